Context: an optimization exercise on an open-source flow, tuned for small area. The choices shown serve that exercise and are no tape-out recipe. In this exercise RTL edits were held to simulation tests only and were not proved equivalent to the original. Runs are listed by start time; runs that overlapped did not see each other's results, and the first one shown may already differ from the original design. Not every run is shown, and edits may drop behaviour that the tests do not exercise. No activity file was given, so power comes from the tool's default toggle rates.

**flow/config.mk**
```make
export PLATFORM = sky130hd
export DESIGN_NAME = ahb_config_bridge
export DESIGN_NICKNAME = ahb_config_bridge
export VERILOG_FILES = /design/flow/design.v
export SDC_FILE = /design/flow/constraint.sdc
export NUM_CORES = 4
export LEC_CHECK = 0
export CAP_MARGIN = 20
export CORE_MARGIN = 2
export CORE_UTILIZATION = 40
export SLEW_MARGIN = 20
```
**flow/constraint.sdc**
```tcl
create_clock -name core_clock -period 10.0 [get_ports {Hclk}]
set_input_delay 2.0000 -clock core_clock [delete_from_list [all_inputs] [get_ports {Hclk}]]
set_output_delay 2.0000 -clock core_clock [all_outputs]
set_load 0.01 [all_outputs]
```
**flow/design.v**
```verilog
`timescale 1ns/1ps
package ahb_cfg_pkg;
	localparam int DATA_W     = 32;    
	localparam int NUM_SLAVES = 4;
	localparam int CFG_LAST   = 8;     
	localparam int CFG_AW     = $clog2(CFG_LAST + 1);
	localparam logic [2:0] MAX_HSIZE = 3'd2;
	localparam logic [NUM_SLAVES*DATA_W-1:0] RESET_BASE = {
		32'h8c00_0000,
		32'h8800_0000,
		32'h8400_0000,
		32'h8000_0000
	};
	localparam logic [NUM_SLAVES*DATA_W-1:0] RESET_SIZE = {NUM_SLAVES{32'h0000_03ff}};
	localparam logic [1:0] IDLE   = 2'b00;
	localparam logic [1:0] BUSY   = 2'b01;
	localparam logic [1:0] NONSEQ = 2'b10;
	localparam logic [1:0] SEQ    = 2'b11;
	localparam logic [1:0] OKAY  = 2'b00;
	localparam logic [1:0] ERROR = 2'b10;
	localparam logic [1:0] RESP_OK        = 2'd0;
	localparam logic [1:0] RESP_ERR_FIRST = 2'd1;
	localparam logic [1:0] RESP_ERR_LAST  = 2'd2;
endpackage
`timescale 1ns/1ps
module ahb_cfg_regs
(
	input  logic                         Hclk,
	input  logic                         Hresetn,
	input  logic [1:0]                   Htrans,
	input  logic                         Hwrite,
	input  logic [ahb_cfg_pkg::DATA_W-1:0]            Haddr,
	input  logic                         Hreadyin,
	input  logic [ahb_cfg_pkg::DATA_W-1:0]            Hwdata,
	input  logic                         error_flag,
	input  logic                         resp_busy,
	output logic [ahb_cfg_pkg::NUM_SLAVES*ahb_cfg_pkg::DATA_W-1:0] win_base,
	output logic [ahb_cfg_pkg::NUM_SLAVES*ahb_cfg_pkg::DATA_W-1:0] win_size,
	output logic [ahb_cfg_pkg::DATA_W-1:0]            config_reg_data,
	output logic                         cfg_write_phase
);
	localparam int DATA_W = ahb_cfg_pkg::DATA_W;
	localparam int NUM_SLAVES = ahb_cfg_pkg::NUM_SLAVES;
	localparam int CFG_LAST = ahb_cfg_pkg::CFG_LAST;
	localparam int CFG_AW = ahb_cfg_pkg::CFG_AW;
	localparam logic [NUM_SLAVES*DATA_W-1:0] RESET_BASE = ahb_cfg_pkg::RESET_BASE;
	localparam logic [NUM_SLAVES*DATA_W-1:0] RESET_SIZE = ahb_cfg_pkg::RESET_SIZE;
	localparam logic [1:0] NONSEQ = ahb_cfg_pkg::NONSEQ;
	localparam logic [1:0] SEQ = ahb_cfg_pkg::SEQ;
	logic              active;
	logic              accept;
	logic              cfg_hit;
	logic              wr_pending;    
	logic [CFG_AW-1:0] wr_idx;
	logic              wr_en;
	logic [DATA_W-1:0] rd_word;
	assign active          = (Htrans == NONSEQ) || (Htrans == SEQ);
	assign accept          = Hreadyin && active && !resp_busy;
	assign cfg_hit         = Haddr <= DATA_W'(CFG_LAST);
	assign cfg_write_phase = active && Hwrite && cfg_hit;
	assign wr_en = wr_pending && Hreadyin && !error_flag && !resp_busy;
	always_ff @(posedge Hclk or negedge Hresetn)
	begin
		if (!Hresetn)
			wr_pending <= 1'b0;
		else if (Hreadyin || error_flag)
			wr_pending <= accept && cfg_hit && Hwrite;
	end
	always_ff @(posedge Hclk)
	begin
		if (accept)
			wr_idx <= Haddr[CFG_AW-1:0];
	end
	always_ff @(posedge Hclk or negedge Hresetn)
	begin
		if (!Hresetn)
		begin
			win_base <= RESET_BASE;
			win_size <= RESET_SIZE;
		end
		else if (wr_en)
		begin
			for (int k = 0; k < NUM_SLAVES; k++)
			begin
				if (wr_idx == CFG_AW'(2 * k + 1))
					win_base[k*DATA_W +: DATA_W] <= Hwdata;
				if (wr_idx == CFG_AW'(2 * k + 2))
					win_size[k*DATA_W +: DATA_W] <= Hwdata;
			end
		end
	end
	always_comb
	begin
		rd_word = '0;    
		for (int k = 0; k < NUM_SLAVES; k++)
		begin
			if (Haddr[CFG_AW-1:0] == CFG_AW'(2 * k + 1))
				rd_word = win_base[k*DATA_W +: DATA_W];
			if (Haddr[CFG_AW-1:0] == CFG_AW'(2 * k + 2))
				rd_word = win_size[k*DATA_W +: DATA_W];
		end
	end
	always_ff @(posedge Hclk or negedge Hresetn)
	begin
		if (!Hresetn)
			config_reg_data <= '0;
		else
			config_reg_data <= (accept && cfg_hit && !Hwrite) ? rd_word : '0;
	end
endmodule
`timescale 1ns/1ps
module ahb_slave_decoder
(
	input  logic [1:0]                   Htrans,
	input  logic                         Hwrite,
	input  logic [ahb_cfg_pkg::DATA_W-1:0]            Haddr,
	input  logic [ahb_cfg_pkg::NUM_SLAVES*ahb_cfg_pkg::DATA_W-1:0] win_base,
	input  logic [ahb_cfg_pkg::NUM_SLAVES*ahb_cfg_pkg::DATA_W-1:0] win_size,
	input  logic                         Hreadyin,
	input  logic [1:0]                   Hresp,
	output logic [ahb_cfg_pkg::NUM_SLAVES-1:0]        Pselx_out,
	output logic                         valid
);
	localparam int DATA_W = ahb_cfg_pkg::DATA_W;
	localparam int NUM_SLAVES = ahb_cfg_pkg::NUM_SLAVES;
	localparam int CFG_LAST = ahb_cfg_pkg::CFG_LAST;
	localparam logic [1:0] NONSEQ = ahb_cfg_pkg::NONSEQ;
	localparam logic [1:0] SEQ = ahb_cfg_pkg::SEQ;
	localparam logic [1:0] OKAY = ahb_cfg_pkg::OKAY;
	always_comb
	begin
		for (int k = 0; k < NUM_SLAVES; k++)
			Pselx_out[k] = (Haddr >= win_base[k*DATA_W +: DATA_W]) &&
				({1'b0, Haddr} < {1'b0, win_base[k*DATA_W +: DATA_W]} + {1'b0, win_size[k*DATA_W +: DATA_W]});
	end
	assign valid = Hreadyin && ((Htrans == NONSEQ) || (Htrans == SEQ)) && (Hresp == OKAY) &&
		(!Hwrite || !(Haddr <= DATA_W'(CFG_LAST)));
endmodule
`timescale 1ns/1ps
module ahb_protocol_checker
(
	input  logic              Hclk,
	input  logic              Hresetn,
	input  logic [1:0]        Htrans,
	input  logic [2:0]        Hsize,
	input  logic              Hwrite,
	input  logic [ahb_cfg_pkg::DATA_W-1:0] Haddr,
	input  logic              Hreadyin,
	input  logic              resp_busy,
	output logic              error_flag
);
	localparam int DATA_W = ahb_cfg_pkg::DATA_W;
	localparam int CFG_LAST = ahb_cfg_pkg::CFG_LAST;
	localparam logic [2:0] MAX_HSIZE = ahb_cfg_pkg::MAX_HSIZE;
	localparam logic [1:0] IDLE = ahb_cfg_pkg::IDLE;
	localparam logic [1:0] NONSEQ = ahb_cfg_pkg::NONSEQ;
	localparam logic [1:0] SEQ = ahb_cfg_pkg::SEQ;
	logic              accept;
	logic              misaligned;
	logic              seq_after_idle;
	logic              burst_change;
	logic              oversize;
	logic [DATA_W-1:0] size_mask;
	logic [1:0]        prev_trans;    
	logic [2:0]        last_size;
	logic              last_write;
	assign accept = Hreadyin && ((Htrans == NONSEQ) || (Htrans == SEQ)) && !resp_busy;
	assign size_mask  = (DATA_W'(1) << Hsize) - DATA_W'(1);
	assign misaligned = !(Haddr <= DATA_W'(CFG_LAST)) && ((Haddr & size_mask) != '0);
	assign seq_after_idle = (Htrans == SEQ) && (prev_trans == IDLE);
	assign burst_change   = (Htrans == SEQ) && (prev_trans == NONSEQ) &&
		((Hsize != last_size) || (Hwrite != last_write));
	assign oversize = Hsize > MAX_HSIZE;    
	always_ff @(posedge Hclk or negedge Hresetn)
	begin
		if (!Hresetn)
		begin
			error_flag <= 1'b0;
			prev_trans <= IDLE;
			last_size  <= '0;
			last_write <= 1'b0;
		end
		else
		begin
			error_flag <= accept && (misaligned || seq_after_idle || burst_change || oversize);
			if (Hreadyin)
				prev_trans <= Htrans;
			if (accept)
			begin
				last_size  <= Hsize;
				last_write <= Hwrite;
			end
		end
	end
endmodule
`timescale 1ns/1ps
module ahb_error_responder
(
	input  logic       Hclk,
	input  logic       Hresetn,
	input  logic       error_flag,
	input  logic       cfg_write_phase,
	input  logic       Hreadyout_in,
	output logic [1:0] Hresp,
	output logic       Hreadyout,
	output logic       resp_busy
);
	localparam logic [1:0] OKAY = ahb_cfg_pkg::OKAY;
	localparam logic [1:0] ERROR = ahb_cfg_pkg::ERROR;
	localparam logic [1:0] RESP_OK = ahb_cfg_pkg::RESP_OK;
	localparam logic [1:0] RESP_ERR_FIRST = ahb_cfg_pkg::RESP_ERR_FIRST;
	localparam logic [1:0] RESP_ERR_LAST = ahb_cfg_pkg::RESP_ERR_LAST;
	logic [1:0] state;
	always_ff @(posedge Hclk or negedge Hresetn)
	begin
		if (!Hresetn)
			state <= RESP_OK;
		else
		begin
			case (state)
				RESP_OK:
				begin
					if (error_flag)
						state <= RESP_ERR_FIRST;
				end
				RESP_ERR_FIRST: state <= RESP_ERR_LAST;
				default:        state <= RESP_OK;
			endcase
		end
	end
	assign resp_busy = (state != RESP_OK);
	assign Hresp     = resp_busy ? ERROR : OKAY;
	always_comb
	begin
		case (state)
			RESP_ERR_FIRST: Hreadyout = 1'b0;    
			RESP_ERR_LAST:  Hreadyout = 1'b1;
			default:        Hreadyout = cfg_write_phase ? 1'b1 : Hreadyout_in;
		endcase
	end
endmodule
`timescale 1ns/1ps
module ahb_config_bridge
(
	input  logic                  Hclk,
	input  logic                  Hresetn,
	input  logic [1:0]            Htrans,
	input  logic [2:0]            Hsize,
	input  logic                  Hwrite,
	input  logic [ahb_cfg_pkg::DATA_W-1:0]     Haddr,
	input  logic [ahb_cfg_pkg::DATA_W-1:0]     Hwdata,
	input  logic                  Hreadyin,
	input  logic                  Hreadyout_in,
	output logic [1:0]            Hresp,
	output logic                  Hreadyout,
	output logic [ahb_cfg_pkg::NUM_SLAVES-1:0] Pselx_out,
	output logic                  valid,
	output logic [ahb_cfg_pkg::DATA_W-1:0]     config_reg_data
);
	localparam int DATA_W = ahb_cfg_pkg::DATA_W;
	localparam int NUM_SLAVES = ahb_cfg_pkg::NUM_SLAVES;
	logic [NUM_SLAVES*DATA_W-1:0] win_base;
	logic [NUM_SLAVES*DATA_W-1:0] win_size;
	logic                         error_flag;
	logic                         resp_busy;
	logic                         cfg_write_phase;
	ahb_cfg_regs u_regs (
		.Hclk(Hclk), .Hresetn(Hresetn), .Htrans(Htrans), .Hwrite(Hwrite), .Haddr(Haddr),
		.Hreadyin(Hreadyin), .Hwdata(Hwdata),
		.error_flag(error_flag), .resp_busy(resp_busy), .win_base(win_base), .win_size(win_size),
		.config_reg_data(config_reg_data), .cfg_write_phase(cfg_write_phase)
	);
	ahb_slave_decoder u_decoder (
		.Htrans(Htrans), .Hwrite(Hwrite), .Haddr(Haddr), .win_base(win_base), .win_size(win_size),
		.Hreadyin(Hreadyin), .Hresp(Hresp), .Pselx_out(Pselx_out), .valid(valid)
	);
	ahb_protocol_checker u_checker (
		.Hclk(Hclk), .Hresetn(Hresetn), .Htrans(Htrans), .Hsize(Hsize), .Hwrite(Hwrite),
		.Haddr(Haddr), .Hreadyin(Hreadyin), .resp_busy(resp_busy), .error_flag(error_flag)
	);
	ahb_error_responder u_responder (
		.Hclk(Hclk), .Hresetn(Hresetn), .error_flag(error_flag),
		.cfg_write_phase(cfg_write_phase), .Hreadyout_in(Hreadyout_in),
		.Hresp(Hresp), .Hreadyout(Hreadyout), .resp_busy(resp_busy)
	);
endmodule
```
**flow/run.sh**
```bash
#!/bin/bash
# synth_recipe.tcl (not shown) runs the flow's synth.tcl, then flattens the netlist and writes it again
# the make line also repeats each setting of config.mk as NAME=value (left out here)
make -C /OpenROAD-flow-scripts/flow DESIGN_CONFIG=/design/flow/config.mk WORK_HOME=/design/flow/orfs CLKGATE_MAP_FILE= SYNTH_SCRIPT=/design/flow/synth_recipe.tcl finish
```
==> results by group, run 1 <==
Logic synthesis
  – Count of cell types in the netlist: 79
  – EDFF count, synth: 4
  – Area leader, netlist: dfrtp_1
  – Ys Warns: 4
  – Flops & latches, synth: about 300
  – Synth Flop Type: dfrtp_1
  – Mapped cell area: about 25000 um^2
  – Top-area cell type share of the netlist area: 0.2538
  – FFs w/ async S/R, synth: 0.9868
  – Syn_area_per_cell: 9.948 um^2
  – Synth area leaders: dfrtp_1 (25%), ha_1 (20%), mux2_2 (12%), dfstp_2 (5.1%), a21o_1 (4.0%)
  – Post-Syn Nets: ~3000
  – Mapped Cells: 2478
  – Register area share after synthesis: 0.3098

STA
  – Fin crit share: 0.8429
  – Fin crit period: 8.429 ns
  – RSZ-0062 raised after global routing: no
  – Pins Over Slew Limit: 0
  – Hold Violations, Final: 0
  – # setup viols final: 0
  – Slew @ Worst Pin: 1.145 ns
  – Slew headroom: 0.2361
  – Setup TNS: 0 ns
  – F_max: roughly 0.12 GHz
  – Clock skew: approximately 0.043 ns

Detailed routing
  – Final antenna-violating net count: 0
  – # DRC: 0
  – Routed WL per cell: approximately 26 um
  – Drt initial violations: 2019
  – Via density: ~6.2
  – Drt first pass iters: 8
  – Total wire length: 87.16 mm
  – DR vias: 21030

Worst setup path
  – CP max stage cell: clkdlybuf4s50_1
  – CP Class: reg -> out
  – CP Buf/Inv Count: 2
  – Crit-path max cell delay: between 0.6 and 0.7 ns
  – Element type at the critical path end: output pin
  – Worst path top cell family by delay: compound AO/OA/AOI/OAI gates
  – Crit start category: register
  – CP required: 8.00 ns
  – Critical path data arrival time: approximately 6.4 ns
  – Max FO, Critical Path: 4
  – Crit path cell chain: ha_1 > fa_1 > a21oi_1 > nand4b_1 > a21boi_0 > o311ai_0 > buf_4 > o21ai_0 > o21ai_0 > nand2_1 > xnor2_1 > ha_1 > a21o_1 > a21o_1 > a21oi_1 > nand2_1 > a211o_1 > nor3_1 > o211a_1 > o31ai_1 > a31oi_1 > clkdlybuf4s50_1

Finish
  – Final #Nets: between 3000 and 4000
  – Most common cell after layout, fill and taps aside: ha_1
  – Final core utilization: 0.4591
  – Design area: between 20000 and 30000 um^2
  – Most frequent cells in the layout: ha_1 (386), mux2_2 (262), dfrtp_1 (250)
  – Layout cell share with drive strength beyond 1: 0.1679
  – Synth-to-Final Area Change: 14.30%
  – Filler cell count: between 5000 and 6000

Placed design
  – Number of I/O port buffers: around 110
  – Post-DP Area: 26760 um^2
  – Final GP Congestion: 0.9762
  – Hpwl dp: around 65 mm

Status
  – Status: no timing/DRC/antenna violations

Pwr
  – Clk pwr share: 0.488
  – Psw: ~0.8 mW
  – Tot Pwr: about 3.1 mW
  – Internal power: 2.339 mW
  – P_leak: 13.18 nW
  – Switch share: 0.2573
  – Pwr Density: 111.8 nW/um^2
  – VDD IR max: 0.00009699 V
  – Seq pwr share: 0.398
  – Combinational share of power: 0.114

Floorplan
  – I/O pin count: between 100 and 150
  – Core area: slightly above 60000 um^2
  – Num rows: 91
  – Die Wd: 252.3 um
  – Initial Util: 0.4017
  – Die Y: approximately 250 um
  – Area of the die: 63630 um^2

Global routing
  – Number of global-route vias before repair: 21340
  – Initial antenna violation count: 1
  – Total global-route track usage: 0.2732
  – Largest net degree at the start of global routing: 87
  – GRT overflow: 0
  – First-pass GRT wire length: 131.9 mm

Clock network
  – CTS tree: done
  – Htree depth: 2
  – CTS sink count: 302
  – Clk Tree Root Cell: clkbuf_16
  – Post_cts resized: 0
  – Num CTS Buffers: 38
  – Post-CTS Repair Setup Buffers: 0
  – Clock Latency Late Sink: around 0.57 ns
  – Hold_buf cts: 0
  – Worst-path clk slew: approximately 0.060 ns
  – CTS Buffer Depth: 3

Hold path
  – HP Class: reg -> reg

Flow run
  – Max Cap Viol: 0
[synth_stat cells (21+ instances only)]
| cell | count |
|---|---|
| nand2b_1 | 29 |
| a22oi_1 | 34 |
| dfstp_2 | 48 |
| a222oi_1 | 32 |
| nand3_1 | 67 |
| nand2_1 | 78 |
| a21oi_1 | 142 |
| a211oi_1 | 53 |
| clkbuf_1 | 62 |
| ha_1 | 386 |
| nor2_1 | 88 |
| nand4_1 | 38 |
| inv_1 | 164 |
| o22ai_1 | 36 |
| o21ai_0 | 136 |
| nor3_1 | 24 |
| xor2_1 | 60 |
| nor2b_1 | 21 |
| xnor2_1 | 51 |
| mux2_2 | 262 |
| dfrtp_1 | 250 |
| o21a_1 | 25 |
| a21o_1 | 132 |
[sequential cells by signal, indices dropped and copies added (netlist names)]
signal	cells
u_responder.state	2
u_regs.wr_pending	1
u_regs.config_reg_data	32
u_regs.win_base	128
u_checker.prev_trans	2
u_checker.last_size	3
u_checker.error_flag	1
u_regs.wr_idx	4
u_regs.win_size	128
u_checker.last_write	1
[routing by layer]
metal | GRT usage | routed length [um]
met2 | 0.4362 | 39110
met4 | 0.1072 | 3458
met3 | 0.03069 | 4799
met5 | 0 | 0
met1 | 0.3784 | 39780
[cell type report]
type,count,area (um^2),share of cell area
diodes,2,5.005,0.0001776
clock inverters,18,300.3,0.01066
inverters,164,615.6,0.02185
clock buffers,51,1071,0.03801
multi-input cells,1932,16180,0.5744
repair buffers,142,1375,0.04880
flip-flops and latches,302,7637,0.2710
well taps,790,988.4,0.03508
[power by group through the flow]
stage               Clock, mW  Combinational [mW]  Sequential [mW]
global route             1.61               0.398             1.25
detailed placement          0               0.355             1.27
global placement            0               0.345             1.27
finish                   1.54               0.359             1.25
CTS                      1.56               0.357             1.25
floorplan                   0               0.170             1.27
[kinds of logic after synthesis]
family / Yosys count / synth area share
AO/OA/AOI/OAI: 734 / 0.2015
multiplexers: 264 / 0.1205
XOR/XNOR: 111 / 0.03944
buffers and inverters: 244 / 0.03746
adder cells (fa/ha/maj): 390 / 0.1992
other: 1 / 0.0001521
AND/OR/NAND/NOR: 432 / 0.09197
flip-flops: 302 / 0.3098
[worst paths after layout]
path | start | end | slack (ns) | depth (start not counted)
worst max-delay path | u_regs.win_base[64] | Pselx_out[2] | 1.57 | 22
worst min-delay path | u_checker.last_size[2] | u_checker.last_size[2] | 0.50 | 2
worst max register to register | u_responder.state[1] | u_regs.win_base[120] | 6.97 | 8
worst min register to register | u_checker.last_size[2] | u_checker.last_size[2] | 0.50 | 2
max in group asynchronous | Hresetn | u_regs.win_base[108] | 7.08 | 2
min in group asynchronous | Hresetn | u_regs.config_reg_data[23] | 1.42 | 1
[stage by stage]
step                      setup slack [ns]  hold WS (ns)  cells
after floorplan                      3.654        0.4508   2478
after global placement               1.639        0.4669   3328
after detailed placement             1.663        0.4845   3328
after CTS                            1.642        0.4967   3397
after global routing                 1.225        0.5355   3399
final                                1.571        0.5010   3401
[worst reg2reg max path, stage by stage (launching register included)]
cell	delay (ns)
dfrtp_1	0.40
inv_1	0.10
ha_1	0.17
inv_1	0.07
nor2_1	0.26
and4_1	0.39
nand4b_1	0.64
buf_4	0.54
mux2_2	0.34
==> run 2, diff against run 1 <==
==> flow/design.v (replaced) <==
`timescale 1ns/1ps
package ahb_cfg_pkg;
	localparam int DATA_W     = 32;    
	localparam int NUM_SLAVES = 4;
	localparam int CFG_LAST   = 8;     
	localparam int CFG_AW     = $clog2(CFG_LAST + 1);
	localparam logic [2:0] MAX_HSIZE = 3'd2;
	localparam logic [NUM_SLAVES*DATA_W-1:0] RESET_BASE = {
		32'h8c00_0000,
		32'h8800_0000,
		32'h8400_0000,
		32'h8000_0000
	};
	localparam logic [NUM_SLAVES*DATA_W-1:0] RESET_SIZE = {NUM_SLAVES{32'h0000_03ff}};
	localparam logic [1:0] IDLE   = 2'b00;
	localparam logic [1:0] BUSY   = 2'b01;
	localparam logic [1:0] NONSEQ = 2'b10;
	localparam logic [1:0] SEQ    = 2'b11;
	localparam logic [1:0] OKAY  = 2'b00;
	localparam logic [1:0] ERROR = 2'b10;
	localparam logic [1:0] RESP_OK        = 2'd0;
	localparam logic [1:0] RESP_ERR_FIRST = 2'd1;
	localparam logic [1:0] RESP_ERR_LAST  = 2'd2;
endpackage
`timescale 1ns/1ps
module ahb_config_bridge
(
	input  logic        Hclk,
	input  logic        Hresetn,
	input  logic [1:0]  Htrans,
	input  logic [2:0]  Hsize,
	input  logic        Hwrite,
	input  logic [31:0] Haddr,
	input  logic [31:0] Hwdata,
	input  logic        Hreadyin,
	input  logic        Hreadyout_in,
	output logic [1:0]  Hresp,
	output logic        Hreadyout,
	output logic [3:0]  Pselx_out,
	output logic        valid,
	output logic [31:0] config_reg_data
);
	localparam logic [127:0] RESET_BASE = ahb_cfg_pkg::RESET_BASE;
	localparam logic [127:0] RESET_SIZE = ahb_cfg_pkg::RESET_SIZE;
	logic       err_first;     
	logic       err_last;      
	logic       error_flag;
	logic [1:0] prev_trans;    
	logic [1:0] last_size;     
	logic       last_write;
	logic [3:0] wr_code;       
	logic       ready;         
	logic busy, active, cfg_hit, accept;
	assign busy    = err_first | err_last;
	assign active  = Htrans[1];
	assign cfg_hit = (Haddr[31:4] == 28'd0) && (!Haddr[3] || (Haddr[2:0] == 3'd0));
	assign accept  = Hreadyin && active && !busy;
	logic oversize, misaligned, seq_after_idle, burst_change;
	assign oversize       = Hsize[2] || (Hsize[1] && Hsize[0]);
	assign misaligned     = !cfg_hit && ((Hsize[0] && Haddr[0]) || (Hsize[1] && (Haddr[1] || Haddr[0])));
	assign seq_after_idle = (Htrans == 2'b11) && (prev_trans == 2'b00);
	assign burst_change   = (Htrans == 2'b11) && (prev_trans == 2'b10) &&
		((Hsize[1:0] != last_size) || (Hwrite != last_write));
	always_ff @(posedge Hclk or negedge Hresetn)
	begin
		if (!Hresetn)
		begin
			err_first  <= 1'b0;
			err_last   <= 1'b0;
			error_flag <= 1'b0;
			prev_trans <= 2'b00;
			last_size  <= 2'b00;
			last_write <= 1'b0;
			wr_code    <= 4'd0;
			ready      <= 1'b0;
		end
		else
		begin
			ready      <= 1'b1;
			err_first  <= !busy && error_flag;
			err_last   <= err_first;
			error_flag <= accept && (oversize || misaligned || seq_after_idle || burst_change);
			if (Hreadyin)
				prev_trans <= Htrans;
			if (accept)
			begin
				last_size  <= {Hsize[2] | Hsize[1], Hsize[2] | Hsize[0]};
				last_write <= Hwrite;
			end
			if (Hreadyin || error_flag)
				wr_code <= (accept && cfg_hit && Hwrite) ? Haddr[3:0] : 4'd0;
		end
	end
	assign Hresp     = {busy, 1'b0};
	assign Hreadyout = !err_first && (err_last || (active && Hwrite && cfg_hit) || Hreadyout_in);
	assign valid     = accept && !(Hwrite && cfg_hit);
	logic        wr_go;
	logic [31:0] nq   [1:8];
	logic [31:0] rv   [1:8];    
	assign wr_go = Hreadyin && !error_flag && !busy;
	genvar w;
	generate
		for (w = 1; w <= 8; w++)
		begin : g_word
			if (w % 2 == 1)
				assign rv[w] = RESET_BASE[(w/2)*32 +: 32];
			else
				assign rv[w] = RESET_SIZE[(w/2-1)*32 +: 32];
			always_ff @(posedge Hclk)
			begin
				if (!ready || (wr_go && wr_code == 4'(w)))
					nq[w] <= ready ? ~Hwdata : ~rv[w];
			end
		end
	endgenerate
	genvar k, i;
	generate
		for (k = 0; k < 4; k++)
		begin : g_win
			logic [31:0] nb, ns, d;
			logic [32:0] c, ge;
			assign nb = nq[2*k+1];
			assign ns = nq[2*k+2];
			assign c[0]  = 1'b1;
			assign ge[0] = 1'b1;
			for (i = 0; i < 32; i++)
			begin : g_bit
				assign d[i]    = Haddr[i] ^ nb[i] ^ c[i];
				assign c[i+1]  = (Haddr[i] & nb[i]) | (Haddr[i] & c[i]) | (nb[i] & c[i]);
				assign ge[i+1] = (d[i] & ns[i]) | (d[i] & ge[i]) | (ns[i] & ge[i]);
			end
			assign Pselx_out[k] = ready ? (c[32] && !ge[32]) :
				((Haddr[31:10] == RESET_BASE[k*32+10 +: 22]) && (Haddr[9:0] != 10'h3ff));
		end
	endgenerate
	logic        rd_en;
	logic [31:0] rd_word;
	assign rd_en = accept && cfg_hit && !Hwrite;
	always_comb
	begin
		rd_word = '0;
		for (int j = 1; j <= 8; j++)
			if (Haddr[3:0] == 4'(j))
				rd_word = ready ? ~nq[j] : rv[j];
	end
	always_ff @(posedge Hclk or negedge Hresetn)
	begin
		if (!Hresetn)
			config_reg_data <= '0;
		else
			config_reg_data <= rd_en ? rd_word : '0;
	end
endmodule
==> results by group, run 2 <==
Logic synthesis
  – Ys Warns: 3
  – Register area share after synthesis: 0.5469
  – Top cells by count, synth: edfxtp_1 (256), fa_1 (124), nand2_1 (106)
  – Flops & latches, synth: about 300
  – Count leader, synth: edfxtp_1
  – Area leader, netlist: edfxtp_1
  – Synth Flop Type: edfxtp_1
  – Count of cell types in the netlist: 74
  – Syn_area_per_cell: around 13 um^2
  – Synth area leaders: edfxtp_1 (48%), fa_1 (15%), dfrtp_1 (7.0%), o22ai_1 (3.2%), nand2_1 (2.5%)
  – EDFF count, synth: ~260
  – Mapped cell area: about 16000 um^2
  – Post-Syn Nets: ~1400
  – Top-area cell type share of the netlist area: 0.4770
  – FFs w/ async S/R, synth: 0.1495
  – Mapped Cells: approximately 1200

Clock network
  – Num CTS Buffers: 31
  – Htree depth: 1
  – CTS tree: done
  – Clock Latency Late Sink: roughly 0.6 ns
  – Hold_buf cts: 0
  – CTS sink count: 301
  – CTS Buffer Depth: 3
  – Worst-path clk slew: about 0.06 ns
  – Clk Tree Root Cell: clkbuf_16

Pwr
  – P_leak: roughly 6.8 nW
  – Tot Pwr: around 3.2 mW
  – VDD IR max: roughly 0.00011 V
  – Pwr Density: 158.1 nW/um^2

STA
  – # setup viols final: 4
  – Clock skew: 0.01942 ns
  – Slew headroom: 0.2647
  – RSZ-0062 raised after global routing: yes
  – Fin crit period: 16.57 ns
  – Worst setup margin: -6.569 ns
  – Setup TNS: -25.81 ns
  – Hold Violations, Final: 0
  – Fin crit share: 1.657
  – F_max: about 0.060 GHz
  – Pins Over Slew Limit: 0
  – Slew @ Worst Pin: approximately 1.1 ns

Global routing
  – Number of global-route vias before repair: roughly 12000
  – GRT overflow: 0
  – Total global-route track usage: 0.2554
  – Initial antenna violation count: 0
  – First-pass GRT wire length: 78.59 mm
  – Largest net degree at the start of global routing: 53

Worst setup path
  – Worst R2R Start: ready
  – R2R Setup Slk: 6.28 ns
  – Reg2Reg Depth: 7
  – CP required: roughly 8.0 ns
  – Critical Path Most Common Cell: fa_2
  – Crit start category: input port
  – Crit-path max cell delay: around 0.42 ns
  – Critical path data arrival time: about 15 ns
  – CP max stage cell: fa_1
  – Element type at the critical path end: output pin
  – Reg2reg end: config_reg_data[8]
  – Max FO, Critical Path: 3
  – CP Class: in -> out

Placed design
  – Number of I/O port buffers: ~110
  – Final GP Congestion: slightly above 0.9
  – Hpwl dp: roughly 37 mm
  – Pre-CTS setup slack: -7.309 ns
  – Post-DP Area: approximately 19000 um^2
  – DP Cell Count: 1952

Detailed routing
  – Drt initial violations: 1145
  – Total wire length: 53.10 mm
  – Final antenna-violating net count: 0
  – Drt first pass iters: 5
  – Via density: roughly 6
  – DR vias: 12040
  – Routed WL per cell: ~26 um
  – # DRC: 0

Finish
  – Max FFs per register: 256
  – Filler cell count: 3480
  – Layout cell share with drive strength beyond 1: 0.2490
  – Final #Nets: roughly 1700
  – Design area: about 20000 um^2
  – Most frequent cells in the layout: edfxtp_1 (256), buf_4 (124), fa_2 (118)
  – Synth-to-Final Area Change: 24.71%
  – Largest regs: nq x256, config_reg_data x32, wr_code x4
  – Most common cell after layout, fill and taps aside: edfxtp_1
  – Antenna Cells: 0
  – Top reg by flops: nq
  – Non-filler instance count after layout: 2011

Flow run
  – Max Cap Viol: 0

Floorplan
  – Core area: slightly below 40000 um^2
  – Die Y: between 200 and 250 um
  – Area of the die: 41910 um^2
  – Initial Util: 0.4056
  – Num rows: between 70 and 80
  – Die Wd: slightly above 200 um
  – I/O pin count: about 110

Hold path
  – WHS Endpoint: err_last
  – Hold path depth: 0
  – Hold_sp: err_first
  – HP Class: reg -> reg

Status
  – Status: finished with violations
  – Fail Reasons: setup timing
## run 2: layout make-up
class | count | area (um^2) | area share
sequential | 301 | 8817 | 0.4387
multi-input combinational | 839 | 7330 | 0.3647
timing repair buffer | 237 | 2034 | 0.1012
clock buffer | 32 | 779.5 | 0.03878
tap | 525 | 656.9 | 0.03268
clock inverter | 26 | 286.5 | 0.01426
inverter | 51 | 193.9 | 0.009650
## run 2: metrics by stage
stage	utilization	hold WS [ns]
after floorplan	-	0.3751
after global placement	0.4782	0.3882
after detailed placement	0.4782	0.3999
after CTS	0.5056	0.4141
after global routing	0.5058	0.4404
final	0.5058	0.4075
## run 2: cells by family (layout without fill, tap and decap cells)
kind of cell,after synthesis,count (layout),share of synthesized area
xor gates and xnor gates,4,4,0.002174
and+or+nand+nor,296,296,0.08385
other,2,2,0.0004660
AOI/OAI and AO/OA,366,366,0.1557
buffers and inverters,97,346,0.02547
DFF,301,301,0.5469
adders and majority gates,138,138,0.1634
muxes,33,33,0.02205
## run 2: timing repair
| action | 4_1_cts | 5_1_grt |
|---|---|---|
| pin swaps | 6 | 5 |
| setup endpoints to repair | 4 | 4 |
| setup buffers | 1 | 0 |
| gates resized for setup | 31 | 4 |
## run 2: how the worst max path moves through the flow
stage / start / endpoint / slack [ns] / depth (start not counted)
after floorplan: Haddr[0] / Pselx_out[1] / -6.03 / 42
after global placement: Haddr[0] / Pselx_out[1] / -7.23 / 43
after detailed placement: Haddr[0] / Pselx_out[3] / -7.31 / 43
after CTS: Haddr[0] / Pselx_out[1] / -6.55 / 43
after global routing: Haddr[0] / Pselx_out[1] / -6.86 / 43
final: Haddr[0] / Pselx_out[1] / -6.57 / 43
## run 2: critical path: cells and delay by family
family	cells	cell delay (ns)
AO/OA/AOI/OAI	4	0.68
AND/OR/NAND/NOR	2	0.29
adder cells (fa/ha/maj)	32	11.15
buffers and inverters	5	0.46
## run 2: per-layer routing
layer / wire length (um) / up-vias / GRT usage / share of wire
li1: - / 5186 / - / -
met1: 21460 / 6113 / 0.3402 / 0.40
met2: 25620 / 615 / 0.4233 / 0.48
met3: 4070 / 125 / 0.04216 / 0.077
met4: 1958 / 0 / 0.09006 / 0.037
met5: 0 / - / 0 / 0
## run 2: power breakdown
group	switching, mW	total (mW)	internal [mW]
registers	0.0424	1.46	1.42
logic	0.275	0.499	0.224
clock network	0.519	1.22	0.701
==> run 3, diff against run 2 <==
--- a/flow/design.v
+++ b/flow/design.v
@@ -117,19 +117,21 @@
 	generate
 		for (k = 0; k < 4; k++)
 		begin : g_win
-			logic [31:0] nb, ns, d;
-			logic [32:0] c, ge;
+			logic [31:0] nb, ns, smn;
+			logic [32:0] kn, cn, ge;
 			assign nb = nq[2*k+1];
 			assign ns = nq[2*k+2];
-			assign c[0]  = 1'b1;
+			assign kn[0] = 1'b1;
+			assign cn[0] = 1'b1;
 			assign ge[0] = 1'b1;
 			for (i = 0; i < 32; i++)
 			begin : g_bit
-				assign d[i]    = Haddr[i] ^ nb[i] ^ c[i];
-				assign c[i+1]  = (Haddr[i] & nb[i]) | (Haddr[i] & c[i]) | (nb[i] & c[i]);
-				assign ge[i+1] = (d[i] & ns[i]) | (d[i] & ge[i]) | (ns[i] & ge[i]);
+				assign smn[i]  = nb[i] ^ ns[i] ^ Haddr[i];
+				assign kn[i+1] = (nb[i] & ns[i]) | (nb[i] & Haddr[i]) | (ns[i] & Haddr[i]);
+				assign cn[i+1] = (smn[i] & kn[i]) | ((smn[i] | kn[i]) & cn[i]);
+				assign ge[i+1] = (Haddr[i] & nb[i]) | ((Haddr[i] | nb[i]) & ge[i]);
 			end
-			assign Pselx_out[k] = ready ? (c[32] && !ge[32]) :
+			assign Pselx_out[k] = ready ? (!(kn[32] && cn[32]) && ge[32]) :
 				((Haddr[31:10] == RESET_BASE[k*32+10 +: 22]) && (Haddr[9:0] != 10'h3ff));
 		end
 	endgenerate
--- a/flow/config.mk
+++ b/flow/config.mk
@@ -8,4 +8,5 @@
 export CAP_MARGIN = 20
 export CORE_MARGIN = 2
 export CORE_UTILIZATION = 40
+export CTS_BUF_LIST = sky130_fd_sc_hd__clkbuf_4
 export SLEW_MARGIN = 20
==> results by group, run 3 <==
Global routing
  – Met2 usage: 0.4296
  – GRT met1 Usage: 0.3603
  – Number of global-route vias before repair: between 10000 and 15000
  – First-pass GRT wire length: between 80 and 90 mm
  – Met3 global-route usage: 0.06001
  – GRT overflow: 0
  – Initial antenna violation count: 2
  – Largest net degree at the start of global routing: between 60 and 70
  – Total global-route track usage: 0.2724
  – GRT busiest layer: met2

Clock network
  – Clk Tree Root Cell: clkbuf_4
  – CTS sink count: 301
  – Post_cts resized: 0
  – CTS tree: done
  – Worst-path clk slew: 0.06 ns
  – Clock Latency Late Sink: 0.78 ns
  – Hold_buf cts: 0
  – Num CTS Buffers: 82
  – CTS Buffer Depth: 3
  – Htree depth: 3
  – Post-CTS Repair Setup Buffers: 0

Placed design
  – Hpwl dp: approximately 42 mm
  – Post-DP Area: between 15000 and 20000 um^2
  – Final GP Congestion: just over 0.9
  – Pre-CTS setup slack: 1.174 ns
  – Number of I/O port buffers: 112
  – DP Cell Count: ~2200

STA
  – F_max: 0.1128 GHz
  – Setup TNS: 0 ns
  – # setup viols final: 0
  – Fin crit period: between 8 and 9 ns
  – Pins Over Slew Limit: 0
  – Slew @ Worst Pin: roughly 1.0 ns
  – Worst setup margin: approximately 1.1 ns
  – Hold Violations, Final: 0
  – Slew headroom: 0.3005
  – Clock skew: between 0.04 and 0.05 ns
  – Fin crit share: 0.8867
  – RSZ-0062 raised after global routing: no

Logic synthesis
  – Count leader, synth: edfxtp_1
  – Adder-cell share of the synthesized area: 0.1608
  – XOR/XNOR Fraction of Synth Area: 0.001502
  – Flops & latches, synth: between 300 and 400
  – Synth Flop Type: edfxtp_1
  – Post-Syn Nets: ~1700
  – Largest family of logic cells by synthesized area: compound AO/OA/AOI/OAI gates
  – Mapped Cells: 1529
  – Compound-Gate Fraction of Synth Area: 0.1999
  – Top-area cell type share of the netlist area: 0.4395
  – Register area share after synthesis: 0.5038
  – Area leader, netlist: edfxtp_1
  – Syn_area_per_cell: 11.44 um^2
  – Post-synthesis mux area share: 0.001931
  – Count of cell types in the netlist: between 70 and 80
  – EDFF count, synth: ~260
  – Ys Warns: 3
  – Simple-gate share of the synthesized area: 0.1103
  – Mapped cell area: between 15000 and 20000 um^2
  – Synth area leaders: edfxtp_1 (44%), fa_1 (14%), dfrtp_1 (6.4%), nor2_1 (3.9%), o22ai_1 (3.6%)
  – FFs w/ async S/R, synth: 0.1495
  – Top cells by count, synth: edfxtp_1 (256), nor2_1 (183), nand2_1 (141)

Worst setup path
  – Reg2reg end: config_reg_data[9]
  – Crit-path max cell delay: about 0.60 ns
  – Worst R2R Start: ready
  – R2R Setup Slk: 6.14 ns
  – Max FO, Critical Path: 16
  – Critical path data arrival time: just under 7 ns
  – Critical Path Start: Haddr[1]
  – Crit start category: input port
  – Reg2Reg Depth: 8
  – CP Buf/Inv Count: 4
  – CP max stage cell: fa_1
  – Element type at the critical path end: output pin
  – CP Class: in -> out
  – Worst path top cell family by delay: adder cells
  – Crit path cell chain: clkdlybuf4s50_1 > buf_4 > inv_1 > fa_1 > o221ai_1 > a222oi_1 > o21ai_0 > a221oi_1 > o311ai_1 > maj3_1 > maj3_2 > maj3_2 > nand2_1 > a21oi_1 > and3b_1 > clkdlybuf4s50_1
  – CP required: about 8 ns

Floorplan
  – I/O pin count: between 100 and 150
  – Core area: roughly 43000 um^2
  – Initial Util: 0.4061
  – Area of the die: between 40000 and 50000 um^2
  – Die Y: 213.1 um
  – Die Wd: ~210 um
  – Num rows: 76

Hold path
  – WHS Endpoint: err_last
  – HP Class: reg -> reg
  – Hold_sp: err_first
  – Hold path depth: 0

Detailed routing
  – Routed WL per cell: 25.78 um
  – # DRC: 0
  – Drt first pass iters: 6
  – DR vias: about 14000
  – Via density: roughly 6
  – Drt initial violations: between 1500 and 2000
  – Total wire length: between 60 and 70 mm
  – Final antenna-violating net count: 0

Finish
  – Top reg by flops: nq
  – Most common cell after layout, fill and taps aside: edfxtp_1
  – Largest regs: nq x256, config_reg_data x32, wr_code x4
  – Filler cell count: between 3000 and 4000
  – Most frequent cells in the layout: edfxtp_1 (256), nor2_1 (182), nand2_1 (140)
  – Max FFs per register: about 260
  – Register Area: about 9000 um^2
  – Design area: just over 20000 um^2
  – Layout cell share with drive strength beyond 1: 0.1084
  – Final #Nets: between 1500 and 2000
  – Multi-input logic area: 8398 um^2
  – Non-filler instance count after layout: approximately 2300
  – Synth-to-Final Area Change: 16.89%

Pwr
  – VDD IR max: ~0.000072 V
  – P_leak: just under 7 nW
  – Tot Pwr: a little over 3 mW
  – Pwr Density: approximately 150 nW/um^2

Flow run
  – Max Cap Viol: 0

Status
  – Status: no timing/DRC/antenna violations
-- run 3: report_power, final --
group	internal, mW	switching (mW)
Clock	0.584	0.542
Combinational	0.181	0.286
Sequential	1.42	0.0471
-- run 3: worst max-delay path by stage --
stage,endpoint,slack [ns],cells after the start
3_5_place_dp,Pselx_out[3],1.17,16
4_1_cts,Pselx_out[3],1.13,16
2_1_floorplan,Pselx_out[3],2.92,14
3_3_place_gp,Pselx_out[3],1.16,16
6_report,Pselx_out[3],1.13,16
5_1_grt,Pselx_out[3],0.92,16
-- run 3: final cells by class --
cell class / count / share of cell area
diodes: 1 / 0.0001224
clock buffers: 114 / 0.04185
clock inverters: 37 / 0.01016
inverters: 21 / 0.003855
multi-input cells: 1136 / 0.4107
flip-flops and latches: 301 / 0.4312
well taps: 585 / 0.03580
repair buffers: 144 / 0.06633
-- run 3: per-stage QoR --
stage,hold WS [ns],util
floorplan,0.3754,-
global placement,0.3965,0.4499
detailed placement,0.4010,0.4499
CTS,0.4080,0.4746
global route,0.4315,0.4747
finish,0.4091,0.4747
-- run 3: kinds of logic after synthesis --
logic type | Yosys count
mux | 3
compound gates | 527
fa+ha+maj | 156
xor+xnor | 3
simple gates | 445
flops | 301
buf+inv | 92
other cells | 2
-- run 3: per-layer routing --
layer	part of all wire	up-vias
li1	-	6298
met1	0.40	7162
met2	0.46	828
met3	0.094	152
met4	0.038	2
met5	0.00030	-
==> run 4, diff against run 3 <==
==> flow/flow/run.sh (new file) <==
#!/bin/bash
# Layout flow: the standard ORFS flow (standard.sh) with three changes:
#  - synthesis is the standard flow's script (synth_recipe.tcl, so synth -nofsm -noshare, flatten and the
#    renames are unchanged), but ABC maps the logic with flow/area.abc; flip-flops are mapped
#    by dfflibmap before ABC runs, so the registers are those of the standard synthesis
#  - every input and output port still gets a buffer, of the cell in PORT_BUF
#  - CTS uses the buffers in CTS_BUFS
# Each tool's output is in flow.log and in ORFS's per-step logs under orfs/logs.
set -euo pipefail
W=$(pwd)
F=$W/flow
PORT_BUF=${PORT_BUF:-sky130_fd_sc_hd__buf_1}
CTS_BUFS=${CTS_BUFS:-sky130_fd_sc_hd__clkbuf_4}

sed 's#^  log_cmd abc {\*}\$abc_args#  set abc_args [lreplace $abc_args 1 1 '"$F"'/area.abc]\n  log_cmd abc {*}$abc_args#' \
	"$FLOW_HOME/scripts/synth.tcl" > "$W/my_synth.tcl"
grep -q 'area.abc' "$W/my_synth.tcl"
sed 's#source $::env(SCRIPTS_DIR)/synth.tcl#source '"$W"'/my_synth.tcl#' "$W/synth_recipe.tcl" > "$W/my_synth_recipe.tcl"
grep -q 'my_synth.tcl' "$W/my_synth_recipe.tcl"
sed 's#SYNTH_SCRIPT=[^ ]*#SYNTH_SCRIPT='"$W"'/my_synth_recipe.tcl#' "$W/standard.sh" > "$W/my_standard.sh"
grep -q 'my_synth_recipe.tcl' "$W/my_standard.sh"

export BUFFER_PORTS_ARGS="-buffer_cell $PORT_BUF"
export CTS_ARGS="-sink_clustering_enable -repair_clock_nets -buf_list {$CTS_BUFS}"

bash "$W/my_standard.sh" > "$W/flow.log" 2>&1
==> flow/flow/area.abc (new file) <==
&get -n
&st
&syn2
&dch
&nf -a -R 1000
&put
topo
stime -c
==> flow/standard.sh (new file) <==
#!/bin/bash
# synth_recipe.tcl (not shown) runs the flow's synth.tcl, then flattens the netlist and writes it again
# the make line also repeats each setting of config.mk as NAME=value (left out here)
make -C /OpenROAD-flow-scripts/flow DESIGN_CONFIG=/design/flow/config.mk WORK_HOME=/design/flow/orfs CLKGATE_MAP_FILE= SYNTH_SCRIPT=/design/flow/synth_recipe.tcl "${@:-finish}"
--- a/flow/config.mk
+++ b/flow/config.mk
@@ -8,5 +8,4 @@
 export CAP_MARGIN = 20
 export CORE_MARGIN = 2
 export CORE_UTILIZATION = 40
-export CTS_BUF_LIST = sky130_fd_sc_hd__clkbuf_4
 export SLEW_MARGIN = 20
removed: flow/run.sh
==> results by group, run 4 <==
Logic synthesis
  – Count leader, synth: edfxtp_1
  – Flops & latches, synth: between 300 and 400
  – Synth area leaders: edfxtp_1 (48%), fa_1 (16%), dfrtp_1 (7.0%), o22ai_1 (5.3%), a22oi_1 (3.1%)
  – Mapped Cells: roughly 1200
  – Adder-cell share of the synthesized area: 0.1557
  – Largest family of logic cells by synthesized area: compound AO/OA/AOI/OAI gates
  – Count of cell types in the netlist: between 40 and 50
  – Register area share after synthesis: 0.5507
  – EDFF count, synth: roughly 260
  – FFs w/ async S/R, synth: 0.1495
  – Compound-Gate Fraction of Synth Area: 0.2126
  – Syn_area_per_cell: about 13 um^2
  – Top cells by count, synth: edfxtp_1 (256), o22ai_1 (135), fa_1 (124)
  – Area leader, netlist: edfxtp_1
  – Ys Warns: 3
  – Mapped cell area: roughly 16000 um^2
  – Top-area cell type share of the netlist area: 0.4803
  – Simple-gate share of the synthesized area: 0.07301
  – Post-Syn Nets: 1439
  – Synth Flop Type: edfxtp_1
  – XOR/XNOR Fraction of Synth Area: 0.001642
  – Post-synthesis mux area share: 0.0007036

Clock network
  – Num CTS Buffers: 86
  – CTS sink count: about 300
  – Clock Latency Late Sink: 0.76 ns
  – CTS Buffer Depth: 3
  – CTS tree: done
  – Hold_buf cts: 0
  – Post-CTS Repair Setup Buffers: 0
  – Htree depth: 3
  – Post_cts resized: 0
  – Worst-path clk slew: around 0.06 ns
  – Clk Tree Root Cell: clkbuf_4

Finish
  – Largest regs: nq x256, config_reg_data x32, wr_code x4
  – Max FFs per register: 256
  – Top reg by flops: nq
  – Most frequent cells in the layout: edfxtp_1 (256), o22ai_1 (135), fa_1 (124), clkbuf_4 (124), buf_1 (111)
  – Layout cell share with drive strength beyond 1: 0.1263
  – Most common cell after layout, fill and taps aside: edfxtp_1
  – Synth-to-Final Area Change: 16.64%
  – Design area: about 19000 um^2
  – Final #Nets: ~1700

Detailed routing
  – Via density: between 6 and 7
  – Drt first pass iters: 5
  – Routed WL per cell: 24.65 um
  – Final antenna-violating net count: 0
  – Drt initial violations: around 1100
  – # DRC: 0
  – DR vias: around 13000
  – Total wire length: roughly 50 mm

Pwr
  – Pwr Density: 162.5 nW/um^2
  – VDD IR max: approximately 0.000072 V
  – P_leak: between 6 and 7 nW
  – Tot Pwr: ~3.0 mW

Placed design
  – Number of I/O port buffers: ~110
  – Hpwl dp: between 30 and 40 mm
  – Final GP Congestion: 0.8985
  – Post-DP Area: about 18000 um^2

STA
  – Fin crit share: 0.9341
  – F_max: 0.1071 GHz
  – Fin crit period: just over 9 ns
  – Final Hold Slack: 0.4041 ns
  – Slew @ Worst Pin: about 1.0 ns
  – Setup TNS: 0 ns
  – Hold Violations, Final: 0
  – Pins Over Slew Limit: 0
  – # setup viols final: 0
  – RSZ-0062 raised after global routing: no
  – Slew headroom: 0.3049
  – Clock skew: approximately 0.035 ns

Global routing
  – Largest net degree at the start of global routing: 55
  – Initial antenna violation count: 3
  – First-pass GRT wire length: 78.81 mm
  – GRT overflow: 0
  – Number of global-route vias before repair: about 13000
  – Total global-route track usage: 0.2523

Worst setup path
  – Element type at the critical path end: output pin
  – Crit start category: input port
  – Max FO, Critical Path: 5
  – Reg2Reg Depth: 10
  – CP Class: in -> out
  – Crit-path max cell delay: 0.50 ns
  – CP required: approximately 8.0 ns
  – CP max stage cell: fa_1
  – Critical path data arrival time: approximately 7.3 ns

Floorplan
  – Area of the die: around 42000 um^2
  – I/O pin count: between 100 and 150
  – Core area: ~40000 um^2
  – Die Wd: ~200 um
  – Num rows: 73
  – Initial Util: 0.4038
  – Die Y: between 200 and 250 um

Hold path
  – Hold path depth: 0
  – HP Class: reg -> reg

Flow run
  – Max Cap Viol: 0

Status
  – Status: no timing/DRC/antenna violations
-- run 4: changes by cell type in the layout (fill, tap and decap cells not counted), moves of 34 or more --
cell | before | now
buf_1 | 0 | 111
a22oi_1 | 25 | 67
clkdlybuf4s50_1 | 111 | 0
nand2_1 | 140 | 86
a31oi_1 | 35 | 1
nor2_1 | 182 | 101
-- run 4: worst paths after layout --
check	from	to	slack, ns
worst max-delay path	Haddr[1]	Pselx_out[3]	0.66
min in group asynchronous	Hresetn	config_reg_data[12]	1.37
worst min register to register	err_first	err_last	0.40
worst max register to register	ready	config_reg_data[3]	6.04
max in group asynchronous	Hresetn	ready	8.06
worst min-delay path	err_first	err_last	0.40
-- run 4: critical path, delay by kind of cell --
family                     cells  cell delay, ns
adders and majority gates      1            0.50
buffers and inverters          3            0.49
AOI/OAI and AO/OA             25            4.02
and+or+nand+nor                2            0.32
-- run 4: kinds of logic (layout without fill, tap and decap cells) --
kind of cell / after synthesis / count (layout)
AND/OR/NAND/NOR: 271 / 271
AO/OA/AOI/OAI: 518 / 518
other: 2 / 6
multiplexers: 1 / 1
flip-flops: 301 / 301
XOR/XNOR: 3 / 3
buffers and inverters: 20 / 331
adder cells (fa/ha/maj): 125 / 125
-- run 4: per-stage QoR --
stage                     worst slack, ns    util  instances
after floorplan                     2.101       -       1241
after global placement             0.6409  0.4415       1918
after detailed placement           0.7312  0.4416       1918
after CTS                          0.6925  0.4707       2077
after global routing              0.04924  0.4709       2081
final                              0.6592  0.4709       2081
-- run 4: final cells by class --
| type | instances | area, um^2 |
|---|---|---|
| repair buffers | 154 | 737.0 |
| well taps | 525 | 656.9 |
| flip-flops and latches | 301 | 8817 |
| inverters | 18 | 67.56 |
| fillers | 3683 | 20970 |
| clock buffers | 124 | 930.9 |
| diodes | 4 | 10.01 |
| multi-input cells | 920 | 7226 |
| clock inverters | 35 | 222.7 |
-- run 4: layer usage --
layer / vias up / GRT usage / wire length [um]
li1: 5617 / - / -
met1: 6470 / 0.3361 / 20970
met2: 652 / 0.4031 / 24550
met3: 106 / 0.05899 / 4352
met4: 2 / 0.09524 / 1422
met5: - / 0 / 12
-- run 4: report_power, final --
| part | internal, mW | switching (mW) |
|---|---|---|
| combinational | 0.139 | 0.236 |
| clock | 0.652 | 0.551 |
| sequential | 1.42 | 0.0416 |
==> run 5, diff against run 4 <==
--- a/flow/flow/run.sh
+++ b/flow/flow/run.sh
@@ -4,13 +4,12 @@
 #    renames are unchanged), but ABC maps the logic with flow/area.abc; flip-flops are mapped
 #    by dfflibmap before ABC runs, so the registers are those of the standard synthesis
 #  - every input and output port still gets a buffer, of the cell in PORT_BUF
-#  - CTS uses the buffers in CTS_BUFS
+#  - CTS uses clkbuf_8 with small sink clusters and no dummy loads
 # Each tool's output is in flow.log and in ORFS's per-step logs under orfs/logs.
 set -euo pipefail
 W=$(pwd)
 F=$W/flow
 PORT_BUF=${PORT_BUF:-sky130_fd_sc_hd__buf_1}
-CTS_BUFS=${CTS_BUFS:-sky130_fd_sc_hd__clkbuf_4}
 
 sed 's#^  log_cmd abc {\*}\$abc_args#  set abc_args [lreplace $abc_args 1 1 '"$F"'/area.abc]\n  log_cmd abc {*}$abc_args#' \
 	"$FLOW_HOME/scripts/synth.tcl" > "$W/my_synth.tcl"
@@ -21,6 +20,6 @@
 grep -q 'my_synth_recipe.tcl' "$W/my_standard.sh"
 
 export BUFFER_PORTS_ARGS="-buffer_cell $PORT_BUF"
-export CTS_ARGS="-sink_clustering_enable -repair_clock_nets -buf_list {$CTS_BUFS}"
+export CTS_ARGS="-sink_clustering_enable -repair_clock_nets -dont_use_dummy_load -buf_list {sky130_fd_sc_hd__clkbuf_8} -sink_clustering_size 16 -sink_clustering_max_diameter 50"
 
 bash "$W/my_standard.sh" > "$W/flow.log" 2>&1
--- a/flow/config.mk
+++ b/flow/config.mk
@@ -7,5 +7,5 @@
 export LEC_CHECK = 0
 export CAP_MARGIN = 20
 export CORE_MARGIN = 2
-export CORE_UTILIZATION = 40
+export CORE_UTILIZATION = 60
 export SLEW_MARGIN = 20
==> results by group, run 5 <==
Worst setup path
  – CP max stage cell: fa_1
  – Max FO, Critical Path: 9
  – Crit-path max cell delay: roughly 0.52 ns
  – Critical path data arrival time: 7.28 ns
  – Worst R2R Start: ready
  – Element type at the critical path end: output pin
  – Reg2Reg Depth: 10
  – Critical Path Most Common Cell: a21oi_1
  – Reg2reg end: config_reg_data[3]
  – R2R Setup Slk: ~6.1 ns
  – Crit start category: input port
  – CP Class: in -> out
  – CP required: roughly 8.0 ns

Placed design
  – Number of I/O port buffers: around 110
  – Pre-CTS setup slack: roughly 0.8 ns
  – Final GP Congestion: between 0.9 and 1
  – Post-DP Area: around 17000 um^2
  – Hpwl dp: roughly 33 mm

Pwr
  – Seq pwr share: 0.584
  – P_leak: ~5.5 nW
  – Tot Pwr: about 2.5 mW
  – Combinational share of power: 0.149
  – Switch share: 0.2687
  – Clk pwr share: 0.267
  – Psw: approximately 0.67 mW
  – Pwr Density: roughly 140 nW/um^2
  – Internal power: 1.824 mW
  – VDD IR max: around 0.00012 V

Finish
  – Max FFs per register: between 200 and 300
  – Synth-to-Final Area Change: 10.14%
  – Most common cell after layout, fill and taps aside: edfxtp_1
  – Top reg by flops: nq
  – Largest regs: nq x256, config_reg_data x32, wr_code x4
  – Final #Nets: about 1600
  – Register Area: ~8800 um^2
  – Multi-input logic area: approximately 7200 um^2
  – Design area: about 18000 um^2
  – Filler cell count: 1987
  – Final core utilization: 0.6746
  – Antenna Cells: 0
  – Most frequent cells in the layout: edfxtp_1 (256), o22ai_1 (135), fa_1 (124)
  – Layout cell share with drive strength beyond 1: 0.05516

Detailed routing
  – Final antenna-violating net count: 0
  – # DRC: 0
  – Drt first pass iters: 17
  – Total wire length: 49.18 mm
  – Drt initial violations: ~1900
  – Routed WL per cell: 28.12 um
  – Via density: 7.268
  – DR vias: around 13000

Floorplan
  – Area of the die: about 28000 um^2
  – Die Wd: 167.3 um
  – Core area: 26130 um^2
  – I/O pin count: about 110
  – Num rows: 59
  – Die Y: ~170 um
  – Initial Util: 0.6125

Logic synthesis
  – Top cells by count, synth: edfxtp_1 (256), o22ai_1 (135), fa_1 (124)
  – Flops & latches, synth: between 300 and 400
  – EDFF count, synth: roughly 260
  – Count of cell types in the netlist: 42
  – Register area share after synthesis: 0.5507
  – Top-area cell type share of the netlist area: 0.4803
  – Mapped Cells: around 1200
  – FFs w/ async S/R, synth: 0.1495
  – Post-Syn Nets: roughly 1400
  – Count leader, synth: edfxtp_1
  – Syn_area_per_cell: 12.90 um^2
  – Synth area leaders: edfxtp_1 (48%), fa_1 (16%), dfrtp_1 (7.0%), o22ai_1 (5.3%), a22oi_1 (3.1%)
  – Ys Warns: 3
  – Mapped cell area: ~16000 um^2
  – Synth Flop Type: edfxtp_1
  – Area leader, netlist: edfxtp_1

Global routing
  – First-pass GRT wire length: 75.86 mm
  – Largest net degree at the start of global routing: 64
  – Initial antenna violation count: 0
  – Number of global-route vias before repair: roughly 13000
  – GRT overflow: 0
  – Total global-route track usage: 0.3585

Hold path
  – WHS Endpoint: config_reg_data[8]
  – HP Class: reg -> reg
  – Hold_sp: nq[8][8]
  – Hold path depth: 1

Clock network
  – Post-CTS Repair Setup Buffers: 0
  – Worst-path clk slew: approximately 0.10 ns
  – Htree depth: 1
  – Num CTS Buffers: 31
  – Clock Latency Late Sink: between 0.6 and 0.7 ns
  – CTS sink count: ~300
  – Clk Tree Root Cell: clkbuf_8
  – CTS Buffer Depth: 3
  – Post_cts resized: 0
  – CTS tree: done
  – Hold_buf cts: 0

STA
  – Pins Over Slew Limit: 0
  – Clock skew: ~0.096 ns
  – Hold Violations, Final: 0
  – Slew @ Worst Pin: 1.057 ns
  – Setup TNS: 0 ns
  – Worst setup margin: between 0.7 and 0.8 ns
  – Fin crit period: roughly 9.3 ns
  – # setup viols final: 0
  – RSZ-0062 raised after global routing: no
  – Slew headroom: 0.2861
  – F_max: 0.1078 GHz
  – Fin crit share: 0.9280

Flow run
  – Max Cap Viol: 0

Status
  – Status: no timing/DRC/antenna violations
==> run 5: cell counts after synthesis <==
No cell type changed its count.
==> run 5: per-layer routing <==
metal | share of wire | wire (um) | up-vias | GRT usage
li1 | - | - | 5386 | -
met1 | 0.39 | 19100 | 6281 | 0.5133
met2 | 0.47 | 23250 | 915 | 0.5766
met3 | 0.11 | 5372 | 130 | 0.05649
met4 | 0.030 | 1468 | 0 | 0.1089
met5 | 0 | 0 | - | 0
==> run 5: final cells by class <==
class,instances,share of cell area
multi-input combinational,920,0.4096
inverter,18,0.003833
clock buffer,31,0.02420
sequential,301,0.5002
tap,335,0.02378
timing repair buffer,144,0.03840
==> run 5: worst max-delay path by stage <==
stage / start / endpoint / slack, ns
2_1_floorplan: Haddr[1] / Pselx_out[0] / 2.10
3_3_place_gp: Haddr[1] / Pselx_out[2] / 0.93
3_5_place_dp: Haddr[3] / Pselx_out[1] / 0.80
4_1_cts: Haddr[3] / Pselx_out[1] / 0.76
5_1_grt: Haddr[1] / Pselx_out[2] / 0.34
6_report: Haddr[3] / Pselx_out[1] / 0.72
==> run 5: metrics by stage <==
stage               hold WS (ns)  cells
floorplan                 0.3754   1241
global placement          0.3908   1715
detailed placement        0.3916   1717
CTS                       0.4018   1748
global route              0.4294   1749
finish                    0.4009   1749
==> run 5: power by group through the flow <==
stage	clock, mW	sequential, mW	combinational (mW)
6_report	0.665	1.46	0.372
2_1_floorplan	0	1.47	0.207
3_5_place_dp	0	1.48	0.360
5_1_grt	0.715	1.46	0.410
4_1_cts	0.672	1.46	0.365
3_3_place_gp	0	1.48	0.353
==> run 5: logic make-up after synthesis <==
logic type,count (synthesis),synth area share
DFF,301,0.5507
other,2,0.0004692
AOI/OAI and AO/OA,518,0.2126
adders and majority gates,125,0.1557
xor gates and xnor gates,3,0.001642
muxes,1,0.0007035
buffers and inverters,20,0.005159
and+or+nand+nor,271,0.07301
==> run 5: critical path: cells and delay by family <==
kind	cells	cell delay, ns
AOI/OAI and AO/OA	23	3.86
buffers and inverters	2	0.67
adders and majority gates	1	0.52
and+or+nand+nor	2	0.21
==> run 6, diff against run 5 <==
--- a/flow/design.v
+++ b/flow/design.v
@@ -69,8 +69,6 @@
 			err_last   <= 1'b0;
 			error_flag <= 1'b0;
 			prev_trans <= 2'b00;
-			last_size  <= 2'b00;
-			last_write <= 1'b0;
 			wr_code    <= 4'd0;
 			ready      <= 1'b0;
 		end
@@ -82,11 +80,6 @@
 			error_flag <= accept && (oversize || misaligned || seq_after_idle || burst_change);
 			if (Hreadyin)
 				prev_trans <= Htrans;
-			if (accept)
-			begin
-				last_size  <= {Hsize[2] | Hsize[1], Hsize[2] | Hsize[0]};
-				last_write <= Hwrite;
-			end
 			if (Hreadyin || error_flag)
 				wr_code <= (accept && cfg_hit && Hwrite) ? Haddr[3:0] : 4'd0;
 		end
@@ -94,6 +87,14 @@
 	assign Hresp     = {busy, 1'b0};
 	assign Hreadyout = !err_first && (err_last || (active && Hwrite && cfg_hit) || Hreadyout_in);
 	assign valid     = accept && !(Hwrite && cfg_hit);
+	always_ff @(posedge Hclk)
+	begin
+		if (accept)
+		begin
+			last_size  <= {Hsize[2] | Hsize[1], Hsize[2] | Hsize[0]};
+			last_write <= Hwrite;
+		end
+	end
 	logic        wr_go;
 	logic [31:0] nq   [1:8];
 	logic [31:0] rv   [1:8];    
@@ -136,20 +137,25 @@
 		end
 	endgenerate
 	logic        rd_en;
+	logic [8:1]  rsel;         
+	logic [8:1]  csel;         
 	logic [31:0] rd_word;
 	assign rd_en = accept && cfg_hit && !Hwrite;
 	always_comb
 	begin
 		rd_word = '0;
 		for (int j = 1; j <= 8; j++)
-			if (Haddr[3:0] == 4'(j))
-				rd_word = ready ? ~nq[j] : rv[j];
+		begin
+			rsel[j] = rd_en && ready && (Haddr[3:0] == 4'(j));
+			csel[j] = rd_en && !ready && (Haddr[3:0] == 4'(j));
+			rd_word = rd_word | ({32{rsel[j]}} & ~nq[j]) | ({32{csel[j]}} & rv[j]);
+		end
 	end
 	always_ff @(posedge Hclk or negedge Hresetn)
 	begin
 		if (!Hresetn)
 			config_reg_data <= '0;
 		else
-			config_reg_data <= rd_en ? rd_word : '0;
+			config_reg_data <= rd_word;
 	end
 endmodule
==> flow/flow/area.abc (replaced) <==
&get -n
&st
&syn2
&dch
&nf -a -R 1000
&st
&syn2
&dch
&nf -a -R 1000
&put
topo
stime -c
--- a/flow/config.mk
+++ b/flow/config.mk
@@ -7,5 +7,5 @@
 export LEC_CHECK = 0
 export CAP_MARGIN = 20
 export CORE_MARGIN = 2
-export CORE_UTILIZATION = 60
+export CORE_UTILIZATION = 70
 export SLEW_MARGIN = 20
==> results by group, run 6 <==
Global routing
  – First-pass GRT wire length: 72.59 mm
  – Largest net degree at the start of global routing: 48
  – Number of global-route vias before repair: 12510
  – GRT overflow: 0
  – Total global-route track usage: 0.4078
  – Initial antenna violation count: 0

Finish
  – Non-filler instance count after layout: 1615
  – Synth-to-Final Area Change: 9.200%
  – Most frequent cells in the layout: edfxtp_1 (259), o22ai_1 (192), fa_1 (124)
  – Max FFs per register: approximately 260
  – Antenna Cells: 0
  – Final #Nets: 1535
  – Final core utilization: 0.7825
  – Design area: 17180 um^2
  – Most common cell after layout, fill and taps aside: edfxtp_1
  – Top reg by flops: nq
  – Layout cell share with drive strength beyond 1: 0.05094
  – Largest regs: nq x256, config_reg_data x32, wr_code x4

Logic synthesis
  – Ys Warns: 3
  – Post-Syn Nets: between 1000 and 1500
  – Top-area cell type share of the netlist area: 0.4943
  – Top cells by count, synth: edfxtp_1 (259), o22ai_1 (192), fa_1 (124)
  – Synth area leaders: edfxtp_1 (49%), fa_1 (16%), o22ai_1 (7.6%), dfrtp_1 (6.7%), a22oi_1 (3.2%)
  – EDFF count, synth: 259
  – Count of cell types in the netlist: 39
  – Syn_area_per_cell: 13.44 um^2
  – Register area share after synthesis: 0.5611
  – Area leader, netlist: edfxtp_1
  – Mapped cell area: between 15000 and 20000 um^2
  – Flops & latches, synth: approximately 300
  – Count leader, synth: edfxtp_1
  – FFs w/ async S/R, synth: 0.1395
  – Mapped Cells: ~1200
  – Synth Flop Type: edfxtp_1

Detailed routing
  – Total wire length: roughly 47 mm
  – Via density: 7.800
  – Final antenna-violating net count: 0
  – Drt first pass iters: 6
  – Drt initial violations: 1963
  – Routed WL per cell: about 30 um
  – # DRC: 0
  – DR vias: around 13000

Floorplan
  – Initial Util: 0.7166
  – Area of the die: about 24000 um^2
  – Num rows: 54
  – Die Y: approximately 150 um
  – Core area: ~22000 um^2
  – I/O pin count: 114
  – Die Wd: between 150 and 200 um

Clock network
  – Htree depth: 1
  – Hold_buf cts: 0
  – CTS sink count: between 300 and 400
  – CTS tree: done
  – Clk Tree Root Cell: clkbuf_8
  – CTS Buffer Depth: 3
  – Clock Latency Late Sink: 0.61 ns
  – Worst-path clk slew: approximately 0.080 ns
  – Num CTS Buffers: 29

Worst setup path
  – CP max stage cell: fa_1
  – Element type at the critical path end: output pin
  – Critical Path Most Common Cell: o21ai_0
  – CP required: roughly 8 ns
  – Reg2Reg Depth: 9
  – Reg2reg end: config_reg_data[3]
  – Critical path data arrival time: about 7.5 ns
  – Crit-path max cell delay: approximately 0.48 ns
  – Worst R2R Start: err_last
  – Crit start category: input port
  – R2R Setup Slk: 6.03 ns
  – Max FO, Critical Path: 14
  – CP Class: in -> out

STA
  – Slew @ Worst Pin: 1.177 ns
  – Slew headroom: 0.2152
  – Setup TNS: 0 ns
  – Clock skew: 0.02855 ns
  – Fin crit share: 0.9534
  – # setup viols final: 0
  – RSZ-0062 raised after global routing: no
  – Fin crit period: roughly 9.5 ns
  – F_max: between 0.1 and 0.15 GHz
  – Hold Violations, Final: 0
  – Pins Over Slew Limit: 0

Flow run
  – Max Cap Viol: 0

Hold path
  – Hold path depth: 0
  – Hold_sp: err_first
  – WHS Endpoint: err_last
  – HP Class: reg -> reg

Placed design
  – Final GP Congestion: 0.9537
  – DP Cell Count: 1583
  – Hpwl dp: ~31 mm
  – Number of I/O port buffers: about 110
  – Post-DP Area: 16750 um^2

Pwr
  – VDD IR max: between 0.0001 and 0.00015 V
  – P_leak: roughly 5.4 nW
  – Pwr Density: ~140 nW/um^2

Status
  – Status: no timing/DRC/antenna violations
-- run 6: worst max-delay path by stage --
| stage | start | end | slack [ns] | depth (start not counted) |
|---|---|---|---|---|
| detailed placement | Haddr[2] | Pselx_out[2] | 0.59 | 31 |
| floorplan | Haddr[1] | Pselx_out[0] | 2.16 | 28 |
| global route | Haddr[2] | Pselx_out[2] | 0.05 | 31 |
| finish | Haddr[2] | Pselx_out[2] | 0.47 | 31 |
| CTS | Haddr[2] | Pselx_out[2] | 0.54 | 31 |
| global placement | Haddr[2] | Pselx_out[2] | 0.72 | 31 |
-- run 6: cell type report --
type                       count  area [um^2]
tap                          280        350.3
timing repair buffer         137        611.8
multi-input combinational    852         6925
sequential                   301         8832
clock buffer                  29        399.1
fill                        1384         4776
inverter                      16        63.81
-- run 6: metal layers --
metal  routed length [um]  share of wire  up-vias  track usage
met1                17190           0.36     6069       0.5922
met3                 7150           0.15      208       0.1116
met2                20860           0.44     1186       0.6000
li1                     -              -     5134            -
met4                 2242          0.047        0       0.1620
met5                    0              0        -            0
-- run 6: metrics by stage --
stage	setup slack (ns)	total power [mW]	hold WS [ns]
CTS	0.5356	2.445	0.4062
global route	0.05400	2.534	0.4273
detailed placement	0.5947	1.826	0.3896
floorplan	2.160	1.675	0.3755
global placement	0.7214	1.815	0.3813
finish	0.4662	2.462	0.4056
-- run 6: kinds of logic after synthesis --
family | count (synthesis) | synth area share
compound gates | 475 | 0.2010
xor+xnor | 3 | 0.001670
fa+ha+maj | 127 | 0.1597
buf+inv | 18 | 0.004771
flops | 301 | 0.5611
mux | 3 | 0.002862
other cells | 2 | 0.0004773
simple gates | 242 | 0.06846
-- run 6: critical path: cells and delay by family --
kind | cells | cell delay [ns]
buf+inv | 4 | 0.68
fa+ha+maj | 1 | 0.48
compound gates | 24 | 4.16
simple gates | 2 | 0.19
-- run 6: repair_timing --
action | in CTS | in global routing
setup endpoints to repair | 0 | 2
setup buffers | 0 | 2
resized for setup | 0 | 4
-- run 6: power breakdown --
part           internal [mW]  switching, mW  leakage, nW  total (mW)
combinational          0.130          0.220         2.42       0.349
clock                  0.257          0.388        0.209       0.644
sequential              1.42         0.0490         2.81        1.47
total                   1.81          0.656         5.44        2.46
==> run 7, diff against run 6 <==
--- a/flow/config.mk
+++ b/flow/config.mk
@@ -7,5 +7,5 @@
 export LEC_CHECK = 0
 export CAP_MARGIN = 20
 export CORE_MARGIN = 2
-export CORE_UTILIZATION = 70
+export CORE_UTILIZATION = 60
 export SLEW_MARGIN = 20
==> results by group, run 7 <==
STA
  – Fin crit share: 0.9464
  – Setup TNS: 0 ns
  – Slew @ Worst Pin: between 1 and 1.5 ns
  – # setup viols final: 0
  – RSZ-0062 raised after global routing: no
  – Pins Over Slew Limit: 0
  – F_max: 0.1057 GHz
  – Fin crit period: between 9 and 10 ns
  – Clock skew: between 0.05 and 0.06 ns
  – Hold Violations, Final: 0
  – Slew headroom: 0.2778

Pwr
  – P_leak: ~5.4 nW
  – Pwr Density: approximately 140 nW/um^2
  – VDD IR max: 0.0001378 V
  – Tot Pwr: about 2.5 mW

Floorplan
  – I/O pin count: roughly 110
  – Core area: about 26000 um^2
  – Area of the die: 27540 um^2
  – Die Wd: around 170 um
  – Initial Util: 0.6073
  – Die Y: approximately 170 um
  – Num rows: between 50 and 60

Clock network
  – Post_cts resized: 0
  – Worst-path clk slew: approximately 0.1 ns
  – Clk Tree Root Cell: clkbuf_8
  – Clock Latency Late Sink: roughly 0.62 ns
  – Hold_buf cts: 0
  – CTS Buffer Depth: 3
  – CTS sink count: 301
  – Htree depth: 1
  – CTS tree: done
  – Post-CTS Repair Setup Buffers: 0
  – Num CTS Buffers: 30

Finish
  – Largest regs: nq x256, config_reg_data x32, wr_code x4
  – Layout cell share with drive strength beyond 1: 0.04726
  – Most frequent cells in the layout: edfxtp_1 (259), o22ai_1 (192), fa_1 (124)
  – Top reg by flops: nq
  – Max FFs per register: between 200 and 300
  – Final #Nets: between 1500 and 2000
  – Most common cell after layout, fill and taps aside: edfxtp_1
  – Filler cell count: 1913
  – Final core utilization: 0.6654
  – Synth-to-Final Area Change: 9.574%

Hold path
  – HP Class: reg -> reg
  – WHS Endpoint: err_last
  – Hold path depth: 0
  – Hold_sp: err_first

Worst setup path
  – Reg2Reg Depth: 8
  – CP Class: in -> out
  – Critical Path Most Common Cell: o21ai_0
  – CP max stage cell: fa_1
  – CP Buf/Inv Count: 4
  – Critical path data arrival time: 7.46 ns
  – Max FO, Critical Path: 19
  – Worst path top cell family by delay: compound AO/OA/AOI/OAI gates
  – Reg2reg end: config_reg_data[12]
  – R2R Setup Slk: 5.86 ns
  – CP required: ~8 ns
  – Crit start category: input port
  – Crit-path max cell delay: 0.55 ns
  – Element type at the critical path end: output pin
  – Stages on worst setup path: 31
  – Worst R2R Start: ready

Logic synthesis
  – Register area share after synthesis: 0.5611
  – Top cells by count, synth: edfxtp_1 (259), o22ai_1 (192), fa_1 (124)
  – Post-Syn Nets: ~1400
  – Mapped cell area: between 15000 and 20000 um^2
  – Count of cell types in the netlist: 39
  – Synth area leaders: edfxtp_1 (49%), fa_1 (16%), o22ai_1 (7.6%), dfrtp_1 (6.7%), a22oi_1 (3.2%)
  – FFs w/ async S/R, synth: 0.1395
  – Mapped Cells: roughly 1200
  – EDFF count, synth: roughly 260
  – Top-area cell type share of the netlist area: 0.4943
  – Count leader, synth: edfxtp_1
  – Area leader, netlist: edfxtp_1
  – Syn_area_per_cell: roughly 13 um^2
  – Flops & latches, synth: around 300
  – Synth Flop Type: edfxtp_1
  – Ys Warns: 3

Detailed routing
  – Final antenna-violating net count: 0
  – Drt first pass iters: 6
  – Drt initial violations: roughly 2000
  – Met2 wire length: between 20 and 25 mm
  – DR vias: 12170
  – Top sig layer: met4
  – Total wire length: between 40 and 50 mm
  – Met3 WL: 6.089 mm
  – Wl on met1: roughly 19 mm
  – # DRC: 0
  – Via density: between 7 and 8
  – Routed WL per cell: 28.84 um

Global routing
  – Initial antenna violation count: 2
  – GRT overflow: 0
  – Largest net degree at the start of global routing: 54
  – Total global-route track usage: 0.3528
  – Number of global-route vias before repair: around 12000
  – First-pass GRT wire length: approximately 73 mm

Placed design
  – Hpwl dp: approximately 32 mm
  – Final GP Congestion: about 0.92
  – Number of I/O port buffers: between 100 and 150

Flow run
  – Max Cap Viol: 0

Status
  – Status: no timing/DRC/antenna violations
## run 7: cell counts after synthesis
Identical to the previous run, type by type.
## run 7: cell families (layout without fill, tap and decap cells)
logic type      Yosys count  in the layout  synth area share
compound gates          475            475            0.2010
flops                   301            301            0.5611
simple gates            242            242           0.06846
fa+ha+maj               127            127            0.1597
buf+inv                  18            180          0.004771
xor+xnor                  3              3          0.001670
mux                       3              3          0.002862
other cells               2              4         0.0004773
## run 7: how the worst max path moves through the flow
stage               startpoint      endpoint  slack [ns]
floorplan             Haddr[1]  Pselx_out[0]        2.16
global placement      Haddr[3]  Pselx_out[0]        0.85
detailed placement    Haddr[2]  Pselx_out[1]        0.84
CTS                   Haddr[2]  Pselx_out[1]        0.76
global route          Haddr[3]  Pselx_out[0]        0.14
finish                Haddr[2]  Pselx_out[1]        0.54
## run 7: cell type report
cell class                      count  area [um^2]  area share
Inverter                           16        60.06    0.003483
Antenna cell                        2        5.005   0.0002903
Timing Repair Buffer              134        586.8     0.03403
Multi-Input combinational cell    852         6925      0.4017
Tap cell                          335        419.2     0.02431
Sequential cell                   301         8832      0.5123
Clock buffer                       30        412.9     0.02395
## run 7: stage by stage
stage	instances	setup WS, ns	area (um^2)	hold WS, ns
global placement	1638	0.8468	16820	0.3791
floorplan	1171	2.160	15740	0.3755
finish	1670	0.5356	17240	0.3870
CTS	1668	0.7626	17240	0.3848
global route	1669	0.1383	17240	0.3995
detailed placement	1638	0.8440	16820	0.3849
## run 7: report_power, final
part	internal (mW)	switching (mW)	total (mW)
clock network	0.265	0.382	0.647
registers	1.42	0.0488	1.47
logic	0.128	0.216	0.344
total	1.81	0.647	2.46
## run 7: layer usage
| metal | track usage | up-vias |
|---|---|---|
| met1 | 0.5274 | 5933 |
| met3 | 0.07698 | 156 |
| li1 | - | 5130 |
| met4 | 0.1180 | 0 |
| met2 | 0.5239 | 946 |
| met5 | 0 | - |
==> run 8, diff against run 7 <==
--- a/flow/flow/run.sh
+++ b/flow/flow/run.sh
@@ -20,6 +20,6 @@
 grep -q 'my_synth_recipe.tcl' "$W/my_standard.sh"
 
 export BUFFER_PORTS_ARGS="-buffer_cell $PORT_BUF"
-export CTS_ARGS="-sink_clustering_enable -repair_clock_nets -dont_use_dummy_load -buf_list {sky130_fd_sc_hd__clkbuf_8} -sink_clustering_size 16 -sink_clustering_max_diameter 50"
+export CTS_ARGS="-sink_clustering_enable -repair_clock_nets -dont_use_dummy_load -buf_list {sky130_fd_sc_hd__clkbuf_8} -sink_clustering_size 16 -sink_clustering_max_diameter 60 -sink_clustering_levels 1"
 
 bash "$W/my_standard.sh" > "$W/flow.log" 2>&1
==> results by group, run 8 <==
Finish
  – Top reg by flops: nq
  – Final #Nets: approximately 1500
  – Synth-to-Final Area Change: 9.224%
  – Max FFs per register: between 200 and 300
  – Layout cell share with drive strength beyond 1: 0.04439
  – Largest regs: nq x256, config_reg_data x32, wr_code x4
  – Most frequent cells in the layout: edfxtp_1 (259), o22ai_1 (192), fa_1 (124)
  – Most common cell after layout, fill and taps aside: edfxtp_1
  – Filler cell count: ~1900
  – Design area: about 17000 um^2

Placed design
  – Number of I/O port buffers: approximately 110
  – Final GP Congestion: just over 0.9
  – Hpwl dp: ~32 mm
  – Post-DP Area: 16820 um^2

Floorplan
  – Num rows: 59
  – Die Y: 165.9 um
  – Area of the die: 27540 um^2
  – Die Wd: 165.9 um
  – I/O pin count: 114
  – Core area: roughly 26000 um^2
  – Initial Util: 0.6073

Detailed routing
  – Drt first pass iters: 6
  – Routed WL per cell: 28.93 um
  – # DRC: 0
  – Total wire length: between 40 and 50 mm
  – Via density: 7.326
  – DR vias: 12210
  – Drt initial violations: 1906
  – Final antenna-violating net count: 0

Global routing
  – Total global-route track usage: 0.3537
  – First-pass GRT wire length: approximately 73 mm
  – Number of global-route vias before repair: 11840
  – Initial antenna violation count: 2
  – Largest net degree at the start of global routing: 54
  – GRT overflow: 0

Worst setup path
  – CP Class: in -> out
  – Crit start category: input port
  – CP required: approximately 8.0 ns
  – Element type at the critical path end: output pin
  – Critical Path Most Common Cell: o21ai_0
  – Critical path data arrival time: 7.42 ns
  – Max FO, Critical Path: 19
  – Crit-path max cell delay: roughly 0.55 ns
  – CP max stage cell: fa_1

STA
  – Final Hold Slack: between 0.4 and 0.5 ns
  – Pins Over Slew Limit: 0
  – Fin crit period: between 9 and 10 ns
  – # setup viols final: 0
  – Slew headroom: 0.3017
  – RSZ-0062 raised after global routing: no
  – F_max: 0.1061 GHz
  – Setup TNS: 0 ns
  – Clock skew: ~0.045 ns
  – Slew @ Worst Pin: 1.043 ns
  – Hold Violations, Final: 0
  – Fin crit share: 0.9422

Clock network
  – CTS sink count: around 300
  – Clock Latency Late Sink: approximately 0.6 ns
  – Worst-path clk slew: 0.10 ns
  – CTS Buffer Depth: 3
  – CTS tree: done
  – Post-CTS Repair Setup Buffers: 0
  – Htree depth: 1
  – Num CTS Buffers: 26
  – Hold_buf cts: 0
  – Clk Tree Root Cell: clkbuf_8
  – Post_cts resized: 0

Logic synthesis
  – Post-Syn Nets: about 1400
  – Synth area leaders: edfxtp_1 (49%), fa_1 (16%), o22ai_1 (7.6%), dfrtp_1 (6.7%), a22oi_1 (3.2%)
  – Ys Warns: 3
  – EDFF count, synth: 259
  – Mapped cell area: between 15000 and 20000 um^2
  – Largest family of logic cells by synthesized area: compound AO/OA/AOI/OAI gates
  – Count of cell types in the netlist: 39
  – Simple-gate share of the synthesized area: 0.06846
  – Compound-Gate Fraction of Synth Area: 0.2010
  – Syn_area_per_cell: roughly 13 um^2
  – Register area share after synthesis: 0.5611
  – Count leader, synth: edfxtp_1
  – Area leader, netlist: edfxtp_1
  – Synth Flop Type: edfxtp_1
  – XOR/XNOR Fraction of Synth Area: 0.001670
  – Adder-cell share of the synthesized area: 0.1597
  – Mapped Cells: roughly 1200
  – Top cells by count, synth: edfxtp_1 (259), o22ai_1 (192), fa_1 (124)
  – FFs w/ async S/R, synth: 0.1395
  – Flops & latches, synth: 301
  – Top-area cell type share of the netlist area: 0.4943
  – Post-synthesis mux area share: 0.002863

Hold path
  – HP Class: reg -> reg

Flow run
  – Max Cap Viol: 0

Pwr
  – VDD IR max: 0.0001208 V
  – P_leak: 5.398 nW
  – Pwr Density: 141.2 nW/um^2

Status
  – Status: no timing/DRC/antenna violations
run 8: cell counts after synthesis:
Identical to the previous run, type by type.
run 8: worst paths after layout:
check | start | endpoint | slack, ns | depth (start not counted)
max | Haddr[2] | Pselx_out[1] | 0.58 | 31
min | err_first | err_last | 0.41 | 0
max reg2reg | ready | config_reg_data[12] | 5.80 | 8
min reg2reg | err_first | err_last | 0.41 | 0
max in group asynchronous | Hresetn | ready | 7.92 | 2
min in group asynchronous | Hresetn | prev_trans[1] | 1.52 | 2
run 8: power breakdown:
group / internal (mW) / leakage (nW) / switching [mW]
sequential: 1.42 / 2.81 / 0.0491
clock: 0.231 / 0.187 / 0.383
combinational: 0.128 / 2.40 / 0.215
total: 1.78 / 5.40 / 0.648
run 8: layout make-up:
class | count | area, um^2 | area share
well taps | 335 | 419.2 | 0.02439
diodes | 2 | 5.005 | 0.0002912
flip-flops and latches | 301 | 8832 | 0.5139
inverters | 16 | 60.06 | 0.003494
multi-input cells | 852 | 6925 | 0.4030
clock buffers | 26 | 357.8 | 0.02082
repair buffers | 134 | 586.8 | 0.03414
run 8: worst max-delay path: cells and delay by family:
kind,cells,cell delay (ns)
buffers and inverters,4,0.58
AOI/OAI and AO/OA,24,4.01
adders and majority gates,1,0.55
and+or+nand+nor,2,0.29
run 8: kinds of logic (layout without fill, tap and decap cells):
group,count (synthesis),after routing
other cells,2,4
compound gates,475,475
buf+inv,18,176
simple gates,242,242
mux,3,3
flops,301,301
fa+ha+maj,127,127
xor+xnor,3,3
run 8: per-stage QoR:
stage          power [mW]  std cells  worst slack, ns    util
2_1_floorplan       1.675       1171            2.160       -
3_3_place_gp        1.823       1638           0.8468  0.6493
3_5_place_dp        1.827       1638           0.8440  0.6493
4_1_cts             2.426       1664           0.7626  0.6631
5_1_grt             2.515       1665           0.1199  0.6632
6_report            2.427       1666           0.5779  0.6633
run 8: layer usage:
metal  share of wire  GRT usage  wire length [um]
met1            0.39     0.5266             18920
met2            0.44     0.5268             21330
met3            0.13    0.07769              6174
met4           0.037     0.1187              1775
met5               0          0                 0
==> run 9, diff against run 8 <==
--- a/flow/config.mk
+++ b/flow/config.mk
@@ -5,7 +5,7 @@
 export SDC_FILE = /design/flow/constraint.sdc
 export NUM_CORES = 4
 export LEC_CHECK = 0
-export CAP_MARGIN = 20
+export CAP_MARGIN = 10
 export CORE_MARGIN = 2
 export CORE_UTILIZATION = 60
-export SLEW_MARGIN = 20
+export SLEW_MARGIN = 10
==> results by group, run 9 <==
Logic synthesis
  – Top-area cell type share of the netlist area: 0.4943
  – Post-Syn Nets: between 1000 and 1500
  – FFs w/ async S/R, synth: 0.1395
  – XOR/XNOR Fraction of Synth Area: 0.001670
  – Flops & latches, synth: about 300
  – Register area share after synthesis: 0.5611
  – Compound-Gate Fraction of Synth Area: 0.2010
  – Mapped Cells: approximately 1200
  – Syn_area_per_cell: between 10 and 15 um^2
  – Ys Warns: 3
  – Top cells by count, synth: edfxtp_1 (259), o22ai_1 (192), fa_1 (124)
  – Area leader, netlist: edfxtp_1
  – Post-synthesis mux area share: 0.002863
  – Simple-gate share of the synthesized area: 0.06846
  – Mapped cell area: 15740 um^2
  – Synth area leaders: edfxtp_1 (49%), fa_1 (16%), o22ai_1 (7.6%), dfrtp_1 (6.7%), a22oi_1 (3.2%)
  – Count of cell types in the netlist: 39
  – EDFF count, synth: 259
  – Adder-cell share of the synthesized area: 0.1597
  – Synth Flop Type: edfxtp_1
  – Count leader, synth: edfxtp_1
  – Largest family of logic cells by synthesized area: compound AO/OA/AOI/OAI gates

Detailed routing
  – Drt first pass iters: 6
  – DR vias: ~12000
  – Total wire length: roughly 48 mm
  – Met2 wire length: around 21 mm
  – Drt initial violations: approximately 1900
  – Final antenna-violating net count: 0
  – Top sig layer: met4
  – Routed WL per cell: 28.93 um
  – Via density: 7.326
  – Met3 WL: 6.174 mm
  – # DRC: 0
  – Wl on met1: ~19 mm

STA
  – F_max: between 0.1 and 0.15 GHz
  – Clock skew: 0.04542 ns
  – RSZ-0062 raised after global routing: no
  – Setup TNS: 0 ns
  – # setup viols final: 0
  – Slew @ Worst Pin: 1.043 ns
  – Hold Violations, Final: 0
  – Slew headroom: 0.3017
  – Fin crit period: between 9 and 10 ns
  – Fin crit share: 0.9422
  – Pins Over Slew Limit: 0

Worst setup path
  – Crit-path max cell delay: 0.55 ns
  – R2R Setup Slk: 5.80 ns
  – Max FO, Critical Path: 19
  – CP Class: in -> out
  – CP required: about 8 ns
  – Crit start category: input port
  – Element type at the critical path end: output pin
  – Reg2Reg Depth: 8
  – CP max stage cell: fa_1
  – Critical Path Most Common Cell: o21ai_0
  – Critical path data arrival time: between 7 and 8 ns

Placed design
  – Final GP Congestion: approximately 0.9
  – Post-DP Area: ~17000 um^2
  – Hpwl dp: between 30 and 40 mm
  – DP Cell Count: 1638
  – Number of I/O port buffers: 112

Finish
  – Synth-to-Final Area Change: 9.224%
  – Final #Nets: 1529
  – Most common cell after layout, fill and taps aside: edfxtp_1
  – Max FFs per register: between 200 and 300
  – Multi-input logic area: 6925 um^2
  – Design area: 17190 um^2
  – Layout cell share with drive strength beyond 1: 0.04439
  – Final core utilization: 0.6633
  – Filler cell count: roughly 1900
  – Top reg by flops: nq
  – Register Area: about 9000 um^2
  – Non-filler instance count after layout: roughly 1700
  – Largest regs: nq x256, config_reg_data x32, wr_code x4
  – Most frequent cells in the layout: edfxtp_1 (259), o22ai_1 (192), fa_1 (124)

Clock network
  – Post_cts resized: 0
  – CTS sink count: about 300
  – Clock Latency Late Sink: 0.60 ns
  – Num CTS Buffers: 26
  – CTS tree: done
  – Worst-path clk slew: about 0.1 ns
  – Clk Tree Root Cell: clkbuf_8
  – CTS Buffer Depth: 3
  – Post-CTS Repair Setup Buffers: 0
  – Hold_buf cts: 0
  – Htree depth: 1

Floorplan
  – Area of the die: 27540 um^2
  – Initial Util: 0.6073
  – Core area: between 20000 and 30000 um^2
  – Num rows: between 50 and 60
  – Die Wd: approximately 170 um
  – Die Y: ~170 um
  – I/O pin count: around 110

Status
  – Status: no timing/DRC/antenna violations

Global routing
  – First-pass GRT wire length: 73.25 mm
  – Largest net degree at the start of global routing: 54
  – Total global-route track usage: 0.3537
  – Number of global-route vias before repair: between 10000 and 15000
  – Initial antenna violation count: 2
  – GRT overflow: 0

Pwr
  – Pwr Density: 141.2 nW/um^2
  – VDD IR max: around 0.00012 V
  – Tot Pwr: roughly 2.4 mW
  – P_leak: roughly 5.4 nW

Flow run
  – Max Cap Viol: 0

Hold path
  – HP Class: reg -> reg
  – Hold path depth: 0
-- run 9: cell type report --
cell class	count	share of cell area
Inverter	16	0.003494
Clock buffer	26	0.02082
Timing Repair Buffer	134	0.03414
Multi-Input combinational cell	852	0.4030
Antenna cell	2	0.0002912
Tap cell	335	0.02439
Sequential cell	301	0.5139
-- run 9: routing by layer --
layer | up-vias | GRT usage
met3 | 141 | 0.07769
met4 | 0 | 0.1187
met2 | 962 | 0.5268
li1 | 5126 | -
met1 | 5976 | 0.5266
met5 | - | 0
-- run 9: cell families after synthesis --
group	count (synthesis)
multiplexers	3
buffers and inverters	18
adder cells (fa/ha/maj)	127
other	2
AO/OA/AOI/OAI	475
flip-flops	301
AND/OR/NAND/NOR	242
XOR/XNOR	3
-- run 9: power by group --
group / switching (mW) / leakage, nW / total (mW) / internal (mW)
Clock: 0.383 / 0.187 / 0.615 / 0.231
Combinational: 0.215 / 2.40 / 0.344 / 0.128
Sequential: 0.0491 / 2.81 / 1.47 / 1.42
-- run 9: final timing paths --
| kind | startpoint | end |
|---|---|---|
| worst min register to register | err_first | err_last |
| max in group asynchronous | Hresetn | ready |
| worst max-delay path | Haddr[2] | Pselx_out[1] |
| worst max register to register | ready | config_reg_data[12] |
| worst min-delay path | err_first | err_last |
| min in group asynchronous | Hresetn | prev_trans[1] |
-- run 9: critical path: cells and delay by family --
family          cells  cell delay, ns
fa+ha+maj           1            0.55
buf+inv             4            0.58
compound gates     24            4.01
simple gates        2            0.29
-- run 9: metrics by stage --
stage	worst slack [ns]	hold WS, ns
floorplan	2.160	0.3755
global placement	0.8468	0.3791
detailed placement	0.8440	0.3849
CTS	0.7626	0.4089
global route	0.1199	0.4265
finish	0.5779	0.4072
==> run 10, diff against run 9 <==
--- a/flow/config.mk
+++ b/flow/config.mk
@@ -5,7 +5,7 @@
 export SDC_FILE = /design/flow/constraint.sdc
 export NUM_CORES = 4
 export LEC_CHECK = 0
-export CAP_MARGIN = 10
+export CAP_MARGIN = 20
 export CORE_MARGIN = 2
-export CORE_UTILIZATION = 60
-export SLEW_MARGIN = 10
+export CORE_UTILIZATION = 50
+export SLEW_MARGIN = 20
==> results by group, run 10 <==
Global routing
  – Met3 global-route usage: 0.05836
  – Number of global-route vias before repair: ~12000
  – GRT met1 Usage: 0.4716
  – Total global-route track usage: 0.3050
  – Initial antenna violation count: 1
  – First-pass GRT wire length: 74.50 mm
  – GRT busiest layer: met1
  – GRT overflow: 0
  – Met2 usage: 0.4495
  – Largest net degree at the start of global routing: 43

Floorplan
  – Area of the die: roughly 33000 um^2
  – Die Y: about 180 um
  – I/O pin count: roughly 110
  – Num rows: 64
  – Die Wd: about 180 um
  – Initial Util: 0.5104
  – Core area: around 30000 um^2

Finish
  – Antenna Cells: 0
  – Top reg by flops: nq
  – Non-filler instance count after layout: roughly 1700
  – Final core utilization: 0.5622
  – Max FFs per register: around 260
  – Largest regs: nq x256, config_reg_data x32, wr_code x4
  – Layout cell share with drive strength beyond 1: 0.05082
  – Synth-to-Final Area Change: 10.15%
  – Most common cell after layout, fill and taps aside: edfxtp_1
  – Final #Nets: 1538
  – Most frequent cells in the layout: edfxtp_1 (259), o22ai_1 (192), fa_1 (124)
  – Design area: about 17000 um^2
  – Filler cell count: ~2600

STA
  – Fin crit share: 0.9570
  – Pins Over Slew Limit: 0
  – Final Hold Slack: ~0.42 ns
  – # setup viols final: 0
  – Setup TNS: 0 ns
  – Slew @ Worst Pin: 0.9839 ns
  – Fin crit period: between 9 and 10 ns
  – Slew headroom: 0.3441
  – Worst setup margin: between 0.4 and 0.5 ns
  – Clock skew: 0.05681 ns
  – Hold Violations, Final: 0
  – RSZ-0062 raised after global routing: no
  – F_max: roughly 0.10 GHz

Clock network
  – CTS sink count: 301
  – CTS tree: done
  – CTS Buffer Depth: 3
  – Htree depth: 1
  – Num CTS Buffers: 27
  – Clock Latency Late Sink: slightly above 0.6 ns
  – Clk Tree Root Cell: clkbuf_8
  – Post_cts resized: 0
  – Worst-path clk slew: about 0.08 ns
  – Hold_buf cts: 0
  – Post-CTS Repair Setup Buffers: 0

Logic synthesis
  – FFs w/ async S/R, synth: 0.1395
  – Synth Flop Type: edfxtp_1
  – Synth area leaders: edfxtp_1 (49%), fa_1 (16%), o22ai_1 (7.6%), dfrtp_1 (6.7%), a22oi_1 (3.2%)
  – Flops & latches, synth: 301
  – Top cells by count, synth: edfxtp_1 (259), o22ai_1 (192), fa_1 (124)
  – Syn_area_per_cell: between 10 and 15 um^2
  – Area leader, netlist: edfxtp_1
  – Count leader, synth: edfxtp_1
  – Post-Syn Nets: 1369
  – EDFF count, synth: between 200 and 300
  – Ys Warns: 3
  – Mapped cell area: approximately 16000 um^2
  – Top-area cell type share of the netlist area: 0.4943
  – Mapped Cells: about 1200
  – Register area share after synthesis: 0.5611
  – Count of cell types in the netlist: 39

Worst setup path
  – CP Buf/Inv Count: 4
  – Max FO, Critical Path: 13
  – Crit-path max cell delay: approximately 0.55 ns
  – CP max stage cell: fa_1
  – CP Class: in -> out
  – CP required: 8.00 ns
  – Critical path data arrival time: 7.57 ns
  – Critical Path Most Common Cell: o21ai_0
  – Element type at the critical path end: output pin
  – Crit start category: input port
  – Worst path top cell family by delay: compound AO/OA/AOI/OAI gates

Flow run
  – Max Cap Viol: 0

Placed design
  – Post-DP Area: around 17000 um^2
  – Hpwl dp: approximately 34 mm
  – Pre-CTS setup slack: roughly 0.72 ns
  – Number of I/O port buffers: between 100 and 150
  – DP Cell Count: 1706
  – Final GP Congestion: about 0.93

Pwr
  – Pwr Density: ~140 nW/um^2
  – P_leak: between 5 and 6 nW
  – Tot Pwr: roughly 2.4 mW
  – VDD IR max: 0.0001143 V

Detailed routing
  – Drt first pass iters: 6
  – Final antenna-violating net count: 0
  – DR vias: 12010
  – Drt initial violations: 1640
  – Total wire length: around 50 mm
  – Routed WL per cell: 28.82 um
  – # DRC: 0
  – Via density: a little under 7

Status
  – Status: no timing/DRC/antenna violations

Hold path
  – HP Class: reg -> reg
-- run 10: changes by cell type in the layout (fill, tap and decap cells not counted), sizes merged --
cell / change
clkbuf: +1
buf: +8
diode: -2
-- run 10: path summary, 6_finish.rpt --
check,startpoint,end,slack (ns),cells past startpoint
worst min register to register,err_first,err_last,0.42,0
worst max-delay path,Haddr[2],Pselx_out[1],0.43,31
worst min-delay path,err_first,err_last,0.42,0
max in group asynchronous,Hresetn,ready,7.93,2
min in group asynchronous,Hresetn,config_reg_data[1],1.52,2
worst max register to register,ready,config_reg_data[31],6.06,7
-- run 10: per-layer routing --
metal  up-vias  wire length, um
met3        98             5240
met5         -               16
met1      6019            21680
li1       5134                -
met2       754            21960
met4         2             1079
-- run 10: cells by family after synthesis --
group / Yosys count / synth area share
xor gates and xnor gates: 3 / 0.001670
buffers and inverters: 18 / 0.004771
other: 2 / 0.0004773
DFF: 301 / 0.5611
muxes: 3 / 0.002862
and+or+nand+nor: 242 / 0.06846
AOI/OAI and AO/OA: 475 / 0.2010
adders and majority gates: 127 / 0.1597
-- run 10: area by class of cell --
class                   instances  area, um^2  share of cell area
flip-flops and latches        301        8832              0.5096
multi-input cells             852        6925              0.3996
clock buffers                  27       371.6             0.02144
well taps                     396       495.5             0.02859
repair buffers                142       646.9             0.03732
inverters                      16       60.06            0.003465
-- run 10: power breakdown --
part           internal [mW]  total (mW)  switching, mW  leakage, nW
logic                  0.130       0.349          0.219         2.44
registers               1.42        1.47         0.0480         2.81
clock network          0.239       0.624          0.385        0.194
total                   1.79        2.44          0.652         5.44
==> run 11, diff against run 10 <==
--- a/flow/config.mk
+++ b/flow/config.mk
@@ -7,5 +7,6 @@
 export LEC_CHECK = 0
 export CAP_MARGIN = 20
 export CORE_MARGIN = 2
-export CORE_UTILIZATION = 50
+export CORE_UTILIZATION = 60
+export GPL_TIMING_DRIVEN = 0
 export SLEW_MARGIN = 20
==> results by group, run 11 <==
STA
  – Fin crit period: roughly 9.6 ns
  – Slew @ Worst Pin: 1.175 ns
  – Pins Over Slew Limit: 0
  – Hold Violations, Final: 0
  – Fin crit share: 0.9569
  – RSZ-0062 raised after global routing: no
  – # setup viols final: 0
  – F_max: around 0.10 GHz
  – Setup TNS: 0 ns
  – Slew headroom: 0.2151
  – Clock skew: 0.05236 ns

Logic synthesis
  – Top-area cell type share of the netlist area: 0.4943
  – Top cells by count, synth: edfxtp_1 (259), o22ai_1 (192), fa_1 (124)
  – FFs w/ async S/R, synth: 0.1395
  – Mapped cell area: between 15000 and 20000 um^2
  – Mapped Cells: between 1000 and 1500
  – Ys Warns: 3
  – Synth area leaders: edfxtp_1 (49%), fa_1 (16%), o22ai_1 (7.6%), dfrtp_1 (6.7%), a22oi_1 (3.2%)
  – Area leader, netlist: edfxtp_1
  – Register area share after synthesis: 0.5611
  – Count leader, synth: edfxtp_1
  – Count of cell types in the netlist: 39
  – Flops & latches, synth: roughly 300
  – Syn_area_per_cell: approximately 13 um^2
  – Post-Syn Nets: between 1000 and 1500
  – Synth Flop Type: edfxtp_1
  – EDFF count, synth: between 200 and 300

Worst setup path
  – Crit start category: input port
  – CP max stage cell: fa_1
  – Critical path data arrival time: approximately 7.6 ns
  – Crit-path max cell delay: between 0.5 and 0.6 ns
  – Max FO, Critical Path: 16
  – Critical Path Start: Haddr[1]
  – Reg2Reg Depth: 10
  – Worst setup endpoint: Pselx_out[0]
  – Worst R2R Start: err_first
  – Reg2reg end: config_reg_data[14]
  – CP Class: in -> out
  – R2R Setup Slk: ~6 ns
  – CP required: 8.00 ns
  – Element type at the critical path end: output pin
  – Critical Path Most Common Cell: o21ai_0

Global routing
  – Largest net degree at the start of global routing: 46
  – Total global-route track usage: 0.3519
  – First-pass GRT wire length: 73.53 mm
  – Initial antenna violation count: 1
  – GRT overflow: 0
  – Number of global-route vias before repair: 11970

Placed design
  – Hpwl dp: 34.27 mm
  – Final GP Congestion: just under 0.9
  – DP Cell Count: 1651
  – Number of I/O port buffers: roughly 110

Detailed routing
  – Drt initial violations: 1750
  – # DRC: 0
  – DR vias: between 10000 and 15000
  – Routed WL per cell: roughly 29 um
  – Via density: about 7.3
  – Final antenna-violating net count: 0
  – Total wire length: roughly 48 mm
  – Drt first pass iters: 8

Floorplan
  – Die Wd: 165.9 um
  – Area of the die: approximately 28000 um^2
  – Die Y: around 170 um
  – I/O pin count: 114
  – Num rows: just under 60
  – Initial Util: 0.6073
  – Core area: roughly 26000 um^2

Pwr
  – P_leak: roughly 5.6 nW
  – VDD IR max: around 0.00011 V
  – Pwr Density: between 100 and 150 nW/um^2

Clock network
  – CTS tree: done
  – Clk Tree Root Cell: clkbuf_8
  – CTS sink count: approximately 300
  – Clock Latency Late Sink: approximately 0.6 ns
  – Htree depth: 1
  – Worst-path clk slew: ~0.070 ns
  – Num CTS Buffers: 28
  – CTS Buffer Depth: 3

Finish
  – Max FFs per register: ~260
  – Most common cell after layout, fill and taps aside: edfxtp_1
  – Filler cell count: 1950
  – Final #Nets: 1544
  – Largest regs: nq x256, config_reg_data x32, wr_code x4
  – Synth-to-Final Area Change: 12.02%
  – Non-filler instance count after layout: 1680
  – Most frequent cells in the layout: edfxtp_1 (259), o22ai_1 (192), fa_1 (124)
  – Layout cell share with drive strength beyond 1: 0.06473
  – Top reg by flops: nq

Hold path
  – Hold path depth: 0
  – HP Class: reg -> reg
  – Hold_sp: err_first

Flow run
  – Max Cap Viol: 0

Status
  – Status: no timing/DRC/antenna violations
## run 11: worst min-delay path by stage
| stage | to | slack [ns] |
|---|---|---|
| after floorplan | err_last | 0.38 |
| final | err_last | 0.42 |
| after detailed placement | err_last | 0.40 |
| after CTS | err_last | 0.42 |
| after global placement | err_last | 0.39 |
| after global routing | err_last | 0.44 |
## run 11: critical path: cells and delay by family
kind	cells	cell delay (ns)
AND/OR/NAND/NOR	2	0.19
AO/OA/AOI/OAI	24	4.19
buffers and inverters	3	0.62
adder cells (fa/ha/maj)	1	0.56
## run 11: area by class of cell
| class | instances | area (um^2) | area share |
|---|---|---|---|
| tap | 335 | 419.2 | 0.02378 |
| inverter | 16 | 62.56 | 0.003549 |
| timing repair buffer | 145 | 945.9 | 0.05366 |
| antenna | 1 | 2.502 | 0.0001420 |
| sequential | 301 | 8832 | 0.5011 |
| clock buffer | 28 | 385.4 | 0.02186 |
| buffer | 2 | 15.01 | 0.0008518 |
| multi-input combinational | 852 | 6964 | 0.3951 |
## run 11: what timing repair did
item | CTS | global route
setup buffers | 0 | 0
hold endpoints to repair | 0 | 0
hold buffers | 0 | 0
setup endpoints to repair | 4 | 3
resized for setup | 3 | 5
## run 11: layer usage
layer	global-route usage	wire length, um	vias to the layer above
met1	0.5386	18910	6055
li1	-	-	5149
met4	0.1017	1389	0
met5	0	0	-
met3	0.07197	6069	115
met2	0.5201	21700	921
## run 11: cells by family (layout without fill, tap and decap cells)
group                      count (synthesis)  in the layout  share of synthesized area
AOI/OAI and AO/OA                        475            475                     0.2010
other                                      2              3                  0.0004773
adders and majority gates                127            127                     0.1597
buffers and inverters                     18            191                   0.004771
and+or+nand+nor                          242            242                    0.06846
DFF                                      301            301                     0.5611
muxes                                      3              3                   0.002862
xor gates and xnor gates                   3              3                   0.001670
## run 11: metrics by stage
step / setup slack (ns) / hold slack (ns) / area [um^2] / util / power (mW)
final: 0.4314 / 0.4206 / 17630 / 0.6803 / 2.462
after floorplan: 2.160 / 0.3755 / 15740 / - / 1.675
after detailed placement: -0.5175 / 0.3958 / 17230 / 0.6650 / 1.843
after global placement: -0.6379 / 0.3853 / 16570 / 0.6397 / 1.828
after global routing: 0.01097 / 0.4421 / 17630 / 0.6803 / 2.563
after CTS: 0.07210 / 0.4224 / 17620 / 0.6802 / 2.464
## run 11: report_power, final
| part | internal [mW] | switching [mW] |
|---|---|---|
| registers | 1.42 | 0.0465 |
| logic | 0.140 | 0.223 |
| clock network | 0.248 | 0.386 |
==> run 12, diff against run 11 <==
--- a/flow/config.mk
+++ b/flow/config.mk
@@ -8,5 +8,5 @@
 export CAP_MARGIN = 20
 export CORE_MARGIN = 2
 export CORE_UTILIZATION = 60
-export GPL_TIMING_DRIVEN = 0
+export PLACE_DENSITY = 0.75
 export SLEW_MARGIN = 20
==> results by group, run 12 <==
Pwr
  – P_leak: 5.410 nW
  – Tot Pwr: 2.434 mW
  – Pwr Density: about 140 nW/um^2
  – VDD IR max: ~0.00013 V

Logic synthesis
  – Simple-gate share of the synthesized area: 0.06846
  – Compound-Gate Fraction of Synth Area: 0.2010
  – EDFF count, synth: approximately 260
  – Post-Syn Nets: 1369
  – Synth area leaders: edfxtp_1 (49%), fa_1 (16%), o22ai_1 (7.6%), dfrtp_1 (6.7%), a22oi_1 (3.2%)
  – Top cells by count, synth: edfxtp_1 (259), o22ai_1 (192), fa_1 (124)
  – XOR/XNOR Fraction of Synth Area: 0.001670
  – Register area share after synthesis: 0.5611
  – Area leader, netlist: edfxtp_1
  – Flops & latches, synth: 301
  – Ys Warns: 3
  – Syn_area_per_cell: around 13 um^2
  – Synth Flop Type: edfxtp_1
  – Adder-cell share of the synthesized area: 0.1597
  – FFs w/ async S/R, synth: 0.1395
  – Post-synthesis mux area share: 0.002863
  – Mapped cell area: 15740 um^2
  – Count of cell types in the netlist: 39
  – Count leader, synth: edfxtp_1
  – Largest family of logic cells by synthesized area: compound AO/OA/AOI/OAI gates
  – Mapped Cells: about 1200
  – Top-area cell type share of the netlist area: 0.4943

Worst setup path
  – Critical Path Most Common Cell: o21ai_0
  – Crit start category: input port
  – Worst path top cell family by delay: compound AO/OA/AOI/OAI gates
  – Element type at the critical path end: output pin
  – CP max stage cell: buf_1
  – Max FO, Critical Path: 11
  – CP Buf/Inv Count: 4
  – Critical path data arrival time: 7.68 ns
  – CP Class: in -> out
  – Crit-path max cell delay: around 0.45 ns
  – CP required: about 8 ns

Clock network
  – CTS Buffer Depth: 3
  – CTS sink count: between 300 and 400
  – Htree depth: 1
  – Post-CTS Repair Setup Buffers: 0
  – Hold_buf cts: 0
  – Clk Tree Root Cell: clkbuf_8
  – Worst-path clk slew: about 0.1 ns
  – CTS tree: done
  – Clock Latency Late Sink: 0.60 ns
  – Num CTS Buffers: 27
  – Post_cts resized: 0

Finish
  – Max FFs per register: 256
  – Synth-to-Final Area Change: 9.344%
  – Top reg by flops: nq
  – Most common cell after layout, fill and taps aside: edfxtp_1
  – Filler cell count: just under 2000
  – Final core utilization: 0.6640
  – Non-filler instance count after layout: 1667
  – Most frequent cells in the layout: edfxtp_1 (259), o22ai_1 (192), fa_1 (124)
  – Layout cell share with drive strength beyond 1: 0.04583
  – Final #Nets: 1531
  – Largest regs: nq x256, config_reg_data x32, wr_code x4

Global routing
  – Initial antenna violation count: 1
  – First-pass GRT wire length: a little over 70 mm
  – Number of global-route vias before repair: 12150
  – Largest net degree at the start of global routing: 44
  – Total global-route track usage: 0.3448
  – GRT overflow: 0

Placed design
  – Number of I/O port buffers: 112
  – Final GP Congestion: 0.9454
  – Hpwl dp: about 32 mm
  – DP Cell Count: 1639

Floorplan
  – Num rows: a little under 60
  – Area of the die: ~28000 um^2
  – I/O pin count: 114
  – Core area: 25910 um^2
  – Initial Util: 0.6073
  – Die Y: 165.9 um
  – Die Wd: roughly 170 um

Hold path
  – HP Class: reg -> reg

Detailed routing
  – Final antenna-violating net count: 0
  – Routed WL per cell: ~28 um
  – # DRC: 0
  – Total wire length: between 40 and 50 mm
  – Via density: between 7 and 8
  – DR vias: approximately 12000
  – Drt first pass iters: 6
  – Drt initial violations: 1810

STA
  – Fin crit period: approximately 9.7 ns
  – # setup viols final: 0
  – Pins Over Slew Limit: 0
  – Fin crit share: 0.9684
  – Setup TNS: 0 ns
  – Clock skew: 0.04814 ns
  – Final Hold Slack: about 0.42 ns
  – Slew @ Worst Pin: approximately 1.1 ns
  – Slew headroom: 0.2766
  – RSZ-0062 raised after global routing: no
  – Hold Violations, Final: 0
  – F_max: ~0.10 GHz

Status
  – Status: no timing/DRC/antenna violations

Flow run
  – Max Cap Viol: 0
==> run 12: cell counts after synthesis <==
No cell type changed its count.
==> run 12: layout make-up <==
class	instances	area, um^2	area share
antenna	1	2.502	0.0001454
clock buffer	27	371.6	0.02160
inverter	16	60.06	0.003491
multi-input combinational	852	6925	0.4025
sequential	301	8832	0.5133
tap	335	419.2	0.02436
timing repair buffer	135	594.3	0.03454
==> run 12: power by group <==
| group | internal [mW] | switching [mW] |
|---|---|---|
| registers | 1.42 | 0.0489 |
| clock network | 0.240 | 0.384 |
| logic | 0.128 | 0.214 |
==> run 12: metal layers <==
layer	global-route usage	up-vias	wire length (um)
met5	0	-	0
met2	0.5194	1023	21120
met4	0.1467	0	2423
li1	-	5124	-
met3	0.07269	192	5663
met1	0.4961	5960	17970
==> run 12: final timing paths <==
check | start | depth (start not counted) | to | slack (ns)
min in group asynchronous | Hresetn | 2 | config_reg_data[9] | 1.53
max reg2reg | ready | 7 | config_reg_data[27] | 6.02
min | err_first | 0 | err_last | 0.42
max in group asynchronous | Hresetn | 2 | ready | 7.90
min reg2reg | err_first | 0 | err_last | 0.42
max | Haddr[2] | 31 | Pselx_out[2] | 0.32
==> run 12: metrics by stage <==
stage	worst slack (ns)	instance area, um^2
after global placement	0.7327	16830
final	0.3160	17210
after floorplan	2.160	15740
after detailed placement	0.6932	16830
after global routing	0.02113	17210
after CTS	0.6351	17200
==> run 12: kinds of logic after synthesis <==
group / Yosys count
AOI/OAI and AO/OA: 475
xor gates and xnor gates: 3
adders and majority gates: 127
buffers and inverters: 18
DFF: 301
muxes: 3
other: 2
and+or+nand+nor: 242
==> run 13, diff against run 12 <==
--- a/flow/flow/run.sh
+++ b/flow/flow/run.sh
@@ -20,6 +20,6 @@
 grep -q 'my_synth_recipe.tcl' "$W/my_standard.sh"
 
 export BUFFER_PORTS_ARGS="-buffer_cell $PORT_BUF"
-export CTS_ARGS="-sink_clustering_enable -repair_clock_nets -dont_use_dummy_load -buf_list {sky130_fd_sc_hd__clkbuf_8} -sink_clustering_size 16 -sink_clustering_max_diameter 60 -sink_clustering_levels 1"
+export CTS_ARGS="-sink_clustering_enable -repair_clock_nets -dont_use_dummy_load -buf_list {sky130_fd_sc_hd__clkbuf_8} -sink_clustering_size 20 -sink_clustering_max_diameter 60 -sink_clustering_levels 1"
 
 bash "$W/my_standard.sh" > "$W/flow.log" 2>&1
==> results by group, run 13 <==
Status
  – Status: no timing/DRC/antenna violations

Logic synthesis
  – Post-Syn Nets: between 1000 and 1500
  – Flops & latches, synth: 301
  – Ys Warns: 3
  – Count leader, synth: edfxtp_1
  – Synth Flop Type: edfxtp_1
  – Register area share after synthesis: 0.5611
  – Syn_area_per_cell: approximately 13 um^2
  – Top-area cell type share of the netlist area: 0.4943
  – Count of cell types in the netlist: 39
  – Mapped cell area: between 15000 and 20000 um^2
  – EDFF count, synth: approximately 260
  – Top cells by count, synth: edfxtp_1 (259), o22ai_1 (192), fa_1 (124)
  – FFs w/ async S/R, synth: 0.1395
  – Area leader, netlist: edfxtp_1
  – Mapped Cells: around 1200
  – Synth area leaders: edfxtp_1 (49%), fa_1 (16%), o22ai_1 (7.6%), dfrtp_1 (6.7%), a22oi_1 (3.2%)

Clock network
  – Hold_buf cts: 0
  – CTS sink count: around 300
  – Clk Tree Root Cell: clkbuf_8
  – Worst-path clk slew: 0.11 ns
  – Clock Latency Late Sink: between 0.6 and 0.7 ns
  – CTS Buffer Depth: 3
  – Num CTS Buffers: 25
  – Post-CTS Repair Setup Buffers: 0
  – CTS tree: done
  – Htree depth: 1
  – Post_cts resized: 0

Worst setup path
  – Crit start category: input port
  – CP Class: in -> out
  – Worst path top cell family by delay: compound AO/OA/AOI/OAI gates
  – Element type at the critical path end: output pin
  – CP required: roughly 8.0 ns
  – Crit-path max cell delay: roughly 0.45 ns
  – Worst R2R Start: ready
  – Critical Path Start: Haddr[2]
  – Critical Path Most Common Cell: o21ai_0
  – CP max stage cell: buf_1
  – Max FO, Critical Path: 11
  – CP Buf/Inv Count: 4
  – Critical path data arrival time: 7.72 ns

STA
  – Fin crit share: 0.9721
  – Final Hold Slack: between 0.4 and 0.5 ns
  – Slew @ Worst Pin: approximately 1.1 ns
  – Hold Violations, Final: 0
  – # setup viols final: 0
  – Fin crit period: just under 10 ns
  – RSZ-0062 raised after global routing: no
  – F_max: roughly 0.1 GHz
  – Pins Over Slew Limit: 0
  – Slew headroom: 0.2633
  – Worst setup margin: between 0.2 and 0.3 ns
  – Setup TNS: 0 ns
  – Clock skew: approximately 0.067 ns

Placed design
  – Final GP Congestion: about 0.95
  – Hpwl dp: between 30 and 40 mm
  – DP Cell Count: 1639
  – Number of I/O port buffers: between 100 and 150
  – Pre-CTS setup slack: around 0.7 ns
  – Post-DP Area: 16830 um^2

Flow run
  – Max Cap Viol: 0

Global routing
  – Met3 global-route usage: 0.07197
  – GRT met1 Usage: 0.4981
  – GRT busiest layer: met2
  – Largest net degree at the start of global routing: between 40 and 50
  – Number of global-route vias before repair: approximately 12000
  – Total global-route track usage: 0.3447
  – GRT overflow: 0
  – First-pass GRT wire length: a little over 70 mm
  – Met2 usage: 0.5158
  – Initial antenna violation count: 1

Hold path
  – HP Class: reg -> reg
  – Hold_sp: err_first

Finish
  – Top reg by flops: nq
  – Most frequent cells in the layout: edfxtp_1 (259), o22ai_1 (192), fa_1 (124)
  – Final core utilization: 0.6629
  – Largest regs: nq x256, config_reg_data x32, wr_code x4
  – Synth-to-Final Area Change: 9.168%
  – Layout cell share with drive strength beyond 1: 0.04439
  – Max FFs per register: about 260
  – Non-filler instance count after layout: about 1700
  – Design area: ~17000 um^2
  – Final #Nets: ~1500
  – Most common cell after layout, fill and taps aside: edfxtp_1

Floorplan
  – Die Y: around 170 um
  – Initial Util: 0.6073
  – Die Wd: about 170 um
  – Core area: 25910 um^2
  – Area of the die: ~28000 um^2
  – I/O pin count: 114
  – Num rows: 59

Pwr
  – VDD IR max: 0.0001539 V
  – P_leak: 5.396 nW
  – Pwr Density: 140.5 nW/um^2
  – Tot Pwr: about 2.4 mW

Detailed routing
  – Drt initial violations: between 1500 and 2000
  – Drt first pass iters: 6
  – Routed WL per cell: between 20 and 30 um
  – DR vias: between 10000 and 15000
  – Via density: 7.323
  – Total wire length: 47.06 mm
  – Final antenna-violating net count: 0
  – # DRC: 0
## run 13: cell types whose count changed in the layout (fill, tap and decap cells not counted)
cell	previous run	this run
clkbuf_8	27	25
## run 13: cell type report
type / count / area (um^2)
fillers: 1934 / 8733
well taps: 335 / 419.2
multi-input cells: 852 / 6925
inverters: 16 / 60.06
diodes: 1 / 2.502
repair buffers: 135 / 594.3
flip-flops and latches: 301 / 8832
clock buffers: 25 / 344.1
## run 13: cells by family (layout without fill, tap and decap cells)
kind of cell    count (synthesis)  in the layout  synth area share
flops                         301            301            0.5611
compound gates                475            475            0.2010
xor+xnor                        3              3          0.001670
other cells                     2              3         0.0004773
buf+inv                        18            176          0.004771
fa+ha+maj                     127            127            0.1597
simple gates                  242            242           0.06846
mux                             3              3          0.002862
## run 13: where the power goes
part           total (mW)  switching [mW]  internal (mW)  leakage (nW)
logic               0.342           0.214          0.128          2.41
clock network       0.603           0.380          0.223         0.180
registers            1.47          0.0486           1.42          2.81
## run 13: path summary, 6_finish.rpt
kind	depth (start not counted)	slack [ns]	to
worst max-delay path	31	0.28	Pselx_out[2]
worst min-delay path	0	0.41	err_last
worst max register to register	7	6.04	config_reg_data[27]
worst min register to register	0	0.41	err_last
max in group asynchronous	2	7.92	ready
min in group asynchronous	2	1.53	config_reg_data[1]
## run 13: worst reg2reg max path, delay by kind of cell (launching register included)
kind	cells	cell delay (ns)
AOI/OAI and AO/OA	1	0.27
and+or+nand+nor	4	1.74
buffers and inverters	2	1.14
DFF	1	0.74
## run 13: layer usage
metal,share of wire,vias up,routed length (um)
met5,0,-,0
li1,-,5108,-
met3,0.12,189,5671
met4,0.051,0,2377
met2,0.45,976,21050
met1,0.38,5919,17960
==> run 14, diff against run 13 <==
--- a/flow/design.v
+++ b/flow/design.v
@@ -99,6 +99,9 @@
 	logic [31:0] nq   [1:8];
 	logic [31:0] rv   [1:8];    
 	assign wr_go = Hreadyin && !error_flag && !busy;
+	logic [31:0] wd_rv0, wd_rv1;
+	assign wd_rv0 = ~(Hwdata & {32{ready}});
+	assign wd_rv1 = ~Hwdata & {32{ready}};
 	genvar w;
 	generate
 		for (w = 1; w <= 8; w++)
@@ -110,7 +113,7 @@
 			always_ff @(posedge Hclk)
 			begin
 				if (!ready || (wr_go && wr_code == 4'(w)))
-					nq[w] <= ready ? ~Hwdata : ~rv[w];
+					nq[w] <= (rv[w] & wd_rv1) | (~rv[w] & wd_rv0);
 			end
 		end
 	endgenerate
--- a/flow/flow/run.sh
+++ b/flow/flow/run.sh
@@ -20,6 +20,6 @@
 grep -q 'my_synth_recipe.tcl' "$W/my_standard.sh"
 
 export BUFFER_PORTS_ARGS="-buffer_cell $PORT_BUF"
-export CTS_ARGS="-sink_clustering_enable -repair_clock_nets -dont_use_dummy_load -buf_list {sky130_fd_sc_hd__clkbuf_8} -sink_clustering_size 20 -sink_clustering_max_diameter 60 -sink_clustering_levels 1"
+export CTS_ARGS="-sink_clustering_enable -repair_clock_nets -dont_use_dummy_load -buf_list {sky130_fd_sc_hd__clkbuf_8} -sink_clustering_size 16 -sink_clustering_max_diameter 60 -sink_clustering_levels 1"
 
 bash "$W/my_standard.sh" > "$W/flow.log" 2>&1
==> flow/flow/area.abc (replaced) <==
&get -n
&st
&syn3
&dch
&nf -a -R 1000
&put
topo
stime -c
--- a/flow/config.mk
+++ b/flow/config.mk
@@ -8,5 +8,4 @@
 export CAP_MARGIN = 20
 export CORE_MARGIN = 2
 export CORE_UTILIZATION = 60
-export PLACE_DENSITY = 0.75
 export SLEW_MARGIN = 20
==> results by group, run 14 <==
Status
  – Status: no timing/DRC/antenna violations

Detailed routing
  – Via density: around 7.3
  – Total wire length: between 40 and 50 mm
  – # DRC: 0
  – Drt initial violations: approximately 1600
  – Routed WL per cell: around 29 um
  – Final antenna-violating net count: 0
  – DR vias: 11980
  – Drt first pass iters: 5

Finish
  – Layout cell share with drive strength beyond 1: 0.05069
  – Filler cell count: about 2000
  – Synth-to-Final Area Change: 9.600%
  – Multi-input logic area: between 6000 and 7000 um^2
  – Top reg by flops: nq
  – Most frequent cells in the layout: edfxtp_1 (259), o22ai_1 (199), fa_1 (124)
  – Antenna Cells: 0
  – Largest regs: nq x256, config_reg_data x32, wr_code x4
  – Final core utilization: 0.6640
  – Max FFs per register: 256
  – Most common cell after layout, fill and taps aside: edfxtp_1
  – Register Area: 8830 um^2
  – Final #Nets: between 1500 and 2000

Global routing
  – Initial antenna violation count: 0
  – GRT overflow: 0
  – First-pass GRT wire length: around 71 mm
  – Total global-route track usage: 0.3528
  – Number of global-route vias before repair: between 10000 and 15000
  – Largest net degree at the start of global routing: between 50 and 60

Clock network
  – Htree depth: 1
  – CTS Buffer Depth: 3
  – Post_cts resized: 0
  – Worst-path clk slew: about 0.10 ns
  – Hold_buf cts: 0
  – Clock Latency Late Sink: between 0.6 and 0.7 ns
  – CTS tree: done
  – Num CTS Buffers: 27
  – Clk Tree Root Cell: clkbuf_8
  – Post-CTS Repair Setup Buffers: 0
  – CTS sink count: 301

Worst setup path
  – Reg2Reg Depth: 12
  – CP max stage cell: fa_1
  – Crit-path max cell delay: slightly above 0.6 ns
  – CP required: 8.00 ns
  – Worst path top cell family by delay: compound AO/OA/AOI/OAI gates
  – Element type at the critical path end: output pin
  – Critical Path Start: Haddr[1]
  – Max FO, Critical Path: 5
  – CP Class: in -> out
  – Critical path data arrival time: a little over 7 ns
  – Crit start category: input port
  – R2R Setup Slk: roughly 6.4 ns
  – CP Buf/Inv Count: 3
  – Critical Path Most Common Cell: a21oi_1
  – Worst R2R Start: err_first
  – Reg2reg end: config_reg_data[22]

Floorplan
  – I/O pin count: between 100 and 150
  – Die Y: ~170 um
  – Initial Util: 0.6059
  – Area of the die: about 27000 um^2
  – Core area: between 20000 and 30000 um^2
  – Num rows: slightly below 60
  – Die Wd: 165.5 um

Hold path
  – HP Class: reg -> reg
  – Hold_sp: err_first
  – Hold path depth: 0
  – WHS Endpoint: err_last

Logic synthesis
  – Flops & latches, synth: approximately 300
  – Ys Warns: 3
  – Mapped Cells: 1136
  – Top cells by count, synth: edfxtp_1 (259), o22ai_1 (199), fa_1 (124)
  – FFs w/ async S/R, synth: 0.1395
  – Post-synthesis mux area share: 0.001439
  – Top-area cell type share of the netlist area: 0.4968
  – Syn_area_per_cell: 13.78 um^2
  – Register area share after synthesis: 0.5640
  – Count of cell types in the netlist: between 40 and 50
  – Adder-cell share of the synthesized area: 0.1586
  – Count leader, synth: edfxtp_1
  – Area leader, netlist: edfxtp_1
  – XOR/XNOR Fraction of Synth Area: 0.001679
  – Mapped cell area: 15650 um^2
  – Largest family of logic cells by synthesized area: compound AO/OA/AOI/OAI gates
  – Post-Syn Nets: 1334
  – Compound-Gate Fraction of Synth Area: 0.2099
  – Synth Flop Type: edfxtp_1
  – EDFF count, synth: approximately 260
  – Synth area leaders: edfxtp_1 (50%), fa_1 (16%), o22ai_1 (8.0%), dfrtp_1 (6.7%), a22oi_1 (3.6%)
  – Simple-gate share of the synthesized area: 0.05819

STA
  – Slew @ Worst Pin: between 1 and 1.5 ns
  – Fin crit period: 9.123 ns
  – Slew headroom: 0.2825
  – # setup viols final: 0
  – RSZ-0062 raised after global routing: no
  – Pins Over Slew Limit: 0
  – Hold Violations, Final: 0
  – Fin crit share: 0.9123
  – Clock skew: about 0.045 ns
  – F_max: around 0.11 GHz
  – Setup TNS: 0 ns

Placed design
  – Hpwl dp: ~31 mm
  – Number of I/O port buffers: between 100 and 150
  – Final GP Congestion: ~0.89

Pwr
  – Pwr Density: ~140 nW/um^2
  – VDD IR max: 0.0001380 V
  – P_leak: 5.404 nW

Flow run
  – Max Cap Viol: 0
==> run 14: cell types whose count changed in the layout (fill, tap and decap cells not counted), sizes merged, moves of 5 or more <==
cell    change
a221o       +6
a221oi      -5
a22oi       +7
a31oi       +5
buf         +6
nand2      -35
nor2       -15
o21ai      -18
o221ai      +8
o22ai       +7
==> run 14: worst max-delay path by stage <==
stage               slack [ns]           end  cells past startpoint
floorplan                 2.32  Pselx_out[2]                     26
global placement          1.05  Pselx_out[1]                     28
detailed placement        1.06  Pselx_out[1]                     28
CTS                       0.96  Pselx_out[1]                     28
global route              0.55  Pselx_out[0]                     27
finish                    0.88  Pselx_out[1]                     28
==> run 14: metal layers <==
metal	global-route usage	share of wire	up-vias
met1	0.5023	0.39	5921
li1	-	-	5056
met2	0.5534	0.47	855
met4	0.1223	0.036	0
met3	0.06618	0.11	148
met5	0	0	-
==> run 14: cells by family after synthesis <==
logic type	Yosys count
AOI/OAI and AO/OA	487
xor gates and xnor gates	3
adders and majority gates	124
buffers and inverters	22
DFF	301
muxes	2
other	2
and+or+nand+nor	195
==> run 14: stage by stage <==
step	power, mW	hold slack, ns	cells	instance area (um^2)	setup WS [ns]
after global routing	2.534	0.5069	1637	17160	0.5487
after global placement	1.824	0.3991	1610	16780	1.054
after floorplan	1.675	0.3754	1136	15650	2.316
final	2.443	0.4741	1637	17160	0.8770
after detailed placement	1.827	0.3998	1610	16780	1.061
after CTS	2.441	0.4750	1637	17160	0.9619
==> run 14: final cells by class <==
cell class	instances	area share
Tap cell	335	0.02443
Clock buffer	27	0.02166
Inverter	20	0.004376
Multi-Input combinational cell	813	0.3976
Sequential cell	301	0.5147
Timing Repair Buffer	141	0.03727
==> run 14: where the power goes <==
group / total [mW] / switching, mW / internal [mW]
sequential: 1.46 / 0.0451 / 1.42
combinational: 0.350 / 0.217 / 0.133
clock: 0.629 / 0.389 / 0.239
==> run 15, diff against run 14 <==
--- a/flow/config.mk
+++ b/flow/config.mk
@@ -7,5 +7,5 @@
 export LEC_CHECK = 0
 export CAP_MARGIN = 20
 export CORE_MARGIN = 2
-export CORE_UTILIZATION = 60
+export CORE_UTILIZATION = 65
 export SLEW_MARGIN = 20
==> results by group, run 15 <==
Logic synthesis
  – Count leader, synth: edfxtp_1
  – Top cells by count, synth: edfxtp_1 (259), o22ai_1 (199), fa_1 (124)
  – Count of cell types in the netlist: 42
  – Ys Warns: 3
  – EDFF count, synth: between 200 and 300
  – Flops & latches, synth: 301
  – Post-Syn Nets: ~1300
  – Synth area leaders: edfxtp_1 (50%), fa_1 (16%), o22ai_1 (8.0%), dfrtp_1 (6.7%), a22oi_1 (3.6%)
  – Synth Flop Type: edfxtp_1
  – FFs w/ async S/R, synth: 0.1395
  – Area leader, netlist: edfxtp_1
  – Top-area cell type share of the netlist area: 0.4968
  – Mapped cell area: roughly 16000 um^2
  – Syn_area_per_cell: around 14 um^2
  – Register area share after synthesis: 0.5640
  – Mapped Cells: 1136

Finish
  – Synth-to-Final Area Change: 9.216%
  – Most common cell after layout, fill and taps aside: edfxtp_1
  – Max FFs per register: 256
  – Top reg by flops: nq
  – Final #Nets: approximately 1500
  – Most frequent cells in the layout: edfxtp_1 (259), o22ai_1 (199), fa_1 (124)
  – Largest regs: nq x256, config_reg_data x32, wr_code x4
  – Layout cell share with drive strength beyond 1: 0.04703

STA
  – F_max: about 0.11 GHz
  – Worst setup margin: 0.9108 ns
  – Fin crit period: roughly 9 ns
  – Hold Violations, Final: 0
  – Fin crit share: 0.9089
  – Setup TNS: 0 ns
  – Slew headroom: 0.3203
  – Final Hold Slack: 0.4063 ns
  – Clock skew: between 0.05 and 0.06 ns
  – RSZ-0062 raised after global routing: no
  – Pins Over Slew Limit: 0
  – Slew @ Worst Pin: about 1 ns
  – # setup viols final: 0

Flow run
  – Max Cap Viol: 0

Floorplan
  – Die Wd: ~160 um
  – I/O pin count: approximately 110
  – Num rows: 56
  – Die Y: about 160 um
  – Core area: around 24000 um^2
  – Area of the die: 25340 um^2
  – Initial Util: 0.6649

Detailed routing
  – Via density: between 7 and 8
  – # DRC: 0
  – Drt first pass iters: 6
  – Routed WL per cell: approximately 29 um
  – Drt initial violations: 1972
  – DR vias: 12120
  – Final antenna-violating net count: 0
  – Total wire length: 47.08 mm

Global routing
  – Initial antenna violation count: 1
  – Number of global-route vias before repair: roughly 12000
  – Largest net degree at the start of global routing: 49
  – First-pass GRT wire length: between 70 and 80 mm
  – Total global-route track usage: 0.3752
  – GRT overflow: 0

Placed design
  – Hpwl dp: between 30 and 40 mm
  – Pre-CTS setup slack: 0.8290 ns
  – Final GP Congestion: just under 1
  – Number of I/O port buffers: around 110

Clock network
  – CTS Buffer Depth: 3
  – Num CTS Buffers: 25
  – Worst-path clk slew: approximately 0.1 ns
  – Hold_buf cts: 0
  – Post_cts resized: 0
  – Post-CTS Repair Setup Buffers: 0
  – CTS tree: done
  – Htree depth: 1
  – CTS sink count: about 300
  – Clk Tree Root Cell: clkbuf_8
  – Clock Latency Late Sink: approximately 0.6 ns

Pwr
  – Pwr Density: 140.9 nW/um^2
  – Tot Pwr: about 2.4 mW
  – P_leak: between 5 and 6 nW
  – VDD IR max: between 0.0001 and 0.00015 V

Worst setup path
  – CP required: about 8.0 ns
  – CP Class: in -> out
  – Max FO, Critical Path: 12
  – Element type at the critical path end: output pin
  – Crit start category: input port
  – Critical path data arrival time: between 7 and 8 ns

Status
  – Status: no timing/DRC/antenna violations

Hold path
  – HP Class: reg -> reg
-- run 15: kinds of logic (layout without fill, tap and decap cells) --
group,count (synthesis),in the layout,share of synthesized area
other,2,3,0.0004798
DFF,301,301,0.5640
buffers and inverters,22,183,0.005755
xor gates and xnor gates,3,3,0.001679
and+or+nand+nor,195,195,0.05819
adders and majority gates,124,124,0.1586
muxes,2,2,0.001439
AOI/OAI and AO/OA,487,487,0.2099
-- run 15: power breakdown --
part	internal, mW	total, mW	switching [mW]
Clock	0.223	0.595	0.373
Sequential	1.42	1.47	0.0482
Combinational	0.132	0.347	0.214
Total	1.77	2.41	0.635
-- run 15: final cells by class --
class	instances	area, um^2
multi-input combinational	813	6822
timing repair buffer	138	624.3
sequential	301	8830
fill	1636	6446
antenna	1	2.502
inverter	20	75.07
tap	319	399.1
clock buffer	25	344.1
-- run 15: path summary, 6_finish.rpt --
kind	cells past startpoint	endpoint	slack [ns]	start
worst max-delay path	27	Pselx_out[1]	0.91	Haddr[3]
worst max register to register	7	config_reg_data[26]	6.26	ready
max in group asynchronous	2	config_reg_data[26]	7.95	Hresetn
worst min register to register	0	err_last	0.41	err_first
worst min-delay path	0	err_last	0.41	err_first
min in group asynchronous	2	config_reg_data[11]	1.54	Hresetn
-- run 15: routing by layer --
metal / part of all wire / vias up / routed length [um] / GRT usage
met2: 0.45 / 960 / 21420 / 0.5773
met3: 0.12 / 147 / 5735 / 0.09013
li1: - / 5060 / - / -
met4: 0.041 / 0 / 1930 / 0.1339
met5: 0 / - / 0 / 0
met1: 0.38 / 5949 / 17990 / 0.5342
-- run 15: critical path, cell delays in order --
cell and delay, ns:
buf_1 0.58, fa_1 0.56, o22ai_1 0.16, a31oi_1 0.06
a221oi_1 0.28, o21ai_0 0.14, o221ai_1 0.09, a21oi_1 0.09
a221oi_1 0.34, o21ai_0 0.16, o221ai_1 0.09, a21oi_1 0.10
a221oi_1 0.28, o21ai_0 0.18, o221ai_1 0.10, a21oi_1 0.09
a221oi_1 0.33, o21ai_0 0.20, o221ai_1 0.12, a21oi_1 0.12
a221o_1 0.28, o221ai_1 0.07, a21oi_1 0.08, a21oi_1 0.13
o21a_1 0.17, o21bai_1 0.11, buf_1 0.17
-- run 15: through the flow --
stage / instance area [um^2] / std cells / utilization
after floorplan: 15650 / 1136 / -
after global placement: 16730 / 1590 / 0.7108
after detailed placement: 16730 / 1590 / 0.7108
after CTS: 17080 / 1615 / 0.7254
after global routing: 17090 / 1616 / 0.7261
final: 17100 / 1617 / 0.7262
==> run 16, diff against run 15 <==
--- a/flow/flow/run.sh
+++ b/flow/flow/run.sh
@@ -20,6 +20,6 @@
 grep -q 'my_synth_recipe.tcl' "$W/my_standard.sh"
 
 export BUFFER_PORTS_ARGS="-buffer_cell $PORT_BUF"
-export CTS_ARGS="-sink_clustering_enable -repair_clock_nets -dont_use_dummy_load -buf_list {sky130_fd_sc_hd__clkbuf_8} -sink_clustering_size 16 -sink_clustering_max_diameter 60 -sink_clustering_levels 1"
+export CTS_ARGS="-sink_clustering_enable -repair_clock_nets -dont_use_dummy_load -buf_list {sky130_fd_sc_hd__clkbuf_8} -sink_clustering_size 20 -sink_clustering_max_diameter 60 -sink_clustering_levels 1"
 
 bash "$W/my_standard.sh" > "$W/flow.log" 2>&1
--- a/flow/config.mk
+++ b/flow/config.mk
@@ -7,5 +7,5 @@
 export LEC_CHECK = 0
 export CAP_MARGIN = 20
 export CORE_MARGIN = 2
-export CORE_UTILIZATION = 65
+export CORE_UTILIZATION = 60
 export SLEW_MARGIN = 20
==> results by group, run 16 <==
Detailed routing
  – Routed WL per cell: approximately 29 um
  – Drt initial violations: ~1600
  – DR vias: around 12000
  – Total wire length: about 47 mm
  – # DRC: 0
  – Drt first pass iters: 6
  – Via density: roughly 7.4
  – Final antenna-violating net count: 0

STA
  – Pins Over Slew Limit: 0
  – Fin crit period: between 9 and 10 ns
  – Slew headroom: 0.2700
  – Setup TNS: 0 ns
  – Final Hold Slack: around 0.44 ns
  – Slew @ Worst Pin: around 1.1 ns
  – Clock skew: 0.07093 ns
  – Fin crit share: 0.9075
  – F_max: between 0.1 and 0.15 GHz
  – Hold Violations, Final: 0
  – RSZ-0062 raised after global routing: no
  – # setup viols final: 0

Worst setup path
  – Max FO, Critical Path: 5
  – CP Class: in -> out
  – Element type at the critical path end: output pin
  – Critical Path Most Common Cell: a21oi_1
  – Crit-path max cell delay: between 0.6 and 0.7 ns
  – Crit start category: input port
  – CP required: about 8.0 ns
  – CP max stage cell: fa_1
  – Reg2Reg Depth: 12
  – Critical path data arrival time: approximately 7.1 ns

Clock network
  – Hold_buf cts: 0
  – Post_cts resized: 0
  – Worst-path clk slew: 0.11 ns
  – Post-CTS Repair Setup Buffers: 0
  – Clock Latency Late Sink: just over 0.6 ns
  – CTS Buffer Depth: 3
  – Num CTS Buffers: 26
  – CTS sink count: 301
  – Htree depth: 1
  – Clk Tree Root Cell: clkbuf_8
  – CTS tree: done

Logic synthesis
  – Synth area leaders: edfxtp_1 (50%), fa_1 (16%), o22ai_1 (8.0%), dfrtp_1 (6.7%), a22oi_1 (3.6%)
  – FFs w/ async S/R, synth: 0.1395
  – Top cells by count, synth: edfxtp_1 (259), o22ai_1 (199), fa_1 (124)
  – Ys Warns: 3
  – Top-area cell type share of the netlist area: 0.4968
  – Flops & latches, synth: about 300
  – Count leader, synth: edfxtp_1
  – Syn_area_per_cell: between 10 and 15 um^2
  – Mapped cell area: around 16000 um^2
  – Register area share after synthesis: 0.5640
  – Post-Syn Nets: between 1000 and 1500
  – EDFF count, synth: between 200 and 300
  – Count of cell types in the netlist: 42
  – Synth Flop Type: edfxtp_1
  – Area leader, netlist: edfxtp_1
  – Mapped Cells: 1136

Pwr
  – Pwr Density: about 140 nW/um^2
  – VDD IR max: roughly 0.00015 V
  – P_leak: 5.396 nW

Finish
  – Non-filler instance count after layout: around 1600
  – Synth-to-Final Area Change: 9.512%
  – Antenna Cells: 0
  – Most common cell after layout, fill and taps aside: edfxtp_1
  – Max FFs per register: around 260
  – Design area: roughly 17000 um^2
  – Final #Nets: 1501
  – Top reg by flops: nq
  – Most frequent cells in the layout: edfxtp_1 (259), o22ai_1 (199), fa_1 (124)
  – Layout cell share with drive strength beyond 1: 0.04996
  – Largest regs: nq x256, config_reg_data x32, wr_code x4

Floorplan
  – Core area: approximately 26000 um^2
  – Die Y: between 150 and 200 um
  – I/O pin count: around 110
  – Initial Util: 0.6059
  – Num rows: 59
  – Die Wd: between 150 and 200 um
  – Area of the die: approximately 27000 um^2

Global routing
  – Total global-route track usage: 0.3519
  – GRT overflow: 0
  – Number of global-route vias before repair: between 10000 and 15000
  – First-pass GRT wire length: between 70 and 80 mm
  – Largest net degree at the start of global routing: between 50 and 60
  – Initial antenna violation count: 0

Placed design
  – Number of I/O port buffers: 112
  – Final GP Congestion: between 0.8 and 0.9
  – Post-DP Area: between 15000 and 20000 um^2
  – DP Cell Count: between 1500 and 2000
  – Hpwl dp: 30.79 mm

Status
  – Status: no timing/DRC/antenna violations

Hold path
  – HP Class: reg -> reg
  – Hold path depth: 0

Flow run
  – Max Cap Viol: 0
[run 16: report_power, final]
group          leakage [nW]  switching [mW]  total, mW  internal [mW]
clock                 0.187           0.384      0.615          0.231
sequential             2.81          0.0450       1.46           1.42
combinational          2.40           0.216      0.349          0.133
[run 16: cells by family (layout without fill, tap and decap cells)]
| kind of cell | count (synthesis) | count (layout) | synth area share |
|---|---|---|---|
| multiplexers | 2 | 2 | 0.001439 |
| adder cells (fa/ha/maj) | 124 | 124 | 0.1586 |
| AND/OR/NAND/NOR | 195 | 195 | 0.05819 |
| buffers and inverters | 22 | 187 | 0.005755 |
| XOR/XNOR | 3 | 3 | 0.001679 |
| flip-flops | 301 | 301 | 0.5640 |
| other | 2 | 2 | 0.0004798 |
| AO/OA/AOI/OAI | 487 | 487 | 0.2099 |
[run 16: routing by layer]
layer / track usage / up-vias / share of wire
met3: 0.06893 / 162 / 0.11
li1: - / 5052 / -
met1: 0.5022 / 5924 / 0.39
met4: 0.1230 / 0 / 0.040
met5: 0 / - / 0
met2: 0.5481 / 903 / 0.46
[run 16: cell type report]
type / count / area (um^2)
Sequential cell: 301 / 8830
Fill cell: 1983 / 8695
Multi-Input combinational cell: 813 / 6822
Timing Repair Buffer: 141 / 639.4
Tap cell: 335 / 419.2
Clock buffer: 26 / 357.8
Inverter: 20 / 75.07
[run 16: final timing paths]
| path | start | to | slack [ns] |
|---|---|---|---|
| hold reg to reg | err_first | err_last | 0.44 |
| setup reg to reg | err_last | config_reg_data[22] | 6.45 |
| max in group asynchronous | Hresetn | prev_trans[1] | 7.95 |
| hold / removal | err_first | err_last | 0.44 |
| setup / recovery | Haddr[1] | Pselx_out[1] | 0.93 |
| min in group asynchronous | Hresetn | config_reg_data[11] | 1.51 |
[run 16: worst max-delay path, delay by kind of cell]
kind,cells,cell delay [ns]
AOI/OAI and AO/OA,24,3.86
buffers and inverters,3,0.58
adders and majority gates,1,0.62
[run 16: per-stage QoR]
step | utilization | worst slack [ns] | total power [mW]
finish | 0.6635 | 0.9252 | 2.428
global route | 0.6635 | 0.5487 | 2.521
CTS | 0.6635 | 1.016 | 2.426
detailed placement | 0.6496 | 1.061 | 1.827
global placement | 0.6496 | 1.054 | 1.824
floorplan | - | 2.316 | 1.675
==> run 17, diff against run 16 <==
--- a/flow/flow/run.sh
+++ b/flow/flow/run.sh
@@ -20,6 +20,6 @@
 grep -q 'my_synth_recipe.tcl' "$W/my_standard.sh"
 
 export BUFFER_PORTS_ARGS="-buffer_cell $PORT_BUF"
-export CTS_ARGS="-sink_clustering_enable -repair_clock_nets -dont_use_dummy_load -buf_list {sky130_fd_sc_hd__clkbuf_8} -sink_clustering_size 20 -sink_clustering_max_diameter 60 -sink_clustering_levels 1"
+export CTS_ARGS="-sink_clustering_enable -repair_clock_nets -dont_use_dummy_load -buf_list {sky130_fd_sc_hd__clkbuf_8} -sink_clustering_size 16 -sink_clustering_max_diameter 60 -sink_clustering_levels 1"
 
 bash "$W/my_standard.sh" > "$W/flow.log" 2>&1
--- a/flow/config.mk
+++ b/flow/config.mk
@@ -7,5 +7,5 @@
 export LEC_CHECK = 0
 export CAP_MARGIN = 20
 export CORE_MARGIN = 2
-export CORE_UTILIZATION = 60
+export CORE_UTILIZATION = 70
 export SLEW_MARGIN = 20
==> results by group, run 17 <==
Global routing
  – First-pass GRT wire length: slightly above 70 mm
  – GRT overflow: 0
  – Initial antenna violation count: 1
  – Number of global-route vias before repair: 12340
  – Total global-route track usage: 0.3968
  – Largest net degree at the start of global routing: 65

Clock network
  – Num CTS Buffers: 25
  – Post_cts resized: 0
  – CTS tree: done
  – CTS sink count: 301
  – Clk Tree Root Cell: clkbuf_8
  – Post-CTS Repair Setup Buffers: 0
  – CTS Buffer Depth: 3
  – Htree depth: 1
  – Worst-path clk slew: roughly 0.10 ns
  – Hold_buf cts: 0
  – Clock Latency Late Sink: between 0.5 and 0.6 ns

Worst setup path
  – Critical path data arrival time: between 7 and 8 ns
  – Element type at the critical path end: output pin
  – Max FO, Critical Path: 19
  – CP Class: in -> out
  – CP required: approximately 8 ns
  – Crit start category: input port
  – Reg2Reg Depth: 11

Logic synthesis
  – Count leader, synth: edfxtp_1
  – Area leader, netlist: edfxtp_1
  – EDFF count, synth: roughly 260
  – Synth area leaders: edfxtp_1 (50%), fa_1 (16%), o22ai_1 (8.0%), dfrtp_1 (6.7%), a22oi_1 (3.6%)
  – Mapped Cells: ~1100
  – Register area share after synthesis: 0.5640
  – Ys Warns: 3
  – Mapped cell area: approximately 16000 um^2
  – Flops & latches, synth: 301
  – Syn_area_per_cell: roughly 14 um^2
  – Count of cell types in the netlist: 42
  – Top-area cell type share of the netlist area: 0.4968
  – Post-Syn Nets: 1334
  – Synth Flop Type: edfxtp_1
  – Top cells by count, synth: edfxtp_1 (259), o22ai_1 (199), fa_1 (124)
  – FFs w/ async S/R, synth: 0.1395

STA
  – Setup TNS: 0 ns
  – Slew @ Worst Pin: about 1.1 ns
  – Clock skew: roughly 0.043 ns
  – F_max: roughly 0.11 GHz
  – # setup viols final: 0
  – Pins Over Slew Limit: 0
  – Hold Violations, Final: 0
  – Slew headroom: 0.2827
  – RSZ-0062 raised after global routing: no
  – Fin crit period: approximately 9.4 ns
  – Fin crit share: 0.9400

Finish
  – Largest regs: nq x256, config_reg_data x32, wr_code x4
  – Layout cell share with drive strength beyond 1: 0.04482
  – Filler cell count: between 1000 and 1500
  – Most common cell after layout, fill and taps aside: edfxtp_1
  – Top reg by flops: nq
  – Max FFs per register: about 260
  – Non-filler instance count after layout: ~1600
  – Final #Nets: around 1500
  – Design area: 17020 um^2
  – Synth-to-Final Area Change: 8.713%
  – Most frequent cells in the layout: edfxtp_1 (259), o22ai_1 (199), fa_1 (124)

Placed design
  – Post-DP Area: roughly 17000 um^2
  – Final GP Congestion: 0.9768
  – Hpwl dp: 31.39 mm
  – Number of I/O port buffers: approximately 110
  – DP Cell Count: 1549

Pwr
  – VDD IR max: between 0.0001 and 0.00015 V
  – P_leak: 5.360 nW
  – Pwr Density: between 100 and 150 nW/um^2

Hold path
  – Hold path depth: 0
  – HP Class: reg -> reg

Floorplan
  – Area of the die: between 20000 and 25000 um^2
  – Num rows: between 50 and 60
  – Initial Util: 0.7151
  – Die Y: 153.5 um
  – Core area: about 22000 um^2
  – Die Wd: about 150 um
  – I/O pin count: roughly 110

Detailed routing
  – DR vias: roughly 12000
  – # DRC: 0
  – Via density: a little under 8
  – Total wire length: roughly 46 mm
  – Final antenna-violating net count: 0
  – Routed WL per cell: slightly below 30 um
  – Drt first pass iters: 6
  – Drt initial violations: 1652

Status
  – Status: no timing/DRC/antenna violations

Flow run
  – Max Cap Viol: 0
==> run 17: cell counts after synthesis <==
No cell type changed its count.
==> run 17: power breakdown <==
group	leakage (nW)	internal, mW	total (mW)	switching (mW)
logic	2.37	0.132	0.350	0.219
clock network	0.180	0.223	0.603	0.381
registers	2.81	1.42	1.46	0.0456
total	5.36	1.77	2.42	0.645
==> run 17: cell type report <==
type / instances / area (um^2) / share of cell area
multi-input cells: 813 / 6822 / 0.4009
inverters: 20 / 75.07 / 0.004411
well taps: 280 / 350.3 / 0.02059
clock buffers: 25 / 344.1 / 0.02022
flip-flops and latches: 301 / 8830 / 0.5189
diodes: 1 / 2.502 / 0.0001470
repair buffers: 135 / 594.3 / 0.03492
==> run 17: worst max-delay path, stage by stage <==
cell      delay (ns)
buf_1           0.73
fa_1            0.56
a21boi_0        0.18
a31oi_1         0.10
a221oi_1        0.34
o21ai_0         0.19
o221ai_1        0.11
a21oi_1         0.12
a221oi_1        0.30
o21ai_0         0.15
o221ai_1        0.09
a21oi_1         0.12
a221oi_1        0.23
o21ai_0         0.13
o221ai_1        0.08
a21oi_1         0.11
a221oi_1        0.35
o21ai_0         0.17
o221ai_1        0.11
a21oi_1         0.12
a221o_1         0.30
o221ai_1        0.10
a21oi_1         0.09
a21oi_1         0.12
o221ai_1        0.16
o21ai_0         0.15
buf_1           0.17
==> run 17: kinds of logic after synthesis <==
| logic type | after synthesis | synth area share |
|---|---|---|
| fa+ha+maj | 124 | 0.1586 |
| other cells | 2 | 0.0004798 |
| compound gates | 487 | 0.2099 |
| mux | 2 | 0.001439 |
| buf+inv | 22 | 0.005755 |
| simple gates | 195 | 0.05819 |
| flops | 301 | 0.5640 |
| xor+xnor | 3 | 0.001679 |
==> run 17: layer usage <==
layer / part of all wire / track usage / vias to the layer above
li1: - / - / 5048
met1: 0.36 / 0.5574 / 5995
met3: 0.14 / 0.1054 / 206
met2: 0.46 / 0.6047 / 1114
met5: 0 / 0 / -
met4: 0.047 / 0.1625 / 0
==> run 17: metrics by stage <==
step                hold WS, ns  total power, mW    util  setup WS (ns)
floorplan                0.3754            1.675       -          2.316
global placement         0.4050            1.815  0.7615         0.9611
detailed placement       0.4075            1.826  0.7615         0.8265
CTS                      0.4409            2.409  0.7773         0.8008
global route             0.4609            2.494  0.7773         0.1829
finish                   0.4420            2.418  0.7774         0.5997
==> run 17: worst paths after layout <==
check                      slack (ns)  startpoint             endpoint
setup / recovery                 0.60    Haddr[2]         Pselx_out[3]
hold / removal                   0.44   err_first             err_last
setup reg to reg                 6.57   err_first  config_reg_data[26]
hold reg to reg                  0.44   err_first             err_last
max in group asynchronous        7.96     Hresetn                ready
min in group asynchronous        1.53     Hresetn  config_reg_data[13]
==> run 18, diff against run 17 <==
--- a/flow/config.mk
+++ b/flow/config.mk
@@ -7,5 +7,5 @@
 export LEC_CHECK = 0
 export CAP_MARGIN = 20
 export CORE_MARGIN = 2
-export CORE_UTILIZATION = 70
+export CORE_UTILIZATION = 75
 export SLEW_MARGIN = 20
==> results by group, run 18 <==
Finish
  – Most frequent cells in the layout: edfxtp_1 (259), o22ai_1 (199), fa_1 (124)
  – Filler cell count: 1093
  – Final #Nets: between 1000 and 1500
  – Most common cell after layout, fill and taps aside: edfxtp_1
  – Layout cell share with drive strength beyond 1: 0.04482
  – Synth-to-Final Area Change: 8.585%
  – Max FFs per register: about 260
  – Largest regs: nq x256, config_reg_data x32, wr_code x4
  – Top reg by flops: nq
  – Multi-input logic area: 6822 um^2
  – Register Area: between 8000 and 9000 um^2
  – Antenna Cells: 0

Flow run
  – Max Cap Viol: 0

Worst setup path
  – Worst R2R Start: ready
  – CP required: approximately 8.0 ns
  – Max FO, Critical Path: 14
  – Crit start category: input port
  – Worst setup endpoint: Pselx_out[3]
  – Critical path data arrival time: about 7.6 ns
  – CP Class: in -> out
  – R2R Setup Slk: roughly 6.4 ns
  – Element type at the critical path end: output pin
  – CP max stage cell: fa_1
  – Reg2Reg Depth: 7
  – Critical Path Start: Haddr[3]
  – Reg2reg end: config_reg_data[4]
  – Crit-path max cell delay: ~0.56 ns

Logic synthesis
  – Synth Flop Type: edfxtp_1
  – Syn_area_per_cell: approximately 14 um^2
  – Mapped Cells: roughly 1100
  – FFs w/ async S/R, synth: 0.1395
  – Ys Warns: 3
  – Flops & latches, synth: approximately 300
  – Post-Syn Nets: ~1300
  – Mapped cell area: between 15000 and 20000 um^2
  – Top-area cell type share of the netlist area: 0.4968
  – Synth area leaders: edfxtp_1 (50%), fa_1 (16%), o22ai_1 (8.0%), dfrtp_1 (6.7%), a22oi_1 (3.6%)
  – Count of cell types in the netlist: 42
  – Count leader, synth: edfxtp_1
  – Area leader, netlist: edfxtp_1
  – EDFF count, synth: 259
  – Top cells by count, synth: edfxtp_1 (259), o22ai_1 (199), fa_1 (124)
  – Register area share after synthesis: 0.5640

Clock network
  – Num CTS Buffers: 23
  – CTS tree: done
  – CTS sink count: between 300 and 400
  – Post-CTS Repair Setup Buffers: 0
  – Worst-path clk slew: roughly 0.09 ns
  – Post_cts resized: 0
  – Clock Latency Late Sink: 0.61 ns
  – CTS Buffer Depth: 3
  – Clk Tree Root Cell: clkbuf_8
  – Htree depth: 1
  – Hold_buf cts: 0

Pwr
  – VDD IR max: between 0.00015 and 0.0002 V
  – P_leak: roughly 5.4 nW
  – Pwr Density: approximately 140 nW/um^2

Floorplan
  – Initial Util: 0.7687
  – Num rows: 52
  – Area of the die: ~22000 um^2
  – Core area: a little over 20000 um^2
  – I/O pin count: about 110
  – Die Y: roughly 150 um
  – Die Wd: approximately 150 um

Detailed routing
  – Total wire length: 46.98 mm
  – DR vias: 12630
  – Via density: 8.076
  – # DRC: 0
  – Drt first pass iters: 9
  – Drt initial violations: ~2100
  – Final antenna-violating net count: 0
  – Routed WL per cell: 30.04 um

Global routing
  – Number of global-route vias before repair: around 13000
  – Largest net degree at the start of global routing: between 60 and 70
  – Total global-route track usage: 0.4401
  – Initial antenna violation count: 0
  – GRT overflow: 0
  – First-pass GRT wire length: approximately 72 mm

STA
  – Worst setup margin: 0.4484 ns
  – Fin crit period: 9.552 ns
  – Fin crit share: 0.9552
  – # setup viols final: 0
  – Slew @ Worst Pin: 1.231 ns
  – RSZ-0062 raised after global routing: no
  – F_max: between 0.1 and 0.15 GHz
  – Clock skew: 0.05590 ns
  – Setup TNS: 0 ns
  – Slew headroom: 0.1771
  – Hold Violations, Final: 0
  – Pins Over Slew Limit: 0
  – Final Hold Slack: between 0.4 and 0.5 ns

Hold path
  – HP Class: reg -> reg

Placed design
  – Final GP Congestion: 0.9977
  – Hpwl dp: between 30 and 40 mm
  – Pre-CTS setup slack: ~0.83 ns
  – Number of I/O port buffers: 112

Status
  – Status: no timing/DRC/antenna violations
[run 18: cell counts after synthesis]
No cell type changed its count.
[run 18: layer usage]
layer  track usage  vias to the layer above  wire length [um]
li1              -                     5034                 -
met1        0.6232                     5948             15380
met2        0.6708                     1361             21400
met3       0.09356                      288              7351
met4        0.2114                        0              2856
met5             0                        -                 0
[run 18: cell type report]
type,instances,share of cell area
sequential,301,0.5195
inverter,20,0.004417
timing repair buffer,137,0.03629
clock buffer,23,0.01862
multi-input combinational,813,0.4013
tap,270,0.01987
[run 18: logic make-up after synthesis]
group | count (synthesis) | share of synthesized area
flip-flops | 301 | 0.5640
AO/OA/AOI/OAI | 487 | 0.2099
multiplexers | 2 | 0.001439
adder cells (fa/ha/maj) | 124 | 0.1586
AND/OR/NAND/NOR | 195 | 0.05819
other | 2 | 0.0004798
XOR/XNOR | 3 | 0.001679
buffers and inverters | 22 | 0.005755
[run 18: critical path: cells and delay by family]
kind	cells	cell delay [ns]
buffers and inverters	3	0.79
adders and majority gates	1	0.56
AOI/OAI and AO/OA	24	4.22
[run 18: worst min-delay path by stage]
stage                    from  endpoint  slack, ns  cells past startpoint
finish              err_first  err_last       0.43                      0
CTS                 err_first  err_last       0.43                      0
global placement    err_first  err_last       0.40                      0
detailed placement  err_first  err_last       0.41                      0
floorplan           err_first  err_last       0.38                      0
global route        err_first  err_last       0.44                      0
[run 18: per-stage QoR]
step / utilization / cells / total power, mW / area [um^2]
final: 0.8347 / 1564 / 2.400 / 17000
after global routing: 0.8347 / 1564 / 2.467 / 17000
after CTS: 0.8347 / 1564 / 2.383 / 17000
after detailed placement: 0.8191 / 1541 / 1.827 / 16680
after global placement: 0.8184 / 1540 / 1.814 / 16670
after floorplan: - / 1136 / 1.675 / 15650
[run 18: report_power, final]
group | switching, mW | total [mW] | internal [mW] | leakage (nW)
sequential | 0.0458 | 1.46 | 1.42 | 2.81
combinational | 0.224 | 0.356 | 0.132 | 2.38
clock | 0.374 | 0.580 | 0.206 | 0.165
total | 0.644 | 2.40 | 1.76 | 5.36
==> run 19, diff against run 18 <==
--- a/flow/config.mk
+++ b/flow/config.mk
@@ -7,5 +7,5 @@
 export LEC_CHECK = 0
 export CAP_MARGIN = 20
 export CORE_MARGIN = 2
-export CORE_UTILIZATION = 75
+export CORE_UTILIZATION = 80
 export SLEW_MARGIN = 20
==> results by group, run 19 <==
Status
  – Status: no timing/DRC/antenna violations

Detailed routing
  – Top sig layer: met5
  – Drt initial violations: 2572
  – Routed WL per cell: 32.10 um
  – Via density: between 8 and 9
  – Total wire length: 50.10 mm
  – Met2 wire length: 22.28 mm
  – Wl on met1: ~15 mm
  – Drt first pass iters: 10
  – Final antenna-violating net count: 0
  – # DRC: 0
  – Met3 WL: between 8 and 9 mm
  – DR vias: about 13000

Worst setup path
  – Element type at the critical path end: output pin
  – Max FO, Critical Path: 19
  – Critical Path Most Common Cell: a21oi_1
  – CP Class: in -> out
  – Crit start category: input port
  – CP max stage cell: fa_1
  – Critical path data arrival time: 7.70 ns
  – Crit-path max cell delay: 0.54 ns
  – CP required: roughly 8.0 ns

Floorplan
  – Initial Util: 0.8096
  – Area of the die: between 20000 and 25000 um^2
  – Core area: around 19000 um^2
  – Die Y: 143.9 um
  – Die Wd: ~140 um
  – Num rows: 51
  – I/O pin count: around 110

Finish
  – Most common cell after layout, fill and taps aside: edfxtp_1
  – Most frequent cells in the layout: edfxtp_1 (259), o22ai_1 (199), fa_1 (124)
  – Max FFs per register: roughly 260
  – Filler cell count: 891
  – Largest regs: nq x256, config_reg_data x32, wr_code x4
  – Design area: roughly 17000 um^2
  – Layout cell share with drive strength beyond 1: 0.04865
  – Top reg by flops: nq
  – Synth-to-Final Area Change: 8.713%
  – Final #Nets: 1495
  – Multi-input logic area: 6838 um^2
  – Register Area: 8830 um^2

Global routing
  – Total global-route track usage: 0.5056
  – GRT overflow: 0
  – Number of global-route vias before repair: about 13000
  – Initial antenna violation count: 4
  – First-pass GRT wire length: about 76 mm
  – Largest net degree at the start of global routing: 51

Pwr
  – Pwr Density: 143.3 nW/um^2
  – P_leak: approximately 5.4 nW
  – VDD IR max: 0.0001477 V

Clock network
  – CTS Buffer Depth: 3
  – Num CTS Buffers: 24
  – CTS tree: done
  – Post-CTS Repair Setup Buffers: 0
  – Htree depth: 1
  – Clk Tree Root Cell: clkbuf_8
  – CTS sink count: between 300 and 400
  – Worst-path clk slew: 0.10 ns
  – Clock Latency Late Sink: 0.59 ns

Logic synthesis
  – Top-area cell type share of the netlist area: 0.4968
  – Mapped Cells: about 1100
  – EDFF count, synth: approximately 260
  – Count leader, synth: edfxtp_1
  – Area leader, netlist: edfxtp_1
  – FFs w/ async S/R, synth: 0.1395
  – Top cells by count, synth: edfxtp_1 (259), o22ai_1 (199), fa_1 (124)
  – Mapped cell area: ~16000 um^2
  – Synth Flop Type: edfxtp_1
  – Synth area leaders: edfxtp_1 (50%), fa_1 (16%), o22ai_1 (8.0%), dfrtp_1 (6.7%), a22oi_1 (3.6%)
  – Register area share after synthesis: 0.5640
  – Syn_area_per_cell: around 14 um^2
  – Count of cell types in the netlist: between 40 and 50
  – Post-Syn Nets: ~1300
  – Flops & latches, synth: ~300
  – Ys Warns: 3

Placed design
  – Hpwl dp: about 33 mm
  – Number of I/O port buffers: between 100 and 150
  – Final GP Congestion: 0.9946
  – Pre-CTS setup slack: between 0.5 and 0.6 ns
  – Post-DP Area: between 15000 and 20000 um^2

Flow run
  – Max Cap Viol: 0

STA
  – Setup TNS: 0 ns
  – Pins Over Slew Limit: 0
  – RSZ-0062 raised after global routing: no
  – Fin crit share: 0.9703
  – Final Hold Slack: 0.4333 ns
  – Slew @ Worst Pin: 1.216 ns
  – # setup viols final: 0
  – Hold Violations, Final: 0
  – Worst setup margin: ~0.30 ns
  – Slew headroom: 0.1871
  – F_max: 0.1031 GHz
  – Fin crit period: slightly below 10 ns
  – Clock skew: slightly below 0.07 ns

Hold path
  – HP Class: reg -> reg
-- run 19: final cells by class --
cell class	instances	share of cell area
clock buffer	24	0.01941
timing repair buffer	137	0.03588
antenna	1	0.0001470
inverter	20	0.004411
tap	265	0.01948
sequential	301	0.5189
multi-input combinational	813	0.4018
-- run 19: routing by layer --
metal	global-route usage	vias to the layer above
li1	-	5046
met1	0.6518	6162
met2	0.7343	1634
met3	0.1913	447
met4	0.3179	4
met5	0	-
-- run 19: path summary, 6_finish.rpt --
| path | startpoint | end | slack (ns) | cells past startpoint |
|---|---|---|---|---|
| worst max-delay path | Haddr[1] | Pselx_out[1] | 0.30 | 29 |
| worst min-delay path | err_first | err_last | 0.43 | 0 |
| worst max register to register | ready | config_reg_data[9] | 6.22 | 7 |
| worst min register to register | err_first | err_last | 0.43 | 0 |
| max in group asynchronous | Hresetn | config_reg_data[6] | 7.92 | 2 |
| min in group asynchronous | Hresetn | config_reg_data[14] | 1.54 | 2 |
-- run 19: worst max-delay path: cells and delay by family --
| kind | cells | cell delay [ns] |
|---|---|---|
| fa+ha+maj | 1 | 0.54 |
| compound gates | 24 | 4.37 |
| buf+inv | 4 | 0.75 |
-- run 19: where the power goes --
group,switching (mW),internal (mW)
logic,0.235,0.134
registers,0.0476,1.42
clock network,0.388,0.215
-- run 19: per-stage QoR --
step | power (mW) | utilization | cells
2_1_floorplan | 1.675 | - | 1136
3_3_place_gp | 1.810 | 0.8620 | 1536
3_5_place_dp | 1.831 | 0.8620 | 1536
4_1_cts | 2.401 | 0.8791 | 1560
5_1_grt | 2.494 | 0.8800 | 1560
6_report | 2.439 | 0.8802 | 1561
-- run 19: cells by family (layout without fill, tap and decap cells) --
logic type / after synthesis / count (layout) / share of synthesized area
AO/OA/AOI/OAI: 487 / 487 / 0.2099
adder cells (fa/ha/maj): 124 / 124 / 0.1586
flip-flops: 301 / 301 / 0.5640
other: 2 / 3 / 0.0004798
AND/OR/NAND/NOR: 195 / 195 / 0.05819
buffers and inverters: 22 / 181 / 0.005755
XOR/XNOR: 3 / 3 / 0.001679
multiplexers: 2 / 2 / 0.001439
-- run 19: what timing repair did --
| item | 4_1_cts | 5_1_grt |
|---|---|---|
| hold buffers | 0 | 0 |
| resized for setup | 0 | 6 |
| endpoints found under the setup margin | 0 | 1 |

what the ideal ports hide:
The flow's constraints put no driver on any port. The routed layouts listed below were extracted and timed again, unchanged, in two steps. Step 1: set_driving_cell puts a clkbuf_16 on Hclk and a buf_2 on each other input, an assumption about the parent block. Step 2 also shifts input and output timing later by t, the mid clock arrival at the registers, as if the neighbouring blocks saw the same clock. Three values: no drivers, after step 1, after step 2; two values: the first two.
run	shift t [ns]	setup slack, ns	hold WS [ns]	pins driven straight from the clock port
run 1	0.611	1.571 / 1.514 / 1.546	0.501 / 0.501 / 0.501	1
run 2	0.639	-6.569 / -6.602 / -6.602	0.407 / 0.407 / 0.407	1
run 3	0.803	1.133 / 1.103 / 1.103	0.409 / 0.409 / 0.409	1
run 4	0.797	0.659 / 0.625 / 0.625	0.404 / 0.404 / 0.404	1
run 5	0.633	0.720 / 0.697 / 0.697	0.401 / 0.401 / 0.401	1
run 6	0.635	0.466 / 0.436 / 0.436	0.406 / 0.406 / 0.406	1
run 7	0.635	0.536 / 0.516 / 0.516	0.387 / 0.387 / 0.387	1
run 8	0.622	0.578 / 0.558 / 0.558	0.407 / 0.407 / 0.407	1
run 9	0.622	0.578 / 0.558 / 0.558	0.407 / 0.407 / 0.407	1
run 10	0.641	0.430 / 0.410 / 0.410	0.416 / 0.416 / 0.416	1
run 11	0.617	0.431 / 0.389 / 0.389	0.421 / 0.421 / 0.421	1
run 12	0.627	0.316 / 0.291 / 0.291	0.416 / 0.416 / 0.416	1
run 13	0.627	0.279 / 0.253 / 0.253	0.415 / 0.415 / 0.415	1
run 14	0.635	0.877 / 0.844 / 0.844	0.474 / 0.474 / 0.474	1
run 15	0.617	0.911 / 0.871 / 0.871	0.406 / 0.406 / 0.406	1
run 16	0.623	0.925 / 0.893 / 0.893	0.435 / 0.435 / 0.435	1
run 17	0.615	0.600 / 0.557 / 0.557	0.442 / 0.442 / 0.442	1
run 18	0.623	0.448 / 0.419 / 0.419	0.427 / 0.427 / 0.427	1
run 19	0.615	0.297 / 0.275 / 0.275	0.433 / 0.433 / 0.433	1
For run 17, which loses most, drivers alone change the setup slack by -0.043 ns; drivers and shift together by -0.043 ns.
